Context: an optimization exercise on an open-source flow, tuned for small area, a short achievable clock period and few clock cycles. The choices shown serve that exercise and are no tape-out recipe. Only simulation tests tie the RTL to the original design; equivalence was not proved. The runs stand in the order in which they began. Some may have run side by side, so a run need not build on the results above it, and the first need not be the original design. Not every run is shown, and edits may drop behaviour that the tests do not exercise.

## run.sh

```bash
#!/bin/bash
# synth_recipe.tcl (not shown) runs the flow's synth.tcl, then flattens the netlist and writes it again
# the make line also repeats each setting of config.mk as NAME=value (left out here)
make -C /OpenROAD-flow-scripts/flow DESIGN_CONFIG=/design/flow/config.mk WORK_HOME=/design/flow/orfs CLKGATE_MAP_FILE= SYNTH_SCRIPT=/design/flow/synth_recipe.tcl finish
```

## config.mk

```make
export PLATFORM = sky130hd
export DESIGN_NAME = modarith_unit
export DESIGN_NICKNAME = modarith_unit
export VERILOG_FILES = /design/flow/design.v
export SDC_FILE = /design/flow/constraint.sdc
export NUM_CORES = 4
export LEC_CHECK = 0
export CAP_MARGIN = 40
export CORE_MARGIN = 2
export CORE_UTILIZATION = 35
export SLEW_MARGIN = 40
```

## constraint.sdc

```tcl
create_clock -name core_clock -period 10.5 [get_ports {clk}]
set_input_delay 2.1000 -clock core_clock [delete_from_list [all_inputs] [get_ports {clk}]]
set_output_delay 2.1000 -clock core_clock [all_outputs]
set_load 0.01 [all_outputs]
```

## design.v

```verilog
`default_nettype none
package modarith_pkg;
    localparam int DATA_W = 128;
    localparam int CNT_W = 7;
    typedef enum logic [1:0] {
        OP_ADD = 2'b00,  
        OP_SUB = 2'b01,  
        OP_MUL = 2'b10   
    } mod_op_e;
    typedef struct packed {
        mod_op_e           op;
        logic [DATA_W-1:0] a;
        logic [DATA_W-1:0] b;
        logic [DATA_W-1:0] m;  
    } mod_cmd_t;
    typedef struct packed {
        logic [DATA_W-1:0] value;
        logic              err;  
    } mod_res_t;
endpackage
`default_nettype wire
`timescale 1ns/1ps
`default_nettype none
module modarith_decode (
    input  logic     clk,
    input  logic     rst_n,
    input  logic     start,
    input  modarith_pkg::mod_cmd_t cmd,
    input  logic     done,
    output modarith_pkg::mod_cmd_t exe_cmd,
    output logic     add_go,
    output logic     mul_go,
    output logic     bad_op,
    output logic     busy
);
    logic accept;
    logic pend;  
    assign accept = start & (~busy | done);
    always_ff @(posedge clk or negedge rst_n) begin
        if (!rst_n) begin
            busy <= 1'b0;
            pend <= 1'b0;
        end else begin
            pend <= accept;
            if (accept) begin
                busy <= 1'b1;
            end else if (done) begin
                busy <= 1'b0;
            end
        end
    end
    always_ff @(posedge clk) begin
        if (accept) begin
            exe_cmd <= cmd;
        end
    end
    always_ff @(posedge clk or negedge rst_n) begin
        if (!rst_n) begin
            add_go <= 1'b0;
            mul_go <= 1'b0;
            bad_op <= 1'b0;
        end else begin
            add_go <= 1'b0;
            mul_go <= 1'b0;
            bad_op <= 1'b0;
            if (pend) begin
                case (exe_cmd.op)
                    modarith_pkg::OP_ADD, modarith_pkg::OP_SUB: add_go <= 1'b1;
                    modarith_pkg::OP_MUL:         mul_go <= 1'b1;
                    default:        bad_op <= 1'b1;
                endcase
            end
        end
    end
endmodule
`default_nettype wire
`timescale 1ns/1ps
`default_nettype none
module modmul_serial (
    input  logic              clk,
    input  logic              rst_n,
    input  logic              go,
    input  logic [modarith_pkg::DATA_W-1:0] a,
    input  logic [modarith_pkg::DATA_W-1:0] b,
    input  logic [modarith_pkg::DATA_W-1:0] m,
    output logic [modarith_pkg::DATA_W-1:0] p,
    output logic              fin
);
    localparam int ACC_W = modarith_pkg::DATA_W + 2;
    logic [ACC_W-1:0] s;        
    logic [ACC_W-1:0] u;        
    logic [modarith_pkg::CNT_W-1:0] cnt;
    logic             run;
    logic             step;
    logic             last;
    logic [modarith_pkg::CNT_W-1:0] cnt_cur;
    logic [ACC_W-1:0] s_cur;
    logic [ACC_W-1:0] u_cur;
    logic [ACC_W-1:0] m_ext;
    logic [ACC_W-1:0] plus_u;
    logic [ACC_W-1:0] minus_m;
    logic [ACC_W-1:0] new_s;
    logic [ACC_W-1:0] two_u;
    logic [ACC_W-1:0] two_u_m;
    logic [ACC_W-1:0] new_u;
    assign step    = go | run;
    assign cnt_cur = go ? '0 : cnt;
    assign s_cur   = go ? '0 : s;
    assign u_cur   = go ? {2'b00, a} : u;
    assign last    = (cnt_cur == modarith_pkg::CNT_W'(modarith_pkg::DATA_W - 1));
    assign m_ext   = {2'b00, m};
    assign plus_u  = s_cur + u_cur;
    assign minus_m = plus_u - m_ext;
    assign new_s   = b[cnt_cur] ? (minus_m[ACC_W-1] ? plus_u : minus_m) : s_cur;
    assign two_u   = {u_cur[ACC_W-2:0], 1'b0};
    assign two_u_m = two_u - m_ext;
    assign new_u   = two_u_m[ACC_W-1] ? two_u : two_u_m;
    always_ff @(posedge clk or negedge rst_n) begin
        if (!rst_n) begin
            run <= 1'b0;
            cnt <= '0;
            fin <= 1'b0;
        end else begin
            fin <= step & last;
            if (step) begin
                run <= ~last;
                cnt <= cnt_cur + 1'b1;  
            end
        end
    end
    always_ff @(posedge clk) begin
        if (step) begin
            s <= new_s;
            u <= new_u;
        end
    end
    assign p = s[modarith_pkg::DATA_W-1:0];  
endmodule
`default_nettype wire
`timescale 1ns/1ps
`default_nettype none
module modarith_execute (
    input  logic              clk,
    input  logic              rst_n,
    input  modarith_pkg::mod_cmd_t          exe_cmd,
    input  logic              add_go,
    input  logic              mul_go,
    output logic [modarith_pkg::DATA_W-1:0] exe_value,
    output logic              exe_done
);
    logic [modarith_pkg::DATA_W-1:0] addsub_val;
    logic [modarith_pkg::DATA_W-1:0] addsub_r;
    logic              add_done_r;
    logic [modarith_pkg::DATA_W-1:0] prod;
    logic              fin;
    function automatic [modarith_pkg::DATA_W-1:0] add_mod(input logic [modarith_pkg::DATA_W-1:0] x,
                                                  input logic [modarith_pkg::DATA_W-1:0] y,
                                                  input logic [modarith_pkg::DATA_W-1:0] md);
        logic [modarith_pkg::DATA_W:0] raw;
        logic [modarith_pkg::DATA_W:0] red;
        raw = {1'b0, x} + {1'b0, y};
        red = raw - {1'b0, md};
        add_mod = red[modarith_pkg::DATA_W] ? raw[modarith_pkg::DATA_W-1:0] : red[modarith_pkg::DATA_W-1:0];
    endfunction
    function automatic [modarith_pkg::DATA_W-1:0] sub_mod(input logic [modarith_pkg::DATA_W-1:0] x,
                                                  input logic [modarith_pkg::DATA_W-1:0] y,
                                                  input logic [modarith_pkg::DATA_W-1:0] md);
        logic [modarith_pkg::DATA_W:0] raw;
        logic [modarith_pkg::DATA_W:0] fix;
        raw = {1'b0, x} - {1'b0, y};
        fix = raw + {1'b0, md};
        sub_mod = raw[modarith_pkg::DATA_W] ? fix[modarith_pkg::DATA_W-1:0] : raw[modarith_pkg::DATA_W-1:0];
    endfunction
    assign addsub_val = (exe_cmd.op == modarith_pkg::OP_SUB) ? sub_mod(exe_cmd.a, exe_cmd.b, exe_cmd.m)
                                               : add_mod(exe_cmd.a, exe_cmd.b, exe_cmd.m);
    always_ff @(posedge clk) begin
        if (add_go) begin
            addsub_r <= addsub_val;
        end
    end
    always_ff @(posedge clk or negedge rst_n) begin
        if (!rst_n) begin
            add_done_r <= 1'b0;
        end else begin
            add_done_r <= add_go;
        end
    end
    modmul_serial u_mul (
        .clk   (clk),
        .rst_n (rst_n),
        .go    (mul_go),
        .a     (exe_cmd.a),
        .b     (exe_cmd.b),
        .m     (exe_cmd.m),
        .p     (prod),
        .fin   (fin)
    );
    assign exe_value = fin ? prod : addsub_r;
    assign exe_done  = add_done_r | fin;
endmodule
`default_nettype wire
`timescale 1ns/1ps
`default_nettype none
module modarith_result (
    input  logic              clk,
    input  logic              rst_n,
    input  logic              exe_done,
    input  logic              bad_op,
    input  logic [modarith_pkg::DATA_W-1:0] exe_value,
    output modarith_pkg::mod_res_t          res,
    output logic              done
);
    always_ff @(posedge clk or negedge rst_n) begin
        if (!rst_n) begin
            res  <= '0;
            done <= 1'b0;
        end else begin
            done <= exe_done | bad_op;
            if (exe_done) begin
                res.value <= exe_value;
                res.err   <= 1'b0;
            end else if (bad_op) begin
                res.value <= '0;  
                res.err   <= 1'b1;
            end
        end
    end
endmodule
`default_nettype wire
`timescale 1ns/1ps
`default_nettype none
module modarith_top (
    input  logic     clk,
    input  logic     rst_n,
    input  logic     start,
    input  modarith_pkg::mod_cmd_t cmd,
    output logic     busy,
    output logic     done,
    output modarith_pkg::mod_res_t res
);
    modarith_pkg::mod_cmd_t          exe_cmd;
    logic              add_go;
    logic              mul_go;
    logic              bad_op;
    logic              exe_done;
    logic [modarith_pkg::DATA_W-1:0] exe_value;
    modarith_decode u_decode (
        .clk     (clk),
        .rst_n   (rst_n),
        .start   (start),
        .cmd     (cmd),
        .done    (done),      
        .exe_cmd (exe_cmd),
        .add_go  (add_go),
        .mul_go  (mul_go),
        .bad_op  (bad_op),
        .busy    (busy)
    );
    modarith_execute u_execute (
        .clk       (clk),
        .rst_n     (rst_n),
        .exe_cmd   (exe_cmd),
        .add_go    (add_go),
        .mul_go    (mul_go),
        .exe_value (exe_value),
        .exe_done  (exe_done)
    );
    modarith_result u_result (
        .clk       (clk),
        .rst_n     (rst_n),
        .exe_done  (exe_done),
        .bad_op    (bad_op),
        .exe_value (exe_value),
        .res       (res),
        .done      (done)
    );
endmodule
`default_nettype wire
`timescale 1ns/1ps
`default_nettype none
module modarith_unit (
    input  logic         clk,
    input  logic         rst_n,
    input  logic         start,
    input  logic [1:0]   op,
    input  logic [127:0] a,
    input  logic [127:0] b,
    input  logic [127:0] m,
    output logic         busy,
    output logic         done,
    output logic [127:0] res_value,
    output logic         res_err
);
    modarith_pkg::mod_cmd_t cmd;
    modarith_pkg::mod_res_t res;
    assign cmd.op    = modarith_pkg::mod_op_e'(op);
    assign cmd.a     = a;
    assign cmd.b     = b;
    assign cmd.m     = m;
    assign res_value = res.value;
    assign res_err   = res.err;
    modarith_top u_top (
        .clk   (clk),
        .rst_n (rst_n),
        .start (start),
        .cmd   (cmd),
        .busy  (busy),
        .done  (done),
        .res   (res)
    );
endmodule
`default_nettype wire
```

==> results of run 1 <==
-- critical path, delay by kind of cell (launching register included) --
family	cells	cell delay [ns]
AND/OR/NAND/NOR	10	2.61
buffers and inverters	4	0.92
adder cells (fa/ha/maj)	3	1.04
AO/OA/AOI/OAI	17	4.31
XOR/XNOR	1	0.18
flip-flops	1	0.75
-- worst max path at each step --
stage,cells past startpoint,slack (ns),startpoint,endpoint
detailed placement,34,0.79,u_top.u_decode.mul_go,u_top.u_execute.u_mul.s[110]
finish,35,0.42,u_top.u_decode.mul_go,u_top.u_execute.u_mul.s[76]
global placement,34,0.69,u_top.u_decode.mul_go,u_top.u_execute.u_mul.s[94]
CTS,34,0.72,u_top.u_decode.mul_go,u_top.u_execute.u_mul.s[76]
floorplan,41,1.60,u_top.u_decode.mul_go,u_top.u_execute.u_mul.s[10]
global route,35,0.13,u_top.u_decode.mul_go,u_top.u_execute.u_mul.s[91]
-- cell families (layout without fill, tap and decap cells) --
group	Yosys count	count (layout)	synth area share
compound gates	4307	4307	0.2741
fa+ha+maj	904	904	0.1153
other cells	0	16	0
mux	287	287	0.03614
flops	919	919	0.2726
buf+inv	1354	1784	0.05403
simple gates	3609	3609	0.1711
xor+xnor	862	862	0.07681
-- final cells by class --
cell class | count | share of cell area
Antenna cell | 16 | 0.0003519
Clock buffer | 140 | 0.02824
Clock inverter | 88 | 0.008863
Inverter | 614 | 0.02036
Multi-Input combinational cell | 9969 | 0.5867
Sequential cell | 919 | 0.2363
Tap cell | 3724 | 0.04095
Timing Repair Buffer | 942 | 0.07819
-- cell usage in the layout (no fill, tap or decap), types with 61 or more instances in the layout --
cell type | synthesis | routed
buf_4 | 7 | 375
dfrtp_1 | 145 | 139
nor4_1 | 117 | 108
a21boi_0 | 61 | 61
nand3_1 | 150 | 150
clkdlybuf4s50_1 | 0 | 518
clkbuf_16 | 0 | 124
a31oi_1 | 187 | 186
a211oi_1 | 164 | 160
edfxtp_1 | 774 | 774
ha_1 | 897 | 896
nor2_1 | 880 | 877
o31ai_1 | 120 | 117
nand4_1 | 398 | 398
xor2_1 | 252 | 252
a21o_1 | 486 | 486
mux2_2 | 170 | 170
xnor2_1 | 608 | 598
o21a_1 | 119 | 119
o21bai_1 | 298 | 298
nor3_1 | 200 | 198
a22oi_1 | 156 | 156
a21oi_1 | 1352 | 1350
nand2_1 | 1305 | 1305
nor2b_1 | 220 | 215
inv_1 | 603 | 601
o21ai_0 | 909 | 902
nand2b_1 | 98 | 94
-- synth_stat cells (187+ instances only) --
master and number:
a21oi_1 1352, nand2_1 1305, o21ai_0 909, ha_1 897, nor2_1 880, edfxtp_1 774
xnor2_1 608, clkbuf_1 606, inv_1 603, a21o_1 486, nand4_1 398, o21bai_1 298
xor2_1 252, nor2b_1 220, nor3_1 200, a31oi_1 187
-- flip-flops by register name, indices dropped and copies added, names as in the netlist, 7 cells and up --
signal,flops
u_top.u_execute.u_mul.u,130
u_top.u_decode.exe_cmd,386
u_top.u_execute.u_mul.s,130
u_top.u_execute.u_mul.cnt,7
u_top.u_execute.addsub_r,128
u_top.u_result.res,129
-- routing by layer --
layer | global-route usage | share of wire
met1 | 0.4674 | 0.41
met2 | 0.5227 | 0.42
met3 | 0.08132 | 0.099
met4 | 0.2085 | 0.070
met5 | 0 | 0.00031
-- through the flow --
step / hold WS (ns) / worst slack (ns) / area, um^2 / utilization
after floorplan: 0.4322 / 1.601 / 98570 / -
after global placement: 0.4937 / 0.6938 / 109000 / 0.3897
after detailed placement: 0.4965 / 0.7919 / 109400 / 0.3911
after CTS: 0.5056 / 0.7199 / 113600 / 0.4062
after global routing: 0.5467 / 0.1253 / 113800 / 0.4068
final: 0.5109 / 0.4243 / 113800 / 0.4069
==> flow_metrics.tcl, run 1 <==
set metrics [dict create \
    status "no timing/DRC/antenna violations" \
    grt_pass1_wl_um 729100 \
    hpwlAfterDp_um 437800 \
    timing.rr.start "u_top.u_decode.mul_go" \
    wl_per_cell_um 32.13 \
    multi_input_area_um2 66760 \
    finalSetupViolations 0 \
    synthCells 12240 \
    reg2regPathDepth 35 \
    synth_nets 13540 \
    coreArea_um2 279600 \
    cts_tree "built" \
    final_nets 13860 \
    root_buffer "clkbuf_16" \
    min_to "u_top.u_result.res[66]" \
    rrSetupSlack_ns 0.42 \
    dp_cells 16160 \
    min_from "u_top.u_execute.addsub_r[65]" \
    final_hold_viol_count 0 \
    max_freq_ghz 0.09925 \
    synth_area_leaders "edfxtp_1 (24%), ha_1 (11%), a21oi_1 (6.9%)" \
    grt_start_max_net_pins 139 \
    crit_fanout 25 \
    fillCellCount 28890 \
    r2r_end "u_top.u_execute.u_mul.s[76]" \
    synth_ff_type "edfxtp_1" \
    tightest_slew_ns 1.005 \
    syn_area_per_cell_um2 8.051 \
    area_delta_synth_final_pct 15.44 \
    synth_top_area_frac 0.2358 \
    die_area_um2 285900 \
    drive_above_1_share 0.07836 \
    startpoint_type "register" \
    postCtsSetupRepairBufs 0 \
    cts_sinks 919 \
    worst_clock_skew_ns 0.08299 \
    cp.required_ns 11.23 \
    cp.arrival_ns 10.80 \
    first_global_vias 95830 \
    post-route-period-util 0.9596 \
    yosysTopAreaCell "edfxtp_1" \
    drtIter0Drc 13290 \
    finalCriticalPeriod_ns 10.08 \
    cpPeakStageDelay_ns 0.93 \
    clockBufferDepth 4 \
    syn_area_um2 98570 \
    clk_pin_slew_ns 0.07 \
    max_cap_violations 0 \
    first_pass_iters 9 \
    die_y_um 534.7 \
    ys_seq_area_frac 0.2726 \
    num_rows 194 \
    cts.repair.resized 0 \
    finalWirelength_um 527300 \
    cts-htree-levels 3 \
    grt_overflow 0 \
    regArea_um2 26890 \
    gp_congestion 1.046 \
    drv_slew 0 \
    ys_ff_latch 919 \
    grt_usage 0.3531 \
    path_class "register to register" \
    async_reset_ff_frac 0.1578 \
    final_cells 16410 \
    ios 520 \
    initial_core_util 0.3525 \
    hold_depth 2 \
    crit_top_cell "o21ai_0" \
    min_path_type "register to register" \
    portBuffers 519 \
    yosysWarningCount 4 \
    via_per_inst 6.245 \
    hold_buffers 0 \
    worstSetupEndpointType "register" \
    fp.dieW_um 534.7 \
    synth_edf_count 774 \
    clkLatencyLatePin_ns 0.93 \
    drc_errors 0 \
    antenna_found_initial 49 \
    slew_headroom 0.3239 \
    num_vias 102500 \
    fin_setup_tns_ns 0 \
    crit_path_top_delay_cell "a2111oi_1" \
    ant_nets 0 \
    grt_setup_unrepaired "no" \
    cts_made_buffers 124 \
    ys_types 108 \
]
Testbench counts, summed over its fixed seeds: cycles 35,457.
Power of run 1 is not shown: the default activity estimate is doubtful for this run.
==> inputs of run 2 (changes only) <==
==> design.v (replaced) <==
`timescale 1ns/1ps
`default_nettype none
module modarith_unit (
    input  logic         clk,
    input  logic         rst_n,
    input  logic         start,
    input  logic [1:0]   op,
    input  logic [127:0] a,
    input  logic [127:0] b,
    input  logic [127:0] m,
    output logic         busy,
    output logic         done,
    output logic [127:0] res_value,
    output logic         res_err
);
    localparam int K     = 2;                       
    localparam int NSTEP = (128 + K - 1) / K;       
    localparam int BW    = NSTEP * K;               
    localparam int SW    = 131;                     
    localparam int IW    = SW + K;                  
    localparam int P     = 122;                     
    localparam int EW    = IW - P;                  
    localparam int MP    = 2;                       
    localparam int BIAS  = 1;
    localparam int QMIN  = -(1 << (K - 1));
    localparam int NQ    = 1 << (K + 1);            
    localparam int NT    = NQ - 1;                  
    localparam int MHW   = 128 - P + MP;            
    localparam int TW    = EW + 8;                  
    localparam int CW    = 7;                       
    localparam logic [3:0] ST_IDLE  = 4'd0,
                           ST_MSTEP = 4'd1,   
                           ST_MFIN  = 4'd2,   
                           ST_FIX   = 4'd3,   
                           ST_ADD1  = 4'd4,   
                           ST_ADD2  = 4'd5,   
                           ST_SUB1  = 4'd6,   
                           ST_FSTEP = 4'd7,   
                           ST_FP1   = 4'd8,   
                           ST_FSUB  = 4'd9;   
    logic [127:0]  ra, rm;
    logic [BW-1:0] rb;
    logic [SW-1:0] S, C;
    logic [CW-1:0] cnt;
    logic [3:0]    st;
    logic          sub_r;    
    logic          czero_r;  
    logic          last_r;   
    logic          err_r;
    logic accept;
    assign accept = start & (~busy | done);
    logic [IW-1:0] s_sh, c_sh;
    logic [K-1:0][IW-1:0] pp;
    logic [IW-1:0] m_ext;
    assign s_sh  = {S, {K{1'b0}}};
    assign c_sh  = {C, {K{1'b0}}};
    assign m_ext = {{(IW-128){1'b0}}, rm};
    for (genvar i = 0; i < K; i++) begin : g_pp
        assign pp[i] = rb[BW-K+i] ? ({{(IW-128){1'b0}}, ra} << i) : '0;
    end
    logic [EW-1:0] est;
    always_comb begin
        est = s_sh[P +: EW] + c_sh[P +: EW];
        for (int i = 0; i < K; i++) est = est + pp[i][P +: EW];
    end
    logic [MHW-1:0] mh;
    assign mh = rm[127 -: MHW];
    logic [NT-1:0] th;
    for (genvar t = 0; t < NT; t++) begin : g_th
        localparam int CJ = 2 * (QMIN + 1 + t) - 1;
        logic signed [TW-1:0] cj, mhs, ests, prod, thr;
        assign cj    = TW'(CJ);
        assign mhs   = {{(TW-MHW){1'b0}}, mh};
        assign ests  = {{(TW-EW){est[EW-1]}}, est};
        assign prod  = cj * mhs;
        assign thr   = (prod >>> (MP + 1)) - TW'(BIAS);
        assign th[t] = ests >= thr;
    end
    logic [K:0]   u;
    logic [NQ:0]  thx;
    logic [NQ-1:0] eq;
    always_comb begin
        thx = {1'b0, th, 1'b1};
        for (int v = 0; v < NQ; v++) eq[v] = thx[v] & ~thx[v+1];
        for (int bt = 0; bt <= K; bt++) begin
            u[bt] = 1'b0;
            for (int v = 0; v < NQ; v++) if (((v >> bt) & 1) != 0) u[bt] = u[bt] | eq[v];
        end
    end
    logic qen;      
    assign qen = (st == ST_MSTEP);
    logic [1:0]    qhs;           
    logic [K-2:0]  ql;
    assign qhs = qen ? u[K:K-1] : 2'd1;
    assign ql  = qen ? u[K-2:0] : '0;
    logic [IW-1:0] tq_h;
    logic          inc_h;
    always_comb begin
        case (qhs)
            2'd0:    tq_h = m_ext << (K - 1);
            2'd1:    tq_h = '0;
            2'd2:    tq_h = ~(m_ext << (K - 1));
            default: tq_h = ~(m_ext << K);
        endcase
        inc_h = qhs[1];
    end
    logic [2*K:0][IW-1:0]   xs, ys;
    logic [2*K-1:0][IW-1:0] addend;
    logic [2*K-1:0]         addinc;
    always_comb begin
        for (int i = 0; i < K; i++) begin
            addend[i] = pp[K-1-i];
            addinc[i] = 1'b0;
        end
        addend[K] = tq_h;
        addinc[K] = inc_h;
        for (int i = 0; i < K - 1; i++) begin
            addend[K+1+i] = ql[i] ? ~(m_ext << i) : '0;
            addinc[K+1+i] = ql[i];
        end
    end
    assign xs[0] = s_sh;
    assign ys[0] = c_sh;
    for (genvar r = 0; r < 2 * K; r++) begin : g_csa
        assign xs[r+1] = xs[r] ^ ys[r] ^ addend[r];
        logic [IW-1:0] maj;
        assign maj     = (xs[r] & ys[r]) | (xs[r] & addend[r]) | (ys[r] & addend[r]);
        assign ys[r+1] = {maj[IW-2:0], addinc[r]};
    end
    logic [SW-1:0] step_s, step_c;
    assign step_s = xs[2*K][SW-1:0];
    assign step_c = ys[2*K][SW-1:0];
    logic [SW-1:0] cpa;
    assign cpa = S + (C ^ {SW{sub_r}}) + {{(SW-1){1'b0}}, sub_r};
    logic neg;
    assign neg = cpa[SW-1];
    logic do_step;
    assign do_step = (st == ST_MSTEP) | (st == ST_FSTEP);
    logic addsub_in;
    assign addsub_in = ~op[1];
    always_ff @(posedge clk) begin
        if (accept) begin
            ra <= a;
            rm <= m;
            rb <= {{(BW-128){1'b0}}, b};
            S <= {{(SW-128){1'b0}}, a & {128{addsub_in}}};
            C <= {{(SW-128){1'b0}}, b & {128{addsub_in}}};
            cnt <= CW'(NSTEP - 1);
            err_r <= (op == 2'd3);
        end else if (do_step) begin
            rb <= rb << K;
            S <= step_s;
            C <= step_c;
            cnt <= cnt - 1'b1;
        end else begin
            S <= cpa;
            C <= czero_r ? '0 : {{(SW-128){1'b0}}, rm};
        end
    end
    logic [3:0] st_n;
    logic       sub_n, czero_n, last_n, done_n;
    always_comb begin
        st_n    = ST_IDLE;
        sub_n   = 1'b0;
        czero_n = 1'b0;
        last_n  = last_r;
        done_n  = 1'b0;
        case (st)
            ST_MSTEP: st_n = (cnt == '0) ? ST_MFIN : ST_MSTEP;
            ST_MFIN, ST_ADD2, ST_SUB1: begin
                if (neg) st_n = ST_FIX;
                else     done_n = 1'b1;
            end
            ST_FIX:  done_n = 1'b1;
            ST_ADD1: begin st_n = ST_ADD2; sub_n = 1'b1; end
            ST_FSTEP: begin st_n = ST_FP1; last_n = (cnt == '0); end
            ST_FP1:  begin st_n = ST_FSUB; sub_n = 1'b1; end
            ST_FSUB: begin
                if (sub_r) begin
                    st_n = ST_FSUB;
                    if (neg) czero_n = 1'b1;   
                    else     sub_n   = 1'b1;
                end else if (last_r) begin
                    done_n = 1'b1;
                end else begin
                    st_n = ST_FSTEP;
                end
            end
            default: ;
        endcase
        if (accept) begin
            last_n = 1'b0;
            case (op)
                2'd0: begin st_n = ST_ADD1; end
                2'd1: begin st_n = ST_SUB1; sub_n = 1'b1; end
                2'd2: begin st_n = m[127] ? ST_MSTEP : ST_FSTEP; end
                default: begin st_n = ST_IDLE; done_n = 1'b1; end
            endcase
        end
    end
    always_ff @(posedge clk or negedge rst_n) begin
        if (!rst_n) begin
            st      <= ST_IDLE;
            sub_r   <= 1'b0;
            czero_r <= 1'b0;
            last_r  <= 1'b0;
            busy    <= 1'b0;
            done    <= 1'b0;
        end else begin
            st      <= st_n;
            sub_r   <= sub_n;
            czero_r <= czero_n;
            last_r  <= last_n;
            busy    <= accept | (busy & ~done);
            done    <= done_n;
        end
    end
    assign res_value = S[127:0];
    assign res_err   = err_r;
endmodule
`default_nettype wire
==> run 2 against run 1 <==
Register-to-register slack gained 1.2 ns. Count of clock-buffer cells in the layout fell by 31. Area after synthesis down 44%. Cell count down 50%. Global-route usage down 13 points. Worst setup slack gained 1.2 ns. Die area decreased by 43%. Flip-flop and latch count down 256. Fmax is 13% higher. Wire length shrank 65%. Still clean on timing, DRC and antenna.
==> flow_metrics.tcl, run 2 <==
set metrics [dict create \
    status "no timing/DRC/antenna violations" \
    ys_seq_area_frac 0.3089 \
    cts_made_buffers 84 \
    slew_headroom 0.4158 \
    grt_usage 0.2277 \
    ios 520 \
    crit_fanout 48 \
    yosysTopAreaCell "edfxtp_1" \
    startpoint_type "register" \
    grt_start_max_net_pins 110 \
    hold_depth 2 \
    synth.most_common_cell "inv_1" \
    hold_buffers 0 \
    worst_clock_skew_ns 0.03635 \
    cts.repair.resized 0 \
    clkLatencyLatePin_ns 0.71 \
    cp.required_ns 11.04 \
    wl_per_cell_um 22.70 \
    drc_errors 0 \
    drtIter0Drc 4085 \
    clockBufferDepth 3 \
    cpPeakStageDelay_ns 0.62 \
    synth_edf_count 385 \
    area_delta_synth_final_pct 16.61 \
    first_pass_iters 7 \
    first_global_vias 44820 \
    async_reset_ff_frac 0.01357 \
    mostFrequentLayoutCells "inv_1 (750), nand2_1 (712), fa_1 (527)" \
    max_freq_ghz 0.1122 \
    clk_pin_slew_ns 0.06 \
    die_area_um2 162000 \
    syn_area_um2 55590 \
    grt_overflow 0 \
    antenna_found_initial 28 \
    num_vias 43780 \
    final_hold_viol_count 0 \
    cts_tree "built" \
    synth_top_area_frac 0.2080 \
    path_delay_family "simple AND/OR/NAND/NOR gates" \
    synth_common_cells "inv_1 (751), nand2_1 (714), fa_1 (527)" \
    finalCriticalPeriod_ns 8.910 \
    die_y_um 402.5 \
    syn_area_per_cell_um2 9.554 \
    path_buf_inv 5 \
    finalSetupViolations 0 \
    hpwlAfterDp_um 143000 \
    coreArea_um2 158000 \
    grt_pass1_wl_um 281900 \
    synthCells 5818 \
    final_nets 7281 \
    min_from "cnt[1]" \
    synth_ff_type "edfxtp_1" \
    tightest_slew_ns 0.8671 \
    drv_slew 0 \
    max_cap_violations 0 \
    drive_above_1_share 0.03980 \
    initial_core_util 0.3518 \
    via_per_inst 5.327 \
    ys_types 81 \
    cts_sinks 663 \
    postCtsSetupRepairBufs 0 \
    crit_cells 27 \
    portBuffers 519 \
    crit_top_cell "fa_1" \
    synth_nets 7038 \
    grt_setup_unrepaired "no" \
    crit_start "rb[127]" \
    reg_top3 "C: 131 flops, S: 131 flops" \
    path_class "register to register" \
    cp.arrival_ns 9.45 \
    r2r_end "S[89]" \
    timing.rr.start "rb[127]" \
    gp_congestion 0.9445 \
    min_path_type "register to register" \
    post-route-period-util 0.8485 \
    fin_setup_tns_ns 0 \
    worstSetupEndpointType "register" \
    num_rows 146 \
    reg2regPathDepth 27 \
    rrSetupSlack_ns 1.59 \
    min_to "cnt[1]" \
    finalWirelength_um 186600 \
    fp.dieW_um 402.5 \
    final_common_cell "inv_1" \
    final_core_util 0.4102 \
    root_buffer "clkbuf_16" \
    crit_path_top_delay_cell "o41ai_1" \
    ant_nets 0 \
    synth_area_leaders "edfxtp_1 (21%), fa_1 (19%), dfxtp_1 (9.7%)" \
    ys_ff_latch 663 \
    cts-htree-levels 3 \
    yosysWarningCount 1 \
]
## run 2: changes by cell type after synthesis, moves of 520 or more
cell and change:
a21oi_1 -1034, o21ai_0 -659, ha_1 -593, nand2_1 -591, nor2_1 -585, fa_1 +520
## run 2: cell type report
| class | count | area [um^2] |
|---|---|---|
| Clock inverter | 47 | 516.7 |
| Fill cell | 15430 | 93200 |
| Tap cell | 2072 | 2592 |
| Antenna cell | 16 | 40.04 |
| Inverter | 753 | 2846 |
| Clock buffer | 109 | 2311 |
| Timing Repair Buffer | 581 | 5843 |
| Sequential cell | 663 | 17180 |
| Multi-Input combinational cell | 3978 | 33490 |
## run 2: cell families (layout without fill, tap and decap cells)
logic type	Yosys count	in the layout	share of synthesized area
AND/OR/NAND/NOR	1461	1461	0.1184
AO/OA/AOI/OAI	1211	1211	0.1484
buffers and inverters	1177	1490	0.09098
adder cells (fa/ha/maj)	832	832	0.2584
flip-flops	663	663	0.3089
XOR/XNOR	465	465	0.07327
multiplexers	9	9	0.001666
other	0	16	0
## run 2: metrics by stage
step | worst slack, ns | area (um^2) | hold WS (ns) | cells
2_1_floorplan | 0.09345 | 55590 | 0.4665 | 5818
3_3_place_gp | 2.000 | 61700 | 0.4861 | 8039
3_5_place_dp | 1.729 | 61910 | 0.4903 | 8045
4_1_cts | 1.637 | 64740 | 0.5074 | 8201
5_1_grt | 1.110 | 64800 | 0.5340 | 8211
6_report | 1.590 | 64820 | 0.5083 | 8219
## run 2: per-layer routing
metal / up-vias / GRT usage / part of all wire
met1: 21710 / 0.3021 / 0.42
met5: - / 0 / 0.00064
met4: 18 / 0.08172 / 0.037
met3: 304 / 0.04671 / 0.079
li1: 20010 / - / -
met2: 1741 / 0.3673 / 0.46
## run 2: how the worst max path moves through the flow
stage	end	slack [ns]
2_1_floorplan	err_r	0.09
3_3_place_gp	C[96]	2.00
3_5_place_dp	S[90]	1.73
4_1_cts	S[89]	1.64
5_1_grt	S[89]	1.11
6_report	S[89]	1.59
## run 2: worst reg2reg max path, delay by kind of cell, from the launching register on
kind / cells / cell delay, ns
AO/OA/AOI/OAI: 7 / 2.04
adder cells (fa/ha/maj): 6 / 2.46
buffers and inverters: 5 / 1.02
flip-flops: 1 / 0.41
multiplexers: 1 / 0.29
AND/OR/NAND/NOR: 8 / 2.52
Testbench counts for the RTL of run 2, summed over its fixed seeds: cycles 18,250.
Power of run 2 is not shown: the default activity estimate is doubtful for this run.
==> inputs of run 3 (changes only) <==
--- a/design.v
+++ b/design.v
@@ -19,7 +19,7 @@
     localparam int SW    = 131;                     
     localparam int IW    = SW + K;                  
     localparam int P     = 122;                     
-    localparam int EW    = IW - P;                  
+    localparam int EW    = 10;                      
     localparam int MP    = 2;                       
     localparam int BIAS  = 1;
     localparam int QMIN  = -(1 << (K - 1));
@@ -37,7 +37,8 @@
                            ST_SUB1  = 4'd6,   
                            ST_FSTEP = 4'd7,   
                            ST_FP1   = 4'd8,   
-                           ST_FSUB  = 4'd9;   
+                           ST_FSUB  = 4'd9,   
+                           ST_MSET  = 4'd10;  
     logic [127:0]  ra, rm;
     logic [BW-1:0] rb;
     logic [SW-1:0] S, C;
@@ -49,6 +50,8 @@
     logic          err_r;
     logic accept;
     assign accept = start & (~busy | done);
+    logic do_step;
+    assign do_step = (st == ST_MSTEP) | (st == ST_FSTEP);
     logic [IW-1:0] s_sh, c_sh;
     logic [K-1:0][IW-1:0] pp;
     logic [IW-1:0] m_ext;
@@ -58,52 +61,62 @@
     for (genvar i = 0; i < K; i++) begin : g_pp
         assign pp[i] = rb[BW-K+i] ? ({{(IW-128){1'b0}}, ra} << i) : '0;
     end
-    logic [EW-1:0] est;
-    always_comb begin
-        est = s_sh[P +: EW] + c_sh[P +: EW];
-        for (int i = 0; i < K; i++) est = est + pp[i][P +: EW];
-    end
     logic [MHW-1:0] mh;
     assign mh = rm[127 -: MHW];
-    logic [NT-1:0] th;
+    logic [K-1:0] nd;             
+    assign nd = do_step ? rb[BW-K-1 -: K] : rb[BW-1 -: K];
+    logic [K-1:0][IW-1:0] ash;    
+    for (genvar i = 0; i < K; i++) begin : g_ash
+        assign ash[i] = {{(IW-128){1'b0}}, ra} << i;
+    end
+    logic [EW-1:0] ppt;           
+    always_comb begin
+        ppt = '0;
+        for (int i = 0; i < K; i++)
+            if (nd[i]) ppt = ppt + ash[i][P +: EW];
+    end
+    logic [NT-1:0][EW-1:0] nth, nth_n;
+    logic [NT-1:0]         th;
     for (genvar t = 0; t < NT; t++) begin : g_th
         localparam int CJ = 2 * (QMIN + 1 + t) - 1;
-        logic signed [TW-1:0] cj, mhs, ests, prod, thr;
+        logic signed [TW-1:0] cj, mhs, prod, thr;
+        logic [EW-1:0] tx, ty, tsum;
         assign cj    = TW'(CJ);
         assign mhs   = {{(TW-MHW){1'b0}}, mh};
-        assign ests  = {{(TW-EW){est[EW-1]}}, est};
         assign prod  = cj * mhs;
         assign thr   = (prod >>> (MP + 1)) - TW'(BIAS);
-        assign th[t] = ests >= thr;
-    end
-    logic [K:0]   u;
-    logic [NQ:0]  thx;
-    logic [NQ-1:0] eq;
+        assign nth_n[t] = ppt - thr[EW-1:0];
+        assign tx    = s_sh[P +: EW] ^ c_sh[P +: EW] ^ nth[t];
+        assign ty    = {((s_sh[P +: EW-1] & c_sh[P +: EW-1]) | (s_sh[P +: EW-1] & nth[t][EW-2:0]) |
+                         (c_sh[P +: EW-1] & nth[t][EW-2:0])), 1'b0};
+        assign tsum  = tx + ty;
+        assign th[t] = ~tsum[EW-1];
+    end
+    always_ff @(posedge clk) nth <= nth_n;
+    localparam int H = 1 << (K - 1);
+    logic qen;      
+    assign qen = (st == ST_MSTEP);
+    logic [NQ:0]   thx;
+    logic [NQ-1:0] eq;            
+    logic [K-2:0]  ql;
     always_comb begin
         thx = {1'b0, th, 1'b1};
         for (int v = 0; v < NQ; v++) eq[v] = thx[v] & ~thx[v+1];
-        for (int bt = 0; bt <= K; bt++) begin
-            u[bt] = 1'b0;
-            for (int v = 0; v < NQ; v++) if (((v >> bt) & 1) != 0) u[bt] = u[bt] | eq[v];
-        end
-    end
-    logic qen;      
-    assign qen = (st == ST_MSTEP);
-    logic [1:0]    qhs;           
-    logic [K-2:0]  ql;
-    assign qhs = qen ? u[K:K-1] : 2'd1;
-    assign ql  = qen ? u[K-2:0] : '0;
-    logic [IW-1:0] tq_h;
-    logic          inc_h;
-    always_comb begin
-        case (qhs)
-            2'd0:    tq_h = m_ext << (K - 1);
-            2'd1:    tq_h = '0;
-            2'd2:    tq_h = ~(m_ext << (K - 1));
-            default: tq_h = ~(m_ext << K);
-        endcase
-        inc_h = qhs[1];
-    end
+        for (int bt = 0; bt < K - 1; bt++) begin
+            ql[bt] = 1'b0;
+            for (int v = 0; v < NQ; v++) if (((v >> bt) & 1) != 0) ql[bt] = ql[bt] | eq[v];
+            ql[bt] = ql[bt] & qen;
+        end
+    end
+    logic sel_p, sel_n1, sel_n2, inc_h;
+    assign sel_p  = qen & ~th[H-1];
+    assign sel_n1 = qen & th[2*H-1] & ~th[3*H-1];
+    assign sel_n2 = qen & th[3*H-1];
+    assign inc_h  = qen & th[2*H-1];
+    logic [IW-1:0] tq_h, m_k1, m_k;
+    assign m_k1 = m_ext << (K - 1);
+    assign m_k  = m_ext << K;
+    assign tq_h = ({IW{sel_p}} & m_k1) | ({IW{sel_n1}} & ~m_k1) | ({IW{sel_n2}} & ~m_k);
     logic [2*K:0][IW-1:0]   xs, ys;
     logic [2*K-1:0][IW-1:0] addend;
     logic [2*K-1:0]         addinc;
@@ -134,27 +147,28 @@
     assign cpa = S + (C ^ {SW{sub_r}}) + {{(SW-1){1'b0}}, sub_r};
     logic neg;
     assign neg = cpa[SW-1];
-    logic do_step;
-    assign do_step = (st == ST_MSTEP) | (st == ST_FSTEP);
     logic addsub_in;
     assign addsub_in = ~op[1];
     always_ff @(posedge clk) begin
+        if (do_step) begin
+            S <= step_s;
+            C <= step_c;
+        end else if (accept) begin
+            S <= {{(SW-128){1'b0}}, a & {128{addsub_in}}};
+            C <= {{(SW-128){1'b0}}, b & {128{addsub_in}}};
+        end else begin
+            S <= cpa;
+            C <= czero_r ? '0 : {{(SW-128){1'b0}}, rm};
+        end
         if (accept) begin
             ra <= a;
             rm <= m;
             rb <= {{(BW-128){1'b0}}, b};
-            S <= {{(SW-128){1'b0}}, a & {128{addsub_in}}};
-            C <= {{(SW-128){1'b0}}, b & {128{addsub_in}}};
             cnt <= CW'(NSTEP - 1);
             err_r <= (op == 2'd3);
         end else if (do_step) begin
             rb <= rb << K;
-            S <= step_s;
-            C <= step_c;
             cnt <= cnt - 1'b1;
-        end else begin
-            S <= cpa;
-            C <= czero_r ? '0 : {{(SW-128){1'b0}}, rm};
         end
     end
     logic [3:0] st_n;
@@ -166,6 +180,7 @@
         last_n  = last_r;
         done_n  = 1'b0;
         case (st)
+            ST_MSET:  st_n = ST_MSTEP;
             ST_MSTEP: st_n = (cnt == '0) ? ST_MFIN : ST_MSTEP;
             ST_MFIN, ST_ADD2, ST_SUB1: begin
                 if (neg) st_n = ST_FIX;
@@ -193,7 +208,7 @@
             case (op)
                 2'd0: begin st_n = ST_ADD1; end
                 2'd1: begin st_n = ST_SUB1; sub_n = 1'b1; end
-                2'd2: begin st_n = m[127] ? ST_MSTEP : ST_FSTEP; end
+                2'd2: begin st_n = m[127] ? ST_MSET : ST_FSTEP; czero_n = 1'b1; end
                 default: begin st_n = ST_IDLE; done_n = 1'b1; end
             endcase
         end
--- a/config.mk
+++ b/config.mk
@@ -7,5 +7,6 @@
 export LEC_CHECK = 0
 export CAP_MARGIN = 40
 export CORE_MARGIN = 2
-export CORE_UTILIZATION = 35
+export CORE_UTILIZATION = 55
+export SETUP_SLACK_MARGIN = 5
 export SLEW_MARGIN = 40
==> run 3 against run 2 <==
Still clean on timing, DRC and antenna. Wire length up 6.6%. Clock skew grew 0.0010 ns. Flip-flop and latch count rose by 70. Core utilization is 22 points higher. Register-to-register slack better by 3.6 ns. Area after synthesis grew 8.5%. Synthesized cell count grew 9.8%. First-iteration DRC count increased by 10%. Critical endpoint is now S[86]. Highest routed layer unchanged.
==> flow_metrics.tcl, run 3 <==
set metrics [dict create \
    crit_path_top_delay_cell "fa_1" \
    initial_core_util 0.5540 \
    gp_congestion 0.9756 \
    ant_nets 0 \
    ios 520 \
    reg_top3 "C: 131 flops, S: 131 flops" \
    synth_top_area_frac 0.1945 \
    first_pass_iters 6 \
    status "no timing/DRC/antenna violations" \
    drv_slew 0 \
    grt_usage 0.3532 \
    tightest_slew_ns 1.078 \
    cts_sinks 733 \
    die_y_um 335.1 \
    synth_area_leaders "fa_1 (19%), edfxtp_1 (19%), dfxtp_1 (11%)" \
    fillCellCount 9099 \
    yosysTopAreaCell "fa_1" \
    fin_setup_tns_ns 0 \
    cts_tree "built" \
    ys_seq_area_frac 0.3080 \
    mostFrequentLayoutCells "nand2_1 (840), inv_1 (672), nor2_1 (664)" \
    clk_pin_slew_ns 0.06 \
    max_cap_violations 0 \
    drive_above_1_share 0.06382 \
    ys_ff_latch 733 \
    regArea_um2 18600 \
    first_global_vias 47620 \
    cp.arrival_ns 5.84 \
    portBuffers 519 \
    startpoint_type "register" \
    finalSetupViolations 0 \
    cp.required_ns 11.02 \
    coreArea_um2 108900 \
    die_area_um2 112300 \
    hpwlAfterDp_um 149900 \
    cts-htree-levels 3 \
    min_path_type "register to register" \
    area_delta_synth_final_pct 14.19 \
    worst_clock_skew_ns 0.03739 \
    whs_ns 0.5095 \
    ys_types 98 \
    fp.dieW_um 335.1 \
    syn_area_um2 60310 \
    cts_made_buffers 85 \
    num_rows 121 \
    finalWirelength_um 199000 \
    synth_ff_type "edfxtp_1" \
    synth_nets 7707 \
    drtIter0Drc 4499 \
    worstPathCellList "clkinvlp_4 > fa_1 > inv_1 > ha_1 > nand2_1 > o21bai_1 > a21o_1 > a21oi_1 > o21ai_0 > o21ai_0 > xnor2_1 > nor4_4 > buf_12 > buf_12 > nand2_1 > o221a_2 > fa_1 > inv_1 > fa_1 > a22oi_1 > o21ai_0" \
    multi_input_area_um2 37110 \
    root_buffer "clkbuf_16" \
    post-route-period-util 0.5065 \
    final_hold_viol_count 0 \
    wl_per_cell_um 24.57 \
    antenna_found_initial 16 \
    drc_errors 0 \
    max_freq_ghz 0.1880 \
    path_class "register to register" \
    synth_common_cells "nand2_1 (842), inv_1 (680), nor2_1 (669)" \
    crit_fanout 46 \
    cpPeakStageDelay_ns 0.58 \
    num_vias 48090 \
    slew_headroom 0.2774 \
    grt_overflow 0 \
    finalCriticalPeriod_ns 5.318 \
    clockBufferDepth 3 \
    async_reset_ff_frac 0.01228 \
    clkLatencyLatePin_ns 0.69 \
    synthCells 6386 \
    yosysWarningCount 1 \
    final_common_cell "nand2_1" \
    grt_pass1_wl_um 299800 \
    via_per_inst 5.937 \
    grt_setup_unrepaired "yes" \
    worstSetupEndpointType "register" \
    synth.most_common_cell "nand2_1" \
    synth_edf_count 385 \
    grt_start_max_net_pins 162 \
    final_nets 7924 \
    syn_area_per_cell_um2 9.444 \
]
run 3: changes by cell type in the layout (fill, tap and decap cells not counted), sizes merged, moves of 48 or more:
cell	before	now
a221oi	7	180
a222oi	130	1
dfxtp	269	339
fa	527	586
inv	756	684
nand2	715	843
nor2	295	670
o21ai	256	208
o221a	0	128
o22a	126	0
xnor2	266	168
run 3: final timing paths:
kind | from | end | slack [ns] | cells after the start
setup / recovery | C[122] | S[86] | 5.18 | 21
hold / removal | cnt[1] | cnt[1] | 0.51 | 2
setup reg to reg | C[122] | S[86] | 5.18 | 21
hold reg to reg | cnt[1] | cnt[1] | 0.51 | 2
max in group asynchronous | rst_n | sub_r | 8.05 | 1
min in group asynchronous | rst_n | st[3] | 1.87 | 1
run 3: cell families (layout without fill, tap and decap cells):
family	count (synthesis)	count (layout)	synth area share
fa+ha+maj	932	932	0.2663
other cells	0	10	0
buf+inv	1141	1426	0.08033
compound gates	1246	1247	0.1492
flops	733	733	0.3080
mux	9	9	0.001577
xor+xnor	392	392	0.05693
simple gates	1933	1936	0.1377
run 3: cell type report:
cell class | instances | area share
Tap cell | 1414 | 0.02569
Inverter | 680 | 0.03745
Multi-Input combinational cell | 4516 | 0.5388
Clock buffer | 117 | 0.03550
Timing Repair Buffer | 587 | 0.08666
Clock inverter | 42 | 0.005487
Sequential cell | 733 | 0.2700
Antenna cell | 10 | 0.0003634
run 3: worst max-delay path: cells and delay by family, from the launching register on:
kind            cells  cell delay [ns]
fa+ha+maj           4             1.86
xor+xnor            1             0.17
compound gates      8             1.40
simple gates        3             0.46
buf+inv             5             0.84
flops               1             0.39
run 3: per-layer routing:
metal | GRT usage | wire, um | part of all wire | up-vias
met5 | 0 | 40 | 0.00020 | -
met4 | 0.1087 | 7035 | 0.035 | 6
met3 | 0.08732 | 20910 | 0.11 | 317
met2 | 0.5209 | 85130 | 0.43 | 2292
met1 | 0.5124 | 85840 | 0.43 | 23660
li1 | - | - | - | 21820
run 3: metrics by stage:
| stage | cells | util | worst slack, ns | area, um^2 |
|---|---|---|---|---|
| 2_1_floorplan | 6386 | - | 5.255 | 60310 |
| 3_3_place_gp | 7904 | 0.6013 | 4.246 | 65450 |
| 3_5_place_dp | 7912 | 0.6031 | 4.197 | 65650 |
| 4_1_cts | 8079 | 0.6303 | 4.947 | 68610 |
| 5_1_grt | 8096 | 0.6326 | 4.944 | 68860 |
| 6_report | 8099 | 0.6327 | 5.182 | 68870 |
run 3: what timing repair did:
| item | 4_1_cts | 5_1_grt |
|---|---|---|
| setup endpoints to repair | 198 | 179 |
| pin swaps | 1 | 4 |
| hold buffers | 0 | 0 |
| gates cloned | 3 | 1 |
| setup buffers | 5 | 8 |
| resized for setup | 23 | 36 |
Testbench counts for the RTL of run 3, summed over its fixed seeds: cycles 18,513.
Power of run 3 is not shown: the default activity estimate is doubtful for this run.
==> inputs of run 4 (changes only) <==
==> flow/run.sh (new file) <==
#!/bin/bash
# The standard layout (standard.sh: standard synthesis, floorplan,
# placement, CTS, routing, finish) with a larger setup slack margin for
# ORFS's timing repair, so the repair keeps working on the critical paths
# after the design's 10.5 ns clock is met.  The constraints are the standard flow's own.
set -euo pipefail
bash standard.sh SETUP_SLACK_MARGIN=6 finish > standard_sh.log 2>&1
==> standard.sh (new file) <==
#!/bin/bash
# synth_recipe.tcl (not shown) runs the flow's synth.tcl, then flattens the netlist and writes it again
# the make line also repeats each setting of config.mk as NAME=value (left out here)
make -C /OpenROAD-flow-scripts/flow DESIGN_CONFIG=/design/flow/config.mk WORK_HOME=/design/flow/orfs CLKGATE_MAP_FILE= SYNTH_SCRIPT=/design/flow/synth_recipe.tcl "${@:-finish}"
--- a/config.mk
+++ b/config.mk
@@ -8,5 +8,4 @@
 export CAP_MARGIN = 40
 export CORE_MARGIN = 2
 export CORE_UTILIZATION = 55
-export SETUP_SLACK_MARGIN = 5
 export SLEW_MARGIN = 40
removed: run.sh
==> run 4 against run 3 <==
Worst setup slack better by 0.41 ns. Highest routed layer unchanged. Largest cell class unchanged. Via count is 4.9% higher. Still clean. Wire length is 13% higher.
==> flow_metrics.tcl, run 4 <==
set metrics [dict create \
    num_vias 50470 \
    final_core_util 0.6733 \
    synth_edf_count 385 \
    hpwlAfterDp_um 150900 \
    worstSetupEndpointType "register" \
    crit_path_top_delay_cell "a21boi_0" \
    fin_setup_tns_ns 0 \
    cpPeakStageDelay_ns 0.57 \
    hold_buffers 0 \
    finalWirelength_um 224600 \
    drc_errors 0 \
    synth.most_common_cell "nand2_1" \
    fillCellCount 8731 \
    worstPathCellList "buf_16 > mux2_4 > inv_1 > fa_2 > and2b_2 > o211a_4 > o31a_1 > o21a_2 > o31a_1 > a21bo_2 > a21boi_0 > o21ai_1 > a31oi_1 > xor2_1 > o21ai_0" \
    wl_per_cell_um 27.24 \
    multi_input_area_um2 38990 \
    path_class "register to register" \
    clkLatencyLatePin_ns 0.71 \
    async_reset_ff_frac 0.01228 \
    startpoint_type "register" \
    via_per_inst 6.119 \
    gp_congestion 0.9793 \
    cts-htree-levels 3 \
    grt_setup_unrepaired "yes" \
    grt_overflow 0 \
    clk_pin_slew_ns 0.06 \
    final_hold_viol_count 0 \
    cp.required_ns 11.06 \
    reg_top3 "C: 131 flops, S: 131 flops" \
    root_buffer "clkbuf_16" \
    cts_sinks 733 \
    grt_usage 0.3868 \
    drv_slew 0 \
    synth_ff_type "edfxtp_1" \
    antenna_found_initial 35 \
    initial_core_util 0.5540 \
    yosysTopAreaCell "fa_1" \
    ys_seq_area_frac 0.3080 \
    clockBufferDepth 3 \
    finalSetupViolations 0 \
    post-route-period-util 0.4674 \
    syn_area_per_cell_um2 9.444 \
    ys_ff_latch 733 \
    cts_made_buffers 88 \
    crit_fanout 8 \
    synth_nets 7707 \
    worst_clock_skew_ns 0.02921 \
    drive_above_1_share 0.1352 \
    cts_tree "built" \
    synth_area_leaders "fa_1 (19%), edfxtp_1 (19%), dfxtp_1 (11%)" \
    max_freq_ghz 0.2038 \
    die_area_um2 112300 \
    portBuffers 519 \
    grt_start_max_net_pins 148 \
    area_delta_synth_final_pct 21.54 \
    slew_headroom 0.3403 \
    num_rows 121 \
    final_nets 8068 \
    min_path_type "register to register" \
    grt_pass1_wl_um 322500 \
    synthCells 6386 \
    finalCriticalPeriod_ns 4.908 \
    ant_nets 0 \
    drtIter0Drc 5342 \
    max_cap_violations 0 \
    ios 520 \
    coreArea_um2 108900 \
    synth_common_cells "nand2_1 (842), inv_1 (680), nor2_1 (669)" \
    first_global_vias 49720 \
    cp.arrival_ns 5.47 \
    first_pass_iters 8 \
    mostFrequentLayoutCells "nand2_1 (806), nor2_1 (612), inv_1 (600)" \
    ys_types 98 \
    die_y_um 335.1 \
    tightest_slew_ns 0.9863 \
    fp.dieW_um 335.1 \
    status "no timing/DRC/antenna violations" \
    yosysWarningCount 1 \
    crit_top_cell "o31a_1" \
    final_common_cell "nand2_1" \
    regArea_um2 18630 \
    synth_top_area_frac 0.1945 \
    syn_area_um2 60310 \
]
## run 4: stage by stage
| step | cell area, um^2 | std cells | hold slack (ns) | worst slack [ns] |
|---|---|---|---|---|
| finish | 73300 | 8247 | 0.4995 | 5.592 |
| global route | 73290 | 8245 | 0.5288 | 5.520 |
| CTS | 71560 | 8174 | 0.5026 | 5.706 |
| detailed placement | 65700 | 7911 | 0.4908 | 4.233 |
| global placement | 65550 | 7906 | 0.4824 | 4.131 |
| floorplan | 60410 | 6386 | 0.4665 | 6.008 |
## run 4: worst max-delay path: cells and delay by family, from the launching register on
family	cells	cell delay [ns]
buffers and inverters	2	0.27
adder cells (fa/ha/maj)	1	0.20
AND/OR/NAND/NOR	1	0.24
AO/OA/AOI/OAI	9	3.01
flip-flops	1	0.54
multiplexers	1	0.30
XOR/XNOR	1	0.19
## run 4: final cells by class
| cell class | count | share of cell area |
|---|---|---|
| Timing Repair Buffer | 727 | 0.1126 |
| Clock inverter | 39 | 0.006589 |
| Timing Repair inverter | 1 | 0.0001195 |
| Tap cell | 1414 | 0.02414 |
| Inverter | 680 | 0.03566 |
| Antenna cell | 11 | 0.0003756 |
| Sequential cell | 733 | 0.2542 |
| Multi-Input combinational cell | 4516 | 0.5320 |
| Clock buffer | 126 | 0.03436 |
## run 4: what timing repair did
action	CTS	global route
setup buffers	69	45
gates resized for setup	371	286
setup endpoints to repair	502	366
gates cloned	29	14
pin swaps	256	222
## run 4: worst paths after layout
path                       startpoint  endpoint  slack, ns  cells after the start
max                             sub_r     S[68]       5.59                     15
min                            cnt[1]    cnt[1]       0.50                      2
max reg2reg                     sub_r     S[68]       5.59                     15
min reg2reg                    cnt[1]    cnt[1]       0.50                      2
max in group asynchronous       rst_n     sub_r       8.35                      1
min in group asynchronous       rst_n      busy       1.74                      1
## run 4: logic make-up after synthesis
| logic type | after synthesis | share of synthesized area |
|---|---|---|
| AO/OA/AOI/OAI | 1246 | 0.1492 |
| adder cells (fa/ha/maj) | 932 | 0.2663 |
| AND/OR/NAND/NOR | 1933 | 0.1377 |
| multiplexers | 9 | 0.001577 |
| XOR/XNOR | 392 | 0.05693 |
| flip-flops | 733 | 0.3080 |
| buffers and inverters | 1141 | 0.08033 |
## run 4: layer usage
layer  GRT usage  routed length (um)  vias to the layer above
met5           0                 263                        -
met4      0.1608               11500                       40
met3      0.1042               25890                      569
met2      0.5909               98810                     2837
met1      0.5210               88190                    24860
li1            -                   -                    22160
Power of run 4 is not shown: the default activity estimate is doubtful for this run.
==> inputs of run 5 (changes only) <==
--- a/design.v
+++ b/design.v
@@ -14,16 +14,16 @@
     output logic         res_err
 );
     localparam int K     = 2;                       
-    localparam int NSTEP = (128 + K - 1) / K;       
-    localparam int BW    = NSTEP * K;               
-    localparam int SW    = 131;                     
+    localparam int NSTEP = 64;                      
+    localparam int BW    = 128;
+    localparam int SW    = 132;                     
     localparam int IW    = SW + K;                  
     localparam int P     = 122;                     
     localparam int EW    = 10;                      
     localparam int MP    = 2;                       
     localparam int BIAS  = 1;
-    localparam int QMIN  = -(1 << (K - 1));
-    localparam int NQ    = 1 << (K + 1);            
+    localparam int QMIN  = -2;
+    localparam int NQ    = 8;                       
     localparam int NT    = NQ - 1;                  
     localparam int MHW   = 128 - P + MP;            
     localparam int TW    = EW + 8;                  
@@ -38,7 +38,8 @@
                            ST_FSTEP = 4'd7,   
                            ST_FP1   = 4'd8,   
                            ST_FSUB  = 4'd9,   
-                           ST_MSET  = 4'd10;  
+                           ST_MSET  = 4'd10,  
+                           ST_MAPP  = 4'd11;  
     logic [127:0]  ra, rm;
     logic [BW-1:0] rb;
     logic [SW-1:0] S, C;
@@ -52,97 +53,81 @@
     assign accept = start & (~busy | done);
     logic do_step;
     assign do_step = (st == ST_MSTEP) | (st == ST_FSTEP);
-    logic [IW-1:0] s_sh, c_sh;
-    logic [K-1:0][IW-1:0] pp;
-    logic [IW-1:0] m_ext;
-    assign s_sh  = {S, {K{1'b0}}};
-    assign c_sh  = {C, {K{1'b0}}};
-    assign m_ext = {{(IW-128){1'b0}}, rm};
-    for (genvar i = 0; i < K; i++) begin : g_pp
-        assign pp[i] = rb[BW-K+i] ? ({{(IW-128){1'b0}}, ra} << i) : '0;
-    end
+    logic [NQ-1:0] qoh;
+    logic          q_p, q_n1, q_n2, q_inc, q_l;
+    logic [SW-1:0] m_s;
+    assign m_s = {{(SW-128){1'b0}}, rm};
+    logic [SW-1:0] t_h, t_l;
+    assign t_h = ({SW{q_p}} & (m_s << 1)) | ({SW{q_n1}} & ~(m_s << 1)) | ({SW{q_n2}} & ~(m_s << 2));
+    assign t_l = {SW{q_l}} & ~m_s;
+    logic [SW-1:0] xa, ya, xb, yb, maja, majb;
+    assign xa   = S ^ C ^ t_h;
+    assign maja = (S & C) | (S & t_h) | (C & t_h);
+    assign ya   = {maja[SW-2:0], q_inc};
+    assign xb   = xa ^ ya ^ t_l;
+    assign majb = (xa & ya) | (xa & t_l) | (ya & t_l);
+    assign yb   = {majb[SW-2:0], q_l};
+    logic [IW-1:0] xb4, yb4, pp1, pp0, xc, yc, xd, yd, majc, majd;
+    assign xb4  = {xb, 2'b00};
+    assign yb4  = {yb, 2'b00};
+    assign pp1  = rb[BW-1] ? {{(IW-129){1'b0}}, ra, 1'b0} : '0;
+    assign pp0  = rb[BW-2] ? {{(IW-128){1'b0}}, ra} : '0;
+    assign xc   = xb4 ^ yb4 ^ pp1;
+    assign majc = (xb4 & yb4) | (xb4 & pp1) | (yb4 & pp1);
+    assign yc   = {majc[IW-2:0], 1'b0};
+    assign xd   = xc ^ yc ^ pp0;
+    assign majd = (xc & yc) | (xc & pp0) | (yc & pp0);
+    assign yd   = {majd[IW-2:0], 1'b0};
+    logic [SW-1:0] step_s, step_c;
+    assign step_s = xd[SW-1:0];
+    assign step_c = yd[SW-1:0];
     logic [MHW-1:0] mh;
     assign mh = rm[127 -: MHW];
     logic [K-1:0] nd;             
     assign nd = do_step ? rb[BW-K-1 -: K] : rb[BW-1 -: K];
-    logic [K-1:0][IW-1:0] ash;    
-    for (genvar i = 0; i < K; i++) begin : g_ash
-        assign ash[i] = {{(IW-128){1'b0}}, ra} << i;
-    end
+    logic [IW-1:0] a1, a0;
+    assign a1 = {{(IW-129){1'b0}}, ra, 1'b0};
+    assign a0 = {{(IW-128){1'b0}}, ra};
     logic [EW-1:0] ppt;           
-    always_comb begin
-        ppt = '0;
-        for (int i = 0; i < K; i++)
-            if (nd[i]) ppt = ppt + ash[i][P +: EW];
-    end
+    assign ppt = (nd[1] ? a1[P +: EW] : '0) + (nd[0] ? a0[P +: EW] : '0);
+    logic [EW-1:0] s_t, c_t;
+    assign s_t = xb[P-K +: EW];
+    assign c_t = yb[P-K +: EW];
     logic [NT-1:0][EW-1:0] nth, nth_n;
     logic [NT-1:0]         th;
     for (genvar t = 0; t < NT; t++) begin : g_th
         localparam int CJ = 2 * (QMIN + 1 + t) - 1;
         logic signed [TW-1:0] cj, mhs, prod, thr;
-        logic [EW-1:0] tx, ty, tsum;
+        logic [EW-1:0] x1, y1, m1, tsum;
         assign cj    = TW'(CJ);
         assign mhs   = {{(TW-MHW){1'b0}}, mh};
         assign prod  = cj * mhs;
         assign thr   = (prod >>> (MP + 1)) - TW'(BIAS);
         assign nth_n[t] = ppt - thr[EW-1:0];
-        assign tx    = s_sh[P +: EW] ^ c_sh[P +: EW] ^ nth[t];
-        assign ty    = {((s_sh[P +: EW-1] & c_sh[P +: EW-1]) | (s_sh[P +: EW-1] & nth[t][EW-2:0]) |
-                         (c_sh[P +: EW-1] & nth[t][EW-2:0])), 1'b0};
-        assign tsum  = tx + ty;
+        assign x1    = s_t ^ c_t ^ nth[t];
+        assign m1    = (s_t & c_t) | (s_t & nth[t]) | (c_t & nth[t]);
+        assign y1    = {m1[EW-2:0], 1'b0};
+        assign tsum  = x1 + y1;
         assign th[t] = ~tsum[EW-1];
     end
     always_ff @(posedge clk) nth <= nth_n;
-    localparam int H = 1 << (K - 1);
-    logic qen;      
+    logic qen;
     assign qen = (st == ST_MSTEP);
     logic [NQ:0]   thx;
-    logic [NQ-1:0] eq;            
-    logic [K-2:0]  ql;
+    logic [NQ-1:0] eq, qoh_n;
     always_comb begin
         thx = {1'b0, th, 1'b1};
         for (int v = 0; v < NQ; v++) eq[v] = thx[v] & ~thx[v+1];
-        for (int bt = 0; bt < K - 1; bt++) begin
-            ql[bt] = 1'b0;
-            for (int v = 0; v < NQ; v++) if (((v >> bt) & 1) != 0) ql[bt] = ql[bt] | eq[v];
-            ql[bt] = ql[bt] & qen;
-        end
-    end
-    logic sel_p, sel_n1, sel_n2, inc_h;
-    assign sel_p  = qen & ~th[H-1];
-    assign sel_n1 = qen & th[2*H-1] & ~th[3*H-1];
-    assign sel_n2 = qen & th[3*H-1];
-    assign inc_h  = qen & th[2*H-1];
-    logic [IW-1:0] tq_h, m_k1, m_k;
-    assign m_k1 = m_ext << (K - 1);
-    assign m_k  = m_ext << K;
-    assign tq_h = ({IW{sel_p}} & m_k1) | ({IW{sel_n1}} & ~m_k1) | ({IW{sel_n2}} & ~m_k);
-    logic [2*K:0][IW-1:0]   xs, ys;
-    logic [2*K-1:0][IW-1:0] addend;
-    logic [2*K-1:0]         addinc;
-    always_comb begin
-        for (int i = 0; i < K; i++) begin
-            addend[i] = pp[K-1-i];
-            addinc[i] = 1'b0;
-        end
-        addend[K] = tq_h;
-        addinc[K] = inc_h;
-        for (int i = 0; i < K - 1; i++) begin
-            addend[K+1+i] = ql[i] ? ~(m_ext << i) : '0;
-            addinc[K+1+i] = ql[i];
-        end
-    end
-    assign xs[0] = s_sh;
-    assign ys[0] = c_sh;
-    for (genvar r = 0; r < 2 * K; r++) begin : g_csa
-        assign xs[r+1] = xs[r] ^ ys[r] ^ addend[r];
-        logic [IW-1:0] maj;
-        assign maj     = (xs[r] & ys[r]) | (xs[r] & addend[r]) | (ys[r] & addend[r]);
-        assign ys[r+1] = {maj[IW-2:0], addinc[r]};
-    end
-    logic [SW-1:0] step_s, step_c;
-    assign step_s = xs[2*K][SW-1:0];
-    assign step_c = ys[2*K][SW-1:0];
+        qoh_n = qen ? eq : NQ'(1 << (-QMIN));
+    end
+    always_ff @(posedge clk) begin
+        qoh   <= qoh_n;
+        q_p   <= qen & ~th[1];               
+        q_n1  <= qen & th[3] & ~th[5];       
+        q_n2  <= qen & th[5];                
+        q_inc <= qen & th[3];
+        q_l   <= qen & (eq[1] | eq[3] | eq[5] | eq[7]);   
+    end
     logic [SW-1:0] cpa;
     assign cpa = S + (C ^ {SW{sub_r}}) + {{(SW-1){1'b0}}, sub_r};
     logic neg;
@@ -153,6 +138,9 @@
         if (do_step) begin
             S <= step_s;
             C <= step_c;
+        end else if (st == ST_MAPP) begin
+            S <= xb;
+            C <= yb;
         end else if (accept) begin
             S <= {{(SW-128){1'b0}}, a & {128{addsub_in}}};
             C <= {{(SW-128){1'b0}}, b & {128{addsub_in}}};
@@ -181,7 +169,8 @@
         done_n  = 1'b0;
         case (st)
             ST_MSET:  st_n = ST_MSTEP;
-            ST_MSTEP: st_n = (cnt == '0) ? ST_MFIN : ST_MSTEP;
+            ST_MSTEP: st_n = (cnt == '0) ? ST_MAPP : ST_MSTEP;
+            ST_MAPP:  st_n = ST_MFIN;
             ST_MFIN, ST_ADD2, ST_SUB1: begin
                 if (neg) st_n = ST_FIX;
                 else     done_n = 1'b1;
--- a/flow/run.sh
+++ b/flow/run.sh
@@ -4,4 +4,4 @@
 # ORFS's timing repair, so the repair keeps working on the critical paths
 # after the design's 10.5 ns clock is met.  The constraints are the standard flow's own.
 set -euo pipefail
-bash standard.sh SETUP_SLACK_MARGIN=6 finish > standard_sh.log 2>&1
+bash standard.sh SETUP_SLACK_MARGIN=6.5 finish > standard_sh.log 2>&1
==> run 5 against run 4 <==
Flip-flop and latch count increased by 7. Register-to-register slack better by 0.46 ns. Clock skew decreased by 0.00092 ns. Wire length grew 1.5%. Core utilization is 2.8 points higher. Cell count grew 3.0%. Critical path type unchanged. Critical endpoint is now q_l. Highest routed layer unchanged.
==> flow_metrics.tcl, run 5 <==
set metrics [dict create \
    grt_start_max_net_pins 101 \
    final_nets 8250 \
    cts_tree "built" \
    ios 520 \
    yosysWarningCount 1 \
    area_delta_synth_final_pct 26.28 \
    cp.arrival_ns 5.03 \
    final_common_cell "nand2_1" \
    min_path_type "register to register" \
    clk_pin_slew_ns 0.06 \
    die_area_um2 114800 \
    gp_congestion 1.028 \
    tightest_slew_ns 0.9028 \
    ys_ff_latch 740 \
    status "no timing/DRC/antenna violations" \
    drive_above_1_share 0.1689 \
    coreArea_um2 111000 \
    finalWirelength_um 228000 \
    grt_usage 0.3843 \
    synth_area_leaders "fa_1 (19%), edfxtp_1 (19%), dfxtp_1 (11%)" \
    fp.dieW_um 338.8 \
    mostFrequentLayoutCells "nand2_1 (791), o21ai_0 (581), fa_1 (567)" \
    syn_area_per_cell_um2 9.594 \
    synth_nets 7751 \
    initial_core_util 0.5555 \
    timing.rr.start "q_n1" \
    regArea_um2 18730 \
    die_y_um 338.8 \
    placed_area_um2 66910 \
    synth_top_area_frac 0.1916 \
    clockBufferDepth 3 \
    synth_ff_type "edfxtp_1" \
    root_buffer "clkbuf_16" \
    hold_buffers 0 \
    drtIter0Drc 5522 \
    num_rows 122 \
    max_freq_ghz 0.2249 \
    path_class "register to register" \
    hpwlAfterDp_um 154000 \
    slew_headroom 0.3981 \
    wl_per_cell_um 26.84 \
    design_area_um2 77850 \
    reg_top3 "C: 132 flops, S: 132 flops" \
    cts-htree-levels 3 \
    async_reset_ff_frac 0.01216 \
    post-route-period-util 0.4235 \
    synth.most_common_cell "nand2_1" \
    min_from "cnt[5]" \
    fillCellCount 8471 \
    multi_input_area_um2 44020 \
    worstSetupEndpointType "register" \
    finalCriticalPeriod_ns 4.446 \
    num_vias 53450 \
    clkLatencyLatePin_ns 0.71 \
    ant_nets 0 \
    synthCells 6425 \
    portBuffers 519 \
    synth_common_cells "nand2_1 (814), o21ai_0 (684), fa_1 (590)" \
    finalSetupViolations 0 \
    yosysTopAreaCell "fa_1" \
    cts_sinks 740 \
    cp.required_ns 11.09 \
    grt_setup_unrepaired "yes" \
    crit_fanout 8 \
    syn_area_um2 61640 \
    whs_ns 0.5092 \
    worst_clock_skew_ns 0.02828 \
    startpoint_type "register" \
    grt_overflow 0 \
    final_hold_viol_count 0 \
    crit_start "q_n1" \
    first_pass_iters 7 \
    ys_types 93 \
    first_global_vias 53840 \
    grt_pass1_wl_um 338100 \
    antenna_found_initial 17 \
    ys_seq_area_frac 0.3036 \
    fin_setup_tns_ns 0 \
    drc_errors 0 \
    drv_slew 0 \
    cts_made_buffers 90 \
    synth_edf_count 385 \
    max_cap_violations 0 \
    via_per_inst 6.290 \
]
==> run 5: cell types whose count changed after synthesis, sizes merged, moves of 81 or more <==
cell / previous run / this run
o21ai: 208 / 707
inv: 680 / 241
nor2: 670 / 349
a221o: 4 / 137
mux2i: 5 / 135
o221a: 128 / 1
and2: 143 / 266
a221oi: 180 / 70
clkbuf: 254 / 335
==> run 5: path summary, 6_finish.rpt <==
path	depth (start not counted)	slack, ns	end
max	17	6.05	q_l
min	2	0.51	cnt[5]
max reg2reg	17	6.05	q_l
min reg2reg	2	0.51	cnt[5]
max in group asynchronous	1	8.18	sub_r
min in group asynchronous	1	1.81	busy
==> run 5: timing repair <==
| item | in CTS | in global routing |
|---|---|---|
| endpoints found under the setup margin | 551 | 262 |
| setup buffers | 239 | 93 |
| cloned | 19 | 2 |
| pin swaps | 239 | 304 |
| resized for setup | 597 | 421 |
==> run 5: cell type report <==
type | instances | area share
antenna | 9 | 0.0002893
clock buffer | 128 | 0.03261
clock inverter | 40 | 0.005256
inverter | 241 | 0.01268
multi-input combinational | 4933 | 0.5655
sequential | 740 | 0.2407
tap | 1488 | 0.02392
timing repair buffer | 915 | 0.1186
timing repair inverter | 3 | 0.0004340
==> run 5: cell families after synthesis <==
group,after synthesis,share of synthesized area
buffers and inverters,757,0.05440
multiplexers,137,0.02229
XOR/XNOR,389,0.05527
AO/OA/AOI/OAI,1621,0.1644
AND/OR/NAND/NOR,1844,0.1381
flip-flops,740,0.3036
adder cells (fa/ha/maj),937,0.2620
==> run 5: critical path, cell delays in order (launching register included) <==
cell       delay, ns
dfxtp_4         0.40
buf_4           0.19
mux2i_1         0.15
o21ai_0         0.17
fa_2            0.58
fa_2            0.59
fa_1            0.45
ha_1            0.33
nand2_1         0.09
nor2_1          0.05
o21ai_0         0.17
nand2b_1        0.12
a21oi_2         0.22
a2bb2oi_2       0.18
a21oi_1         0.11
xnor2_1         0.22
o32a_1          0.21
a31oi_1         0.08
==> run 5: metal layers <==
| layer | track usage | wire (um) |
|---|---|---|
| met1 | 0.5080 | 89240 |
| met2 | 0.6081 | 104400 |
| met3 | 0.08591 | 22350 |
| met4 | 0.1675 | 12060 |
| met5 | 0 | 27 |
==> run 5: stage by stage <==
stage,util,setup slack [ns],instances
2_1_floorplan,-,5.857,6425
3_3_place_gp,0.6023,4.273,7966
3_5_place_dp,0.6030,4.370,7967
4_1_cts,0.6762,6.161,8393
5_1_grt,0.7014,5.934,8494
6_report,0.7015,6.054,8497
Testbench counts for the RTL of run 5, summed over its fixed seeds: cycles 18,776.
Power of run 5 is not shown: default switching activity piles up to over one toggle a cycle in this logic, so the estimate is an artifact.
==> inputs of run 6 (changes only) <==
==> flow/run.sh (replaced) <==
#!/bin/bash
# The standard layout (standard.sh: standard synthesis, floorplan,
# placement, CTS, routing, finish) with two changes to how it is made:
#  - a larger setup slack margin for ORFS's timing repair, so the repair keeps
#    working on the critical paths after the design's 10.5 ns clock is met;
#  - every port still gets its own buffer, but a plain sky130 buf_1 instead
#    of the delay cell buffer_ports picks by default (the resizer upsizes it
#    where a port needs more drive).
# The constraints and every other setting are the standard flow's own.
set -euo pipefail
bash standard.sh SETUP_SLACK_MARGIN=6.5 \
    'BUFFER_PORTS_ARGS=-buffer_cell sky130_fd_sc_hd__buf_1' \
    finish > standard_sh.log 2>&1
==> run 6 against run 5 <==
Still clean on timing, DRC and antenna. Via count is 2.1% lower. Sequential share of layout area is 1.4 points higher. Count of clock-buffer cells in the layout is 3 lower. Design area is 5.5% lower. First-iteration DRC count is 9.1% lower. Worst setup slack worse by 0.034 ns. Die area stayed put. Critical path type unchanged.
==> flow_metrics.tcl, run 6 <==
set metrics [dict create \
    status "no timing/DRC/antenna violations" \
    fp.dieW_um 338.8 \
    num_vias 52310 \
    async_reset_ff_frac 0.01216 \
    grt_usage 0.3710 \
    synth_area_leaders "fa_1 (19%), edfxtp_1 (19%), dfxtp_1 (11%)" \
    max_freq_ghz 0.2232 \
    drc_errors 0 \
    final_common_cell "nand2_1" \
    cpPeakStageDelay_ns 0.60 \
    min_path_type "register to register" \
    ys_seq_area_frac 0.3036 \
    clk_pin_slew_ns 0.06 \
    crit_path_top_delay_cell "fa_2" \
    slew_headroom 0.2826 \
    first_global_vias 52770 \
    cts_sinks 740 \
    ant_nets 0 \
    initial_core_util 0.5555 \
    cts-htree-levels 3 \
    first_pass_iters 8 \
    clkLatencyLatePin_ns 0.69 \
    crit_fanout 7 \
    finalSetupViolations 0 \
    worstPathCellList "buf_12 > mux2i_1 > o21ai_2 > fa_1 > fa_2 > inv_6 > fa_1 > inv_1 > ha_1 > nand2_1 > nor2_1 > o21a_1 > o21ai_2 > a21oi_2 > nor4_2 > buf_4 > o31a_1 > o32a_1 > a31oi_1" \
    num_rows 122 \
    grt_pass1_wl_um 326700 \
    antenna_found_initial 19 \
    cts_made_buffers 88 \
    gp_congestion 1.007 \
    portBuffers 519 \
    grt_start_max_net_pins 185 \
    drv_slew 0 \
    synth_common_cells "nand2_1 (814), o21ai_0 (684), fa_1 (590)" \
    root_buffer "clkbuf_16" \
    cts_tree "built" \
    finalWirelength_um 219400 \
    drive_above_1_share 0.1511 \
    coreArea_um2 111000 \
    synth.most_common_cell "nand2_1" \
    clockBufferDepth 3 \
    drtIter0Drc 5021 \
    cp.required_ns 11.11 \
    grt_overflow 0 \
    synth_top_area_frac 0.1916 \
    hpwlAfterDp_um 154600 \
    synth_ff_type "edfxtp_1" \
    die_y_um 338.8 \
    syn_area_per_cell_um2 9.594 \
    via_per_inst 6.179 \
    finalCriticalPeriod_ns 4.481 \
    tightest_slew_ns 1.076 \
    worstSetupEndpointType "register" \
    synthCells 6425 \
    reg_top3 "C: 132 flops, S: 132 flops" \
    area_delta_synth_final_pct 19.28 \
    cp.arrival_ns 5.09 \
    synth_edf_count 385 \
    max_cap_violations 0 \
    synth_nets 7751 \
    worst_clock_skew_ns 0.02301 \
    yosysWarningCount 1 \
    syn_area_um2 61640 \
    grt_setup_unrepaired "yes" \
    mostFrequentLayoutCells "nand2_1 (793), o21ai_0 (602), fa_1 (571)" \
    wl_per_cell_um 25.92 \
    startpoint_type "register" \
    yosysTopAreaCell "fa_1" \
    fin_setup_tns_ns 0 \
    final_core_util 0.6626 \
    ys_ff_latch 740 \
    ios 520 \
    ys_types 93 \
    final_nets 8214 \
    path_class "register to register" \
    final_hold_viol_count 0 \
    die_area_um2 114800 \
    post-route-period-util 0.4267 \
]
run 6: changes by cell type in the layout (fill, tap and decap cells not counted), moves of 15 or more:
cell	change
clkdlybuf4s50_1	-515
buf_1	+520
ha_1	+16
o21ai_1	-15
buf_6	-34
o21ai_0	+21
run 6: what timing repair did:
action                                  4_1_cts  5_1_grt
pin swaps                                   161      264
endpoints found under the setup margin      382      147
setup buffers                               176      133
cloned                                       12        3
hold buffers                                  0        0
resized for setup                           412      421
run 6: logic make-up (layout without fill, tap and decap cells):
logic type / Yosys count / count (layout) / share of synthesized area
other: 0 / 16 / 0
xor gates and xnor gates: 389 / 389 / 0.05527
buffers and inverters: 757 / 1291 / 0.05440
muxes: 137 / 137 / 0.02229
DFF: 740 / 740 / 0.3036
AOI/OAI and AO/OA: 1621 / 1621 / 0.1644
and+or+nand+nor: 1844 / 1847 / 0.1381
adders and majority gates: 937 / 937 / 0.2620
run 6: worst paths after layout:
path / startpoint / end / slack (ns) / cells past startpoint
min in group asynchronous: rst_n / busy / 1.48 / 1
max: rm[121] / q_l / 6.02 / 19
min reg2reg: cnt[5] / cnt[5] / 0.51 / 2
max in group asynchronous: rst_n / sub_r / 8.43 / 1
max reg2reg: rm[121] / q_l / 6.02 / 19
min: cnt[5] / cnt[5] / 0.51 / 2
run 6: final cells by class:
| type | instances | area, um^2 |
|---|---|---|
| Antenna cell | 16 | 40.04 |
| Clock buffer | 125 | 2517 |
| Clock inverter | 39 | 432.9 |
| Fill cell | 9194 | 37440 |
| Inverter | 241 | 999.7 |
| Multi-Input combinational cell | 4931 | 43370 |
| Sequential cell | 740 | 18730 |
| Tap cell | 1488 | 1862 |
| Timing Repair Buffer | 885 | 5564 |
| Timing Repair inverter | 1 | 7.507 |
run 6: metrics by stage:
step           instance area, um^2  hold WS (ns)  std cells  setup WS [ns]
6_report                     73530        0.5053       8466          6.019
5_1_grt                      73520        0.5348       8460          5.843
4_1_cts                      70210        0.5036       8313          5.975
3_5_place_dp                 63650        0.4851       7961          4.810
3_3_place_gp                 63600        0.4849       7960          4.660
2_1_floorplan                61830        0.4635       6425          5.857
run 6: metal layers:
metal | vias to the layer above | routed length, um | global-route usage
met2 | 2413 | 101900 | 0.5967
li1 | 23320 | - | -
met5 | - | 21 | 0
met3 | 471 | 18200 | 0.06617
met1 | 26110 | 89240 | 0.5000
met4 | 4 | 10120 | 0.1443
run 6: critical path, delay by kind of cell, from the launching register on:
family / cells / cell delay [ns]
buffers and inverters: 4 / 0.42
AO/OA/AOI/OAI: 7 / 1.34
flip-flops: 1 / 0.42
adder cells (fa/ha/maj): 4 / 1.85
multiplexers: 1 / 0.16
AND/OR/NAND/NOR: 3 / 0.21
Power of run 6 is left out for the same reason.
==> inputs of run 7 (changes only) <==
--- a/design.v
+++ b/design.v
@@ -21,7 +21,7 @@
     localparam int P     = 122;                     
     localparam int EW    = 10;                      
     localparam int MP    = 2;                       
-    localparam int BIAS  = 1;
+    localparam int BIAS  = 2;
     localparam int QMIN  = -2;
     localparam int NQ    = 8;                       
     localparam int NT    = NQ - 1;                  
@@ -90,15 +90,39 @@
     assign a0 = {{(IW-128){1'b0}}, ra};
     logic [EW-1:0] ppt;           
     assign ppt = (nd[1] ? a1[P +: EW] : '0) + (nd[0] ? a0[P +: EW] : '0);
+    logic [10:0] u1;
+    logic [13:0] u3, u5;          
+    assign u1 = rm[127 -: 11];
+    always_ff @(posedge clk) begin
+        u3 <= {3'b0, u1} + {2'b0, u1, 1'b0};
+        u5 <= {3'b0, u1} + {1'b0, u1, 2'b0};
+    end
+    logic [NQ-1:0][EW-1:0] p4c;
+    logic [13:0] u2, u4;
+    assign u2 = {2'b0, u1, 1'b0};
+    assign u4 = {1'b0, u1, 2'b0};
+    assign p4c[0] = EW'(u2 >> 3);                  
+    assign p4c[1] = EW'({3'b0, u1} >> 3);          
+    assign p4c[2] = '0;                            
+    assign p4c[3] = EW'(~{3'b0, u1} >> 3);
+    assign p4c[4] = EW'(~u2 >> 3);
+    assign p4c[5] = EW'(~u3 >> 3);
+    assign p4c[6] = EW'(~u4 >> 3);
+    assign p4c[7] = EW'(~u5 >> 3);
+    logic [EW-1:0] p4;
+    always_comb begin
+        p4 = '0;
+        for (int v = 0; v < NQ; v++) p4 = p4 | ({EW{qoh[v]}} & p4c[v]);
+    end
     logic [EW-1:0] s_t, c_t;
-    assign s_t = xb[P-K +: EW];
-    assign c_t = yb[P-K +: EW];
+    assign s_t = S[P-K +: EW];
+    assign c_t = C[P-K +: EW];
     logic [NT-1:0][EW-1:0] nth, nth_n;
     logic [NT-1:0]         th;
     for (genvar t = 0; t < NT; t++) begin : g_th
         localparam int CJ = 2 * (QMIN + 1 + t) - 1;
         logic signed [TW-1:0] cj, mhs, prod, thr;
-        logic [EW-1:0] x1, y1, m1, tsum;
+        logic [EW-1:0] x1, y1, m1, x2, y2, m2, tsum;
         assign cj    = TW'(CJ);
         assign mhs   = {{(TW-MHW){1'b0}}, mh};
         assign prod  = cj * mhs;
@@ -107,7 +131,10 @@
         assign x1    = s_t ^ c_t ^ nth[t];
         assign m1    = (s_t & c_t) | (s_t & nth[t]) | (c_t & nth[t]);
         assign y1    = {m1[EW-2:0], 1'b0};
-        assign tsum  = x1 + y1;
+        assign x2    = x1 ^ y1 ^ p4;
+        assign m2    = (x1 & y1) | (x1 & p4) | (y1 & p4);
+        assign y2    = {m2[EW-2:0], 1'b0};
+        assign tsum  = x2 + y2;
         assign th[t] = ~tsum[EW-1];
     end
     always_ff @(posedge clk) nth <= nth_n;
==> run 7 against run 6 <==
Still clean. Die area rose by 4.1%. Critical path depth down 4. Core utilization is 0.48 points lower. Clock skew grew 0.013 ns. Flip-flop and latch count increased by 27. Count of clock-buffer cells in the layout down 4. Synthesized cell count increased by 3.1%. First-iteration DRC count down 1.4%. Register-to-register slack improved by 0.18 ns. Wire length up 7.6%. Worst setup slack better by 0.18 ns. Global-route usage rose by 1.5 points. Critical endpoint is now S[129].
==> flow_metrics.tcl, run 7 <==
set metrics [dict create \
    via_per_inst 6.192 \
    num_vias 53760 \
    cts-htree-levels 3 \
    yosysTopAreaCell "fa_1" \
    fillCellCount 9544 \
    finalCriticalPeriod_ns 4.305 \
    hold_depth 2 \
    initial_core_util 0.5533 \
    drive_above_1_share 0.1524 \
    syn_area_per_cell_um2 9.693 \
    finalSetupViolations 0 \
    num_rows 125 \
    multi_input_area_um2 44960 \
    crit_cells 15 \
    clkLatencyLatePin_ns 0.72 \
    grt_overflow 0 \
    syn_area_um2 64210 \
    regArea_um2 19290 \
    grt_start_max_net_pins 207 \
    clockBufferDepth 3 \
    fin_setup_tns_ns 0 \
    synth_nets 8024 \
    coreArea_um2 116000 \
    cts_made_buffers 93 \
    async_reset_ff_frac 0.01173 \
    drc_errors 0 \
    crit_fanout 8 \
    final_common_cell "nand2_1" \
    cts_sinks 767 \
    grt_usage 0.3863 \
    path_buf_inv 2 \
    cp.required_ns 11.12 \
    ant_nets 0 \
    synth_area_leaders "fa_1 (21%), edfxtp_1 (18%), dfxtp_1 (12%)" \
    rrSetupSlack_ns 6.19 \
    max_cap_violations 0 \
    status "no timing/DRC/antenna violations" \
    synthCells 6624 \
    grt_setup_unrepaired "yes" \
    crit_path_top_delay_cell "ha_1" \
    area_delta_synth_final_pct 18.90 \
    r2r_end "S[129]" \
    die_area_um2 119500 \
    die_y_um 345.7 \
    worst_clock_skew_ns 0.03610 \
    final_nets 8460 \
    post-route-period-util 0.4100 \
    path_class "register to register" \
    wl_per_cell_um 27.19 \
    ios 520 \
    worstPathCellList "buf_12 > buf_12 > xor2_1 > ha_1 > nand2_1 > or3_4 > o21ai_2 > o31ai_4 > a31oi_4 > a31oi_4 > o21ai_2 > nand2_2 > nor4_4 > mux2_1 > a21oi_1" \
    cp.arrival_ns 4.93 \
    hpwlAfterDp_um 163100 \
    fp.dieW_um 345.7 \
    drv_slew 0 \
    portBuffers 519 \
    ys_seq_area_frac 0.2999 \
    max_freq_ghz 0.2323 \
    mostFrequentLayoutCells "nand2_1 (797), fa_1 (652), o21ai_0 (557)" \
    tightest_slew_ns 0.9356 \
    ys_types 94 \
    clk_pin_slew_ns 0.07 \
    first_pass_iters 8 \
    synth_edf_count 385 \
    cts_tree "built" \
    reg_top3 "C: 132 flops, S: 132 flops" \
    timing.rr.start "sub_r" \
    gp_congestion 0.9745 \
    min_from "rb[101]" \
    path_delay_family "compound AO/OA/AOI/OAI gates" \
    reg2regPathDepth 15 \
    min_path_type "register to register" \
    synth_ff_type "edfxtp_1" \
    synth.most_common_cell "nand2_1" \
    worstSetupEndpointType "register" \
    first_global_vias 55020 \
    slew_headroom 0.3697 \
    yosysWarningCount 1 \
    startpoint_type "register" \
    cpPeakStageDelay_ns 0.55 \
    antenna_found_initial 32 \
    finalWirelength_um 236100 \
    min_to "rb[103]" \
    drtIter0Drc 4950 \
    root_buffer "clkbuf_16" \
    synth_top_area_frac 0.2055 \
    hold_buffers 0 \
    ys_ff_latch 767 \
    final_hold_viol_count 0 \
    grt_pass1_wl_um 348700 \
    synth_common_cells "nand2_1 (818), fa_1 (659), o21ai_0 (605)" \
]
## run 7: worst max-delay path by stage
stage | start | endpoint | slack, ns
floorplan | start | rb[0] | 5.63
global placement | sub_r | S[129] | 4.00
detailed placement | sub_r | S[128] | 4.56
CTS | sub_r | S[91] | 6.24
global route | sub_r | S[129] | 6.11
finish | sub_r | S[129] | 6.19
## run 7: per-layer routing
layer / up-vias / global-route usage / wire (um)
met2: 2446 / 0.6174 / 109900
met4: 24 / 0.1752 / 11870
met5: - / 0 / 148
met3: 589 / 0.08541 / 20760
li1: 23710 / - / -
met1: 27000 / 0.5040 / 93360
## run 7: area by class of cell
type	instances	share of cell area
multi-input cells	4989	0.5890
flip-flops and latches	767	0.2527
repair buffers	865	0.07385
clock buffers	121	0.03334
well taps	1524	0.02498
inverters	341	0.01788
clock inverters	53	0.007343
diodes	19	0.0006228
repair inverters	3	0.0003278
## run 7: worst register-to-register path, stage by stage (launching register included)
cell and delay, ns:
dfrtp_4 0.49, buf_12 0.18, buf_12 0.17, xor2_1 0.17, ha_1 0.55, nand2_1 0.18
or3_4 0.45, o21ai_2 0.29, o31ai_4 0.15, a31oi_4 0.38, a31oi_4 0.22, o21ai_2 0.24
nand2_2 0.13, nor4_4 0.16, mux2_1 0.35, a21oi_1 0.12
## run 7: cells by family after synthesis
logic type,after synthesis,synth area share
muxes,136,0.02134
adders and majority gates,1011,0.2741
xor gates and xnor gates,406,0.05538
buffers and inverters,872,0.05856
AOI/OAI and AO/OA,1640,0.1620
DFF,767,0.2999
and+or+nand+nor,1792,0.1288
## run 7: stage by stage
stage / area [um^2] / hold slack, ns / worst slack [ns] / utilization / std cells
2_1_floorplan: 64380 / 0.4635 / 5.630 / - / 6624
6_report: 76340 / 0.5167 / 6.195 / 0.6578 / 8682
3_5_place_dp: 66290 / 0.5029 / 4.557 / 0.5713 / 8189
4_1_cts: 73810 / 0.5177 / 6.237 / 0.6360 / 8569
3_3_place_gp: 66190 / 0.4863 / 3.999 / 0.5703 / 8187
5_1_grt: 76320 / 0.5395 / 6.110 / 0.6577 / 8675
## run 7: timing repair
item                                    in CTS  in global routing
pin swaps                                  221                235
endpoints found under the setup margin     757                279
gates resized for setup                    499                351
gates cloned                                15                  2
setup buffers                              191                 89
Testbench counts for the RTL of run 7, summed over its fixed seeds: cycles 18,780.
Power of run 7 is left out for the same reason.
==> inputs of run 8 (changes only) <==
--- a/config.mk
+++ b/config.mk
@@ -7,5 +7,7 @@
 export LEC_CHECK = 0
 export CAP_MARGIN = 40
 export CORE_MARGIN = 2
-export CORE_UTILIZATION = 55
+export CORE_UTILIZATION = 70
+export CTS_BUF_LIST = sky130_fd_sc_hd__clkbuf_8
+export GPL_TIMING_DRIVEN = 1
 export SLEW_MARGIN = 40
==> run 8 against run 7 <==
Now fails the layout checks on capacitance limit, slew limit. Synthesized cell count did not move. Die area is 21% lower. Critical endpoint is now nth[19]. Largest cell class unchanged. Non-clock buffer count down 23. Highest routed layer unchanged. Flip-flop and latch count unchanged. Count of clock-buffer cells in the layout grew 41.
==> flow_metrics.tcl, run 8 <==
set metrics [dict create \
    status "finished with violations" \
    so_faults "capacitance limit, slew limit" \
    path_buf_inv 5 \
    syn_area_um2 64210 \
    synth_top_area_frac 0.2055 \
    max_freq_ghz 0.2082 \
    first_global_vias 57770 \
    worstPathCellList "inv_4 > nand2_4 > or3_4 > nand2_8 > mux2i_4 > nor2b_1 > ha_2 > fa_2 > buf_6 > xor2_4 > buf_6 > ha_4 > inv_1 > fa_2 > inv_2 > a21oi_4 > o21ai_4 > a21oi_2 > nor2_4 > o21ai_1 > nand2b_1 > a21oi_2 > xnor2_1" \
    clk_pin_slew_ns 0.06 \
    finalCriticalPeriod_ns 4.802 \
    ys_ff_latch 767 \
    synthXorXnorAreaFrac 0.05538 \
    die_area_um2 94160 \
    fin_setup_tns_ns 0 \
    drc_errors 0 \
    ys_types 94 \
    worstSetupEndpointType "register" \
    crit_path_top_delay_cell "dfrtp_2" \
    final_nets 8481 \
    synth_common_cells "nand2_1 (818), fa_1 (659), o21ai_0 (605)" \
    drive_above_1_share 0.1599 \
    synth_area_leaders "fa_1 (21%), edfxtp_1 (18%), dfxtp_1 (12%)" \
    ys_seq_area_frac 0.2999 \
    max_cap_violations 1 \
    portBuffers 519 \
    syn_area_per_cell_um2 9.693 \
    grt_usage 0.4882 \
    synth_edf_count 385 \
    clockBufferDepth 3 \
    synth_nets 8024 \
    cts_tree "built" \
    fp.dieW_um 306.9 \
    placed_area_um2 65950 \
    synthCells 6624 \
    reg_top3 "C: 132 flops, S: 132 flops" \
    synth_compound_area_frac 0.1620 \
    finalSetupViolations 0 \
    hpwlAfterDp_um 159300 \
    grt_pass1_wl_um 345100 \
    gp_congestion 1.005 \
    drtIter0Drc 9293 \
    clkLatencyLatePin_ns 0.89 \
    ios 520 \
    mostFrequentLayoutCells "nand2_1 (793), fa_1 (642), o21ai_0 (562)" \
    final_common_cell "nand2_1" \
    path_class "register to register" \
    coreArea_um2 91250 \
    final_hold_viol_count 0 \
    setup_ws_ns 5.698 \
    antenna_found_initial 30 \
    crit_fanout 6 \
    root_buffer "clkbuf_8" \
    min_path_type "register to register" \
    initial_core_util 0.7037 \
    die_y_um 306.9 \
    num_rows 111 \
    yosysTopAreaCell "fa_1" \
    synth_ff_type "edfxtp_1" \
    cp.required_ns 11.29 \
    yosysWarningCount 1 \
    pre_cts_ws_ns 4.687 \
    yosys.area_share.simple 0.1288 \
    first_pass_iters 8 \
    startpoint_type "register" \
    wl_per_cell_um 29.77 \
    num_vias 58950 \
    slew_headroom -0.08539 \
    path_delay_family "adder cells" \
    cp.arrival_ns 5.60 \
    design_area_um2 75410 \
    synth-adder-area-share 0.2741 \
    drv_slew 4 \
    synth_comb_area_leader "adder cells" \
    async_reset_ff_frac 0.01173 \
    grt_setup_unrepaired "yes" \
    finalWirelength_um 250500 \
    cts_sinks 767 \
    area_delta_synth_final_pct 17.46 \
    synth.most_common_cell "nand2_1" \
    muxShareOfSynthArea 0.02134 \
    worst_clock_skew_ns 0.04459 \
    grt_overflow 0 \
    ant_nets 0 \
    cpPeakStageDelay_ns 0.44 \
    cts-htree-levels 4 \
    grt_start_max_net_pins 231 \
    via_per_inst 7.006 \
    post-route-period-util 0.4573 \
    cts_made_buffers 140 \
    tightest_slew_ns 1.622 \
]
-- run 8: cell counts after synthesis --
No cell type changed its count.
-- run 8: cells by family after synthesis --
family                   Yosys count
flip-flops                       767
XOR/XNOR                         406
AND/OR/NAND/NOR                 1792
multiplexers                     136
buffers and inverters            872
adder cells (fa/ha/maj)         1011
AO/OA/AOI/OAI                   1640
-- run 8: timing repair --
action	in CTS	in global routing
endpoints found under the setup margin	474	223
pin swaps	134	252
resized for setup	424	452
cloned	8	6
hold buffers	0	0
setup buffers	136	117
-- run 8: metrics by stage --
stage | util | hold slack (ns) | cells
detailed placement | 0.7228 | 0.4876 | 7857
global placement | 0.7212 | 0.4848 | 7853
global route | 0.8258 | 0.5316 | 8390
CTS | 0.7897 | 0.5093 | 8256
floorplan | - | 0.4635 | 6624
finish | 0.8265 | 0.5103 | 8414
-- run 8: worst min-delay path: stages (launching register included) --
cell,delay [ns]
edfxtp_1,0.32
nand2_1,0.04
nand2_1,0.05
-- run 8: layer usage --
layer  part of all wire  vias up  GRT usage
met1               0.32    28090     0.5628
met3               0.14     1916     0.1371
met2               0.43     5136     0.7593
met4               0.11       30     0.4079
li1                   -    23780          -
met5             0.0027        -          0
-- run 8: area by class of cell --
| type | count | area [um^2] |
|---|---|---|
| Multi-Input combinational cell | 4988 | 45070 |
| Sequential cell | 767 | 19290 |
| Fill cell | 5339 | 15830 |
| Timing Repair Buffer | 842 | 5368 |
| Clock buffer | 162 | 2230 |
| Tap cell | 1186 | 1484 |
| Inverter | 341 | 1369 |
| Clock inverter | 93 | 509.2 |
| Antenna cell | 34 | 85.08 |
| Timing Repair inverter | 1 | 8.758 |
-- run 8: final timing paths --
check	from	endpoint	slack, ns	cells after the start
max	st[1]	nth[19]	5.70	23
min	rb[86]	rb[88]	0.51	2
max reg2reg	st[1]	nth[19]	5.70	23
min reg2reg	rb[86]	rb[88]	0.51	2
max in group asynchronous	rst_n	sub_r	9.00	1
min in group asynchronous	rst_n	st[0]	1.16	1
Power of run 8 is left out for the same reason.
==> inputs of run 9 (changes only) <==
--- a/flow/run.sh
+++ b/flow/run.sh
@@ -8,6 +8,6 @@
 #    where a port needs more drive).
 # The constraints and every other setting are the standard flow's own.
 set -euo pipefail
-bash standard.sh SETUP_SLACK_MARGIN=6.5 \
+bash standard.sh SETUP_SLACK_MARGIN=6 \
     'BUFFER_PORTS_ARGS=-buffer_cell sky130_fd_sc_hd__buf_1' \
     finish > standard_sh.log 2>&1
--- a/config.mk
+++ b/config.mk
@@ -7,7 +7,6 @@
 export LEC_CHECK = 0
 export CAP_MARGIN = 40
 export CORE_MARGIN = 2
-export CORE_UTILIZATION = 70
+export CORE_UTILIZATION = 65
 export CTS_BUF_LIST = sky130_fd_sc_hd__clkbuf_8
-export GPL_TIMING_DRIVEN = 1
 export SLEW_MARGIN = 40
==> run 9 against run 8 <==
Fmax increased by 6.0%. Non-clock buffer count decreased by 195. The run now finishes clean. First-iteration DRC count down 42%. Core utilization shrank 11 points. Wire length down 14%. Critical endpoint is now S[117].
==> flow_metrics.tcl, run 9 <==
set metrics [dict create \
    num_rows 115 \
    ant_nets 0 \
    worstSetupEndpointType "register" \
    drtIter0Drc 5424 \
    final_common_cell "nand2_1" \
    synth_common_cells "nand2_1 (818), fa_1 (659), o21ai_0 (605)" \
    min_from "ra[0]" \
    synth_area_leaders "fa_1 (21%), edfxtp_1 (18%), dfxtp_1 (12%)" \
    rrSetupSlack_ns 5.97 \
    synth_nets 8024 \
    ys_types 94 \
    min_path_type "register to register" \
    max_freq_ghz 0.2208 \
    portBuffers 519 \
    reg2regPathDepth 17 \
    finalWirelength_um 216000 \
    cts_made_buffers 145 \
    cts-htree-levels 4 \
    antenna_found_initial 19 \
    worst_clock_skew_ns 0.03977 \
    final_cells 8308 \
    ios 520 \
    cp.required_ns 11.22 \
    drive_above_1_share 0.06671 \
    async_reset_ff_frac 0.01173 \
    slew_headroom 0.4011 \
    first_global_vias 54470 \
    crit_fanout 8 \
    fin_setup_tns_ns 0 \
    hpwlAfterDp_um 156200 \
    fp.dieW_um 318.3 \
    hold_depth 2 \
    finalSetupViolations 0 \
    tightest_slew_ns 0.8983 \
    synth_ff_type "edfxtp_1" \
    grt_setup_unrepaired "yes" \
    max_cap_violations 0 \
    mostFrequentLayoutCells "nand2_1 (815), fa_1 (655), o21ai_0 (598)" \
    via_per_inst 6.431 \
    startpoint_type "register" \
    min_to "S[0]" \
    synthCells 6624 \
    clockBufferDepth 3 \
    grt_overflow 0 \
    finalCriticalPeriod_ns 4.529 \
    grt_pass1_wl_um 326700 \
    first_pass_iters 9 \
    final_hold_viol_count 0 \
    syn_area_um2 64210 \
    num_vias 53430 \
    die_area_um2 101300 \
    synth_top_area_frac 0.2055 \
    clkLatencyLatePin_ns 0.87 \
    cts_tree "built" \
    placed_area_um2 66110 \
    ys_seq_area_frac 0.2999 \
    coreArea_um2 98130 \
    status "no timing/DRC/antenna violations" \
    post-route-period-util 0.4313 \
    final_core_util 0.7156 \
    cts_sinks 767 \
    final_nets 8292 \
    r2r_end "S[117]" \
    wl_per_cell_um 26.00 \
    area_delta_synth_final_pct 9.371 \
    path_class "register to register" \
    dp_cells 7965 \
    hold_buffers 0 \
    drc_errors 0 \
    yosysWarningCount 1 \
    yosysTopAreaCell "fa_1" \
    synth.most_common_cell "nand2_1" \
    fillCellCount 7585 \
    gp_congestion 0.9844 \
    drv_slew 0 \
    initial_core_util 0.6543 \
    synth_edf_count 385 \
    root_buffer "clkbuf_8" \
    syn_area_per_cell_um2 9.693 \
    timing.rr.start "sub_r" \
    ys_ff_latch 767 \
    grt_usage 0.4227 \
    cp.arrival_ns 5.25 \
    reg_top3 "C: 132 flops, S: 132 flops" \
    design_area_um2 70220 \
    grt_start_max_net_pins 219 \
    die_y_um 318.3 \
    clk_pin_slew_ns 0.06 \
]
[run 9: metrics by stage]
step,hold WS (ns),worst slack (ns)
2_1_floorplan,0.4635,5.630
3_3_place_gp,0.4849,4.229
3_5_place_dp,0.4953,4.544
4_1_cts,0.5115,5.895
5_1_grt,0.5379,5.828
6_report,0.5075,5.971
[run 9: worst max-delay path: stages (launching register included)]
cell and delay (ns):
dfrtp_4 0.58, buf_4 0.23, xor2_1 0.17, ha_1 0.33, a2111o_1 0.38, a31o_2 0.27, a211oi_4 0.40, buf_4 0.19
nor4b_4 0.06, o211ai_4 0.27, a31oi_4 0.22, a31oi_4 0.39, buf_4 0.19, inv_2 0.03, a31o_2 0.25, a21oi_1 0.19
xor2_1 0.17, o21ai_1 0.07
[run 9: layout make-up]
cell class | count | area (um^2) | area share
clock inverters | 104 | 615.6 | 0.008766
diodes | 6 | 15.01 | 0.0002138
multi-input cells | 4988 | 41890 | 0.5965
flip-flops and latches | 767 | 19280 | 0.2745
repair inverters | 2 | 13.76 | 0.0001960
clock buffers | 166 | 2285 | 0.03253
repair buffers | 647 | 3194 | 0.04549
well taps | 1287 | 1610 | 0.02293
inverters | 341 | 1328 | 0.01890
[run 9: how the worst max path moves through the flow]
stage / start / end / cells after the start
4_1_cts: st[1] / nth[9] / 23
3_5_place_dp: start / rb[49] / 6
5_1_grt: st[1] / nth[19] / 23
6_report: sub_r / S[117] / 17
3_3_place_gp: sub_r / S[112] / 15
2_1_floorplan: start / rb[0] / 6
[run 9: cell families after synthesis]
family                     Yosys count  share of synthesized area
and+or+nand+nor                   1792                     0.1288
AOI/OAI and AO/OA                 1640                     0.1620
adders and majority gates         1011                     0.2741
buffers and inverters              872                    0.05856
DFF                                767                     0.2999
xor gates and xnor gates           406                    0.05538
muxes                              136                    0.02134
[run 9: routing by layer]
metal  GRT usage  vias up  part of all wire  routed length, um
met5           0        -           0.00067                145
met4      0.2317       24             0.063              13510
met1      0.5377    26030              0.38              81040
met2      0.6705     3220              0.46              99010
li1            -    23410                 -                  -
met3     0.09927      749              0.10              22330
[run 9: what timing repair did]
| item | in CTS | in global routing |
|---|---|---|
| setup buffers | 25 | 34 |
| endpoints found under the setup margin | 311 | 66 |
| pin swaps | 9 | 29 |
| gates cloned | 5 | 1 |
| resized for setup | 50 | 68 |
Power of run 9 is left out for the same reason.
==> inputs of run 10 (changes only) <==
--- a/flow/run.sh
+++ b/flow/run.sh
@@ -8,6 +8,6 @@
 #    where a port needs more drive).
 # The constraints and every other setting are the standard flow's own.
 set -euo pipefail
-bash standard.sh SETUP_SLACK_MARGIN=6 \
+bash standard.sh SETUP_SLACK_MARGIN=5.5 \
     'BUFFER_PORTS_ARGS=-buffer_cell sky130_fd_sc_hd__buf_1' \
     finish > standard_sh.log 2>&1
--- a/config.mk
+++ b/config.mk
@@ -7,6 +7,6 @@
 export LEC_CHECK = 0
 export CAP_MARGIN = 40
 export CORE_MARGIN = 2
-export CORE_UTILIZATION = 65
+export CORE_UTILIZATION = 75
 export CTS_BUF_LIST = sky130_fd_sc_hd__clkbuf_8
 export SLEW_MARGIN = 40
==> run 10 against run 9 <==
Still clean. Critical path depth decreased by 2. Synthesized cell count is the same. Design area shrank 1.9%. Clock skew shrank 0.00066 ns. Critical path type unchanged. Largest cell class unchanged.
==> flow_metrics.tcl, run 10 <==
set metrics [dict create \
    finalSetupViolations 0 \
    crit_path_top_delay_cell "o211ai_2" \
    cts_made_buffers 138 \
    num_rows 107 \
    grt_usage 0.4713 \
    antenna_found_initial 25 \
    startpoint_type "register" \
    async_reset_ff_frac 0.01173 \
    cts_sinks 767 \
    num_vias 54420 \
    final_hold_viol_count 0 \
    coreArea_um2 85010 \
    timing.rr.start "sub_r" \
    final_common_cell "nand2_1" \
    mostFrequentLayoutCells "nand2_1 (815), fa_1 (658), o21ai_0 (601)" \
    hpwlAfterDp_um 150400 \
    grt_pass1_wl_um 314500 \
    drive_above_1_share 0.05014 \
    fp.dieW_um 296.6 \
    post-route-period-util 0.4627 \
    area_delta_synth_final_pct 7.267 \
    synth.most_common_cell "nand2_1" \
    path_buf_inv 1 \
    root_buffer "clkbuf_8" \
    drc_errors 0 \
    reg_top3 "C: 132 flops, S: 132 flops" \
    first_pass_iters 6 \
    synth_common_cells "nand2_1 (818), fa_1 (659), o21ai_0 (605)" \
    final_nets 8226 \
    cp.required_ns 11.21 \
    path_class "register to register" \
    portBuffers 519 \
    slew_headroom 0.1805 \
    tightest_slew_ns 1.229 \
    first_global_vias 55470 \
    ys_types 94 \
    crit_start "sub_r" \
    ys_ff_latch 767 \
    finalCriticalPeriod_ns 4.858 \
    path_delay_family "compound AO/OA/AOI/OAI gates" \
    synth_nets 8024 \
    die_area_um2 87970 \
    fin_setup_tns_ns 0 \
    cpPeakStageDelay_ns 0.70 \
    gp_congestion 1.006 \
    crit_top_cell "a21oi_1" \
    grt_setup_unrepaired "no" \
    min_from "rb[116]" \
    cts_tree "built" \
    grt_start_max_net_pins 187 \
    finalWirelength_um 207400 \
    worstSetupEndpointType "register" \
    drtIter0Drc 5791 \
    max_freq_ghz 0.2058 \
    yosysTopAreaCell "fa_1" \
    max_cap_violations 0 \
    worst_clock_skew_ns 0.03911 \
    synth_top_area_frac 0.2055 \
    min_path_type "register to register" \
    synthCells 6624 \
    synth_ff_type "edfxtp_1" \
    ios 520 \
    drv_slew 0 \
    clkLatencyLatePin_ns 0.87 \
    syn_area_um2 64210 \
    initial_core_util 0.7553 \
    grt_overflow 0 \
    die_y_um 296.6 \
    wl_per_cell_um 25.61 \
    hold_buffers 0 \
    status "no timing/DRC/antenna violations" \
    synth_edf_count 385 \
    yosysWarningCount 1 \
    syn_area_per_cell_um2 9.693 \
    synth_area_leaders "fa_1 (21%), edfxtp_1 (18%), dfxtp_1 (12%)" \
    crit_fanout 43 \
    ant_nets 0 \
    cts-htree-levels 4 \
    clockBufferDepth 3 \
    via_per_inst 6.721 \
    ys_seq_area_frac 0.2999 \
    cp.arrival_ns 5.57 \
    worstPathCellList "buf_12 > xor2_1 > ha_1 > a21oi_1 > a21boi_1 > a211oi_4 > o21ai_2 > nand2_1 > o211ai_2 > a21oi_1 > o21bai_1 > a221o_1 > a21bo_1 > xnor2_1 > o21ai_1" \
    clk_pin_slew_ns 0.06 \
]
[run 10: kinds of logic (layout without fill, tap and decap cells)]
group,Yosys count,after routing,synth area share
mux,136,136,0.02134
flops,767,767,0.2999
buf+inv,872,1187,0.05856
fa+ha+maj,1011,1011,0.2741
compound gates,1640,1640,0.1620
simple gates,1792,1794,0.1288
xor+xnor,406,406,0.05538
other cells,0,12,0
[run 10: layout make-up]
| cell class | count | area (um^2) |
|---|---|---|
| inverters | 341 | 1296 |
| multi-input cells | 4987 | 41480 |
| clock buffers | 159 | 2188 |
| clock inverters | 96 | 483.0 |
| diodes | 12 | 30.03 |
| flip-flops and latches | 767 | 19270 |
| repair buffers | 591 | 2691 |
| fillers | 5435 | 16140 |
| well taps | 1144 | 1431 |
[run 10: timing repair]
item	4_1_cts	5_1_grt
setup buffers	5	5
resized for setup	11	19
gates cloned	2	0
endpoints found under the setup margin	92	53
pin swaps	2	2
[run 10: layer usage]
layer  share of wire  track usage  vias up
li1                -            -    23290
met1            0.34       0.5669    26010
met2            0.45       0.7278     4095
met3            0.14       0.1560     1002
met4           0.073       0.3085       28
met5          0.0013     0.008315        -
[run 10: final timing paths]
check | to | slack, ns | cells past startpoint
worst max-delay path | S[79] | 5.64 | 15
worst min-delay path | rb[118] | 0.50 | 2
worst max register to register | S[79] | 5.64 | 15
worst min register to register | rb[118] | 0.50 | 2
max in group asynchronous | sub_r | 8.67 | 1
min in group asynchronous | busy | 1.28 | 1
[run 10: worst reg2reg max path: cells and delay by family, from the launching register on]
kind	cells	cell delay [ns]
xor gates and xnor gates	2	0.31
adders and majority gates	1	0.41
DFF	1	0.62
AOI/OAI and AO/OA	10	2.86
buffers and inverters	1	0.35
and+or+nand+nor	1	0.16
[run 10: metrics by stage]
stage          cells  utilization  hold WS, ns  setup WS (ns)  instance area (um^2)
5_1_grt         8095       0.8101       0.5278          5.486                 68870
3_3_place_gp    7812       0.7727       0.4819          4.604                 65690
4_1_cts         8078       0.8074       0.4986          5.534                 68640
3_5_place_dp    7816       0.7744       0.4791          4.565                 65840
2_1_floorplan   6624            -       0.4635          5.510                 64240
6_report        8097       0.8101       0.5046          5.642                 68870
Power of run 10 is left out for the same reason.
==> inputs of run 11 (changes only) <==
==> design.v: back to that of run 5 <==
--- a/flow/run.sh
+++ b/flow/run.sh
@@ -8,6 +8,6 @@
 #    where a port needs more drive).
 # The constraints and every other setting are the standard flow's own.
 set -euo pipefail
-bash standard.sh SETUP_SLACK_MARGIN=5.5 \
+bash standard.sh SETUP_SLACK_MARGIN=6 \
     'BUFFER_PORTS_ARGS=-buffer_cell sky130_fd_sc_hd__buf_1' \
     finish > standard_sh.log 2>&1
--- a/config.mk
+++ b/config.mk
@@ -7,6 +7,6 @@
 export LEC_CHECK = 0
 export CAP_MARGIN = 40
 export CORE_MARGIN = 2
-export CORE_UTILIZATION = 75
+export CORE_UTILIZATION = 65
 export CTS_BUF_LIST = sky130_fd_sc_hd__clkbuf_8
 export SLEW_MARGIN = 40
==> run 11 against run 10 <==
Register-to-register slack better by 0.15 ns. Wire length down 0.39%. Highest routed layer unchanged. Core utilization down 8.5 points.
==> flow_metrics.tcl, run 11 <==
set metrics [dict create \
    finalCriticalPeriod_ns 4.708 \
    reg2regPathDepth 16 \
    hold_buffers 0 \
    max_freq_ghz 0.2124 \
    clockBufferDepth 3 \
    root_buffer "clkbuf_8" \
    wl_per_cell_um 25.56 \
    synthCells 6425 \
    placed_area_um2 63330 \
    fin_setup_tns_ns 0 \
    die_area_um2 97320 \
    ios 520 \
    multi_input_area_um2 40570 \
    drive_above_1_share 0.07457 \
    cp.arrival_ns 5.48 \
    num_vias 52290 \
    grt_usage 0.4096 \
    worst_clock_skew_ns 0.03686 \
    setup_ws_ns 5.792 \
    ys_types 93 \
    final_core_util 0.7250 \
    fp.dieW_um 312.0 \
    fillCellCount 7160 \
    crit_fanout 36 \
    synth_edf_count 385 \
    post-route-period-util 0.4483 \
    syn_area_per_cell_um2 9.594 \
    tightest_slew_ns 1.003 \
    drv_slew 0 \
    async_reset_ff_frac 0.01216 \
    max_cap_violations 0 \
    cp.required_ns 11.27 \
    initial_core_util 0.6585 \
    rrSetupSlack_ns 5.79 \
    final_nets 8024 \
    antenna_found_initial 28 \
    min_path_type "register to register" \
    timing.rr.start "q_n1" \
    via_per_inst 6.470 \
    area_delta_synth_final_pct 10.09 \
    gp_congestion 0.9842 \
    die_y_um 312.0 \
    regArea_um2 18730 \
    num_rows 112 \
    portBuffers 519 \
    path_class "register to register" \
    drtIter0Drc 5849 \
    muxShareOfSynthArea 0.02229 \
    yosysTopAreaCell "fa_1" \
    grt_overflow 0 \
    final_hold_viol_count 0 \
    coreArea_um2 93610 \
    drc_errors 0 \
    synth_nets 7751 \
    yosys.area_share.simple 0.1381 \
    min_to "rb[21]" \
    ys_seq_area_frac 0.3036 \
    finalSetupViolations 0 \
    design_area_um2 67860 \
    first_global_vias 52300 \
    ys_ff_latch 740 \
    clk_pin_slew_ns 0.06 \
    cts_sinks 740 \
    syn_area_um2 61640 \
    synth-adder-area-share 0.2620 \
    cts_tree "built" \
    synth_area_leaders "fa_1 (19%), edfxtp_1 (19%), dfxtp_1 (11%)" \
    worstSetupEndpointType "register" \
    status "no timing/DRC/antenna violations" \
    startpoint_type "register" \
    r2r_end "q_l" \
    cts-htree-levels 4 \
    mostFrequentLayoutCells "nand2_1 (806), o21ai_0 (667), fa_1 (579)" \
    slew_headroom 0.3311 \
    synthXorXnorAreaFrac 0.05527 \
    ant_nets 0 \
    hpwlAfterDp_um 146500 \
    hold_depth 2 \
    min_from "rb[19]" \
    synth_comb_area_leader "adder cells" \
    grt_setup_unrepaired "yes" \
    pre_cts_ws_ns 4.341 \
    yosysWarningCount 1 \
    synth.most_common_cell "nand2_1" \
    grt_start_max_net_pins 167 \
    cts_made_buffers 137 \
    synth_compound_area_frac 0.1644 \
    synth_top_area_frac 0.1916 \
    synth_ff_type "edfxtp_1" \
    reg_top3 "C: 132 flops, S: 132 flops" \
    grt_pass1_wl_um 306700 \
    clkLatencyLatePin_ns 0.86 \
    final_common_cell "nand2_1" \
    synth_common_cells "nand2_1 (814), o21ai_0 (684), fa_1 (590)" \
    finalWirelength_um 206600 \
    first_pass_iters 9 \
]
==> run 11: changes by cell type in the layout (fill, tap and decap cells not counted), moves of 14 or more <==
cell / delta
a21o_1: -16
a21oi_1: -30
a21oi_2: +23
buf_4: +36
dfxtp_1: -24
fa_1: -79
ha_1: -30
ha_2: +16
inv_1: -105
nor2_1: +25
o21ai_0: +66
o21ai_1: -53
o21bai_1: -14
xnor2_1: -21
==> run 11: final cells by class <==
type                       count  area share
sequential                   740      0.2760
antenna                       16   0.0005900
timing repair inverter         2   0.0002397
multi-input combinational   4933      0.5978
clock inverter               103    0.008371
tap                         1254     0.02312
inverter                     241     0.01451
timing repair buffer         643     0.04886
clock buffer                 150     0.03042
==> run 11: what timing repair did <==
| action | CTS | global route |
|---|---|---|
| endpoints found under the setup margin | 391 | 220 |
| pin swaps | 9 | 38 |
| setup buffers | 31 | 41 |
| endpoints found under the hold margin | 0 | 0 |
| resized for setup | 89 | 139 |
| cloned | 6 | 6 |
==> run 11: worst max-delay path by stage <==
| stage | start | end | slack, ns | cells after the start |
|---|---|---|---|---|
| 6_report | q_n1 | q_l | 5.79 | 16 |
| 5_1_grt | q_n1 | q_l | 5.64 | 16 |
| 3_5_place_dp | start | S[125] | 4.34 | 11 |
| 4_1_cts | rm[125] | q_l | 5.87 | 15 |
| 2_1_floorplan | start | S[116] | 5.86 | 8 |
| 3_3_place_gp | start | S[125] | 4.31 | 11 |
==> run 11: per-stage QoR <==
step / hold WS (ns) / cells
finish: 0.5103 / 8082
global route: 0.5391 / 8081
CTS: 0.5094 / 8018
detailed placement: 0.4871 / 7728
global placement: 0.4932 / 7726
floorplan: 0.4635 / 6425
==> run 11: cell families (layout without fill, tap and decap cells) <==
kind of cell	count (synthesis)	count (layout)
DFF	740	740
AOI/OAI and AO/OA	1621	1621
other	0	16
buffers and inverters	757	1139
and+or+nand+nor	1844	1849
xor gates and xnor gates	389	389
muxes	137	137
adders and majority gates	937	937
==> run 11: critical path: stages (launching register included) <==
cell and delay (ns):
dfxtp_4 0.49, buf_16 0.29, mux2i_1 0.12, o21ai_1 0.11
fa_1 0.47, fa_2 0.65, clkinvlp_4 0.20, buf_4 0.20
fa_1 0.47, inv_1 0.04, ha_1 0.16, nor2_1 0.19
a21oi_2 0.09, o41ai_2 0.39, xnor2_1 0.16, o32a_1 0.41
a31oi_1 0.16
==> run 11: per-layer routing <==
metal / wire, um / share of wire / track usage
met1: 78180 / 0.38 / 0.5329
met2: 93610 / 0.45 / 0.6379
met3: 23390 / 0.11 / 0.1052
met4: 11220 / 0.054 / 0.2068
met5: 171 / 0.00083 / 0
Testbench counts for the RTL of run 11, summed over its fixed seeds: cycles 18,776.
Power of run 11 is left out for the same reason.
==> inputs of run 12 (changes only) <==
==> design.v: back to that of run 7 <==
--- a/config.mk
+++ b/config.mk
@@ -5,8 +5,8 @@
 export SDC_FILE = /design/flow/constraint.sdc
 export NUM_CORES = 4
 export LEC_CHECK = 0
-export CAP_MARGIN = 40
+export CAP_MARGIN = 20
 export CORE_MARGIN = 2
 export CORE_UTILIZATION = 65
 export CTS_BUF_LIST = sky130_fd_sc_hd__clkbuf_8
-export SLEW_MARGIN = 40
+export SLEW_MARGIN = 20
==> run 12 against run 11 <==
Via count is 2.4% higher. Worst hold slack worse by 0.0025 ns. Global-route usage is 1.3 points higher. First-iteration DRC count is 7.0% lower. Non-clock buffer count is 4 lower. Register-to-register slack better by 0.24 ns. Sequential share of layout area is 0.11 points lower. Area after synthesis is 4.2% higher. Core utilization is 1.1 points lower. Die area is 4.1% higher. Still clean on timing, DRC and antenna. Count of clock-buffer cells in the layout is 7 higher.
==> flow_metrics.tcl, run 12 <==
set metrics [dict create \
    status "no timing/DRC/antenna violations" \
    max_cap_violations 0 \
    muxShareOfSynthArea 0.02134 \
    yosysWarningCount 1 \
    initial_core_util 0.6543 \
    whs_ns 0.5078 \
    wl_per_cell_um 26.09 \
    yosysTopAreaCell "fa_1" \
    root_buffer "clkbuf_8" \
    drv_slew 0 \
    drtIter0Drc 5437 \
    first_global_vias 54580 \
    synth_edf_count 385 \
    worst_clock_skew_ns 0.05256 \
    clkLatencyLatePin_ns 0.88 \
    die_area_um2 101300 \
    synth-adder-area-share 0.2741 \
    mostFrequentLayoutCells "nand2_1 (814), fa_1 (656), o21ai_0 (599)" \
    max_freq_ghz 0.2237 \
    reg_top3 "C: 132 flops, S: 132 flops" \
    drive_above_1_share 0.06528 \
    timing.rr.start "sub_r" \
    rrSetupSlack_ns 6.03 \
    grt_setup_unrepaired "yes" \
    ys_types 94 \
    ant_nets 0 \
    synthXorXnorAreaFrac 0.05538 \
    final_common_cell "nand2_1" \
    die_y_um 318.3 \
    first_pass_iters 8 \
    crit_start "sub_r" \
    synthCells 6624 \
    ios 520 \
    final_hold_viol_count 0 \
    syn_area_per_cell_um2 9.693 \
    crit_fanout 7 \
    grt_usage 0.4227 \
    yosys.area_share.simple 0.1288 \
    fin_setup_tns_ns 0 \
    synth_ff_type "edfxtp_1" \
    finalWirelength_um 216500 \
    final_nets 8286 \
    hpwlAfterDp_um 155300 \
    crit_end "S[110]" \
    finalSetupViolations 0 \
    antenna_found_initial 20 \
    cts_tree "built" \
    num_vias 53560 \
    cp.required_ns 11.23 \
    ys_ff_latch 767 \
    synth_top_area_frac 0.2055 \
    clk_pin_slew_ns 0.06 \
    synth_comb_area_leader "adder cells" \
    worstSetupEndpointType "register" \
    grt_pass1_wl_um 326400 \
    via_per_inst 6.455 \
    cts-htree-levels 4 \
    path_class "register to register" \
    grt_overflow 0 \
    synth_compound_area_frac 0.1620 \
    cp.arrival_ns 5.20 \
    syn_area_um2 64210 \
    clockBufferDepth 3 \
    async_reset_ff_frac 0.01173 \
    cts_made_buffers 143 \
    num_rows 115 \
    reg2regPathDepth 16 \
    slew_headroom 0.1977 \
    startpoint_type "register" \
    gp_congestion 0.9844 \
    fp.dieW_um 318.3 \
    synth.most_common_cell "nand2_1" \
    ys_seq_area_frac 0.2999 \
    cts_sinks 767 \
    area_delta_synth_final_pct 9.177 \
    r2r_end "S[110]" \
    synth_common_cells "nand2_1 (818), fa_1 (659), o21ai_0 (605)" \
    tightest_slew_ns 1.200 \
    synth_area_leaders "fa_1 (21%), edfxtp_1 (18%), dfxtp_1 (12%)" \
    min_path_type "register to register" \
    finalCriticalPeriod_ns 4.470 \
    synth_nets 8024 \
    coreArea_um2 98130 \
    portBuffers 519 \
    drc_errors 0 \
    post-route-period-util 0.4257 \
    grt_start_max_net_pins 219 \
]
run 12: cell types whose count changed in the layout (fill, tap and decap cells not counted), moves of 22 or more:
| cell | delta |
|---|---|
| inv_1 | +110 |
| fa_1 | +77 |
| a21oi_1 | +22 |
| ha_1 | +26 |
| nor2_1 | -25 |
| o21ai_0 | -68 |
| dfxtp_1 | +26 |
| o21ai_1 | +53 |
run 12: cell type report:
cell class | count | area (um^2)
multi-input combinational | 4992 | 41930
fill | 7638 | 28030
sequential | 767 | 19270
timing repair buffer | 639 | 3112
clock buffer | 157 | 2161
tap | 1287 | 1610
inverter | 341 | 1324
clock inverter | 103 | 655.6
antenna | 10 | 25.02
timing repair inverter | 2 | 13.76
run 12: how the worst min path moves through the flow:
stage | startpoint | endpoint | cells after the start
after floorplan | ra[0] | S[0] | 2
after CTS | ra[0] | S[0] | 2
after global placement | ra[0] | S[0] | 2
final | ra[0] | S[0] | 2
after detailed placement | ra[0] | S[0] | 2
after global routing | rb[1] | rb[3] | 2
run 12: worst max-delay path, stage by stage, from the launching register on:
cell and delay (ns):
dfrtp_4 0.59, buf_4 0.23, xor2_1 0.18, ha_2 0.39, and2_1 0.23, nand3_2 0.17, a2111o_1 0.50, nand3_2 0.17
nand4b_4 0.17, a21oi_4 0.30, a31oi_4 0.24, o21ai_4 0.32, buf_4 0.19, a21oi_1 0.08, xnor2_1 0.17, a221oi_1 0.31
o21ai_1 0.09
run 12: kinds of logic (layout without fill, tap and decap cells):
| logic type | Yosys count | after routing |
|---|---|---|
| compound gates | 1640 | 1640 |
| xor+xnor | 406 | 406 |
| fa+ha+maj | 1011 | 1011 |
| buf+inv | 872 | 1242 |
| flops | 767 | 767 |
| mux | 136 | 136 |
| other cells | 0 | 10 |
| simple gates | 1792 | 1799 |
run 12: stage by stage:
stage	utilization	setup WS (ns)	std cells	cell area, um^2
floorplan	-	5.630	6624	64300
global placement	0.6721	4.229	7959	65960
detailed placement	0.6723	4.585	7959	65970
CTS	0.7072	5.987	8252	69400
global route	0.7142	5.888	8293	70090
finish	0.7143	6.030	8298	70100
run 12: repair_timing:
item / 4_1_cts / 5_1_grt
gates cloned: 7 / 3
setup buffers: 26 / 33
hold endpoints to repair: 0 / 0
hold buffers: 0 / 0
pin swaps: 10 / 31
endpoints found under the setup margin: 388 / 324
gates resized for setup: 55 / 70
run 12: per-layer routing:
metal | share of wire | wire length [um] | global-route usage | up-vias
li1 | - | - | - | 23370
met1 | 0.37 | 79790 | 0.5307 | 26130
met2 | 0.46 | 98850 | 0.6681 | 3292
met3 | 0.11 | 23920 | 0.1142 | 745
met4 | 0.064 | 13800 | 0.2303 | 24
met5 | 0.00069 | 149 | 0 | -
Testbench counts for the RTL of run 12, summed over its fixed seeds: cycles 18,780.
Power of run 12 is left out for the same reason.
==> inputs of run 13 (changes only) <==
--- a/flow/run.sh
+++ b/flow/run.sh
@@ -8,6 +8,6 @@
 #    where a port needs more drive).
 # The constraints and every other setting are the standard flow's own.
 set -euo pipefail
-bash standard.sh SETUP_SLACK_MARGIN=6 \
+bash standard.sh SETUP_SLACK_MARGIN=6.5 \
     'BUFFER_PORTS_ARGS=-buffer_cell sky130_fd_sc_hd__buf_1' \
     finish > standard_sh.log 2>&1
--- a/config.mk
+++ b/config.mk
@@ -7,6 +7,6 @@
 export LEC_CHECK = 0
 export CAP_MARGIN = 20
 export CORE_MARGIN = 2
-export CORE_UTILIZATION = 65
+export CORE_UTILIZATION = 60
 export CTS_BUF_LIST = sky130_fd_sc_hd__clkbuf_8
 export SLEW_MARGIN = 20
==> run 13 against run 12 <==
Clock skew shrank 0.013 ns. Sequential share of layout area shrank 1.9 points. Still clean. Core utilization shrank 0.66 points. Worst setup slack gained 0.072 ns. Area after synthesis is the same. Register-to-register slack gained 0.07 ns.
==> flow_metrics.tcl, run 13 <==
set metrics [dict create \
    grt_setup_unrepaired "yes" \
    gp_congestion 1.016 \
    drive_above_1_share 0.1536 \
    clockBufferDepth 3 \
    wl_per_cell_um 26.93 \
    cts_made_buffers 145 \
    finalWirelength_um 232500 \
    hold_buffers 0 \
    final_common_cell "nand2_1" \
    num_vias 55020 \
    worstSetupEndpointType "register" \
    drc_errors 0 \
    status "no timing/DRC/antenna violations" \
    die_area_um2 109600 \
    drv_slew 0 \
    path_buf_inv 3 \
    startpoint_type "register" \
    regArea_um2 19290 \
    mostFrequentLayoutCells "nand2_1 (800), fa_1 (650), o21ai_0 (551)" \
    r2r_end "S[113]" \
    synth_common_cells "nand2_1 (818), fa_1 (659), o21ai_0 (605)" \
    cpPeakStageDelay_ns 0.61 \
    path_class "register to register" \
    max_freq_ghz 0.2274 \
    synth_edf_count 385 \
    multi_input_area_um2 44640 \
    min_from "rb[97]" \
    reg2regPathDepth 17 \
    grt_usage 0.4090 \
    final_nets 8492 \
    reg_top3 "C: 132 flops, S: 132 flops" \
    syn_area_per_cell_um2 9.693 \
    coreArea_um2 106600 \
    num_rows 120 \
    synth_ff_type "edfxtp_1" \
    post-route-period-util 0.4188 \
    finalCriticalPeriod_ns 4.397 \
    cts-htree-levels 4 \
    whs_ns 0.5059 \
    first_global_vias 55440 \
    ant_nets 0 \
    max_cap_violations 0 \
    synth.most_common_cell "nand2_1" \
    portBuffers 519 \
    grt_overflow 0 \
    cp.required_ns 11.23 \
    fillCellCount 8099 \
    drtIter0Drc 5599 \
    syn_area_um2 64210 \
    synth_nets 8024 \
    die_y_um 331.1 \
    synth_area_leaders "fa_1 (21%), edfxtp_1 (18%), dfxtp_1 (12%)" \
    ios 520 \
    async_reset_ff_frac 0.01173 \
    clk_pin_slew_ns 0.07 \
    via_per_inst 6.373 \
    rrSetupSlack_ns 6.10 \
    initial_core_util 0.6023 \
    cts_tree "built" \
    finalSetupViolations 0 \
    cts_sinks 767 \
    dp_cells 8062 \
    path_delay_family "compound AO/OA/AOI/OAI gates" \
    min_to "rb[99]" \
    synth_top_area_frac 0.2055 \
    tightest_slew_ns 1.304 \
    hpwlAfterDp_um 160400 \
    final_hold_viol_count 0 \
    crit_fanout 8 \
    slew_headroom 0.1294 \
    grt_start_max_net_pins 207 \
    timing.rr.start "sub_r" \
    crit_path_top_delay_cell "dfrtp_4" \
    first_pass_iters 8 \
    fin_setup_tns_ns 0 \
    worst_clock_skew_ns 0.03938 \
    area_delta_synth_final_pct 17.50 \
    grt_pass1_wl_um 335600 \
    cp.arrival_ns 5.13 \
    worstPathCellList "buf_16 > xor2_2 > ha_1 > a2111o_1 > a31o_4 > a211oi_4 > buf_4 > nor4b_4 > o211ai_2 > a31oi_4 > buf_12 > a31oi_4 > o21ai_4 > a211oi_2 > xnor2_1 > a221oi_1 > nor2_1" \
    synthCells 6624 \
    yosysWarningCount 1 \
    ys_ff_latch 767 \
    antenna_found_initial 27 \
    clkLatencyLatePin_ns 0.87 \
    fp.dieW_um 331.1 \
    ys_seq_area_frac 0.2999 \
    min_path_type "register to register" \
    yosysTopAreaCell "fa_1" \
    setup_ws_ns 6.103 \
    ys_types 94 \
    root_buffer "clkbuf_8" \
    pre_cts_ws_ns 4.032 \
    crit_top_cell "a31oi_4" \
    hold_depth 2 \
    final_cells 8634 \
]
[run 13: changes by cell type in the layout (fill, tap and decap cells not counted), sizes merged, moves of 3 or more]
cell,change
buf,+206
clkinv,+18
inv,-18
clkbuf,+15
diode,+8
clkinvlp,-3
nand2,-3
[run 13: logic make-up after synthesis]
kind of cell               after synthesis  synth area share
AOI/OAI and AO/OA                     1640            0.1620
xor gates and xnor gates               406           0.05538
adders and majority gates             1011            0.2741
muxes                                  136           0.02134
DFF                                    767            0.2999
and+or+nand+nor                       1792            0.1288
buffers and inverters                  872           0.05856
[run 13: area by class of cell]
class | count | share of cell area
Antenna cell | 18 | 0.0005970
Clock buffer | 169 | 0.03083
Clock inverter | 99 | 0.007994
Inverter | 341 | 0.01801
Multi-Input combinational cell | 4987 | 0.5917
Sequential cell | 767 | 0.2557
Tap cell | 1403 | 0.02327
Timing Repair Buffer | 849 | 0.07173
Timing Repair inverter | 1 | 0.0001161
[run 13: how the worst max path moves through the flow]
| stage | slack, ns | endpoint | from | cells after the start |
|---|---|---|---|---|
| floorplan | 5.63 | rb[0] | start | 6 |
| global placement | 4.13 | S[73] | sub_r | 15 |
| detailed placement | 4.03 | S[73] | sub_r | 15 |
| CTS | 6.17 | S[91] | sub_r | 16 |
| global route | 6.01 | S[113] | sub_r | 17 |
| finish | 6.10 | S[113] | sub_r | 17 |
[run 13: tightest hold or removal path, cell delays in order, from the launching register on]
cell      delay [ns]
edfxtp_1        0.32
nand2_1         0.04
nand2_1         0.05
[run 13: per-layer routing]
layer  wire length, um  part of all wire  up-vias  GRT usage
met2            107000              0.46     3039     0.6528
met1             87970              0.38    27340     0.5152
li1                  -                 -    23810          -
met4             14890             0.064       24     0.2215
met3             22510             0.097      813    0.09789
met5               143           0.00062        -          0
[run 13: repair_timing]
action	4_1_cts	5_1_grt
pin swaps	200	182
gates cloned	8	3
setup buffers	174	101
resized for setup	505	324
endpoints found under the setup margin	498	215
[run 13: metrics by stage]
stage / instance area (um^2) / util
5_1_grt: 75420 / 0.7075
2_1_floorplan: 64380 / -
6_report: 75440 / 0.7077
4_1_cts: 72940 / 0.6842
3_5_place_dp: 66030 / 0.6194
3_3_place_gp: 66010 / 0.6192
Power of run 13 is left out for the same reason.
==> inputs of run 14 (changes only) <==
--- a/design.v
+++ b/design.v
@@ -39,20 +39,24 @@
                            ST_FP1   = 4'd8,   
                            ST_FSUB  = 4'd9,   
                            ST_MSET  = 4'd10,  
-                           ST_MAPP  = 4'd11;  
+                           ST_MAPP  = 4'd11,  
+                           ST_FDEC  = 4'd12,  
+                           ST_FADD  = 4'd13;  
     logic [127:0]  ra, rm;
     logic [BW-1:0] rb;
     logic [SW-1:0] S, C;
     logic [CW-1:0] cnt;
     logic [3:0]    st;
-    logic          sub_r;    
+    logic          cin_r;    
     logic          czero_r;  
+    logic          negm_r;   
     logic          last_r;   
     logic          err_r;
     logic accept;
     assign accept = start & (~busy | done);
+    logic ms_r, fs_r;         
     logic do_step;
-    assign do_step = (st == ST_MSTEP) | (st == ST_FSTEP);
+    assign do_step = ms_r | fs_r;
     logic [NQ-1:0] qoh;
     logic          q_p, q_n1, q_n2, q_inc, q_l;
     logic [SW-1:0] m_s;
@@ -84,7 +88,7 @@
     logic [MHW-1:0] mh;
     assign mh = rm[127 -: MHW];
     logic [K-1:0] nd;             
-    assign nd = do_step ? rb[BW-K-1 -: K] : rb[BW-1 -: K];
+    assign nd = ms_r ? rb[BW-K-1 -: K] : rb[BW-1 -: K];
     logic [IW-1:0] a1, a0;
     assign a1 = {{(IW-129){1'b0}}, ra, 1'b0};
     assign a0 = {{(IW-128){1'b0}}, ra};
@@ -139,7 +143,7 @@
     end
     always_ff @(posedge clk) nth <= nth_n;
     logic qen;
-    assign qen = (st == ST_MSTEP);
+    assign qen = ms_r;
     logic [NQ:0]   thx;
     logic [NQ-1:0] eq, qoh_n;
     always_comb begin
@@ -156,11 +160,14 @@
         q_l   <= qen & (eq[1] | eq[3] | eq[5] | eq[7]);   
     end
     logic [SW-1:0] cpa;
-    assign cpa = S + (C ^ {SW{sub_r}}) + {{(SW-1){1'b0}}, sub_r};
+    assign cpa = S + C + {{(SW-1){1'b0}}, cin_r};
     logic neg;
     assign neg = cpa[SW-1];
-    logic addsub_in;
+    logic addsub_in, sub_in;
     assign addsub_in = ~op[1];
+    assign sub_in    = (op == 2'd1);
+    logic negm;      
+    assign negm = negm_r | ((st == ST_FDEC) & ~S[SW-1]);
     always_ff @(posedge clk) begin
         if (do_step) begin
             S <= step_s;
@@ -170,10 +177,10 @@
             C <= yb;
         end else if (accept) begin
             S <= {{(SW-128){1'b0}}, a & {128{addsub_in}}};
-            C <= {{(SW-128){1'b0}}, b & {128{addsub_in}}};
+            C <= ({SW{sub_in}} ^ {{(SW-128){1'b0}}, b}) & {SW{addsub_in}};
         end else begin
             S <= cpa;
-            C <= czero_r ? '0 : {{(SW-128){1'b0}}, rm};
+            C <= czero_r ? '0 : (m_s ^ {SW{negm}});
         end
         if (accept) begin
             ra <= a;
@@ -187,43 +194,45 @@
         end
     end
     logic [3:0] st_n;
-    logic       sub_n, czero_n, last_n, done_n;
+    logic       cin_n, czero_n, negm_n, last_n, done_n;
     always_comb begin
         st_n    = ST_IDLE;
-        sub_n   = 1'b0;
+        cin_n   = 1'b0;
         czero_n = 1'b0;
+        negm_n  = 1'b0;
         last_n  = last_r;
         done_n  = 1'b0;
         case (st)
             ST_MSET:  st_n = ST_MSTEP;
             ST_MSTEP: st_n = (cnt == '0) ? ST_MAPP : ST_MSTEP;
-            ST_MAPP:  st_n = ST_MFIN;
+            ST_MAPP:  st_n = ST_MFIN;                        
             ST_MFIN, ST_ADD2, ST_SUB1: begin
-                if (neg) st_n = ST_FIX;
+                if (neg) st_n = ST_FIX;                      
                 else     done_n = 1'b1;
             end
             ST_FIX:  done_n = 1'b1;
-            ST_ADD1: begin st_n = ST_ADD2; sub_n = 1'b1; end
-            ST_FSTEP: begin st_n = ST_FP1; last_n = (cnt == '0); end
-            ST_FP1:  begin st_n = ST_FSUB; sub_n = 1'b1; end
-            ST_FSUB: begin
-                if (sub_r) begin
-                    st_n = ST_FSUB;
-                    if (neg) czero_n = 1'b1;   
-                    else     sub_n   = 1'b1;
-                end else if (last_r) begin
-                    done_n = 1'b1;
-                end else begin
-                    st_n = ST_FSTEP;
-                end
+            ST_ADD1: begin st_n = ST_ADD2; cin_n = 1'b1; end   
+            ST_FSTEP: begin st_n = ST_FP1; last_n = (cnt == '0); negm_n = 1'b1; end
+            ST_FP1:  begin st_n = ST_FSUB; cin_n = 1'b1; czero_n = 1'b1; end
+            ST_FSUB: st_n = ST_FDEC;                         
+            ST_FDEC: begin
+                if (S[SW-1]) begin st_n = ST_FADD; czero_n = 1'b1; end
+                else         begin st_n = ST_FSUB; cin_n = 1'b1; czero_n = 1'b1; end
+            end
+            ST_FADD: begin
+                if (last_r) done_n = 1'b1;
+                else        st_n = ST_FSTEP;
             end
             default: ;
         endcase
         if (accept) begin
-            last_n = 1'b0;
+            last_n  = 1'b0;
+            cin_n   = 1'b0;
+            czero_n = 1'b0;
+            negm_n  = 1'b0;
             case (op)
-                2'd0: begin st_n = ST_ADD1; end
-                2'd1: begin st_n = ST_SUB1; sub_n = 1'b1; end
+                2'd0: begin st_n = ST_ADD1; negm_n = 1'b1; end   
+                2'd1: begin st_n = ST_SUB1; cin_n = 1'b1; end    
                 2'd2: begin st_n = m[127] ? ST_MSET : ST_FSTEP; czero_n = 1'b1; end
                 default: begin st_n = ST_IDLE; done_n = 1'b1; end
             endcase
@@ -232,15 +241,21 @@
     always_ff @(posedge clk or negedge rst_n) begin
         if (!rst_n) begin
             st      <= ST_IDLE;
-            sub_r   <= 1'b0;
+            ms_r    <= 1'b0;
+            fs_r    <= 1'b0;
+            cin_r   <= 1'b0;
             czero_r <= 1'b0;
+            negm_r  <= 1'b0;
             last_r  <= 1'b0;
             busy    <= 1'b0;
             done    <= 1'b0;
         end else begin
             st      <= st_n;
-            sub_r   <= sub_n;
+            ms_r    <= (st_n == ST_MSTEP);
+            fs_r    <= (st_n == ST_FSTEP);
+            cin_r   <= cin_n;
             czero_r <= czero_n;
+            negm_r  <= negm_n;
             last_r  <= last_n;
             busy    <= accept | (busy & ~done);
             done    <= done_n;
--- a/flow/run.sh
+++ b/flow/run.sh
@@ -8,6 +8,6 @@
 #    where a port needs more drive).
 # The constraints and every other setting are the standard flow's own.
 set -euo pipefail
-bash standard.sh SETUP_SLACK_MARGIN=6.5 \
+bash standard.sh SETUP_SLACK_MARGIN=6 \
     'BUFFER_PORTS_ARGS=-buffer_cell sky130_fd_sc_hd__buf_1' \
     finish > standard_sh.log 2>&1
--- a/config.mk
+++ b/config.mk
@@ -5,8 +5,8 @@
 export SDC_FILE = /design/flow/constraint.sdc
 export NUM_CORES = 4
 export LEC_CHECK = 0
-export CAP_MARGIN = 20
+export CAP_MARGIN = 40
 export CORE_MARGIN = 2
-export CORE_UTILIZATION = 60
+export CORE_UTILIZATION = 65
 export CTS_BUF_LIST = sky130_fd_sc_hd__clkbuf_8
-export SLEW_MARGIN = 20
+export SLEW_MARGIN = 40
==> run 14 against run 13 <==
Highest routed layer unchanged. Largest cell class unchanged. Area after synthesis increased by 2.9%. Count of clock-buffer cells in the layout fell by 5. Design area down 5.4%. Critical endpoint is now S[103]. Flip-flop and latch count rose by 3.
==> flow_metrics.tcl, run 14 <==
set metrics [dict create \
    worstSetupEndpointType "register" \
    fin_setup_tns_ns 0 \
    finalCriticalPeriod_ns 4.485 \
    multi_input_area_um2 43240 \
    fillCellCount 7887 \
    crit_top_cell "a21oi_1" \
    synth_nets 8236 \
    grt_setup_unrepaired "yes" \
    status "no timing/DRC/antenna violations" \
    crit_path_top_delay_cell "o41ai_4" \
    max_freq_ghz 0.2230 \
    grt_pass1_wl_um 325600 \
    crit_fanout 6 \
    num_rows 116 \
    slew_headroom 0.3227 \
    startpoint_type "register" \
    portBuffers 519 \
    synth_top_area_frac 0.2000 \
    area_delta_synth_final_pct 8.042 \
    final_hold_viol_count 0 \
    async_reset_ff_frac 0.01558 \
    ios 520 \
    clockBufferDepth 3 \
    coreArea_um2 100400 \
    synth_ff_type "edfxtp_1" \
    synth.most_common_cell "nand2_1" \
    first_pass_iters 8 \
    reg2regPathDepth 14 \
    yosysWarningCount 1 \
    cts_made_buffers 144 \
    grt_overflow 0 \
    yosysTopAreaCell "fa_1" \
    wl_per_cell_um 25.04 \
    cts_tree "built" \
    ant_nets 0 \
    antenna_found_initial 25 \
    synth_common_cells "nand2_1 (808), o21ai_0 (670), fa_1 (660)" \
    drive_above_1_share 0.05596 \
    reg_top3 "C: 132 flops, S: 132 flops" \
    timing.rr.start "C[0]" \
    post-route-period-util 0.4271 \
    cp.arrival_ns 5.28 \
    die_area_um2 104200 \
    cpPeakStageDelay_ns 0.59 \
    die_y_um 322.8 \
    grt_start_max_net_pins 218 \
    mostFrequentLayoutCells "nand2_1 (806), o21ai_0 (663), fa_1 (659)" \
    gp_congestion 1.014 \
    path_buf_inv 1 \
    synth_edf_count 385 \
    initial_core_util 0.6577 \
    tightest_slew_ns 1.012 \
    clkLatencyLatePin_ns 0.85 \
    max_cap_violations 0 \
    drv_slew 0 \
    ys_seq_area_frac 0.2926 \
    worst_clock_skew_ns 0.03715 \
    finalSetupViolations 0 \
    drc_errors 0 \
    root_buffer "clkbuf_8" \
    final_common_cell "nand2_1" \
    rrSetupSlack_ns 6.02 \
    regArea_um2 19340 \
    finalWirelength_um 214400 \
    clk_pin_slew_ns 0.07 \
    path_delay_family "compound AO/OA/AOI/OAI gates" \
    via_per_inst 6.360 \
    num_vias 54440 \
    ys_ff_latch 770 \
    synthCells 6836 \
    syn_area_um2 66060 \
    final_nets 8463 \
    cts-htree-levels 4 \
    cp.required_ns 11.29 \
    synth_area_leaders "fa_1 (20%), edfxtp_1 (18%), dfxtp_1 (11%)" \
    cts_sinks 770 \
    worstPathCellList "inv_1 > fa_1 > nor2b_1 > o2111ai_1 > a21oi_1 > o21bai_1 > a311oi_4 > nor2_1 > o41ai_4 > a221o_1 > a31oi_1 > xnor2_1 > nand2_1 > a21oi_1" \
    hpwlAfterDp_um 158500 \
    r2r_end "S[103]" \
    grt_usage 0.4107 \
    min_path_type "register to register" \
    fp.dieW_um 322.8 \
    crit_end "S[103]" \
    syn_area_per_cell_um2 9.663 \
    crit_cells 14 \
    first_global_vias 54310 \
    path_class "register to register" \
    drtIter0Drc 6448 \
    crit_start "C[0]" \
    ys_types 97 \
]
## run 14: per-layer routing
metal	share of wire	wire length [um]	vias up	GRT usage
li1	-	-	24060	-
met3	0.11	23190	587	0.1052
met5	0.00046	98	-	0
met4	0.050	10610	16	0.1858
met1	0.40	85350	26690	0.5543
met2	0.44	95100	3086	0.6256
## run 14: cells by family after synthesis
family / after synthesis / synth area share
xor+xnor: 532 / 0.07065
buf+inv: 887 / 0.05832
mux: 139 / 0.02114
simple gates: 1817 / 0.1283
compound gates: 1680 / 0.1625
flops: 770 / 0.2926
fa+ha+maj: 1011 / 0.2665
## run 14: what timing repair did
action,4_1_cts,5_1_grt
setup buffers,5,16
cloned,1,0
setup endpoints to repair,84,48
hold buffers,0,0
resized for setup,15,40
pin swaps,0,5
## run 14: final cells by class
type,count,share of cell area
multi-input combinational,5179,0.6058
sequential,770,0.2710
timing repair buffer,612,0.03976
clock buffer,164,0.03163
tap,1357,0.02379
inverter,355,0.01937
clock inverter,103,0.007784
antenna,18,0.0006311
timing repair inverter,1,0.0002279
## run 14: worst min path at each step
stage                 from     end  slack (ns)  depth (start not counted)
floorplan           cnt[5]  cnt[5]        0.46                          2
detailed placement  cnt[5]  cnt[5]        0.48                          2
global placement    cnt[6]  cnt[6]        0.47                          2
CTS                  rb[2]   rb[4]        0.48                          2
finish              cnt[5]  cnt[5]        0.50                          2
global route         rb[2]   rb[4]        0.53                          2
## run 14: per-stage QoR
step / util / cells / worst slack [ns] / hold slack, ns / area, um^2
floorplan: - / 6836 / 5.705 / 0.4568 / 66130
global placement: 0.6759 / 8248 / 5.040 / 0.4703 / 67880
finish: 0.7106 / 8559 / 6.015 / 0.5008 / 71370
detailed placement: 0.6771 / 8251 / 4.955 / 0.4799 / 68000
CTS: 0.7062 / 8524 / 5.903 / 0.4817 / 70930
global route: 0.7105 / 8556 / 5.963 / 0.5281 / 71360
## run 14: worst reg2reg max path: stages, from the launching register on
cell,delay [ns]
dfxtp_1,0.30
inv_1,0.08
fa_1,0.48
nor2b_1,0.19
o2111ai_1,0.22
a21oi_1,0.38
o21bai_1,0.19
a311oi_4,0.53
nor2_1,0.36
o41ai_4,0.60
a221o_1,0.40
a31oi_1,0.19
xnor2_1,0.23
nand2_1,0.11
a21oi_1,0.16
Testbench counts for the RTL of run 14, summed over its fixed seeds: cycles 18,780.
Power of run 14 is not shown: the default activity estimate is doubtful for this run.
==> inputs of run 15 (changes only) <==
==> design.v: back to that of run 7 <==
--- a/flow/run.sh
+++ b/flow/run.sh
@@ -8,6 +8,6 @@
 #    where a port needs more drive).
 # The constraints and every other setting are the standard flow's own.
 set -euo pipefail
-bash standard.sh SETUP_SLACK_MARGIN=6 \
+bash standard.sh SETUP_SLACK_MARGIN=5.75 \
     'BUFFER_PORTS_ARGS=-buffer_cell sky130_fd_sc_hd__buf_1' \
     finish > standard_sh.log 2>&1
--- a/config.mk
+++ b/config.mk
@@ -5,8 +5,8 @@
 export SDC_FILE = /design/flow/constraint.sdc
 export NUM_CORES = 4
 export LEC_CHECK = 0
-export CAP_MARGIN = 40
+export CAP_MARGIN = 20
 export CORE_MARGIN = 2
 export CORE_UTILIZATION = 65
 export CTS_BUF_LIST = sky130_fd_sc_hd__clkbuf_8
-export SLEW_MARGIN = 40
+export SLEW_MARGIN = 20
==> run 15 against run 14 <==
Register-to-register slack got worse by 0.19 ns. Die area fell by 2.8%. Via count fell by 3.3%. Wire length fell by 2.4%. Cell count fell by 3.5%. Still clean.
==> flow_metrics.tcl, run 15 <==
set metrics [dict create \
    min_path_type "register to register" \
    die_y_um 318.3 \
    initial_core_util 0.6543 \
    cts-htree-levels 4 \
    fin_setup_tns_ns 0 \
    path_class "register to register" \
    cts_made_buffers 142 \
    num_rows 115 \
    min_to "rb[120]" \
    syn_area_um2 64210 \
    grt_start_max_net_pins 179 \
    clockBufferDepth 3 \
    cts_sinks 767 \
    portBuffers 519 \
    min_from "rb[118]" \
    final_nets 8253 \
    design_area_um2 69460 \
    reg2regPathDepth 16 \
    yosysTopAreaCell "fa_1" \
    dp_cells 7959 \
    ys_seq_area_frac 0.2999 \
    wl_per_cell_um 25.33 \
    area_delta_synth_final_pct 8.185 \
    synth_ff_type "edfxtp_1" \
    worst_clock_skew_ns 0.03799 \
    fillCellCount 7676 \
    grt_use_met3 0.1083 \
    ys_ff_latch 767 \
    finalWirelength_um 209300 \
    final_common_cell "nand2_1" \
    finalSetupViolations 0 \
    synth.most_common_cell "nand2_1" \
    synth_area_leaders "fa_1 (21%), edfxtp_1 (18%), dfxtp_1 (12%)" \
    whs_ns 0.5063 \
    cp.arrival_ns 5.41 \
    synth_nets 8024 \
    grt_use_met2 0.6416 \
    synth_top_area_frac 0.2055 \
    clk_pin_slew_ns 0.06 \
    cts_tree "built" \
    num_vias 52650 \
    placed_area_um2 65930 \
    fp.dieW_um 318.3 \
    ys_types 94 \
    grt_overflow 0 \
    final_cells 8263 \
    yosysWarningCount 1 \
    synth_edf_count 385 \
    drc_errors 0 \
    root_buffer "clkbuf_8" \
    startpoint_type "register" \
    first_pass_iters 9 \
    r2r_end "S[73]" \
    via_per_inst 6.372 \
    drive_above_1_share 0.05768 \
    mostFrequentLayoutCells "nand2_1 (815), fa_1 (656), o21ai_0 (600)" \
    synth_common_cells "nand2_1 (818), fa_1 (659), o21ai_0 (605)" \
    max_cap_violations 0 \
    ant_nets 0 \
    hold_depth 2 \
    slew_headroom 0.1794 \
    rrSetupSlack_ns 5.82 \
    async_reset_ff_frac 0.01173 \
    grt_usage 0.4117 \
    cp.required_ns 11.23 \
    max_freq_ghz 0.2137 \
    gp_congestion 0.9802 \
    clkLatencyLatePin_ns 0.86 \
    drv_slew 0 \
    final_hold_viol_count 0 \
    reg_top3 "C: 132 flops, S: 132 flops" \
    grt_setup_unrepaired "yes" \
    crit_fanout 55 \
    timing.rr.start "sub_r" \
    post-route-period-util 0.4456 \
    first_global_vias 52980 \
    finalCriticalPeriod_ns 4.679 \
    ios 520 \
    die_area_um2 101300 \
    status "no timing/DRC/antenna violations" \
    synthCells 6624 \
    grt.met1_usage 0.5337 \
    syn_area_per_cell_um2 9.693 \
    coreArea_um2 98130 \
    hpwlAfterDp_um 152700 \
    antenna_found_initial 23 \
    drtIter0Drc 5582 \
    tightest_slew_ns 1.231 \
    grt_most_used_layer "met2" \
    worstSetupEndpointType "register" \
    grt_pass1_wl_um 319300 \
]
[run 15: metrics by stage]
stage / utilization / worst slack (ns)
floorplan: - / 5.630
global placement: 0.6718 / 4.227
detailed placement: 0.6719 / 4.066
CTS: 0.7033 / 5.765
global route: 0.7078 / 5.666
finish: 0.7078 / 5.821
[run 15: cells by family (layout without fill, tap and decap cells)]
| group | after synthesis | count (layout) | share of synthesized area |
|---|---|---|---|
| AND/OR/NAND/NOR | 1792 | 1793 | 0.1288 |
| AO/OA/AOI/OAI | 1640 | 1640 | 0.1620 |
| adder cells (fa/ha/maj) | 1011 | 1011 | 0.2741 |
| buffers and inverters | 872 | 1217 | 0.05856 |
| flip-flops | 767 | 767 | 0.2999 |
| XOR/XNOR | 406 | 406 | 0.05538 |
| multiplexers | 136 | 136 | 0.02134 |
| other | 0 | 6 | 0 |
[run 15: layer usage]
metal / vias up / routed length [um]
met3: 631 / 22900
met2: 3063 / 94820
met5: - / 184
met1: 25640 / 79440
li1: 23290 / -
met4: 30 / 11950
[run 15: worst max-delay path, cell delays in order, from the launching register on]
cell and delay [ns]:
dfrtp_4 0.55, buf_16 0.23, xor2_1 0.23, ha_1 0.43, a21oi_2 0.13, a21boi_1 0.26
a211oi_4 0.07, buf_4 0.18, nor4b_4 0.36, nor2_1 0.20, o31ai_2 0.44, a21oi_2 0.21
o31ai_2 0.42, a41oi_1 0.25, xnor2_1 0.18, a221oi_1 0.24, o21ai_1 0.11
[run 15: area by class of cell]
| cell class | instances | area (um^2) | area share |
|---|---|---|---|
| clock inverter | 94 | 429.2 | 0.006178 |
| antenna | 6 | 15.01 | 0.0002162 |
| inverter | 341 | 1315 | 0.01893 |
| clock buffer | 167 | 2298 | 0.03309 |
| sequential | 767 | 19270 | 0.2774 |
| multi-input combinational | 4986 | 41680 | 0.6000 |
| tap | 1287 | 1610 | 0.02318 |
| timing repair buffer | 615 | 2846 | 0.04098 |
[run 15: worst max-delay path by stage]
| stage | slack [ns] | start | end |
|---|---|---|---|
| 6_report | 5.82 | sub_r | S[73] |
| 5_1_grt | 5.67 | st[1] | nth[19] |
| 4_1_cts | 5.77 | sub_r | sub_r |
| 3_5_place_dp | 4.07 | start | C[21] |
| 3_3_place_gp | 4.23 | start | C[95] |
| 2_1_floorplan | 5.63 | start | rb[0] |
[run 15: timing repair]
item                       in CTS  in global routing
pin swaps                       7                 16
hold buffers                    0                  0
setup endpoints to repair     355                298
resized for setup              34                 54
setup buffers                  17                 17
gates cloned                    2                  0
Testbench counts for the RTL of run 15, summed over its fixed seeds: cycles 18,780.
Power of run 15 is not shown: default switching activity piles up to over one toggle a cycle in this logic, so the estimate is an artifact.
==> inputs of run 16 (changes only) <==
==> design.v: back to that of run 5 <==
--- a/flow/run.sh
+++ b/flow/run.sh
@@ -8,6 +8,6 @@
 #    where a port needs more drive).
 # The constraints and every other setting are the standard flow's own.
 set -euo pipefail
-bash standard.sh SETUP_SLACK_MARGIN=5.75 \
+bash standard.sh SETUP_SLACK_MARGIN=6 \
     'BUFFER_PORTS_ARGS=-buffer_cell sky130_fd_sc_hd__buf_1' \
     finish > standard_sh.log 2>&1
==> run 16 against run 15 <==
Design area fell by 2.5%. Flip-flop and latch count fell by 27. Sequential share of layout area fell by 0.083 points. Critical path depth fell by 3. Fmax fell by 0.37%. First-iteration DRC count rose by 12%. Area after synthesis fell by 4.0%.
==> flow_metrics.tcl, run 16 <==
set metrics [dict create \
    status "no timing/DRC/antenna violations" \
    final_hold_viol_count 0 \
    die_y_um 312.0 \
    root_buffer "clkbuf_8" \
    grt_start_max_net_pins 167 \
    fp.dieW_um 312.0 \
    grt_usage 0.4124 \
    yosysTopAreaCell "fa_1" \
    max_cap_violations 0 \
    initial_core_util 0.6585 \
    grt_overflow 0 \
    antenna_found_initial 27 \
    ios 520 \
    clk_pin_slew_ns 0.07 \
    cts_sinks 740 \
    die_area_um2 97320 \
    synth_top_area_frac 0.1916 \
    synthCells 6425 \
    yosysWarningCount 1 \
    max_freq_ghz 0.2129 \
    ant_nets 0 \
    synth_nets 7751 \
    drv_slew 0 \
    area_delta_synth_final_pct 9.879 \
    syn_area_per_cell_um2 9.594 \
    via_per_inst 6.492 \
    num_rows 112 \
    mostFrequentLayoutCells "nand2_1 (807), o21ai_0 (666), fa_1 (578)" \
    synth_area_leaders "fa_1 (19%), edfxtp_1 (19%), dfxtp_1 (11%)" \
    drtIter0Drc 6277 \
    cts-htree-levels 4 \
    drc_errors 0 \
    fin_setup_tns_ns 0 \
    clkLatencyLatePin_ns 0.87 \
    clockBufferDepth 3 \
    syn_area_um2 61640 \
    cp.required_ns 11.25 \
    cp.arrival_ns 5.45 \
    startpoint_type "register" \
    num_vias 52430 \
    ys_types 93 \
    grt_setup_unrepaired "yes" \
    synth_ff_type "edfxtp_1" \
    async_reset_ff_frac 0.01216 \
    grt_pass1_wl_um 308700 \
    final_nets 8020 \
    synth_edf_count 385 \
    finalCriticalPeriod_ns 4.696 \
    worstSetupEndpointType "register" \
    final_common_cell "nand2_1" \
    wl_per_cell_um 25.64 \
    synth.most_common_cell "nand2_1" \
    first_global_vias 52190 \
    cts_made_buffers 135 \
    post-route-period-util 0.4473 \
    drive_above_1_share 0.07200 \
    slew_headroom 0.1869 \
    cts_tree "built" \
    reg_top3 "C: 132 flops, S: 132 flops" \
    finalSetupViolations 0 \
    hold_buffers 0 \
    first_pass_iters 9 \
    coreArea_um2 93610 \
    tightest_slew_ns 1.217 \
    worst_clock_skew_ns 0.03423 \
    synth_common_cells "nand2_1 (814), o21ai_0 (684), fa_1 (590)" \
    crit_fanout 10 \
    hpwlAfterDp_um 145900 \
    finalWirelength_um 207000 \
    portBuffers 519 \
    ys_ff_latch 740 \
    gp_congestion 0.9842 \
    min_path_type "register to register" \
    ys_seq_area_frac 0.3036 \
    path_class "register to register" \
]
-- run 16: cell types whose count changed in the layout (fill, tap and decap cells not counted), moves of 14 or more --
cell	delta
inv_1	-95
nor2_1	+26
a21oi_1	-14
a21o_1	-16
o21bai_1	-16
dfxtp_1	-28
clkbuf_8	-15
buf_4	+14
o21ai_0	+66
xnor2_1	-18
fa_1	-78
ha_1	-17
o21ai_1	-51
-- run 16: path summary, 6_finish.rpt --
| kind | slack [ns] | cells after the start | end | from |
|---|---|---|---|---|
| min in group asynchronous | 1.33 | 1 | busy | rst_n |
| worst min-delay path | 0.51 | 2 | rb[125] | rb[123] |
| worst min register to register | 0.51 | 2 | rb[125] | rb[123] |
| worst max register to register | 5.80 | 13 | q_l | rm[126] |
| worst max-delay path | 5.80 | 13 | q_l | rm[126] |
| max in group asynchronous | 8.53 | 1 | sub_r | rst_n |
-- run 16: routing by layer --
layer | global-route usage | vias to the layer above | part of all wire
met3 | 0.1037 | 638 | 0.12
li1 | - | 22920 | -
met4 | 0.2020 | 18 | 0.053
met5 | 0 | - | 0.00052
met1 | 0.5410 | 25400 | 0.38
met2 | 0.6419 | 3452 | 0.45
-- run 16: area by class of cell --
| cell class | count | area, um^2 |
|---|---|---|
| fill | 7190 | 25880 |
| clock buffer | 152 | 2092 |
| sequential | 740 | 18730 |
| multi-input combinational | 4933 | 40480 |
| antenna | 15 | 37.54 |
| timing repair buffer | 641 | 3249 |
| timing repair inverter | 2 | 16.27 |
| inverter | 241 | 977.2 |
| tap | 1254 | 1569 |
| clock inverter | 97 | 580.6 |
-- run 16: metrics by stage --
step,cell area [um^2],hold slack (ns),utilization,setup WS (ns),std cells
floorplan,61730,0.4635,-,5.857,6425
global placement,63220,0.4932,0.6754,4.307,7726
detailed placement,63220,0.4919,0.6754,4.134,7726
CTS,66750,0.5107,0.7131,5.806,8015
global route,67730,0.5391,0.7235,5.693,8074
finish,67730,0.5117,0.7236,5.804,8075
-- run 16: timing repair --
action	4_1_cts	5_1_grt
setup endpoints to repair	500	297
resized for setup	87	125
pin swaps	10	41
setup buffers	34	38
cloned	6	7
-- run 16: logic make-up (layout without fill, tap and decap cells) --
| group | count (synthesis) | in the layout | synth area share |
|---|---|---|---|
| adder cells (fa/ha/maj) | 937 | 937 | 0.2620 |
| buffers and inverters | 757 | 1133 | 0.05440 |
| flip-flops | 740 | 740 | 0.3036 |
| XOR/XNOR | 389 | 389 | 0.05527 |
| AO/OA/AOI/OAI | 1621 | 1621 | 0.1644 |
| AND/OR/NAND/NOR | 1844 | 1849 | 0.1381 |
| other | 0 | 15 | 0 |
| multiplexers | 137 | 137 | 0.02229 |
-- run 16: critical path, cell delays in order, from the launching register on --
cell	delay (ns)
edfxtp_1	0.38
inv_1	0.49
a221oi_1	0.26
fa_1	0.53
inv_1	0.06
fa_1	0.72
inv_1	0.29
fa_1	0.56
inv_1	0.06
ha_1	0.20
o41ai_2	0.46
xnor2_2	0.23
o32a_1	0.23
a31oi_1	0.10
Testbench counts for the RTL of run 16, summed over its fixed seeds: cycles 18,776.
Power of run 16 is left out for the same reason.
==> inputs of run 17 (changes only) <==
==> design.v: back to that of run 7 <==
--- a/flow/run.sh
+++ b/flow/run.sh
@@ -8,6 +8,6 @@
 #    where a port needs more drive).
 # The constraints and every other setting are the standard flow's own.
 set -euo pipefail
-bash standard.sh SETUP_SLACK_MARGIN=6 \
+bash standard.sh SETUP_SLACK_MARGIN=6.25 \
     'BUFFER_PORTS_ARGS=-buffer_cell sky130_fd_sc_hd__buf_1' \
     finish > standard_sh.log 2>&1
==> run 17 against run 16 <==
Wire length grew 5.9%. Clock skew grew 0.013 ns. Worst setup slack gained 0.28 ns. Design area grew 7.7%. Non-clock buffer count grew 94. Die area grew 4.1%. Register-to-register slack gained 0.28 ns. Via count grew 3.7%. Global-route usage grew 0.52 points. Core utilization grew 2.0 points. Count of clock-buffer cells in the layout grew 12. Critical path type unchanged. Critical endpoint is now done. Highest routed layer unchanged.
==> flow_metrics.tcl, run 17 <==
set metrics [dict create \
    syn_area_per_cell_um2 9.693 \
    synth_ff_type "edfxtp_1" \
    drive_above_1_share 0.1172 \
    cts_made_buffers 142 \
    post-route-period-util 0.4207 \
    hpwlAfterDp_um 153500 \
    tightest_slew_ns 1.307 \
    grt_setup_unrepaired "yes" \
    crit_end "done" \
    max_cap_violations 0 \
    synth.most_common_cell "nand2_1" \
    slew_headroom 0.1290 \
    crit_fanout 13 \
    first_pass_iters 7 \
    synth_edf_count 385 \
    clkLatencyLatePin_ns 0.87 \
    min_path_type "register to register" \
    die_area_um2 101300 \
    gp_congestion 0.9516 \
    r2r_end "done" \
    final_cells 8386 \
    drtIter0Drc 6508 \
    cp.arrival_ns 5.15 \
    finalCriticalPeriod_ns 4.417 \
    fin_setup_tns_ns 0 \
    finalWirelength_um 219300 \
    antenna_found_initial 17 \
    clk_pin_slew_ns 0.07 \
    ys_seq_area_frac 0.2999 \
    setup_ws_ns 6.083 \
    synthCells 6624 \
    portBuffers 519 \
    drc_errors 0 \
    ys_ff_latch 767 \
    num_rows 115 \
    startpoint_type "register" \
    area_delta_synth_final_pct 13.61 \
    worst_clock_skew_ns 0.04687 \
    syn_area_um2 64210 \
    status "no timing/DRC/antenna violations" \
    finalSetupViolations 0 \
    via_per_inst 6.485 \
    ant_nets 0 \
    final_hold_viol_count 0 \
    grt_start_max_net_pins 217 \
    cts_sinks 767 \
    dp_cells 7952 \
    root_buffer "clkbuf_8" \
    mostFrequentLayoutCells "nand2_1 (804), fa_1 (653), o21ai_0 (575)" \
    timing.rr.start "sub_r" \
    cts-htree-levels 4 \
    hold_buffers 0 \
    coreArea_um2 98130 \
    cp.required_ns 11.23 \
    first_global_vias 53940 \
    max_freq_ghz 0.2264 \
    path_class "register to register" \
    async_reset_ff_frac 0.01173 \
    final_nets 8376 \
    synth_nets 8024 \
    fp.dieW_um 318.3 \
    synth_top_area_frac 0.2055 \
    crit_start "sub_r" \
    yosysTopAreaCell "fa_1" \
    pre_cts_ws_ns 4.604 \
    reg2regPathDepth 16 \
    num_vias 54380 \
    clockBufferDepth 3 \
    reg_top3 "C: 132 flops, S: 132 flops" \
    synth_area_leaders "fa_1 (21%), edfxtp_1 (18%), dfxtp_1 (12%)" \
    worstSetupEndpointType "register" \
    wl_per_cell_um 26.15 \
    initial_core_util 0.6543 \
    rrSetupSlack_ns 6.08 \
    yosysWarningCount 1 \
    grt_usage 0.4176 \
    ios 520 \
    final_common_cell "nand2_1" \
    grt_pass1_wl_um 324300 \
    drv_slew 0 \
    ys_types 94 \
    synth_common_cells "nand2_1 (818), fa_1 (659), o21ai_0 (605)" \
    cts_tree "built" \
    grt_overflow 0 \
    die_y_um 318.3 \
]
run 17: worst min path at each step:
stage,start,endpoint,cells after the start
detailed placement,cnt[5],cnt[5],2
global placement,cnt[6],cnt[6],2
finish,cnt[5],cnt[5],2
floorplan,ra[0],S[0],2
global route,rb[121],rb[123],2
CTS,cnt[5],cnt[5],2
run 17: through the flow:
stage	instance area [um^2]	utilization	hold WS, ns
2_1_floorplan	64340	-	0.4635
3_3_place_gp	65950	0.6721	0.4883
3_5_place_dp	65960	0.6722	0.4920
4_1_cts	70440	0.7178	0.5136
5_1_grt	72940	0.7433	0.5316
6_report	72950	0.7433	0.5071
run 17: repair_timing:
item | in CTS | in global routing
setup buffers | 72 | 82
pin swaps | 48 | 158
gates cloned | 7 | 6
resized for setup | 169 | 353
endpoints found under the setup margin | 530 | 285
run 17: cells by family after synthesis:
family                     count (synthesis)  synth area share
buffers and inverters                    872           0.05856
and+or+nand+nor                         1792            0.1288
muxes                                    136           0.02134
AOI/OAI and AO/OA                       1640            0.1620
adders and majority gates               1011            0.2741
xor gates and xnor gates                 406           0.05538
DFF                                      767            0.2999
run 17: layout make-up:
cell class | instances | area (um^2)
clock buffers | 164 | 2257
well taps | 1287 | 1610
inverters | 341 | 1329
diodes | 7 | 17.52
flip-flops and latches | 767 | 19280
fillers | 7157 | 25190
repair inverters | 1 | 7.507
clock inverters | 96 | 650.6
multi-input cells | 4988 | 43660
repair buffers | 735 | 4136
run 17: worst max-delay path, stage by stage (launching register included):
cell       delay [ns]
dfrtp_4          0.63
buf_12           0.21
clkbuf_16        0.20
xor2_1           0.18
ha_1             0.37
a21oi_1          0.26
o21ai_0          0.24
a21oi_1          0.43
o221a_2          0.36
o41ai_4          0.11
a21oi_4          0.15
buf_12           0.16
o221ai_4         0.15
o21ai_2          0.20
nand3_2          0.15
a222oi_1         0.38
inv_1            0.07
run 17: metal layers:
| metal | global-route usage | share of wire | vias up |
|---|---|---|---|
| met5 | 0 | 0.00062 | - |
| met4 | 0.1887 | 0.054 | 22 |
| met3 | 0.1105 | 0.12 | 750 |
| met2 | 0.6588 | 0.45 | 3494 |
| met1 | 0.5423 | 0.37 | 26570 |
| li1 | - | - | 23550 |
Testbench counts for the RTL of run 17, summed over its fixed seeds: cycles 18,780.
Power of run 17 is left out for the same reason.
==> inputs of run 18 (changes only) <==
--- a/flow/run.sh
+++ b/flow/run.sh
@@ -8,6 +8,6 @@
 #    where a port needs more drive).
 # The constraints and every other setting are the standard flow's own.
 set -euo pipefail
-bash standard.sh SETUP_SLACK_MARGIN=6.25 \
+bash standard.sh SETUP_SLACK_MARGIN=6 \
     'BUFFER_PORTS_ARGS=-buffer_cell sky130_fd_sc_hd__buf_1' \
     finish > standard_sh.log 2>&1
--- a/config.mk
+++ b/config.mk
@@ -5,8 +5,8 @@
 export SDC_FILE = /design/flow/constraint.sdc
 export NUM_CORES = 4
 export LEC_CHECK = 0
-export CAP_MARGIN = 20
+export CAP_MARGIN = 10
 export CORE_MARGIN = 2
 export CORE_UTILIZATION = 65
 export CTS_BUF_LIST = sky130_fd_sc_hd__clkbuf_8
-export SLEW_MARGIN = 20
+export SLEW_MARGIN = 10
==> run 18 against run 17 <==
Synthesized cell count stayed put. Clock skew down 0.016 ns. Sequential share of layout area rose by 1.0 points. Cell count shrank 0.91%. Design area shrank 3.7%. First-iteration DRC count fell by 13%. Die area stayed put. Worst setup slack got worse by 0.16 ns. Core utilization down 2.8 points. Count of clock-buffer cells in the layout shrank 4.
==> flow_metrics.tcl, run 18 <==
set metrics [dict create \
    startpoint_type "register" \
    drc_errors 0 \
    cts-htree-levels 4 \
    min_from "ra[0]" \
    synthCells 6624 \
    clockBufferDepth 3 \
    finalSetupViolations 0 \
    first_pass_iters 8 \
    min_path_type "register to register" \
    ys_seq_area_frac 0.2999 \
    fin_setup_tns_ns 0 \
    die_y_um 318.3 \
    antenna_found_initial 19 \
    grt_start_max_net_pins 219 \
    portBuffers 519 \
    final_common_cell "nand2_1" \
    synth_top_area_frac 0.2055 \
    final_nets 8295 \
    ios 520 \
    grt_overflow 0 \
    yosysTopAreaCell "fa_1" \
    cp.required_ns 11.24 \
    gp_congestion 0.9844 \
    drive_above_1_share 0.06814 \
    yosysWarningCount 1 \
    slew_headroom 0.1444 \
    hpwlAfterDp_um 155500 \
    area_delta_synth_final_pct 9.395 \
    worstSetupEndpointType "register" \
    num_rows 115 \
    drtIter0Drc 5665 \
    drv_slew 0 \
    synth_edf_count 385 \
    rrSetupSlack_ns 5.92 \
    finalCriticalPeriod_ns 4.577 \
    path_class "register to register" \
    tightest_slew_ns 1.282 \
    coreArea_um2 98130 \
    status "no timing/DRC/antenna violations" \
    async_reset_ff_frac 0.01173 \
    grt_pass1_wl_um 326600 \
    finalWirelength_um 217500 \
    cts_sinks 767 \
    r2r_end "S[91]" \
    root_buffer "clkbuf_8" \
    hold_depth 2 \
    ys_types 94 \
    cts_tree "built" \
    synth.most_common_cell "nand2_1" \
    fp.dieW_um 318.3 \
    first_global_vias 54630 \
    ant_nets 0 \
    max_cap_violations 0 \
    min_to "S[0]" \
    synth_area_leaders "fa_1 (21%), edfxtp_1 (18%), dfxtp_1 (12%)" \
    via_per_inst 6.443 \
    worst_clock_skew_ns 0.03061 \
    mostFrequentLayoutCells "nand2_1 (815), fa_1 (656), o21ai_0 (600)" \
    num_vias 53540 \
    syn_area_per_cell_um2 9.693 \
    initial_core_util 0.6543 \
    grt_usage 0.4234 \
    reg_top3 "C: 132 flops, S: 132 flops" \
    timing.rr.start "sub_r" \
    grt_setup_unrepaired "yes" \
    max_freq_ghz 0.2185 \
    reg2regPathDepth 17 \
    crit_fanout 6 \
    final_hold_viol_count 0 \
    clkLatencyLatePin_ns 0.87 \
    post-route-period-util 0.4359 \
    synth_common_cells "nand2_1 (818), fa_1 (659), o21ai_0 (605)" \
    cp.arrival_ns 5.32 \
    synth_ff_type "edfxtp_1" \
    hold_buffers 0 \
    clk_pin_slew_ns 0.06 \
    synth_nets 8024 \
    wl_per_cell_um 26.17 \
    die_area_um2 101300 \
    ys_ff_latch 767 \
    cts_made_buffers 144 \
    syn_area_um2 64210 \
]
-- run 18: cell count changes in the layout (fill, tap and decap cells not counted), moves of 25 or more --
cell / previous run / this run
a21oi_1: 265 / 321
a21oi_2: 61 / 11
buf_4: 156 / 96
ha_1: 268 / 343
ha_2: 34 / 8
ha_4: 50 / 1
o21ai_0: 575 / 600
-- run 18: worst max-delay path, stage by stage, from the launching register on --
cell and delay, ns:
dfrtp_4 0.58, buf_12 0.17, buf_12 0.12, xor2_1 0.15, ha_1 0.35, a2111o_1 0.39, a31o_2 0.27, a211oi_4 0.41
o21ai_4 0.16, a2111oi_4 0.37, buf_4 0.20, o21ai_2 0.15, a211oi_4 0.36, o21ai_2 0.12, a21oi_2 0.21, xnor2_1 0.13
a221oi_2 0.24, o21ai_1 0.07
-- run 18: final cells by class --
| cell class | count | area [um^2] |
|---|---|---|
| Clock buffer | 160 | 2202 |
| Antenna cell | 8 | 20.02 |
| Clock inverter | 106 | 579.3 |
| Sequential cell | 767 | 19270 |
| Multi-Input combinational cell | 4992 | 41990 |
| Fill cell | 7590 | 27890 |
| Timing Repair inverter | 2 | 13.76 |
| Inverter | 341 | 1324 |
| Timing Repair Buffer | 647 | 3228 |
| Tap cell | 1287 | 1610 |
-- run 18: cell families after synthesis --
group,Yosys count,share of synthesized area
fa+ha+maj,1011,0.2741
mux,136,0.02134
xor+xnor,406,0.05538
flops,767,0.2999
compound gates,1640,0.1620
simple gates,1792,0.1288
buf+inv,872,0.05856
-- run 18: what timing repair did --
| item | CTS | global route |
|---|---|---|
| gates resized for setup | 50 | 93 |
| endpoints found under the setup margin | 389 | 327 |
| pin swaps | 7 | 33 |
| setup buffers | 27 | 39 |
| gates cloned | 7 | 3 |
-- run 18: how the worst max path moves through the flow --
stage | from | endpoint | slack [ns] | depth (start not counted)
final | sub_r | S[91] | 5.92 | 17
after global placement | sub_r | S[112] | 4.23 | 15
after detailed placement | start | rb[49] | 4.56 | 6
after global routing | sub_r | S[71] | 5.86 | 16
after floorplan | start | rb[0] | 5.63 | 6
after CTS | sub_r | S[130] | 5.89 | 15
-- run 18: metal layers --
metal | part of all wire | track usage
met1 | 0.37 | 0.5394
met2 | 0.46 | 0.6716
met3 | 0.11 | 0.09679
met4 | 0.064 | 0.2350
met5 | 0.00066 | 0
-- run 18: per-stage QoR --
stage,instances,instance area (um^2),util,hold slack [ns],worst slack (ns)
6_report,8310,70240,0.7158,0.5081,5.923
4_1_cts,8260,69300,0.7062,0.5063,5.886
5_1_grt,8307,70230,0.7157,0.5292,5.865
2_1_floorplan,6624,64300,-,0.4635,5.630
3_5_place_dp,7960,65960,0.6722,0.4919,4.560
3_3_place_gp,7959,65960,0.6721,0.4849,4.229
Power of run 18 is left out for the same reason.

[separate check: timing with driven ports]
The results above use ideal ports. As a check the final layouts listed here were re-extracted and re-timed, cells and wires unchanged. Step 1: set_driving_cell puts a clkbuf_16 on clk and a buf_2 on each other input, an assumption about the parent block. Step 2 times the ports against the registers' clock, not the clock port: input delays grow and output delays shrink by t, the midpoint of the rising clock arrivals with the driver on. a / b / c = ideal / step 1 / step 2; a / b = the first two.
| run | t (ns) | slack for setup (ns) | worst hold slack (ns) | latest minus earliest clock arrival (ns) | pins driven straight from the clock port |
|---|---|---|---|---|---|
| run 1 | 0.989 | 0.424 / 0.424 / 0.424 | 0.511 / 0.511 / 0.511 | 0.087 / 0.086 | 1 |
| run 2 | 0.773 | 1.590 / 1.590 / 1.590 | 0.508 / 0.508 / 0.508 | 0.038 / 0.038 | 1 |
| run 3 | 0.750 | 5.182 / 5.182 / 4.903 | 0.510 / 0.510 / 0.510 | 0.038 / 0.037 | 1 |
| run 4 | 0.778 | 5.592 / 5.592 / 5.251 | 0.500 / 0.500 / 0.500 | 0.030 / 0.030 | 1 |
| run 5 | 0.777 | 6.054 / 6.054 / 5.794 | 0.509 / 0.509 / 0.509 | 0.028 / 0.028 | 1 |
| run 6 | 0.758 | 6.019 / 6.019 / 5.894 | 0.505 / 0.505 / 0.505 | 0.025 / 0.025 | 1 |
| run 7 | 0.782 | 6.195 / 6.195 / 5.668 | 0.517 / 0.517 / 0.517 | 0.037 / 0.037 | 1 |
| run 8 | 0.950 | 5.698 / 5.698 / 5.558 | 0.510 / 0.510 / 0.510 | 0.046 / 0.046 | 1 |
| run 9 | 0.925 | 5.971 / 5.971 / 5.168 | 0.507 / 0.507 / 0.507 | 0.040 / 0.040 | 1 |
| run 10 | 0.933 | 5.642 / 5.642 / 4.752 | 0.505 / 0.505 / 0.505 | 0.040 / 0.041 | 1 |
| run 11 | 0.920 | 5.792 / 5.792 / 5.292 | 0.510 / 0.510 / 0.510 | 0.037 / 0.037 | 1 |
| run 12 | 0.935 | 6.030 / 6.030 / 5.214 | 0.508 / 0.508 / 0.508 | 0.053 / 0.052 | 1 |
| run 13 | 0.921 | 6.103 / 6.103 / 5.388 | 0.506 / 0.506 / 0.506 | 0.043 / 0.043 | 1 |
| run 14 | 0.915 | 6.015 / 6.015 / 5.279 | 0.501 / 0.501 / 0.501 | 0.037 / 0.038 | 1 |
| run 15 | 0.919 | 5.821 / 5.821 / 4.976 | 0.506 / 0.506 / 0.506 | 0.039 / 0.038 | 1 |
| run 16 | 0.928 | 5.804 / 5.804 / 5.281 | 0.512 / 0.512 / 0.512 | 0.035 / 0.034 | 1 |
| run 17 | 0.932 | 6.083 / 6.083 / 5.385 | 0.507 / 0.507 / 0.507 | 0.048 / 0.048 | 1 |
| run 18 | 0.934 | 5.923 / 5.923 / 5.175 | 0.508 / 0.508 / 0.508 | 0.036 / 0.036 | 1 |
The setup slack of run 10, which loses most, moves by 0.000 ns with the drivers and by -0.890 ns with both steps.
